From an optimization exercise on the open Yosys and OpenROAD flow, aimed at small area, a short achievable clock period and few clock cycles per item; shortcuts taken in it are not production practice.
In this exercise RTL edits were held to simulation tests only and were not proved equivalent to the original.
Runs are listed by start time; runs that overlapped did not see each other's results, and the first one shown may already differ from the original design.
The series may have gaps, and a smaller design here may also do less where the tests do not look.

<file path="config.mk">
export PLATFORM = sky130hd
export DESIGN_NAME = polymul_wb
export DESIGN_NICKNAME = polymul_wb
export VERILOG_FILES = /design/flow/design.v
export SDC_FILE = /design/flow/constraint.sdc
export NUM_CORES = 4
export LEC_CHECK = 0
export CAP_MARGIN = 20
export CORE_MARGIN = 2
export CORE_UTILIZATION = 40
export SLEW_MARGIN = 20
</file>
<file path="run.sh">
#!/bin/bash
# synth_recipe.tcl (not shown) runs the flow's synth.tcl, then flattens the netlist and writes it again
# the make line also repeats each setting of config.mk as NAME=value (left out here)
make -C /OpenROAD-flow-scripts/flow DESIGN_CONFIG=/design/flow/config.mk WORK_HOME=/design/flow/orfs CLKGATE_MAP_FILE= SYNTH_SCRIPT=/design/flow/synth_recipe.tcl finish
</file>
<file path="design.v">
package polymul_pkg;
	localparam int GF_M = 8;                           
	localparam logic [GF_M-1:0] FIELD_POLY = 8'h1B;   
	localparam int COEFS = 5;                          
	localparam int DEPTH = 8;                          
	localparam int ADDR_W = 3;
	localparam int WORD_W = COEFS * GF_M;
	localparam int STEPS = DEPTH * DEPTH;              
	localparam int BUS_ADR_W = 5;                      
	localparam logic [1:0] REGION_A = 2'd0;
	localparam logic [1:0] REGION_B = 2'd1;
	localparam logic [1:0] REGION_C = 2'd2;
	localparam logic [1:0] REGION_CTRL = 2'd3;
	localparam int STAT_BUSY = 0;                      
	localparam int STAT_DONE = 1;
	typedef logic [GF_M-1:0] coef_t;
	typedef union packed {
		logic [WORD_W-1:0] raw;
		coef_t [COEFS-1:0] coef;
	} poly_word_u;
	typedef struct packed {
		logic cyc;
		logic stb;
		logic we;
		logic [BUS_ADR_W-1:0] adr;
		logic [WORD_W-1:0] dat;
	} wb_req_t;
	typedef struct packed {
		logic ack;
		logic [WORD_W-1:0] dat;
	} wb_rsp_t;
	typedef struct packed {
		logic en;
		logic [ADDR_W-1:0] addr;
		poly_word_u data;
	} mem_wr_t;
endpackage
import polymul_pkg::*;
module gf_mul (
	input polymul_pkg::coef_t a,
	input polymul_pkg::coef_t b,
	output polymul_pkg::coef_t p
);
	always_comb begin : mul_loop
		logic [GF_M-1:0] acc;
		logic [GF_M-1:0] sh;
		acc = '0;
		sh = a;
		for (int i = 0; i < GF_M; i++) begin
			if (b[i])
				acc = acc ^ sh;
			if (sh[GF_M-1])
				sh = {sh[GF_M-2:0], 1'b0} ^ FIELD_POLY;
			else
				sh = {sh[GF_M-2:0], 1'b0};
		end
		p = acc;
	end
endmodule
import polymul_pkg::*;
module gf_mac_array (
	input polymul_pkg::poly_word_u a_word,
	input polymul_pkg::poly_word_u b_hi,
	input polymul_pkg::poly_word_u b_lo,
	output polymul_pkg::poly_word_u prod
);
	logic [2*COEFS-1:0][GF_M-1:0] win;
	logic [GF_M-1:0] pp [COEFS][COEFS];
	assign win = {b_hi.coef, b_lo.coef};
	for (genvar gr = 0; gr < COEFS; gr++) begin : g_row
		for (genvar ga = 0; ga < COEFS; ga++) begin : g_col
			gf_mul u_mul (
				.a(a_word.coef[ga]),
				.b(win[COEFS + gr - ga]),
				.p(pp[gr][ga])
			);
		end
	end
	always_comb begin
		for (int r = 0; r < COEFS; r++) begin
			prod.coef[r] = '0;
			for (int k = 0; k < COEFS; k++)
				prod.coef[r] = prod.coef[r] ^ pp[r][k];
		end
	end
endmodule
import polymul_pkg::*;
module polymul_mem (
	input logic clk,
	input polymul_pkg::mem_wr_t wr,
	input logic [polymul_pkg::ADDR_W-1:0] raddr0,
	output polymul_pkg::poly_word_u rdata0,
	input logic [polymul_pkg::ADDR_W-1:0] raddr1,
	output polymul_pkg::poly_word_u rdata1
);
	logic [WORD_W-1:0] mem [DEPTH];
	always_ff @(posedge clk) begin
		if (wr.en)
			mem[wr.addr] <= wr.data;
	end
	assign rdata0 = mem[raddr0];
	assign rdata1 = mem[raddr1];
endmodule
import polymul_pkg::*;
module polymul_seq (
	input logic clk,
	input logic rst_b,
	input logic start,
	output logic busy,
	output logic finish,
	output logic [polymul_pkg::ADDR_W-1:0] a_addr,
	output logic [polymul_pkg::ADDR_W-1:0] b_hi_addr,
	output logic [polymul_pkg::ADDR_W-1:0] b_lo_addr,
	output logic [polymul_pkg::ADDR_W-1:0] c_raddr,
	input polymul_pkg::poly_word_u a_data,
	input polymul_pkg::poly_word_u b_hi_data,
	input polymul_pkg::poly_word_u b_lo_data,
	input polymul_pkg::poly_word_u c_rdata,
	output polymul_pkg::mem_wr_t c_wr
);
	typedef enum logic [1:0] {
		IDLE,
		RUN,
		DRAIN    
	} state_t;
	state_t state;
	logic [ADDR_W-1:0] p;           
	logic [ADDR_W-1:0] q;           
	logic go;
	polymul_pkg::poly_word_u prod;
	logic pipe_vld;
	logic pipe_first;               
	logic [ADDR_W-1:0] pipe_q;
	polymul_pkg::poly_word_u pipe_prod;
	assign go = (state == IDLE) & start & ~busy;
	always_ff @(posedge clk) begin
		if (!rst_b) begin
			state <= IDLE;
			p <= '0;
			q <= '0;
			busy <= 1'b0;
			finish <= 1'b0;
			pipe_vld <= 1'b0;
			pipe_first <= 1'b0;
			pipe_q <= '0;
		end else begin
			finish <= 1'b0;
			case (state)
				IDLE: if (go) begin
					state <= RUN;
					p <= '0;
					q <= '0;
				end
				RUN: begin
					q <= q + 1'b1;
					if (&q) begin   
						p <= p + 1'b1;
						if (&p)
							state <= DRAIN;
					end
				end
				DRAIN: begin
					state <= IDLE;
					finish <= 1'b1;
				end
				default: state <= IDLE;
			endcase
			if (finish)
				busy <= 1'b0;
			else if (go)
				busy <= 1'b1;
			pipe_vld <= (state == RUN);
			pipe_first <= (p == '0);
			pipe_q <= q;
		end
	end
	always_ff @(posedge clk)
		pipe_prod <= prod;
	assign a_addr = p;
	assign b_hi_addr = q - p;
	assign b_lo_addr = q - p - 1'b1;
	gf_mac_array u_mac (
		.a_word(a_data),
		.b_hi(b_hi_data),
		.b_lo(b_lo_data),
		.prod(prod)
	);
	assign c_raddr = pipe_q;
	always_comb begin
		c_wr.en = pipe_vld;
		c_wr.addr = pipe_q;
		if (pipe_first)
			c_wr.data.raw = pipe_prod.raw;
		else
			c_wr.data.raw = pipe_prod.raw ^ c_rdata.raw;   
	end
endmodule
import polymul_pkg::*;
module polymul_wb_slave (
	input logic clk,
	input logic rst_b,
	input polymul_pkg::wb_req_t req,
	output polymul_pkg::wb_rsp_t rsp,
	output polymul_pkg::mem_wr_t a_wr,
	output polymul_pkg::mem_wr_t b_wr,
	output logic [polymul_pkg::ADDR_W-1:0] host_raddr,
	input polymul_pkg::poly_word_u a_rdata,
	input polymul_pkg::poly_word_u c_rdata,
	output logic start,
	input logic busy,
	input logic finish
);
	logic [1:0] region;
	logic [ADDR_W-1:0] word;
	logic hit;                      
	logic wr_hit;
	logic locked;                   
	logic done;
	logic ack;
	logic [WORD_W-1:0] rdat;
	logic [WORD_W-1:0] rd_mux;
	logic [WORD_W-1:0] status;
	logic a_en;
	logic b_en;
	logic [ADDR_W-1:0] wr_addr;
	polymul_pkg::poly_word_u wr_data;
	assign region = req.adr[BUS_ADR_W-1 -: 2];
	assign word = req.adr[ADDR_W-1:0];
	assign hit = req.cyc & req.stb & ~ack;
	assign wr_hit = hit & req.we;
	assign locked = busy | start;
	assign host_raddr = word;
	always_comb begin
		status = '0;
		status[STAT_BUSY] = busy;
		status[STAT_DONE] = done;
		case (region)
			REGION_A: rd_mux = a_rdata.raw;
			REGION_C: rd_mux = c_rdata.raw;
			REGION_CTRL: rd_mux = status;
			default: rd_mux = '0;   
		endcase
	end
	always_ff @(posedge clk) begin
		if (!rst_b) begin
			ack <= 1'b0;
			a_en <= 1'b0;
			b_en <= 1'b0;
			start <= 1'b0;
			done <= 1'b0;
		end else begin
			ack <= hit;
			a_en <= wr_hit && region == REGION_A && !locked;
			b_en <= wr_hit && region == REGION_B && !locked;
			start <= wr_hit && region == REGION_CTRL && !locked;
			if (start)
				done <= 1'b0;
			else if (finish)
				done <= 1'b1;
		end
		if (hit) begin
			rdat <= rd_mux;
			wr_addr <= word;
			wr_data.raw <= req.dat;
		end
	end
	assign a_wr = {a_en, wr_addr, wr_data};
	assign b_wr = {b_en, wr_addr, wr_data};
	assign rsp = {ack, rdat};
endmodule
import polymul_pkg::*;
module polymul_top (
	input logic clk,
	input logic rst_b,
	input polymul_pkg::wb_req_t req,
	output polymul_pkg::wb_rsp_t rsp
);
	polymul_pkg::mem_wr_t a_wr;
	polymul_pkg::mem_wr_t b_wr;
	logic [ADDR_W-1:0] host_raddr;
	polymul_pkg::poly_word_u host_a_rdata;
	polymul_pkg::poly_word_u host_c_rdata;
	logic start;
	logic busy;
	logic finish;
	logic [ADDR_W-1:0] a_addr;
	logic [ADDR_W-1:0] b_hi_addr;
	logic [ADDR_W-1:0] b_lo_addr;
	logic [ADDR_W-1:0] c_raddr;
	polymul_pkg::poly_word_u a_data;
	polymul_pkg::poly_word_u b_hi_data;
	polymul_pkg::poly_word_u b_lo_data;
	polymul_pkg::poly_word_u c_rdata;
	polymul_pkg::mem_wr_t c_wr;
	polymul_wb_slave u_slave (
		.clk(clk),
		.rst_b(rst_b),
		.req(req),
		.rsp(rsp),
		.a_wr(a_wr),
		.b_wr(b_wr),
		.host_raddr(host_raddr),
		.a_rdata(host_a_rdata),
		.c_rdata(host_c_rdata),
		.start(start),
		.busy(busy),
		.finish(finish)
	);
	polymul_seq u_seq (
		.clk(clk),
		.rst_b(rst_b),
		.start(start),
		.busy(busy),
		.finish(finish),
		.a_addr(a_addr),
		.b_hi_addr(b_hi_addr),
		.b_lo_addr(b_lo_addr),
		.c_raddr(c_raddr),
		.a_data(a_data),
		.b_hi_data(b_hi_data),
		.b_lo_data(b_lo_data),
		.c_rdata(c_rdata),
		.c_wr(c_wr)
	);
	polymul_mem mem_a (
		.clk(clk), .wr(a_wr),
		.raddr0(a_addr), .rdata0(a_data),
		.raddr1(host_raddr), .rdata1(host_a_rdata)
	);
	polymul_mem mem_b (   
		.clk(clk), .wr(b_wr),
		.raddr0(b_hi_addr), .rdata0(b_hi_data),
		.raddr1(b_lo_addr), .rdata1(b_lo_data)
	);
	polymul_mem mem_c (
		.clk(clk), .wr(c_wr),
		.raddr0(c_raddr), .rdata0(c_rdata),
		.raddr1(host_raddr), .rdata1(host_c_rdata)
	);
endmodule
module polymul_wb (
	input logic clk,
	input logic rst_b,
	input logic wb_cyc_i,
	input logic wb_stb_i,
	input logic wb_we_i,
	input logic [4:0] wb_adr_i,
	input logic [39:0] wb_dat_i,
	output logic wb_ack_o,
	output logic [39:0] wb_dat_o
);
	polymul_pkg::wb_req_t req;
	polymul_pkg::wb_rsp_t rsp;
	assign req.cyc = wb_cyc_i;
	assign req.stb = wb_stb_i;
	assign req.we = wb_we_i;
	assign req.adr = wb_adr_i;
	assign req.dat = wb_dat_i;
	assign wb_ack_o = rsp.ack;
	assign wb_dat_o = rsp.dat;
	polymul_top u_top (
		.clk(clk),
		.rst_b(rst_b),
		.req(req),
		.rsp(rsp)
	);
endmodule
</file>
<file path="constraint.sdc">
create_clock -name core_clock -period 7.0 [get_ports {clk}]
set_input_delay 1.4000 -clock core_clock [delete_from_list [all_inputs] [get_ports {clk}]]
set_output_delay 1.4000 -clock core_clock [all_outputs]
set_load 0.01 [all_outputs]
</file>
==> Flow_metrics.wiki, run 1 <==
{| class="wikitable"
! Metric !! Value
|-
| Number of buffers added on ports || 90
|-
| Clock transition at the register clock pins on the worst setup and hold paths after CTS || 0.07 ns
|-
| Most used standard cell by instance count after synthesis || nor2_1
|-
| CP Launch Type || flip-flop
|-
| Required time at the endpoint of the critical path || 7.69 ns
|-
| Pin count of the biggest net entering global routing || 80
|-
| Count of warnings emitted by yosys || 6
|-
| Number of sinks handled by clock tree synthesis || 1,106
|-
| Max-slew violation count || 0
|-
| Via count of the first global-routing pass || 50,100
|-
| Mean instance size in the synthesized netlist || 12.6 um2
|-
| Number of antenna violations at the first check in global routing || 9
|-
| Ports placed on the boundary || 91
|-
| Number of nets produced by synthesis || 5,889
|-
| Count of endpoints failing setup in the final report || 0
|-
| Post-route antenna net violation count || 0
|-
| Largest buffer count on any clock path || 3
|-
| Synth area leader || edfxtp_1
|-
| Number of instances resized during post-cts repair || 0
|-
| Worst-case setup margin in the final layout || 0.936 ns
|-
| Global-route usage over all layers || 0.296
|-
| Post-synth top area share || 0.428
|-
| Synthesized instance count || 5,832
|-
| Number of H-tree levels || 3
|-
| Clock Tree Root || clkbuf_16
|-
| Worst slack at placement || 1.13 ns
|-
| Maximum Capacitance Violations || 0
|-
| Peak clock frequency supported by timing || 0.165 GHz
|-
| Crit path kind || reg -> reg
|-
| Most used standard cells in the synthesized netlist || nor2_1 (1,583), xnor2_1 (1,172), edfxtp_1 (1,043), mux4_2 (518), xor2_1 (388)
|-
| Clock latency reported for the late side of the worst-skew pair || 0.81 ns
|-
| Synthesized flop and latch total || 1,106
|-
| Violation count after the first detailed-route iteration || 6,887
|-
| Setup skew after layout || 0.0552 ns
|-
| Congestion Overflow GR || 0
|-
| Drt first pass iters || 6
|-
| Postcts setup bufs || 0
|-
| Area growth, synth to finish || 12.9%
|-
| Share of flip-flops with an asynchronous set or reset || 0
|-
| Number of vias per cell || 6.00
|-
| Crit path arrival time || 6.75 ns
|-
| Kind of end point of the critical path || flip-flop
|-
| First-pass GRT wire length || 389,000 um
|-
| Aggregate negative setup slack || 0 ns
|-
| Slew at the pin with the worst max-slew slack || 1.22 ns
|-
| Drc violations || 0
|-
| Weighted congestion reported at the end of routability-driven placement || 1.08
|-
| Number of buffers inserted for hold repair after clock tree synthesis || 0
|-
| Min Tclk post-route || 6.06 ns
|-
| Ranking of synthesized cells by area || edfxtp_1 (43%), mux4_2 (16%), xnor2_1 (14%)
|-
| Maximum fanout along the worst path || 38
|-
| Height of the die || 432 um
|-
| Final Hold Fails || 0
|-
| Via Count || 50,700
|-
| Ratio of final minimum period to clock period || 0.866
|-
| Result of the run || timing/DRC/antenna clean
|-
| Unrepaired setup endpoints after global routing || false
|-
| Wire length reported by the detailed router || 278,000 um
|-
| Final routed wire length divided by cell count || 32.9 um
|-
| Proportion of layout cells with a drive suffix above 1 || 0.197
|-
| Area of the core || 0.182 mm2
|-
| Area of the mapped netlist || 0.0733 mm2
|-
| Worst hold-check path type || reg -> reg
|-
| Max transition margin || 0.173
|-
| TritonCTS clock tree || built
|-
| Row cnt || 157
|-
| Total Die Area || 0.187 mm2
|-
| Effective utilization at floorplan || 0.401
|-
| Post-synth top flop || edfxtp_1
|-
| Net count of the finished layout || 6,015
|-
| EDFF count, synth || 1,043
|-
| Share of the yosys chip area belonging to registers || 0.445
|-
| Horizontal die dimension || 432 um
|-
| Inserted Clock Buffers || 118
|-
| Count of different cell masters after synthesis || 65
|-
| Detail Placement HPWL || 189,000 um
|}
## state kept, by name (all words and copies together) (netlist names), 40 cells and up, named ones only
| register | cells |
|---|---|
| u_top.mem_b.mem | 320 |
| u_top.mem_c.mem | 320 |
| u_top.mem_a.mem | 320 |
| u_top.u_slave.wr_data | 40 |
| u_top.u_seq.pipe_prod | 40 |
| u_top.u_slave.rdat | 40 |
## critical path: stages (launching register included)
cell     delay [ns]
dfxtp_1        0.34
inv_1          0.12
ha_4           0.13
inv_1          0.05
fa_4           1.19
buf_12         0.37
buf_12         0.25
mux4_2         0.56
mux2i_4        0.86
buf_12         0.28
nor2_1         0.08
xnor2_1        0.18
xnor2_1        0.16
xnor2_1        0.10
xnor2_1        0.61
xnor2_1        0.20
xnor3_1        0.41
## logic make-up after synthesis
family                   Yosys count  synth area share
AO/OA/AOI/OAI                     95           0.00863
XOR/XNOR                        1710             0.231
multiplexers                     718             0.191
flip-flops                      1106             0.445
AND/OR/NAND/NOR                 1777            0.0960
buffers and inverters            419            0.0274
adder cells (fa/ha/maj)            7           0.00130
## worst paths after layout
path              cells past startpoint  slack (ns)                   endpoint               start
setup / recovery                     16        0.94  u_top.u_seq.pipe_prod[33]    u_top.u_seq.q[0]
setup reg to reg                     16        0.94  u_top.u_seq.pipe_prod[33]    u_top.u_seq.q[0]
hold reg to reg                       1        0.44           u_top.u_seq.busy  u_top.u_seq.finish
hold / removal                        1        0.44           u_top.u_seq.busy  u_top.u_seq.finish
## per-layer routing
layer  part of all wire  global-route usage
met2               0.44               0.447
met1               0.38               0.383
met5            0.00036                   0
met3               0.10              0.0702
met4              0.079               0.190
## layout make-up
cell class | count | area, um2
Antenna cell | 4 | 10.0
Clock buffer | 146 | 3120
Clock inverter | 77 | 828
Fill cell | 16200 | 99800
Inverter | 23 | 86.3
Multi-Input combinational cell | 4307 | 39600
Sequential cell | 1106 | 32600
Tap cell | 2385 | 2980
Timing Repair Buffer | 402 | 3430
## per-stage QoR
| step | util | instances | area, um2 | hold WS [ns] |
|---|---|---|---|---|
| floorplan | - | 5832 | 73300 | 0.400 |
| global placement | 0.431 | 8222 | 78700 | 0.429 |
| detailed placement | 0.431 | 8222 | 78700 | 0.443 |
| CTS | 0.453 | 8445 | 82600 | 0.451 |
| global route | 0.453 | 8446 | 82700 | 0.458 |
| finish | 0.453 | 8450 | 82700 | 0.442 |
## placed cells by master, fill, tap and decap left out, types with 9 or more instances in the layout
| master | netlist | layout |
|---|---|---|
| nor2_4 | 1 | 21 |
| o21ai_0 | 16 | 16 |
| buf_4 | 29 | 298 |
| clkdlybuf4s50_1 | 0 | 85 |
| a21oi_1 | 19 | 19 |
| clkbuf_16 | 0 | 119 |
| nand2b_1 | 21 | 21 |
| xnor2_2 | 17 | 22 |
| clkinv_1 | 2 | 24 |
| nor3_1 | 22 | 16 |
| and2_1 | 11 | 11 |
| xor2_1 | 388 | 388 |
| edfxtp_1 | 1043 | 1043 |
| xnor2_1 | 1172 | 1163 |
| dfxtp_1 | 63 | 56 |
| mux2i_2 | 9 | 21 |
| xnor3_1 | 127 | 126 |
| buf_12 | 0 | 14 |
| mux2i_4 | 19 | 67 |
| inv_1 | 20 | 20 |
| mux2i_1 | 158 | 98 |
| mux4_2 | 518 | 518 |
| nor2_1 | 1583 | 1564 |
| bufinv_16 | 0 | 13 |
| nand3_1 | 9 | 9 |
| o22ai_1 | 18 | 18 |
| nor2b_1 | 54 | 54 |
| nand2_1 | 48 | 48 |
| clkbuf_1 | 155 | 23 |
| mux2_2 | 14 | 14 |
| clkinv_2 | 0 | 20 |
Testbench counts, summed over its fixed seeds: cycles 5,664, runs 48.
Power of run 1 is not shown: the default activity estimate is doubtful for this run.
==> inputs of run 2 (changes only) <==
==> design.v (replaced) <==
package polymul_pkg;
	localparam int GF_M = 8;                           
	localparam logic [GF_M-1:0] FIELD_POLY = 8'h1B;   
	localparam int COEFS = 5;                          
	localparam int DEPTH = 8;                          
	localparam int ADDR_W = 3;
	localparam int WORD_W = COEFS * GF_M;
	localparam int STEPS = DEPTH * DEPTH;              
	localparam int BUS_ADR_W = 5;                      
	localparam logic [1:0] REGION_A = 2'd0;
	localparam logic [1:0] REGION_B = 2'd1;
	localparam logic [1:0] REGION_C = 2'd2;
	localparam logic [1:0] REGION_CTRL = 2'd3;
	localparam int STAT_BUSY = 0;                      
	localparam int STAT_DONE = 1;
	typedef logic [GF_M-1:0] coef_t;
	typedef union packed {
		logic [WORD_W-1:0] raw;
		coef_t [COEFS-1:0] coef;
	} poly_word_u;
	typedef struct packed {
		logic cyc;
		logic stb;
		logic we;
		logic [BUS_ADR_W-1:0] adr;
		logic [WORD_W-1:0] dat;
	} wb_req_t;
	typedef struct packed {
		logic ack;
		logic [WORD_W-1:0] dat;
	} wb_rsp_t;
	typedef struct packed {
		logic en;
		logic [ADDR_W-1:0] addr;
		poly_word_u data;
	} mem_wr_t;
endpackage
module gf_kpre (
	input logic [7:0] a,
	output logic [26:0] p
);
	function automatic logic [2:0] pre2(input logic [1:0] y);
		pre2 = {y[1] ^ y[0], y[1], y[0]};
	endfunction
	function automatic logic [8:0] pre4(input logic [3:0] x);
		pre4 = {pre2(x[3:2] ^ x[1:0]), pre2(x[3:2]), pre2(x[1:0])};
	endfunction
	assign p = {pre4(a[7:4] ^ a[3:0]), pre4(a[7:4]), pre4(a[3:0])};
endmodule
module gf_kpost (
	input logic [26:0] d,
	output logic [7:0] p
);
	function automatic logic [2:0] post2(input logic [2:0] e);
		post2 = {e[1], e[0] ^ e[1] ^ e[2], e[0]};
	endfunction
	function automatic logic [6:0] post4(input logic [8:0] e);
		logic [2:0] l, h, m;
		l = post2(e[2:0]);
		h = post2(e[5:3]);
		m = post2(e[8:6]);
		post4 = {4'b0, l} ^ {2'b0, m ^ l ^ h, 2'b0} ^ {h, 4'b0};
	endfunction
	logic [6:0] l, h, m;
	logic [14:0] w;
	always_comb begin
		l = post4(d[8:0]);
		h = post4(d[17:9]);
		m = post4(d[26:18]);
		w = {8'b0, l} ^ {4'b0, m ^ l ^ h, 4'b0} ^ {h, 8'b0};
		for (int i = 14; i >= 8; i--)
			if (w[i])
				w = w ^ (15'h11B << (i - 8));
		p = w[7:0];
	end
endmodule
module gf_mac_array (
	input logic clk,
	input logic [319:0] a,
	input logic [319:0] b,
	output logic [15:0] c
);
	localparam int N = 40;
	logic [26:0] ap [N];
	logic [26:0] bp [N];
	logic [26:0] d [2];
	logic [26:0] d_q [2];
	for (genvar i = 0; i < N; i++) begin : g_pre
		gf_kpre u_pa (.a(a[8*i +: 8]), .p(ap[i]));
		gf_kpre u_pb (.a(b[8*i +: 8]), .p(bp[i]));
	end
	always_comb begin
		for (int r = 0; r < 2; r++) begin
			d[r] = '0;
			for (int i = 0; i < N; i++)
				d[r] = d[r] ^ (ap[i] & bp[(r - i + N) % N]);
		end
	end
	always_ff @(posedge clk) begin
		d_q[0] <= d[0];
		d_q[1] <= d[1];
	end
	for (genvar r = 0; r < 2; r++) begin : g_post
		gf_kpost u_post (.d(d_q[r]), .p(c[8*r +: 8]));
	end
endmodule
module polymul_wb (
	input logic clk,
	input logic rst_b,
	input logic wb_cyc_i,
	input logic wb_stb_i,
	input logic wb_we_i,
	input logic [4:0] wb_adr_i,
	input logic [39:0] wb_dat_i,
	output logic wb_ack_o,
	output logic [39:0] wb_dat_o
);
	localparam logic [1:0] R_A = 2'd0, R_B = 2'd1, R_C = 2'd2, R_CTRL = 2'd3;
	localparam int LAST = 20;           
	logic [319:0] a_mem;
	logic [319:0] b_mem;
	logic [319:0] c_mem;
	logic [15:0] c_new;
	logic busy, done;
	logic [4:0] cnt;
	logic busy_n, done_n;
	logic req, start, hit, rot;
	logic [1:0] rg;
	logic [2:0] wd;
	logic [39:0] rdat;
	logic [1:0] t_rg;
	logic [2:0] t_wd;
	logic [1:0] t_rg_n;
	logic [2:0] t_wd_n;
	logic [39:0] rdat_n;
	assign req = wb_cyc_i & wb_stb_i;
	assign rg = wb_adr_i[4:3];
	assign wd = wb_adr_i[2:0];
	assign hit = (rg == t_rg) & ((wd == t_wd) | t_rg[0]);   
	assign start = req & wb_we_i & (rg == R_CTRL) & ~busy;
	assign rot = start | (busy & (cnt != 5'(LAST)));
	assign wb_ack_o = req & (wb_we_i | hit);
	assign wb_dat_o = rdat;
	always_comb begin
		busy_n = busy;
		done_n = done;
		if (!rst_b) begin
			busy_n = 1'b0;
			done_n = 1'b0;
		end else if (start) begin
			busy_n = 1'b1;
			done_n = 1'b0;
		end else if (busy && cnt == 5'(LAST)) begin
			busy_n = 1'b0;
			done_n = 1'b1;
		end
	end
	always_ff @(posedge clk) begin
		busy <= busy_n;
		done <= done_n;
		if (!rst_b || start)
			cnt <= 5'd1;
		else if (busy)
			cnt <= cnt + 1'b1;
	end
	always_ff @(posedge clk) begin
		for (int w = 0; w < 8; w++)
			if (req && wb_we_i && rg == R_A && wd == 3'(w) && !busy)
				a_mem[40*w +: 40] <= wb_dat_i;
	end
	always_ff @(posedge clk) begin
		if (rot)
			b_mem <= {b_mem[15:0], b_mem[319:16]};
		else
			for (int w = 0; w < 8; w++)
				if (req && wb_we_i && rg == R_B && wd == 3'(w))
					b_mem[40*w +: 40] <= wb_dat_i;
	end
	gf_mac_array u_mac (
		.clk(clk),
		.a(a_mem),
		.b(b_mem),
		.c(c_new)
	);
	always_ff @(posedge clk) begin
		if (busy)
			c_mem <= {c_new, c_mem[319:16]};
	end
	always_comb begin
		t_rg_n = t_rg;
		t_wd_n = t_wd;
		if (!rst_b || (req && wb_we_i)) begin
			t_rg_n = R_CTRL;
		end else if (req && !hit) begin
			t_rg_n = rg;
			t_wd_n = wd;
		end else if (req) begin
			case (t_rg)
				R_A, R_C: t_wd_n = t_wd + 1'b1;
				R_CTRL: if (rdat[1]) begin
					t_rg_n = R_C;
					t_wd_n = '0;
				end
				default: ;
			endcase
		end
		case (t_rg_n)
			R_A: rdat_n = a_mem[40*t_wd_n +: 40];
			R_C: rdat_n = c_mem[40*t_wd_n +: 40];
			R_CTRL: rdat_n = {38'b0, done_n, busy_n};
			default: rdat_n = '0;
		endcase
	end
	always_ff @(posedge clk) begin
		t_rg <= t_rg_n;
		t_wd <= t_wd_n;
		rdat <= rdat_n;
	end
endmodule
--- a/config.mk
+++ b/config.mk
@@ -5,7 +5,10 @@
 export SDC_FILE = /design/flow/constraint.sdc
 export NUM_CORES = 4
 export LEC_CHECK = 0
+export ABC_CLOCK_PERIOD_IN_PS = 3500
 export CAP_MARGIN = 20
 export CORE_MARGIN = 2
-export CORE_UTILIZATION = 40
+export CORE_UTILIZATION = 25
+export PLACE_DENSITY = 0.4
+export SETUP_SLACK_MARGIN = 3.5
 export SLEW_MARGIN = 20
==> Flow_metrics.wiki, run 2 <==
{| class="wikitable"
! Metric !! Value
|-
| Commonest non-fill, non-tap cells in the layout || xnor2_1 (2,810), nor2_1 (1,312), buf_4 (1,044), edfxtp_1 (960), nand2_1 (763)
|-
| Max-slew violation count || 0
|-
| EDFF count, synth || 960
|-
| Count of different cell masters after synthesis || 55
|-
| Max transition margin || 0.167
|-
| Area of the mapped netlist || 0.0847 mm2
|-
| Delay contributed by the slowest stage of the critical path || 0.93 ns
|-
| Final Hold Fails || 0
|-
| Critical Path Slowest Stage Cell || xor2_1
|-
| Capturing point of the worst reg2reg path || c_mem[316]
|-
| Most common cell after layout, fill and taps aside || xnor2_1
|-
| Maximum Capacitance Violations || 0
|-
| Slew at the pin with the worst max-slew slack || 1.25 ns
|-
| Cell seen most often among critical-path stages || xnor2_1
|-
| Result of the run || timing/DRC/antenna clean
|-
| Setup skew after layout || 0.0669 ns
|-
| Share of flip-flops with an asynchronous set or reset || 0
|-
| Horizontal die dimension || 586 um
|-
| Slack of the worst reg-to-reg path || 3.14 ns
|-
| Share of synthesized cell area in full adder, half adder and majority cells || 0.000443
|-
| Cells along the critical path || xnor2_1, xnor2_1, xnor2_1, xnor2_2, xnor2_1, xor2_1
|-
| Synthesized instance count || 8,742
|-
| Post-route antenna net violation count || 0
|-
| Inserted Clock Buffers || 143
|-
| Kind of end point of the critical path || flip-flop
|-
| Number of antenna violations at the first check in global routing || 88
|-
| TritonCTS clock tree || built
|-
| Min Tclk post-route || 3.86 ns
|-
| Maximum fanout along the worst path || 2
|-
| Via count of the first global-routing pass || 71,800
|-
| Largest buffer count on any clock path || 4
|-
| Net count of the finished layout || 9,431
|-
| Row cnt || 213
|-
| Multiplexer share of the synthesized area || 0.0559
|-
| Launch point of the worst path || u_mac.d_q[1][3]
|-
| Number of buffers added on ports || 90
|-
| Area of the core || 0.337 mm2
|-
| Aggregate negative setup slack || 0 ns
|-
| Weighted congestion reported at the end of routability-driven placement || 1.15
|-
| Clock transition at the register clock pins on the worst setup and hold paths after CTS || 0.07 ns
|-
| Synthesized flop and latch total || 1,066
|-
| Wire length reported by the detailed router || 760,000 um
|-
| Most used standard cell by instance count after synthesis || xnor2_1
|-
| Clock Tree Root || clkbuf_16
|-
| Largest family of logic cells by synthesized area || XOR/XNOR gates
|-
| Number of H-tree levels || 4
|-
| Height of the die || 586 um
|-
| Pin count of the biggest net entering global routing || 145
|-
| Final routed wire length divided by cell count || 54.1 um
|-
| Area growth, synth to finish || 28.1%
|-
| Synth area leader || edfxtp_1
|-
| Count of endpoints failing setup in the final report || 0
|-
| Startpoint of the worst register-to-register path || u_mac.d_q[1][3]
|-
| Post-synth top area share || 0.340
|-
| Post-synth top flop || edfxtp_1
|-
| Congestion Overflow GR || 0
|-
| Drt first pass iters || 6
|-
| Required time at the endpoint of the critical path || 7.50 ns
|-
| Clock latency reported for the late side of the worst-skew pair || 0.90 ns
|-
| Number of vias per cell || 5.57
|-
| Peak clock frequency supported by timing || 0.259 GHz
|-
| Crit path kind || reg -> reg
|-
| Setup crit end || c_mem[316]
|-
| Number of cells traversed by the worst register-to-register path || 6
|-
| Ratio of final minimum period to clock period || 0.552
|-
| Effective utilization at floorplan || 0.251
|-
| Via Count || 78,300
|-
| Most used standard cells in the synthesized netlist || xnor2_1 (3,218), nor2_1 (1,322), edfxtp_1 (960), nand2_1 (764), clkbuf_1 (544)
|-
| Number of nets produced by synthesis || 8,795
|-
| Unrepaired setup endpoints after global routing || true
|-
| Ranking of synthesized cells by area || edfxtp_1 (34%), xnor2_1 (33%), nor2_1 (5.9%)
|-
| Compound-gate portion of the synthesized area || 0.0360
|-
| Mean instance size in the synthesized netlist || 9.69 um2
|-
| Ports placed on the boundary || 91
|-
| Violation count after the first detailed-route iteration || 13,700
|-
| Proportion of layout cells with a drive suffix above 1 || 0.208
|-
| Area fraction in and, or, nand and nor cells after synthesis || 0.109
|-
| Count of warnings emitted by yosys || 10
|-
| Largest regs || a_mem x320, b_mem x320, c_mem x320
|-
| Detail Placement HPWL || 599,000 um
|-
| Number of buffers inserted for hold repair after clock tree synthesis || 0
|-
| Drc violations || 0
|-
| Xor/xnor cell area share of the yosys netlist || 0.394
|-
| Share of the yosys chip area belonging to registers || 0.365
|-
| Crit path arrival time || 4.36 ns
|-
| First-pass GRT wire length || 919,000 um
|-
| Worst hold-check path type || reg -> reg
|-
| CP Launch Type || flip-flop
|-
| Total Die Area || 0.344 mm2
|-
| Number of sinks handled by clock tree synthesis || 1,066
|-
| Global-route usage over all layers || 0.432
|}
==> run 2: cells by family (layout without fill, tap and decap cells) <==
kind of cell / count (synthesis) / count (layout)
flops: 1066 / 1066
xor+xnor: 3761 / 3761
buf+inv: 808 / 1545
mux: 380 / 380
other cells: 0 / 58
compound gates: 417 / 419
simple gates: 2307 / 2308
fa+ha+maj: 3 / 3
==> run 2: worst min-delay path by stage <==
| stage | startpoint | endpoint | slack [ns] | cells after the start |
|---|---|---|---|---|
| final | c_mem[268] | c_mem[252] | 0.43 | 0 |
| after global routing | c_mem[233] | c_mem[217] | 0.45 | 0 |
| after CTS | c_mem[268] | c_mem[252] | 0.44 | 0 |
| after detailed placement | c_mem[261] | c_mem[245] | 0.43 | 0 |
| after global placement | c_mem[259] | c_mem[243] | 0.43 | 0 |
| after floorplan | c_mem[81] | c_mem[65] | 0.42 | 0 |
==> run 2: cell type report <==
class | count | area, um2
timing repair buffer | 1276 | 11500
clock buffer | 185 | 3830
antenna | 58 | 145
inverter | 18 | 91.3
fill | 34900 | 228000
tap | 4515 | 5650
sequential | 1066 | 31000
timing repair inverter | 2 | 20.0
clock inverter | 64 | 702
multi-input combinational | 6871 | 55600
==> run 2: per-stage QoR <==
stage / hold slack [ns] / std cells / setup slack (ns) / instance area [um2] / util
2_1_floorplan: 0.420 / 8742 / 3.00 / 85200 / -
6_report: 0.430 / 14100 / 3.14 / 109000 / 0.322
3_5_place_dp: 0.431 / 13400 / 1.47 / 96400 / 0.286
3_3_place_gp: 0.427 / 13400 / 1.41 / 95900 / 0.285
5_1_grt: 0.455 / 14000 / 3.10 / 108000 / 0.322
4_1_cts: 0.444 / 13900 / 3.14 / 107000 / 0.316
==> run 2: critical path, delay by kind of cell (launching register included) <==
kind	cells	cell delay (ns)
XOR/XNOR	6	2.58
flip-flops	1	0.86
==> run 2: metal layers <==
layer,vias up,part of all wire,track usage
met4,16,0.11,0.400
met2,6826,0.39,0.598
met3,2187,0.11,0.143
met1,40100,0.38,0.524
li1,29200,-,-
met5,-,0.00034,0.00364
==> run 2: repair_timing <==
action / 4_1_cts / 5_1_grt
gates cloned: 4 / 4
endpoints found under the setup margin: 619 / 546
resized for setup: 365 / 133
setup buffers: 244 / 76
pin swaps: 33 / 23
Testbench counts for the RTL of run 2, summed over its fixed seeds: cycles 2,208, runs 48.
Power of run 2 is not shown: the default activity estimate is doubtful for this run.
==> inputs of run 3 (changes only) <==
--- a/design.v
+++ b/design.v
@@ -89,11 +89,15 @@
 		gf_kpre u_pa (.a(a[8*i +: 8]), .p(ap[i]));
 		gf_kpre u_pb (.a(b[8*i +: 8]), .p(bp[i]));
 	end
+	logic [26:0] t [2][64];
 	always_comb begin
 		for (int r = 0; r < 2; r++) begin
-			d[r] = '0;
-			for (int i = 0; i < N; i++)
-				d[r] = d[r] ^ (ap[i] & bp[(r - i + N) % N]);
+			for (int i = 0; i < 64; i++)
+				t[r][i] = (i < N) ? (ap[i] & bp[(r - i + N) % N]) : '0;
+			for (int w = 32; w >= 1; w = w / 2)
+				for (int k = 0; k < w; k++)
+					t[r][k] = t[r][2*k] ^ t[r][2*k+1];
+			d[r] = t[r][0];
 		end
 	end
 	always_ff @(posedge clk) begin
@@ -130,13 +134,15 @@
 	logic [39:0] rdat;
 	logic [1:0] t_rg;
 	logic [2:0] t_wd;
+	logic [4:0] m1, m0;                 
+	logic [4:0] m1_n, m0_n;
 	logic [1:0] t_rg_n;
 	logic [2:0] t_wd_n;
 	logic [39:0] rdat_n;
 	assign req = wb_cyc_i & wb_stb_i;
 	assign rg = wb_adr_i[4:3];
 	assign wd = wb_adr_i[2:0];
-	assign hit = (rg == t_rg) & ((wd == t_wd) | t_rg[0]);   
+	assign hit = &((wb_adr_i & m1) | (~wb_adr_i & m0));
 	assign start = req & wb_we_i & (rg == R_CTRL) & ~busy;
 	assign rot = start | (busy & (cnt != 5'(LAST)));
 	assign wb_ack_o = req & (wb_we_i | hit);
@@ -211,9 +217,13 @@
 			default: rdat_n = '0;
 		endcase
 	end
+	assign m1_n = {t_rg_n, t_rg_n[0] ? 3'b111 : t_wd_n};
+	assign m0_n = {~t_rg_n, t_rg_n[0] ? 3'b111 : ~t_wd_n};
 	always_ff @(posedge clk) begin
 		t_rg <= t_rg_n;
 		t_wd <= t_wd_n;
+		m1 <= m1_n;
+		m0 <= m0_n;
 		rdat <= rdat_n;
 	end
 endmodule
==> flow/run.sh (new file) <==
#!/bin/bash
# The standard layout, except that the port buffers are buf_4 cells
# rather than the delay-buffer cells buffer_ports picks by default.
set -euo pipefail
export BUFFER_PORTS_ARGS="-buffer_cell sky130_fd_sc_hd__buf_4"
bash standard.sh > layout.log 2>&1
==> standard.sh (new file) <==
#!/bin/bash
# synth_recipe.tcl (not shown) runs the flow's synth.tcl, then flattens the netlist and writes it again
# the make line also repeats each setting of config.mk as NAME=value (left out here)
make -C /OpenROAD-flow-scripts/flow DESIGN_CONFIG=/design/flow/config.mk WORK_HOME=/design/flow/orfs CLKGATE_MAP_FILE= SYNTH_SCRIPT=/design/flow/synth_recipe.tcl "${@:-finish}"
--- a/config.mk
+++ b/config.mk
@@ -10,5 +10,5 @@
 export CORE_MARGIN = 2
 export CORE_UTILIZATION = 25
 export PLACE_DENSITY = 0.4
-export SETUP_SLACK_MARGIN = 3.5
+export SETUP_SLACK_MARGIN = 3.4
 export SLEW_MARGIN = 20
removed: run.sh
==> Flow_metrics.wiki, run 3 <==
{| class="wikitable"
! Metric !! Value
|-
| Result of the run || timing/DRC/antenna clean
|-
| Maximum Capacitance Violations || 0
|-
| Mean instance size in the synthesized netlist || 8.88 um2
|-
| Clock transition at the register clock pins on the worst setup and hold paths after CTS || 0.06 ns
|-
| Horizontal die dimension || 585 um
|-
| Final Core Density || 0.332
|-
| Weighted congestion reported at the end of routability-driven placement || 1.15
|-
| Crit path arrival time || 4.69 ns
|-
| Height of the die || 585 um
|-
| Congestion Overflow GR || 0
|-
| Largest buffer count on any clock path || 4
|-
| Area of the mapped netlist || 0.0845 mm2
|-
| Count of different cell masters after synthesis || 49
|-
| Clock latency reported for the late side of the worst-skew pair || 0.94 ns
|-
| Number of H-tree levels || 4
|-
| Post-synth top area share || 0.341
|-
| Delay contributed by the slowest stage of the critical path || 0.73 ns
|-
| Most common cell after layout, fill and taps aside || xnor2_1
|-
| Worst hold-check path type || reg -> reg
|-
| Area of the core || 0.337 mm2
|-
| Count of endpoints failing setup in the final report || 0
|-
| Proportion of layout cells with a drive suffix above 1 || 0.214
|-
| Number of antenna violations at the first check in global routing || 116
|-
| Synth area leader || edfxtp_1
|-
| Net count of the finished layout || 10,400
|-
| Synthesized flop and latch total || 1,074
|-
| Fill cell instance count of the final layout || 35,000
|-
| Violation count after the first detailed-route iteration || 15,800
|-
| Maximum fanout along the worst path || 3
|-
| Final routed wire length divided by cell count || 57.5 um
|-
| Most used standard cell by instance count after synthesis || xnor2_1
|-
| Peak clock frequency supported by timing || 0.252 GHz
|-
| Sum of buffers and inverters on the critical path || 0
|-
| Cells along the critical path || xnor2_2, xnor2_2, nor2_1, xnor2_2, xnor2_2, xnor2_1, xnor2_1, xnor2_1, xnor2_2
|-
| Total Die Area || 0.343 mm2
|-
| Aggregate negative setup slack || 0 ns
|-
| Slew at the pin with the worst max-slew slack || 1.28 ns
|-
| Family with the most delay on the worst path || XOR/XNOR gates
|-
| First-pass GRT wire length || 1,030,000 um
|-
| Inserted Clock Buffers || 148
|-
| Number of buffers added on ports || 90
|-
| Worst-case setup margin in the final layout || 3.04 ns
|-
| Commonest non-fill, non-tap cells in the layout || xnor2_1 (2,793), nand2_1 (1,736), nor2_1 (1,307), buf_4 (1,261), edfxtp_1 (960)
|-
| Via count of the first global-routing pass || 76,900
|-
| Detail Placement HPWL || 705,000 um
|-
| Cell seen most often among critical-path stages || xnor2_2
|-
| Effective utilization at floorplan || 0.251
|-
| Critical Path Slowest Stage Cell || xnor2_2
|-
| Number of sinks handled by clock tree synthesis || 1,074
|-
| Min Tclk post-route || 3.96 ns
|-
| Ports placed on the boundary || 91
|-
| Crit path kind || reg -> reg
|-
| Drc violations || 0
|-
| Ratio of final minimum period to clock period || 0.566
|-
| Largest regs || a_mem x320, b_mem x320, c_mem x320
|-
| Wire length reported by the detailed router || 863,000 um
|-
| Count of warnings emitted by yosys || 12
|-
| CP Launch Type || flip-flop
|-
| Number of nets produced by synthesis || 9,574
|-
| Ranking of synthesized cells by area || edfxtp_1 (34%), xnor2_1 (34%), nand2_1 (7.7%)
|-
| Post-synth top flop || edfxtp_1
|-
| Area growth, synth to finish || 32.1%
|-
| Max transition margin || 0.143
|-
| Clock Tree Root || clkbuf_16
|-
| Required time at the endpoint of the critical path || 7.73 ns
|-
| Worst slack at placement || 1.60 ns
|-
| Share of flip-flops with an asynchronous set or reset || 0
|-
| TritonCTS clock tree || built
|-
| Share of the yosys chip area belonging to registers || 0.368
|-
| Drt first pass iters || 9
|-
| Via Count || 85,400
|-
| Row cnt || 213
|-
| Kind of end point of the critical path || flip-flop
|-
| Global-route usage over all layers || 0.491
|-
| Final Hold Fails || 0
|-
| Post-route antenna net violation count || 0
|-
| Unrepaired setup endpoints after global routing || true
|-
| Synthesized instance count || 9,521
|-
| Number of vias per cell || 5.69
|-
| Setup skew after layout || 0.0665 ns
|-
| Max-slew violation count || 0
|-
| EDFF count, synth || 960
|-
| Pin count of the biggest net entering global routing || 184
|-
| Most used standard cells in the synthesized netlist || xnor2_1 (3,250), nand2_1 (1,736), nor2_1 (1,326), edfxtp_1 (960), clkbuf_1 (658)
|-
| Number of non-filler instances in the completed layout || 15,000
|-
| Inst Count DP || 14,300
|}
-- run 3: worst paths after layout --
kind,startpoint,end,slack [ns],cells past startpoint
max,a_mem[262],u_mac.d_q[1][24],3.04,9
min,c_mem[38],c_mem[22],0.43,0
max reg2reg,a_mem[262],u_mac.d_q[1][24],3.04,9
min reg2reg,c_mem[38],c_mem[22],0.43,0
-- run 3: area by class of cell --
class	count	area, um2	share of cell area
timing repair buffer	1450	13100	0.117
antenna	63	158	0.00141
sequential	1074	31100	0.279
clock buffer	188	4030	0.0360
multi-input combinational	7617	56600	0.507
clock inverter	81	965	0.00864
inverter	11	71.3	0.000638
timing repair inverter	2	31.3	0.000280
tap	4515	5650	0.0506
-- run 3: layer usage --
layer  wire length [um]  share of wire  up-vias  GRT usage
li1                   -              -    31800          -
met1             344000           0.40    43700      0.630
met2             330000           0.38     7606      0.657
met3             102000           0.12     2265      0.167
met4              87200           0.10       24      0.405
met5                172        0.00020        -   0.000140
-- run 3: logic make-up (layout without fill, tap and decap cells) --
kind of cell	after synthesis	after routing	synth area share
AND/OR/NAND/NOR	3378	3383	0.159
multiplexers	14	14	0.00167
adder cells (fa/ha/maj)	3	3	0.000444
AO/OA/AOI/OAI	463	464	0.0375
buffers and inverters	836	1732	0.0397
XOR/XNOR	3753	3753	0.393
flip-flops	1074	1074	0.368
other	0	63	0
-- run 3: timing repair --
item / in CTS / in global routing
pin swaps: 39 / 53
cloned: 6 / 7
setup buffers: 190 / 168
gates resized for setup: 344 / 162
setup endpoints to repair: 172 / 148
hold buffers: 0 / 0
-- run 3: stage by stage --
| step | cell area, um2 | hold slack (ns) |
|---|---|---|
| 2_1_floorplan | 84700 | 0.426 |
| 3_3_place_gp | 97000 | 0.432 |
| 3_5_place_dp | 97500 | 0.434 |
| 4_1_cts | 108000 | 0.428 |
| 5_1_grt | 112000 | 0.444 |
| 6_report | 112000 | 0.432 |
Testbench counts for the RTL of run 3, summed over its fixed seeds: cycles 2,208, runs 48.
Power of run 3 is not shown: the default activity estimate is doubtful for this run.
==> inputs of run 4 (changes only) <==
--- a/design.v
+++ b/design.v
@@ -83,8 +83,9 @@
 	localparam int N = 40;
 	logic [26:0] ap [N];
 	logic [26:0] bp [N];
+	logic [26:0] h [2][2];
+	logic [26:0] h_q [2][2];
 	logic [26:0] d [2];
-	logic [26:0] d_q [2];
 	for (genvar i = 0; i < N; i++) begin : g_pre
 		gf_kpre u_pa (.a(a[8*i +: 8]), .p(ap[i]));
 		gf_kpre u_pb (.a(b[8*i +: 8]), .p(bp[i]));
@@ -94,18 +95,25 @@
 		for (int r = 0; r < 2; r++) begin
 			for (int i = 0; i < 64; i++)
 				t[r][i] = (i < N) ? (ap[i] & bp[(r - i + N) % N]) : '0;
-			for (int w = 32; w >= 1; w = w / 2)
+			for (int w = 32; w >= 2; w = w / 2)
 				for (int k = 0; k < w; k++)
 					t[r][k] = t[r][2*k] ^ t[r][2*k+1];
-			d[r] = t[r][0];
+			h[r][0] = t[r][0];
+			h[r][1] = t[r][1];
 		end
 	end
 	always_ff @(posedge clk) begin
-		d_q[0] <= d[0];
-		d_q[1] <= d[1];
+		h_q[0][0] <= h[0][0];
+		h_q[0][1] <= h[0][1];
+		h_q[1][0] <= h[1][0];
+		h_q[1][1] <= h[1][1];
+	end
+	always_comb begin
+		d[0] = h_q[0][0] ^ h_q[0][1];
+		d[1] = h_q[1][0] ^ h_q[1][1];
 	end
 	for (genvar r = 0; r < 2; r++) begin : g_post
-		gf_kpost u_post (.d(d_q[r]), .p(c[8*r +: 8]));
+		gf_kpost u_post (.d(d[r]), .p(c[8*r +: 8]));
 	end
 endmodule
 module polymul_wb (
==> Flow_metrics.wiki, run 4 <==
{| class="wikitable"
! Metric !! Value
|-
| Result of the run || timing/DRC/antenna clean
|-
| Number of sinks handled by clock tree synthesis || 1,128
|-
| Final Core Density || 0.321
|-
| Maximum fanout along the worst path || 2
|-
| EDFF count, synth || 960
|-
| Via Count || 82,300
|-
| Total Die Area || 0.347 mm2
|-
| Number of H-tree levels || 4
|-
| CP Launch Type || flip-flop
|-
| Peak clock frequency supported by timing || 0.256 GHz
|-
| Detail Placement HPWL || 662,000 um
|-
| Drt first pass iters || 8
|-
| Final routed wire length divided by cell count || 55.6 um
|-
| Clock transition at the register clock pins on the worst setup and hold paths after CTS || 0.07 ns
|-
| Share of synthesized cell area in full adder, half adder and majority cells || 0.000439
|-
| Fill cell instance count of the final layout || 35,400
|-
| Post-synth top flop || edfxtp_1
|-
| Final Hold Fails || 0
|-
| Pin count of the biggest net entering global routing || 102
|-
| Largest family of logic cells by synthesized area || XOR/XNOR gates
|-
| Kind of end point of the critical path || flip-flop
|-
| Compound-gate portion of the synthesized area || 0.0206
|-
| Startpoint of the worst register-to-register path || u_mac.h_q[2][25]
|-
| Most common cell after layout, fill and taps aside || xnor2_1
|-
| Synth area leader || edfxtp_1
|-
| Number of nets produced by synthesis || 9,397
|-
| TritonCTS clock tree || built
|-
| Min Tclk post-route || 3.91 ns
|-
| Violation count after the first detailed-route iteration || 14,900
|-
| Launch point of the worst path || u_mac.h_q[2][25]
|-
| Area fraction in and, or, nand and nor cells after synthesis || 0.149
|-
| Capturing point of the worst reg2reg path || c_mem[316]
|-
| Most used standard cell by instance count after synthesis || xnor2_1
|-
| Largest buffer count on any clock path || 4
|-
| Ports placed on the boundary || 91
|-
| Congestion Overflow GR || 0
|-
| Crit path kind || reg -> reg
|-
| Required time at the endpoint of the critical path || 7.61 ns
|-
| Ranking of synthesized cells by area || edfxtp_1 (34%), xnor2_1 (33%), nand2_1 (7.0%)
|-
| Unrepaired setup endpoints after global routing || true
|-
| Hold worst-path end || c_mem[94]
|-
| Aggregate negative setup slack || 0 ns
|-
| Slack of the worst reg-to-reg path || 3.09 ns
|-
| Number of stages on the worst hold path || 0
|-
| Drc violations || 0
|-
| Worst slack on hold paths || 0.430 ns
|-
| First-pass GRT wire length || 984,000 um
|-
| Setup skew after layout || 0.0538 ns
|-
| Synthesized flop and latch total || 1,128
|-
| Area growth, synth to finish || 27.9%
|-
| Number of vias per cell || 5.58
|-
| Number of buffers added on ports || 90
|-
| Synthesized instance count || 9,344
|-
| Clock latency reported for the late side of the worst-skew pair || 0.95 ns
|-
| Effective utilization at floorplan || 0.251
|-
| Xor/xnor cell area share of the yosys netlist || 0.388
|-
| Proportion of layout cells with a drive suffix above 1 || 0.188
|-
| Share of the yosys chip area belonging to registers || 0.376
|-
| Inserted Clock Buffers || 159
|-
| Number of buffers inserted for hold repair after clock tree synthesis || 0
|-
| Crit path arrival time || 4.52 ns
|-
| Number of antenna violations at the first check in global routing || 148
|-
| Slew at the pin with the worst max-slew slack || 1.38 ns
|-
| Number of cells traversed by the worst register-to-register path || 7
|-
| Clock Tree Root || clkbuf_16
|-
| Global-route usage over all layers || 0.459
|-
| Net count of the finished layout || 9,927
|-
| Count of endpoints failing setup in the final report || 0
|-
| Mean instance size in the synthesized netlist || 9.16 um2
|-
| Height of the die || 589 um
|-
| Ratio of final minimum period to clock period || 0.558
|-
| Largest regs || a_mem x320, b_mem x320, c_mem x320
|-
| Maximum Capacitance Violations || 0
|-
| Horizontal die dimension || 589 um
|-
| Count of different cell masters after synthesis || 56
|-
| Wire length reported by the detailed router || 821,000 um
|-
| Max-slew violation count || 0
|-
| Beginning of the worst hold path || c_mem[110]
|-
| Multiplexer share of the synthesized area || 0.0282
|-
| Weighted congestion reported at the end of routability-driven placement || 1.10
|-
| Row cnt || 214
|-
| Via count of the first global-routing pass || 73,700
|-
| Max transition margin || 0.0721
|-
| Most used standard cells in the synthesized netlist || xnor2_1 (3,234), nand2_1 (1,601), nor2_1 (1,353), edfxtp_1 (960), clkbuf_1 (708)
|-
| Area of the core || 0.340 mm2
|-
| Post-synth top area share || 0.337
|-
| Area of the mapped netlist || 0.0856 mm2
|-
| Commonest non-fill, non-tap cells in the layout || xnor2_1 (2,845), nand2_1 (1,592), nor2_1 (1,342), buf_4 (994), edfxtp_1 (960)
|-
| Share of flip-flops with an asynchronous set or reset || 0
|-
| Post-route antenna net violation count || 0
|-
| Worst hold-check path type || reg -> reg
|-
| Count of warnings emitted by yosys || 14
|}
==> run 4: cell types whose count changed after synthesis, moves of 77 or more <==
cell / previous run / this run
and3_1: 153 / 76
mux2i_1: 13 / 240
a31oi_1: 152 / 2
buf_2: 141 / 31
nand2_1: 1736 / 1601
a211oi_1: 153 / 74
==> run 4: timing repair <==
item / 4_1_cts / 5_1_grt
pin swaps: 23 / 24
setup buffers: 152 / 60
setup endpoints to repair: 176 / 174
resized for setup: 313 / 88
cloned: 5 / 13
==> run 4: cell families after synthesis <==
kind of cell / Yosys count
compound gates: 225
flops: 1128
mux: 241
fa+ha+maj: 3
buf+inv: 792
simple gates: 3217
xor+xnor: 3738
==> run 4: how the worst max path moves through the flow <==
stage / end / slack [ns]
after detailed placement: rdat[25] / 1.53
final: c_mem[316] / 3.09
after CTS: wb_ack_o / 3.25
after global placement: rdat[33] / 1.53
after global routing: wb_ack_o / 3.24
after floorplan: b_mem[0] / 3.00
==> run 4: per-layer routing <==
metal  routed length [um]  up-vias  global-route usage
li1                     -    30800                   -
met1               322000    42500               0.576
met2               325000     7167               0.631
met3               103000     1780               0.180
met4                71200       38               0.334
met5                  425        -             0.00369
==> run 4: final cells by class <==
| class | count | area, um2 | share of cell area |
|---|---|---|---|
| Clock buffer | 211 | 4340 | 0.0396 |
| Sequential cell | 1128 | 32200 | 0.294 |
| Clock inverter | 79 | 1090 | 0.00993 |
| Multi-Input combinational cell | 7431 | 55400 | 0.506 |
| Timing Repair inverter | 2 | 28.8 | 0.000263 |
| Inverter | 16 | 86.3 | 0.000789 |
| Timing Repair Buffer | 1136 | 10100 | 0.0922 |
| Tap cell | 4536 | 5680 | 0.0519 |
| Antenna cell | 214 | 536 | 0.00489 |
==> run 4: through the flow <==
step | setup slack [ns] | cell area [um2] | std cells
after floorplan | 3.00 | 85800 | 9344
after global placement | 1.53 | 96700 | 14000
after detailed placement | 1.53 | 97500 | 14000
after CTS | 3.25 | 107000 | 14500
after global routing | 3.24 | 109000 | 14700
final | 3.09 | 109000 | 14800
==> run 4: critical path, cell delays in order (launching register included) <==
cell and delay [ns]:
dfxtp_1 0.60, xnor2_1 1.07, xnor2_1 0.36, xnor2_1 0.48
xnor2_1 0.16, xnor2_1 0.16, xnor2_1 0.18, xnor2_2 0.55
Testbench counts for the RTL of run 4, summed over its fixed seeds: cycles 2,208, runs 48.
Power of run 4 is not shown: the default activity estimate is doubtful for this run.
==> inputs of run 5 (changes only) <==
--- a/design.v
+++ b/design.v
@@ -83,8 +83,8 @@
 	localparam int N = 40;
 	logic [26:0] ap [N];
 	logic [26:0] bp [N];
-	logic [26:0] h [2][2];
-	logic [26:0] h_q [2][2];
+	logic [26:0] h [2][3];
+	logic [26:0] h_q [2][3];
 	logic [26:0] d [2];
 	for (genvar i = 0; i < N; i++) begin : g_pre
 		gf_kpre u_pa (.a(a[8*i +: 8]), .p(ap[i]));
@@ -95,22 +95,22 @@
 		for (int r = 0; r < 2; r++) begin
 			for (int i = 0; i < 64; i++)
 				t[r][i] = (i < N) ? (ap[i] & bp[(r - i + N) % N]) : '0;
-			for (int w = 32; w >= 2; w = w / 2)
+			for (int w = 32; w >= 4; w = w / 2)
 				for (int k = 0; k < w; k++)
 					t[r][k] = t[r][2*k] ^ t[r][2*k+1];
 			h[r][0] = t[r][0];
 			h[r][1] = t[r][1];
+			h[r][2] = t[r][2];
 		end
 	end
 	always_ff @(posedge clk) begin
-		h_q[0][0] <= h[0][0];
-		h_q[0][1] <= h[0][1];
-		h_q[1][0] <= h[1][0];
-		h_q[1][1] <= h[1][1];
-	end
-	always_comb begin
-		d[0] = h_q[0][0] ^ h_q[0][1];
-		d[1] = h_q[1][0] ^ h_q[1][1];
+		for (int r = 0; r < 2; r++)
+			for (int k = 0; k < 3; k++)
+				h_q[r][k] <= h[r][k];
+	end
+	always_comb begin
+		d[0] = h_q[0][0] ^ h_q[0][1] ^ h_q[0][2];
+		d[1] = h_q[1][0] ^ h_q[1][1] ^ h_q[1][2];
 	end
 	for (genvar r = 0; r < 2; r++) begin : g_post
 		gf_kpost u_post (.d(d[r]), .p(c[8*r +: 8]));
==> Flow_metrics.wiki, run 5 <==
{| class="wikitable"
! Metric !! Value
|-
| Area used by sequential logic in the layout || 0.0333 mm2
|-
| Setup skew after layout || 0.0412 ns
|-
| Number of buffers added on ports || 90
|-
| Proportion of layout cells with a drive suffix above 1 || 0.116
|-
| Compound-gate portion of the synthesized area || 0.0299
|-
| Maximum Capacitance Violations || 0
|-
| Horizontal die dimension || 593 um
|-
| Most used standard cell by instance count after synthesis || xnor2_1
|-
| Result of the run || timing/DRC/antenna clean
|-
| TritonCTS clock tree || built
|-
| Aggregate negative setup slack || 0 ns
|-
| Largest buffer count on any clock path || 4
|-
| Fill cell instance count of the final layout || 36,500
|-
| Number of non-filler instances in the completed layout || 14,300
|-
| Total area of multi-input combinational cells || 0.0519 mm2
|-
| Peak clock frequency supported by timing || 0.254 GHz
|-
| Clock Tree Root || clkbuf_16
|-
| Synthesized flop and latch total || 1,182
|-
| Pin count of the biggest net entering global routing || 135
|-
| Synthesized instance count || 9,569
|-
| Number of H-tree levels || 4
|-
| Height of the die || 593 um
|-
| Kind of end point of the critical path || flip-flop
|-
| Unrepaired setup endpoints after global routing || true
|-
| Effective utilization at floorplan || 0.251
|-
| Ports placed on the boundary || 91
|-
| Area of the mapped netlist || 0.0868 mm2
|-
| Weighted congestion reported at the end of routability-driven placement || 1.02
|-
| Inst Count DP || 13,900
|-
| Number of nets produced by synthesis || 9,622
|-
| Worst slack on hold paths || 0.438 ns
|-
| Drt first pass iters || 6
|-
| First-pass GRT wire length || 763,000 um
|-
| Detail Placement HPWL || 486,000 um
|-
| Inserted Clock Buffers || 152
|-
| Via Count || 73,000
|-
| Violation count after the first detailed-route iteration || 10,200
|-
| Multiplexer share of the synthesized area || 0.0197
|-
| Ranking of synthesized cells by area || edfxtp_1 (33%), xnor2_1 (33%), nand2_1 (7.4%)
|-
| Most used standard cells in the synthesized netlist || xnor2_1 (3,285), nand2_1 (1,705), nor2_1 (1,378), edfxtp_1 (960), clkbuf_1 (707)
|-
| Count of different cell masters after synthesis || 63
|-
| Post-route antenna net violation count || 0
|-
| Final Hold Fails || 0
|-
| Congestion Overflow GR || 0
|-
| Most common cell after layout, fill and taps aside || xnor2_1
|-
| Slew at the pin with the worst max-slew slack || 1.37 ns
|-
| Share of the yosys chip area belonging to registers || 0.383
|-
| Clock transition at the register clock pins on the worst setup and hold paths after CTS || 0.06 ns
|-
| Synth area leader || edfxtp_1
|-
| Area growth, synth to finish || 16.9%
|-
| Count of endpoints failing setup in the final report || 0
|-
| Share of synthesized cell area in full adder, half adder and majority cells || 0.000432
|-
| Share of flip-flops with an asynchronous set or reset || 0
|-
| Via count of the first global-routing pass || 69,000
|-
| Largest regs || a_mem x320, b_mem x320, c_mem x320
|-
| Area fraction in and, or, nand and nor cells after synthesis || 0.146
|-
| CP Launch Type || flip-flop
|-
| Final routed wire length divided by cell count || 42.5 um
|-
| Post-synth top flop || edfxtp_1
|-
| Net count of the finished layout || 9,650
|-
| Crit path arrival time || 4.56 ns
|-
| Total Die Area || 0.352 mm2
|-
| Min Tclk post-route || 3.93 ns
|-
| Count of warnings emitted by yosys || 14
|-
| Row cnt || 216
|-
| Ratio of final minimum period to clock period || 0.562
|-
| Commonest non-fill, non-tap cells in the layout || xnor2_1 (3,179), nand2_1 (1,682), nor2_1 (1,370), edfxtp_1 (960), buf_4 (610)
|-
| Max transition margin || 0.0792
|-
| Area of the core || 0.346 mm2
|-
| Post-synth top area share || 0.332
|-
| Xor/xnor cell area share of the yosys netlist || 0.383
|-
| Number of sinks handled by clock tree synthesis || 1,182
|-
| Slack of the worst reg-to-reg path || 3.07 ns
|-
| Mean instance size in the synthesized netlist || 9.07 um2
|-
| Largest family of logic cells by synthesized area || XOR/XNOR gates
|-
| Number of vias per cell || 5.09
|-
| Required time at the endpoint of the critical path || 7.63 ns
|-
| Wire length reported by the detailed router || 610,000 um
|-
| Drc violations || 0
|-
| EDFF count, synth || 960
|-
| Global-route usage over all layers || 0.337
|-
| Number of antenna violations at the first check in global routing || 74
|-
| Crit path kind || reg -> reg
|-
| Clock latency reported for the late side of the worst-skew pair || 0.87 ns
|-
| Worst hold-check path type || reg -> reg
|-
| Maximum fanout along the worst path || 6
|-
| Max-slew violation count || 0
|}
run 5: changes by cell type after synthesis, moves of 39 or more:
cell,delta
a21oi_1,+116
a221oi_2,+39
mux2i_1,-74
a221o_1,-74
xnor2_1,+51
and3_1,-74
dfxtp_1,+54
o21ai_1,+101
a211oi_1,-73
nand2_1,+104
run 5: final timing paths:
check             startpoint               end  cells past startpoint
setup / recovery   b_mem[91]  u_mac.h_q[1][26]                      8
hold / removal    c_mem[225]        c_mem[209]                      0
setup reg to reg   b_mem[91]  u_mac.h_q[1][26]                      8
hold reg to reg   c_mem[225]        c_mem[209]                      0
run 5: cells by family (layout without fill, tap and decap cells):
group / count (synthesis) / in the layout
XOR/XNOR: 3757 / 3757
AND/OR/NAND/NOR: 3265 / 3267
flip-flops: 1182 / 1182
buffers and inverters: 799 / 948
AO/OA/AOI/OAI: 393 / 393
multiplexers: 170 / 170
adder cells (fa/ha/maj): 3 / 3
other: 0 / 46
run 5: critical path: stages, from the launching register on:
cell,delay [ns]
edfxtp_1,0.62
xnor2_1,1.02
xnor2_1,0.42
xnor2_1,0.26
nor2_1,0.35
xnor2_1,0.13
xnor2_1,0.25
xnor2_1,0.16
xnor3_1,0.47
run 5: area by class of cell:
cell class,instances,share of cell area
clock buffers,207,0.0422
clock inverters,70,0.00636
flip-flops and latches,1182,0.328
inverters,13,0.000555
multi-input cells,7590,0.511
well taps,4578,0.0565
diodes,46,0.00113
repair buffers,658,0.0540
run 5: layer usage:
layer  up-vias  GRT usage  routed length (um)
li1      30200          -                   -
met1     37100      0.427              246000
met2      4519      0.522              267000
met3      1166     0.0755               52300
met4        22      0.204               43800
met5         -          0                 138
run 5: through the flow:
stage / cell area (um2) / util / setup slack, ns
finish: 101000 / 0.293 / 3.07
global route: 101000 / 0.293 / 3.12
CTS: 100000 / 0.290 / 3.07
detailed placement: 94700 / 0.274 / 1.96
global placement: 94500 / 0.273 / 2.04
floorplan: 86900 / - / 2.92
run 5: timing repair:
item	4_1_cts	5_1_grt
hold buffers	0	0
endpoints found under the setup margin	290	63
gates cloned	4	4
setup buffers	25	44
gates resized for setup	87	69
pin swaps	13	9
Testbench counts for the RTL of run 5, summed over its fixed seeds: cycles 2,208, runs 48.
Power of run 5 is not shown: the default activity estimate is doubtful for this run.
==> inputs of run 6 (changes only) <==
--- a/design.v
+++ b/design.v
@@ -83,8 +83,8 @@
 	localparam int N = 40;
 	logic [26:0] ap [N];
 	logic [26:0] bp [N];
-	logic [26:0] h [2][3];
-	logic [26:0] h_q [2][3];
+	logic [26:0] h [2][2];
+	logic [26:0] h_q [2][2];
 	logic [26:0] d [2];
 	for (genvar i = 0; i < N; i++) begin : g_pre
 		gf_kpre u_pa (.a(a[8*i +: 8]), .p(ap[i]));
@@ -95,22 +95,22 @@
 		for (int r = 0; r < 2; r++) begin
 			for (int i = 0; i < 64; i++)
 				t[r][i] = (i < N) ? (ap[i] & bp[(r - i + N) % N]) : '0;
-			for (int w = 32; w >= 4; w = w / 2)
+			for (int w = 32; w >= 2; w = w / 2)
 				for (int k = 0; k < w; k++)
 					t[r][k] = t[r][2*k] ^ t[r][2*k+1];
 			h[r][0] = t[r][0];
 			h[r][1] = t[r][1];
-			h[r][2] = t[r][2];
 		end
 	end
 	always_ff @(posedge clk) begin
-		for (int r = 0; r < 2; r++)
-			for (int k = 0; k < 3; k++)
-				h_q[r][k] <= h[r][k];
-	end
-	always_comb begin
-		d[0] = h_q[0][0] ^ h_q[0][1] ^ h_q[0][2];
-		d[1] = h_q[1][0] ^ h_q[1][1] ^ h_q[1][2];
+		h_q[0][0] <= h[0][0];
+		h_q[0][1] <= h[0][1];
+		h_q[1][0] <= h[1][0];
+		h_q[1][1] <= h[1][1];
+	end
+	always_comb begin
+		d[0] = h_q[0][0] ^ h_q[0][1];
+		d[1] = h_q[1][0] ^ h_q[1][1];
 	end
 	for (genvar r = 0; r < 2; r++) begin : g_post
 		gf_kpost u_post (.d(d[r]), .p(c[8*r +: 8]));
@@ -142,10 +142,15 @@
 	logic [39:0] rdat;
 	logic [1:0] t_rg;
 	logic [2:0] t_wd;
+	logic v;                            
+	logic [1:0] p_rg;
+	logic [2:0] p_wd;
 	logic [4:0] m1, m0;                 
+	logic [1:0] t_rg_n, p_rg_n;
+	logic [2:0] t_wd_n, p_wd_n;
+	logic v_n, load;
 	logic [4:0] m1_n, m0_n;
-	logic [1:0] t_rg_n;
-	logic [2:0] t_wd_n;
+	logic [39:0] p_data;
 	logic [39:0] rdat_n;
 	assign req = wb_cyc_i & wb_stb_i;
 	assign rg = wb_adr_i[4:3];
@@ -182,13 +187,14 @@
 			if (req && wb_we_i && rg == R_A && wd == 3'(w) && !busy)
 				a_mem[40*w +: 40] <= wb_dat_i;
 	end
-	always_ff @(posedge clk) begin
-		if (rot)
-			b_mem <= {b_mem[15:0], b_mem[319:16]};
-		else
-			for (int w = 0; w < 8; w++)
-				if (req && wb_we_i && rg == R_B && wd == 3'(w))
-					b_mem[40*w +: 40] <= wb_dat_i;
+	logic b_shift;
+	logic [319:0] b_rot;
+	assign b_shift = busy | wb_adr_i[4];
+	assign b_rot = {b_mem[15:0], b_mem[319:16]};
+	always_ff @(posedge clk) begin
+		for (int w = 0; w < 8; w++)
+			if (rot || (req && wb_we_i && rg == R_B && wd == 3'(w) && !busy))
+				b_mem[40*w +: 40] <= b_shift ? b_rot[40*w +: 40] : wb_dat_i;
 	end
 	gf_mac_array u_mac (
 		.clk(clk),
@@ -203,33 +209,51 @@
 	always_comb begin
 		t_rg_n = t_rg;
 		t_wd_n = t_wd;
+		v_n = v;
+		p_rg_n = p_rg;
+		p_wd_n = p_wd;
+		load = 1'b0;
 		if (!rst_b || (req && wb_we_i)) begin
 			t_rg_n = R_CTRL;
-		end else if (req && !hit) begin
-			t_rg_n = rg;
-			t_wd_n = wd;
-		end else if (req) begin
-			case (t_rg)
-				R_A, R_C: t_wd_n = t_wd + 1'b1;
-				R_CTRL: if (rdat[1]) begin
-					t_rg_n = R_C;
-					t_wd_n = '0;
-				end
-				default: ;
-			endcase
+			v_n = 1'b1;
+			p_rg_n = R_C;
+			p_wd_n = '0;
+		end else if (req && !hit && v) begin
+			v_n = 1'b0;
+			p_rg_n = rg;
+			p_wd_n = wd;
+		end else if (!v || (req && hit && (t_rg != R_CTRL || rdat[1]))) begin
+			load = 1'b1;
+			t_rg_n = p_rg;
+			t_wd_n = p_wd;
+			v_n = 1'b1;
+			if (p_rg == R_CTRL) begin
+				p_rg_n = R_C;
+				p_wd_n = '0;
+			end else
+				p_wd_n = p_wd + 1'b1;
 		end
-		case (t_rg_n)
-			R_A: rdat_n = a_mem[40*t_wd_n +: 40];
-			R_C: rdat_n = c_mem[40*t_wd_n +: 40];
-			R_CTRL: rdat_n = {38'b0, done_n, busy_n};
-			default: rdat_n = '0;
+		case (p_rg)
+			R_A: p_data = a_mem[40*p_wd +: 40];
+			R_C: p_data = c_mem[40*p_wd +: 40];
+			R_CTRL: p_data = {38'b0, done_n, busy_n};
+			default: p_data = '0;
 		endcase
-	end
-	assign m1_n = {t_rg_n, t_rg_n[0] ? 3'b111 : t_wd_n};
-	assign m0_n = {~t_rg_n, t_rg_n[0] ? 3'b111 : ~t_wd_n};
+		if (load)
+			rdat_n = p_data;
+		else if (t_rg_n == R_CTRL)
+			rdat_n = {38'b0, done_n, busy_n};
+		else
+			rdat_n = rdat;
+	end
+	assign m1_n = v_n ? {t_rg_n, t_rg_n[0] ? 3'b111 : t_wd_n} : 5'b0;
+	assign m0_n = v_n ? {~t_rg_n, t_rg_n[0] ? 3'b111 : ~t_wd_n} : 5'b0;
 	always_ff @(posedge clk) begin
 		t_rg <= t_rg_n;
 		t_wd <= t_wd_n;
+		v <= v_n;
+		p_rg <= p_rg_n;
+		p_wd <= p_wd_n;
 		m1 <= m1_n;
 		m0 <= m0_n;
 		rdat <= rdat_n;
--- a/config.mk
+++ b/config.mk
@@ -9,6 +9,6 @@
 export CAP_MARGIN = 20
 export CORE_MARGIN = 2
 export CORE_UTILIZATION = 25
-export PLACE_DENSITY = 0.4
+export PLACE_DENSITY = 0.7
 export SETUP_SLACK_MARGIN = 3.4
 export SLEW_MARGIN = 20
==> Flow_metrics.wiki, run 6 <==
{| class="wikitable"
! Metric !! Value
|-
| Inserted Clock Buffers || 150
|-
| Via count of the first global-routing pass || 68,300
|-
| SO Faults || capacitance limit, slew limit
|-
| Count of endpoints failing setup in the final report || 0
|-
| Capturing point of the worst reg2reg path || u_mac.h_q[0][16]
|-
| Share of synthesized cell area in full adder, half adder and majority cells || 0.000429
|-
| Ranking of synthesized cells by area || edfxtp_1 (34%), xnor2_1 (32%), nor2_1 (5.9%)
|-
| Row cnt || 217
|-
| Most common cell after layout, fill and taps aside || xnor2_1
|-
| Result of the run || failed layout checks
|-
| Final Hold Fails || 0
|-
| Min Tclk post-route || 3.84 ns
|-
| Most used standard cell by instance count after synthesis || xnor2_1
|-
| Worst hold-check path type || reg -> reg
|-
| CP Launch Type || flip-flop
|-
| Number of vias per cell || 5.28
|-
| Crit path arrival time || 4.50 ns
|-
| Required time at the endpoint of the critical path || 7.66 ns
|-
| Peak clock frequency supported by timing || 0.260 GHz
|-
| Area fraction in and, or, nand and nor cells after synthesis || 0.105
|-
| Post-synth top area share || 0.343
|-
| Maximum fanout along the worst path || 14
|-
| Proportion of layout cells with a drive suffix above 1 || 0.202
|-
| Ports placed on the boundary || 91
|-
| Congestion Overflow GR || 0
|-
| Weighted congestion reported at the end of routability-driven placement || 1.04
|-
| Share of flip-flops with an asynchronous set or reset || 0
|-
| Xor/xnor cell area share of the yosys netlist || 0.395
|-
| Area of the core || 0.349 mm2
|-
| Wire length reported by the detailed router || 757,000 um
|-
| Number of buffers added on ports || 90
|-
| TritonCTS clock tree || built
|-
| Count of warnings emitted by yosys || 14
|-
| Detail Placement HPWL || 626,000 um
|-
| First-pass GRT wire length || 911,000 um
|-
| Clock transition at the register clock pins on the worst setup and hold paths after CTS || 0.07 ns
|-
| Final routed wire length divided by cell count || 55.0 um
|-
| Horizontal die dimension || 596 um
|-
| Total Die Area || 0.355 mm2
|-
| Synthesized flop and latch total || 1,136
|-
| Kind of end point of the critical path || flip-flop
|-
| Clock latency reported for the late side of the worst-skew pair || 0.91 ns
|-
| Startpoint of the worst register-to-register path || b_mem[245]
|-
| Most used standard cells in the synthesized netlist || xnor2_1 (3,163), nor2_1 (1,375), edfxtp_1 (1,000), nand2_1 (732), xor2_1 (441)
|-
| Global-route usage over all layers || 0.416
|-
| Compound-gate portion of the synthesized area || 0.0293
|-
| Post-route antenna net violation count || 0
|-
| Height of the die || 596 um
|-
| Ratio of final minimum period to clock period || 0.549
|-
| Via Count || 72,700
|-
| Final Core Density || 0.303
|-
| Launch point of the worst path || b_mem[245]
|-
| Slew at the pin with the worst max-slew slack || 1.57 ns
|-
| Setup crit end || u_mac.h_q[0][16]
|-
| Crit path kind || reg -> reg
|-
| Area of the mapped netlist || 0.0875 mm2
|-
| Largest family of logic cells by synthesized area || XOR/XNOR gates
|-
| Number of cells traversed by the worst register-to-register path || 8
|-
| Multiplexer share of the synthesized area || 0.0527
|-
| Max-slew violation count || 12
|-
| Drc violations || 0
|-
| Largest buffer count on any clock path || 4
|-
| Area growth, synth to finish || 20.7%
|-
| Maximum Capacitance Violations || 1
|-
| Share of the yosys chip area belonging to registers || 0.374
|-
| EDFF count, synth || 1,000
|-
| Count of different cell masters after synthesis || 51
|-
| Clock Tree Root || clkbuf_16
|-
| Number of nets produced by synthesis || 8,609
|-
| Slack of the worst reg-to-reg path || 3.16 ns
|-
| Unrepaired setup endpoints after global routing || true
|-
| Pin count of the biggest net entering global routing || 135
|-
| Net count of the finished layout || 8,927
|-
| Number of buffers inserted for hold repair after clock tree synthesis || 0
|-
| Number of antenna violations at the first check in global routing || 106
|-
| Largest regs || a_mem x320, b_mem x320, c_mem x320
|-
| Synthesized instance count || 8,556
|-
| Max transition margin || -0.0485
|-
| Drt first pass iters || 6
|-
| Number of H-tree levels || 4
|-
| Commonest non-fill, non-tap cells in the layout || xnor2_1 (2,911), nor2_1 (1,365), edfxtp_1 (1,000), buf_4 (889), nand2_1 (731)
|-
| Violation count after the first detailed-route iteration || 12,100
|-
| Post-synth top flop || edfxtp_1
|-
| Effective utilization at floorplan || 0.251
|-
| Setup skew after layout || 0.0888 ns
|-
| Number of sinks handled by clock tree synthesis || 1,136
|-
| Mean instance size in the synthesized netlist || 10.2 um2
|-
| Synth area leader || edfxtp_1
|-
| Aggregate negative setup slack || 0 ns
|}
==> run 6: cell count changes after synthesis, moves of 40 or more <==
cell / before / now
nand2_1: 1705 / 732
clkbuf_1: 707 / 294
buf_2: 41 / 392
a21o_1: 1 / 319
mux4_2: 0 / 200
mux2i_1: 166 / 6
a21oi_1: 158 / 8
xnor2_1: 3285 / 3163
o21ai_1: 102 / 1
xnor2_2: 0 / 88
dfxtp_1: 222 / 136
buf_4: 10 / 71
edfxtp_1: 960 / 1000
==> run 6: per-layer routing <==
metal	up-vias	track usage	wire length (um)
met5	-	0	79
met4	12	0.258	58500
met3	1215	0.0991	68200
met2	5216	0.599	310000
met1	38100	0.558	320000
li1	28100	-	-
==> run 6: worst min path at each step <==
stage                     startpoint  cells after the start  slack [ns]          to
final                      c_mem[19]                      0        0.42    c_mem[3]
after global routing       c_mem[19]                      0        0.42    c_mem[3]
after CTS                  c_mem[19]                      0        0.40    c_mem[3]
after detailed placement   c_mem[39]                      0        0.43   c_mem[23]
after global placement    c_mem[318]                      0        0.42  c_mem[302]
after floorplan           c_mem[116]                      0        0.42  c_mem[100]
==> run 6: layout make-up <==
class	count	area, um2
Fill cell	36400	243000
Multi-Input combinational cell	6632	53900
Sequential cell	1136	32800
Timing Repair Buffer	937	7550
Tap cell	4599	5750
Clock buffer	186	4100
Clock inverter	88	1070
Antenna cell	170	425
Inverter	17	67.6
==> run 6: critical path, cell delays in order, from the launching register on <==
cell      delay, ns
edfxtp_1       0.97
buf_4          0.41
xnor2_1        0.31
nor2_1         0.18
xnor2_1        0.30
xnor2_1        0.17
xnor2_1        0.18
xnor2_1        0.16
xnor2_2        0.94
==> run 6: per-stage QoR <==
stage	worst slack, ns	instance area (um2)	hold slack [ns]	std cells
after floorplan	2.75	87700	0.421	8556
after global placement	1.79	97100	0.424	13200
after detailed placement	2.47	97500	0.430	13200
after CTS	3.20	105000	0.401	13600
after global routing	3.19	106000	0.424	13700
final	3.16	106000	0.416	13800
==> run 6: cell families after synthesis <==
kind of cell / Yosys count
buffers and inverters: 792
AO/OA/AOI/OAI: 349
multiplexers: 210
XOR/XNOR: 3756
AND/OR/NAND/NOR: 2310
flip-flops: 1136
adder cells (fa/ha/maj): 3
==> run 6: repair_timing <==
item,in CTS,in global routing
resized for setup,97,33
pin swaps,18,4
endpoints found under the hold margin,0,0
endpoints found under the setup margin,108,111
setup buffers,92,35
cloned,3,1
Testbench counts for the RTL of run 6, summed over its fixed seeds: cycles 2,208, runs 48.
Power of run 6 is not shown: the default activity estimate is doubtful for this run.
==> inputs of run 7 (changes only) <==
--- a/design.v
+++ b/design.v
@@ -83,8 +83,8 @@
 	localparam int N = 40;
 	logic [26:0] ap [N];
 	logic [26:0] bp [N];
-	logic [26:0] h [2][2];
-	logic [26:0] h_q [2][2];
+	logic [26:0] h [2][5];
+	logic [26:0] h_q [2][5];
 	logic [26:0] d [2];
 	for (genvar i = 0; i < N; i++) begin : g_pre
 		gf_kpre u_pa (.a(a[8*i +: 8]), .p(ap[i]));
@@ -95,22 +95,21 @@
 		for (int r = 0; r < 2; r++) begin
 			for (int i = 0; i < 64; i++)
 				t[r][i] = (i < N) ? (ap[i] & bp[(r - i + N) % N]) : '0;
-			for (int w = 32; w >= 2; w = w / 2)
+			for (int w = 32; w >= 8; w = w / 2)
 				for (int k = 0; k < w; k++)
 					t[r][k] = t[r][2*k] ^ t[r][2*k+1];
-			h[r][0] = t[r][0];
-			h[r][1] = t[r][1];
+			for (int k = 0; k < 5; k++)
+				h[r][k] = t[r][k];
 		end
 	end
 	always_ff @(posedge clk) begin
-		h_q[0][0] <= h[0][0];
-		h_q[0][1] <= h[0][1];
-		h_q[1][0] <= h[1][0];
-		h_q[1][1] <= h[1][1];
-	end
-	always_comb begin
-		d[0] = h_q[0][0] ^ h_q[0][1];
-		d[1] = h_q[1][0] ^ h_q[1][1];
+		for (int r = 0; r < 2; r++)
+			for (int k = 0; k < 5; k++)
+				h_q[r][k] <= h[r][k];
+	end
+	always_comb begin
+		d[0] = h_q[0][0] ^ h_q[0][1] ^ h_q[0][2] ^ h_q[0][3] ^ h_q[0][4];
+		d[1] = h_q[1][0] ^ h_q[1][1] ^ h_q[1][2] ^ h_q[1][3] ^ h_q[1][4];
 	end
 	for (genvar r = 0; r < 2; r++) begin : g_post
 		gf_kpost u_post (.d(d[r]), .p(c[8*r +: 8]));
--- a/config.mk
+++ b/config.mk
@@ -6,9 +6,9 @@
 export NUM_CORES = 4
 export LEC_CHECK = 0
 export ABC_CLOCK_PERIOD_IN_PS = 3500
-export CAP_MARGIN = 20
+export CAP_MARGIN = 30
 export CORE_MARGIN = 2
 export CORE_UTILIZATION = 25
-export PLACE_DENSITY = 0.7
+export PLACE_DENSITY = 0.55
 export SETUP_SLACK_MARGIN = 3.4
-export SLEW_MARGIN = 20
+export SLEW_MARGIN = 30
==> Flow_metrics.wiki, run 7 <==
{| class="wikitable"
! Metric !! Value
|-
| Result of the run || timing/DRC/antenna clean
|-
| Drc violations || 0
|-
| Share of flip-flops with an asynchronous set or reset || 0
|-
| Sum of buffers and inverters on the critical path || 2
|-
| Launch point of the worst path || wb_adr_i[2]
|-
| Clock transition at the register clock pins on the worst setup and hold paths after CTS || 0.07 ns
|-
| CP Launch Type || primary input
|-
| Detail Placement HPWL || 375,000 um
|-
| Post-route antenna net violation count || 0
|-
| Crit path arrival time || 2.44 ns
|-
| Congestion Overflow GR || 0
|-
| Weighted congestion reported at the end of routability-driven placement || 1.09
|-
| Min Tclk post-route || 3.84 ns
|-
| Required time at the endpoint of the critical path || 5.60 ns
|-
| Synthesized flop and latch total || 1,298
|-
| Total Die Area || 0.360 mm2
|-
| Capturing point of the worst reg2reg path || u_mac.h_q[7][19]
|-
| Startpoint of the worst register-to-register path || a_mem[133]
|-
| Number of sinks handled by clock tree synthesis || 1,298
|-
| Worst hold-check path type || reg -> reg
|-
| Post-synth top flop || edfxtp_1
|-
| Inserted Clock Buffers || 152
|-
| Peak clock frequency supported by timing || 0.261 GHz
|-
| Clock Tree Root || clkbuf_16
|-
| Wire length reported by the detailed router || 479,000 um
|-
| Largest buffer count on any clock path || 3
|-
| Ranking of synthesized cells by area || edfxtp_1 (34%), xnor2_1 (33%), dfxtp_1 (6.7%)
|-
| Number of antenna violations at the first check in global routing || 81
|-
| Proportion of layout cells with a drive suffix above 1 || 0.0979
|-
| Net count of the finished layout || 8,384
|-
| Row cnt || 218
|-
| Maximum fanout along the worst path || 6
|-
| Number of buffers added on ports || 90
|-
| Unrepaired setup endpoints after global routing || true
|-
| Fill cell instance count of the final layout || 36,900
|-
| Mean instance size in the synthesized netlist || 10.2 um2
|-
| Number of non-filler instances in the completed layout || 13,200
|-
| Share of the yosys chip area belonging to registers || 0.405
|-
| Area growth, synth to finish || 12.8%
|-
| Pin count of the biggest net entering global routing || 179
|-
| Post-synth top area share || 0.338
|-
| Synth area leader || edfxtp_1
|-
| Most used standard cell by instance count after synthesis || xnor2_1
|-
| Via count of the first global-routing pass || 61,300
|-
| Synthesized instance count || 8,671
|-
| Ratio of final minimum period to clock period || 0.548
|-
| Number of vias per cell || 5.09
|-
| Critical Path Slowest Stage Cell || mux2_2
|-
| Max-slew violation count || 0
|-
| Slack of the worst reg-to-reg path || 3.26 ns
|-
| Number of H-tree levels || 4
|-
| Area of the mapped netlist || 0.0888 mm2
|-
| Crit path kind || in -> out
|-
| Global-route usage over all layers || 0.259
|-
| Area of the core || 0.353 mm2
|-
| Kind of end point of the critical path || primary output
|-
| Count of cell instances traversed by the critical path || 6
|-
| Drt first pass iters || 6
|-
| Count of different cell masters after synthesis || 45
|-
| Violation count after the first detailed-route iteration || 12,300
|-
| Most common cell after layout, fill and taps aside || xnor2_1
|-
| Delay contributed by the slowest stage of the critical path || 0.32 ns
|-
| Setup skew after layout || 0.0489 ns
|-
| Final Hold Fails || 0
|-
| Cells along the critical path || buf_12, mux2_2, o211ai_1, nor2_4, o211a_1, buf_4
|-
| Setup crit end || wb_ack_o
|-
| EDFF count, synth || 1,000
|-
| Aggregate negative setup slack || 0 ns
|-
| Horizontal die dimension || 600 um
|-
| Via Count || 67,400
|-
| Most used standard cells in the synthesized netlist || xnor2_1 (3,315), nor2_1 (1,457), edfxtp_1 (1,000), clkbuf_1 (738), nand2_1 (692)
|-
| Height of the die || 600 um
|-
| Commonest non-fill, non-tap cells in the layout || xnor2_1 (3,268), nor2_1 (1,448), edfxtp_1 (1,000), nand2_1 (692), a21o_1 (320)
|-
| Effective utilization at floorplan || 0.251
|-
| Clock latency reported for the late side of the worst-skew pair || 0.87 ns
|-
| Number of cells traversed by the worst register-to-register path || 5
|-
| Inst Count DP || 12,900
|-
| Max transition margin || 0.135
|-
| Number of nets produced by synthesis || 8,724
|-
| Count of warnings emitted by yosys || 14
|-
| First-pass GRT wire length || 614,000 um
|-
| Largest regs || a_mem x320, b_mem x320, c_mem x320
|-
| Family with the most delay on the worst path || compound AO/OA/AOI/OAI gates
|-
| Beginning of the worst hold path || c_mem[233]
|-
| Count of endpoints failing setup in the final report || 0
|-
| Maximum Capacitance Violations || 0
|-
| Final routed wire length divided by cell count || 36.2 um
|-
| Ports placed on the boundary || 91
|-
| TritonCTS clock tree || built
|-
| Slew at the pin with the worst max-slew slack || 1.29 ns
|}
run 7: changes by cell type after synthesis, moves of 8 or more:
| cell | delta |
|---|---|
| buf_4 | -71 |
| dfxtp_1 | +162 |
| clkbuf_1 | +444 |
| xor2_1 | -126 |
| buf_6 | -8 |
| buf_1 | +26 |
| nor2_1 | +82 |
| nand2_1 | -40 |
| xnor2_1 | +152 |
| nand2b_1 | -31 |
| xnor2_4 | -27 |
| xnor2_2 | -78 |
| xnor3_1 | +38 |
| buf_2 | -390 |
run 7: how the worst min path moves through the flow:
stage                      end  slack, ns  depth (start not counted)
floorplan           c_mem[100]       0.42                          0
CTS                 c_mem[272]       0.44                          0
detailed placement  c_mem[211]       0.43                          0
global placement    c_mem[105]       0.42                          0
global route        c_mem[217]       0.44                          0
finish              c_mem[217]       0.43                          0
run 7: metrics by stage:
stage	setup WS, ns	area, um2	util	hold WS (ns)
after floorplan	2.75	89000	-	0.421
after global placement	1.44	94200	0.267	0.423
after detailed placement	2.65	94600	0.268	0.430
after CTS	3.19	100000	0.283	0.439
after global routing	3.14	100000	0.283	0.441
final	3.16	100000	0.284	0.433
run 7: layer usage:
metal / vias to the layer above / track usage / routed length (um) / part of all wire
li1: 27000 / - / - / -
met1: 33500 / 0.325 / 175000 / 0.36
met2: 5594 / 0.362 / 193000 / 0.40
met3: 1201 / 0.0881 / 66600 / 0.14
met4: 28 / 0.204 / 44700 / 0.093
met5: - / 0.00321 / 333 / 0.00070
run 7: worst reg2reg max path: cells and delay by family, from the launching register on:
family / cells / cell delay [ns]
and+or+nand+nor: 1 / 0.64
xor gates and xnor gates: 4 / 1.81
DFF: 1 / 1.10
run 7: timing repair:
item,in CTS,in global routing
pin swaps,3,1
setup endpoints to repair,1,18
resized for setup,11,2
setup buffers,2,2
hold buffers,0,0
run 7: cell families (layout without fill, tap and decap cells):
| kind of cell | count (synthesis) | after routing | synth area share |
|---|---|---|---|
| AO/OA/AOI/OAI | 352 | 352 | 0.0292 |
| other | 0 | 48 | 0 |
| flip-flops | 1298 | 1298 | 0.405 |
| multiplexers | 209 | 209 | 0.0518 |
| buffers and inverters | 789 | 572 | 0.0334 |
| adder cells (fa/ha/maj) | 3 | 3 | 0.000423 |
| XOR/XNOR | 3710 | 3710 | 0.378 |
| AND/OR/NAND/NOR | 2310 | 2310 | 0.102 |
run 7: layout make-up:
| class | instances | area [um2] | share of cell area |
|---|---|---|---|
| Antenna cell | 48 | 120 | 0.00120 |
| Sequential cell | 1298 | 36000 | 0.359 |
| Multi-Input combinational cell | 6584 | 50500 | 0.504 |
| Timing Repair Buffer | 281 | 2310 | 0.0231 |
| Clock buffer | 180 | 3990 | 0.0398 |
| Clock inverter | 97 | 1310 | 0.0131 |
| Inverter | 14 | 52.6 | 0.000524 |
| Tap cell | 4730 | 5920 | 0.0591 |
Testbench counts for the RTL of run 7, summed over its fixed seeds: cycles 2,208, runs 48.
Power of run 7 is not shown: the default activity estimate is doubtful for this run.
==> inputs of run 8 (changes only) <==
--- a/design.v
+++ b/design.v
@@ -83,8 +83,8 @@
 	localparam int N = 40;
 	logic [26:0] ap [N];
 	logic [26:0] bp [N];
-	logic [26:0] h [2][5];
-	logic [26:0] h_q [2][5];
+	logic [26:0] h [2][3];
+	logic [26:0] h_q [2][3];
 	logic [26:0] d [2];
 	for (genvar i = 0; i < N; i++) begin : g_pre
 		gf_kpre u_pa (.a(a[8*i +: 8]), .p(ap[i]));
@@ -95,21 +95,22 @@
 		for (int r = 0; r < 2; r++) begin
 			for (int i = 0; i < 64; i++)
 				t[r][i] = (i < N) ? (ap[i] & bp[(r - i + N) % N]) : '0;
-			for (int w = 32; w >= 8; w = w / 2)
+			for (int w = 32; w >= 4; w = w / 2)
 				for (int k = 0; k < w; k++)
 					t[r][k] = t[r][2*k] ^ t[r][2*k+1];
-			for (int k = 0; k < 5; k++)
-				h[r][k] = t[r][k];
+			h[r][0] = t[r][0];
+			h[r][1] = t[r][1];
+			h[r][2] = t[r][2];
 		end
 	end
 	always_ff @(posedge clk) begin
 		for (int r = 0; r < 2; r++)
-			for (int k = 0; k < 5; k++)
+			for (int k = 0; k < 3; k++)
 				h_q[r][k] <= h[r][k];
 	end
 	always_comb begin
-		d[0] = h_q[0][0] ^ h_q[0][1] ^ h_q[0][2] ^ h_q[0][3] ^ h_q[0][4];
-		d[1] = h_q[1][0] ^ h_q[1][1] ^ h_q[1][2] ^ h_q[1][3] ^ h_q[1][4];
+		d[0] = h_q[0][0] ^ h_q[0][1] ^ h_q[0][2];
+		d[1] = h_q[1][0] ^ h_q[1][1] ^ h_q[1][2];
 	end
 	for (genvar r = 0; r < 2; r++) begin : g_post
 		gf_kpost u_post (.d(d[r]), .p(c[8*r +: 8]));
--- a/config.mk
+++ b/config.mk
@@ -9,6 +9,7 @@
 export CAP_MARGIN = 30
 export CORE_MARGIN = 2
 export CORE_UTILIZATION = 25
+export CTS_BUF_LIST = sky130_fd_sc_hd__clkbuf_8
 export PLACE_DENSITY = 0.55
 export SETUP_SLACK_MARGIN = 3.4
 export SLEW_MARGIN = 30
==> Flow_metrics.wiki, run 8 <==
{| class="wikitable"
! Metric !! Value
|-
| Most used standard cells in the synthesized netlist || xnor2_1 (3,274), nor2_1 (1,369), edfxtp_1 (1,000), nand2_1 (716), buf_2 (508)
|-
| Area of the core || 0.347 mm2
|-
| Number of H-tree levels || 4
|-
| Setup skew after layout || 0.218 ns
|-
| Detail Placement HPWL || 404,000 um
|-
| Effective utilization at floorplan || 0.252
|-
| Number of buffers inserted for hold repair after clock tree synthesis || 0
|-
| Most used standard cell by instance count after synthesis || xnor2_1
|-
| Violation count after the first detailed-route iteration || 12,100
|-
| Mean instance size in the synthesized netlist || 10.1 um2
|-
| CP Launch Type || flip-flop
|-
| Inst Count DP || 12,900
|-
| Ports placed on the boundary || 91
|-
| Kind of end point of the critical path || flip-flop
|-
| Fill cell instance count of the final layout || 36,500
|-
| Top metal layer carrying routed signals || met5
|-
| Max-slew violation count || 0
|-
| Final Hold Fails || 0
|-
| Crit path kind || reg -> reg
|-
| Ranking of synthesized cells by area || edfxtp_1 (34%), xnor2_1 (33%), nor2_1 (5.9%)
|-
| Max transition margin || 0.195
|-
| Area of the mapped netlist || 0.0873 mm2
|-
| Wire length reported by the detailed router || 510,000 um
|-
| Proportion of layout cells with a drive suffix above 1 || 0.129
|-
| Sum of buffers and inverters on the critical path || 1
|-
| Synthesized flop and latch total || 1,190
|-
| Slew at the pin with the worst max-slew slack || 1.21 ns
|-
| Number of vias per cell || 5.16
|-
| Most common cell after layout, fill and taps aside || xnor2_1
|-
| Clock latency reported for the late side of the worst-skew pair || 1.08 ns
|-
| WL met3 || 64,100 um
|-
| Number of buffers added on ports || 90
|-
| Result of the run || timing/DRC/antenna clean
|-
| Congestion Overflow GR || 0
|-
| Required time at the endpoint of the critical path || 7.88 ns
|-
| Drc violations || 0
|-
| Maximum fanout along the worst path || 6
|-
| Drt first pass iters || 7
|-
| Clock Tree Root || clkbuf_8
|-
| Final routed wire length divided by cell count || 38.3 um
|-
| Number of antenna violations at the first check in global routing || 45
|-
| Largest regs || a_mem x320, b_mem x320, c_mem x320
|-
| Launch point of the worst path || a_mem[255]
|-
| Delay contributed by the slowest stage of the critical path || 0.88 ns
|-
| Number of non-filler instances in the completed layout || 13,300
|-
| Ratio of final minimum period to clock period || 0.567
|-
| Share of the yosys chip area belonging to registers || 0.388
|-
| Total area of multi-input combinational cells || 0.0508 mm2
|-
| Maximum Capacitance Violations || 0
|-
| Slack of the worst reg-to-reg path || 3.03 ns
|-
| Unrepaired setup endpoints after global routing || true
|-
| Post-synth top area share || 0.344
|-
| TritonCTS clock tree || built
|-
| Worst slack on hold paths || 0.332 ns
|-
| Crit path arrival time || 4.85 ns
|-
| Post-synth top flop || edfxtp_1
|-
| Share of flip-flops with an asynchronous set or reset || 0
|-
| Synthesized instance count || 8,617
|-
| Largest buffer count on any clock path || 4
|-
| Inserted Clock Buffers || 209
|-
| Horizontal die dimension || 595 um
|-
| Beginning of the worst hold path || c_mem[285]
|-
| Area growth, synth to finish || 13.0%
|-
| Startpoint of the worst register-to-register path || a_mem[255]
|-
| Aggregate negative setup slack || 0 ns
|-
| Global-route usage over all layers || 0.278
|-
| Peak clock frequency supported by timing || 0.252 GHz
|-
| Min Tclk post-route || 3.97 ns
|-
| Total Die Area || 0.354 mm2
|-
| Routed length on met1 || 189,000 um
|-
| Clock transition at the register clock pins on the worst setup and hold paths after CTS || 0.07 ns
|-
| Height of the die || 595 um
|-
| Commonest non-fill, non-tap cells in the layout || xnor2_1 (3,191), nor2_1 (1,361), edfxtp_1 (1,000), nand2_1 (716), buf_4 (466)
|-
| Net count of the finished layout || 8,596
|-
| Number of sinks handled by clock tree synthesis || 1,190
|-
| EDFF count, synth || 1,000
|-
| Cell seen most often among critical-path stages || xnor2_1
|-
| First-pass GRT wire length || 648,000 um
|-
| Family with the most delay on the worst path || XOR/XNOR gates
|-
| Pin count of the biggest net entering global routing || 185
|-
| Row cnt || 216
|-
| Cells along the critical path || buf_4, xor2_1, xnor2_1, xnor2_1, nand2_1, xnor2_1, xnor2_1, xnor2_1, xnor2_1
|-
| Post-route antenna net violation count || 0
|-
| Number of nets produced by synthesis || 8,670
|-
| Weighted congestion reported at the end of routability-driven placement || 1.08
|-
| Via Count || 68,700
|-
| Count of endpoints failing setup in the final report || 0
|-
| Area used by sequential logic in the layout || 0.0338 mm2
|-
| Worst hold-check path type || reg -> reg
|-
| Via count of the first global-routing pass || 64,700
|-
| Routed wire length on met2 || 205,000 um
|-
| Count of different cell masters after synthesis || 45
|-
| Critical Path Slowest Stage Cell || xnor2_1
|-
| Count of warnings emitted by yosys || 14
|-
| Synth area leader || edfxtp_1
|}
## run 8: per-layer routing
metal / vias up / GRT usage
met5: - / 0
met4: 34 / 0.228
met3: 1565 / 0.0866
met2: 5717 / 0.394
met1: 34100 / 0.345
li1: 27300 / -
## run 8: area by class of cell
type                       count  area share
antenna                       22    0.000558
clock buffer                 226      0.0315
clock inverter               156      0.0113
inverter                       9    0.000343
multi-input combinational   6640       0.515
sequential                  1190       0.343
tap                         4578      0.0581
timing repair buffer         493      0.0401
## run 8: cells by family (layout without fill, tap and decap cells)
group           after synthesis  count (layout)  synth area share
compound gates              359             359            0.0302
flops                      1190            1190             0.388
simple gates               2317            2318             0.106
fa+ha+maj                     3               3          0.000430
xor+xnor                   3748            3748             0.381
other cells                   0              22                 0
buf+inv                     788             884            0.0416
mux                         212             212            0.0528
## run 8: worst reg2reg max path: stages (launching register included)
cell and delay, ns:
edfxtp_1 0.37, buf_4 0.20, xor2_1 0.74, xnor2_1 0.27
xnor2_1 0.88, nand2_1 0.55, xnor2_1 0.39, xnor2_1 0.17
xnor2_1 0.16, xnor2_1 0.13
## run 8: repair_timing
action,in CTS,in global routing
setup endpoints to repair,17,129
resized for setup,17,4
gates cloned,0,1
pin swaps,3,1
endpoints found under the hold margin,0,0
setup buffers,3,11
## run 8: final timing paths
path / to / depth (start not counted)
setup / recovery: u_mac.h_q[1][26] / 9
hold reg to reg: c_mem[269] / 0
setup reg to reg: u_mac.h_q[1][26] / 9
hold / removal: c_mem[269] / 0
## run 8: stage by stage
step                      utilization  area (um2)  setup slack (ns)
after floorplan                     -       87400              2.74
after global placement          0.269       93300              1.37
after detailed placement        0.271       93900              2.51
after CTS                       0.283       98300              3.17
after global routing            0.284       98600              3.13
final                           0.284       98600              3.03
Testbench counts for the RTL of run 8, summed over its fixed seeds: cycles 2,208, runs 48.
Power of run 8 is not shown: the default activity estimate is doubtful for this run.
==> inputs of run 9 (changes only) <==
--- a/design.v
+++ b/design.v
@@ -83,8 +83,8 @@
 	localparam int N = 40;
 	logic [26:0] ap [N];
 	logic [26:0] bp [N];
-	logic [26:0] h [2][3];
-	logic [26:0] h_q [2][3];
+	logic [26:0] h [2][5];
+	logic [26:0] h_q [2][5];
 	logic [26:0] d [2];
 	for (genvar i = 0; i < N; i++) begin : g_pre
 		gf_kpre u_pa (.a(a[8*i +: 8]), .p(ap[i]));
@@ -95,22 +95,21 @@
 		for (int r = 0; r < 2; r++) begin
 			for (int i = 0; i < 64; i++)
 				t[r][i] = (i < N) ? (ap[i] & bp[(r - i + N) % N]) : '0;
-			for (int w = 32; w >= 4; w = w / 2)
+			for (int w = 32; w >= 8; w = w / 2)
 				for (int k = 0; k < w; k++)
 					t[r][k] = t[r][2*k] ^ t[r][2*k+1];
-			h[r][0] = t[r][0];
-			h[r][1] = t[r][1];
-			h[r][2] = t[r][2];
+			for (int k = 0; k < 5; k++)
+				h[r][k] = t[r][k];
 		end
 	end
 	always_ff @(posedge clk) begin
 		for (int r = 0; r < 2; r++)
-			for (int k = 0; k < 3; k++)
+			for (int k = 0; k < 5; k++)
 				h_q[r][k] <= h[r][k];
 	end
 	always_comb begin
-		d[0] = h_q[0][0] ^ h_q[0][1] ^ h_q[0][2];
-		d[1] = h_q[1][0] ^ h_q[1][1] ^ h_q[1][2];
+		d[0] = h_q[0][0] ^ h_q[0][1] ^ h_q[0][2] ^ h_q[0][3] ^ h_q[0][4];
+		d[1] = h_q[1][0] ^ h_q[1][1] ^ h_q[1][2] ^ h_q[1][3] ^ h_q[1][4];
 	end
 	for (genvar r = 0; r < 2; r++) begin : g_post
 		gf_kpost u_post (.d(d[r]), .p(c[8*r +: 8]));
==> Flow_metrics.wiki, run 9 <==
{| class="wikitable"
! Metric !! Value
|-
| EDFF count, synth || 1,000
|-
| Area growth, synth to finish || 12.3%
|-
| Crit path kind || in -> out
|-
| Clock latency reported for the late side of the worst-skew pair || 1.11 ns
|-
| Congestion Overflow GR || 0
|-
| Final Hold Fails || 0
|-
| Count of endpoints failing setup in the final report || 0
|-
| Most used standard cells in the synthesized netlist || xnor2_1 (3,315), nor2_1 (1,457), edfxtp_1 (1,000), clkbuf_1 (738), nand2_1 (692)
|-
| Via Count || 67,800
|-
| Horizontal die dimension || 600 um
|-
| Post-synth top area share || 0.338
|-
| Critical Path Slowest Stage Cell || or3_4
|-
| Count of different cell masters after synthesis || 45
|-
| Total area of multi-input combinational cells || 0.0505 mm2
|-
| Post-route antenna net violation count || 0
|-
| Synthesized instance count || 8,671
|-
| Post-synth top flop || edfxtp_1
|-
| Maximum Capacitance Violations || 0
|-
| Required time at the endpoint of the critical path || 5.60 ns
|-
| Number of nets produced by synthesis || 8,724
|-
| Kind of end point of the critical path || primary output
|-
| Clock transition at the register clock pins on the worst setup and hold paths after CTS || 0.06 ns
|-
| Number of buffers added on ports || 90
|-
| Number of H-tree levels || 4
|-
| Share of flip-flops with an asynchronous set or reset || 0
|-
| Setup skew after layout || 0.0796 ns
|-
| Pin count of the biggest net entering global routing || 179
|-
| Total Die Area || 0.360 mm2
|-
| Proportion of layout cells with a drive suffix above 1 || 0.105
|-
| Count of warnings emitted by yosys || 14
|-
| Ratio of final minimum period to clock period || 0.546
|-
| Clock Tree Root || clkbuf_8
|-
| Largest buffer count on any clock path || 3
|-
| Final routed wire length divided by cell count || 35.9 um
|-
| Synth area leader || edfxtp_1
|-
| Violation count after the first detailed-route iteration || 12,000
|-
| Worst hold-check path type || reg -> reg
|-
| Inserted Clock Buffers || 226
|-
| CP Launch Type || primary input
|-
| Global-route usage over all layers || 0.260
|-
| Delay contributed by the slowest stage of the critical path || 0.41 ns
|-
| Weighted congestion reported at the end of routability-driven placement || 1.09
|-
| Area used by sequential logic in the layout || 0.0360 mm2
|-
| Wire length reported by the detailed router || 481,000 um
|-
| Height of the die || 600 um
|-
| Max transition margin || 0.208
|-
| First-pass GRT wire length || 616,000 um
|-
| Result of the run || timing/DRC/antenna clean
|-
| Largest regs || a_mem x320, b_mem x320, c_mem x320
|-
| Net count of the finished layout || 8,458
|-
| Ranking of synthesized cells by area || edfxtp_1 (34%), xnor2_1 (33%), dfxtp_1 (6.7%)
|-
| Most used standard cell by instance count after synthesis || xnor2_1
|-
| Cells along the critical path || buf_12, mux2i_1, or3_4, nor2_4, o211a_1, buf_4
|-
| Maximum fanout along the worst path || 9
|-
| Mean instance size in the synthesized netlist || 10.2 um2
|-
| Number of sinks handled by clock tree synthesis || 1,298
|-
| Drc violations || 0
|-
| Effective utilization at floorplan || 0.251
|-
| Fill cell instance count of the final layout || 37,100
|-
| Most common cell after layout, fill and taps aside || xnor2_1
|-
| Crit path arrival time || 2.42 ns
|-
| Max-slew violation count || 0
|-
| Synthesized flop and latch total || 1,298
|-
| TritonCTS clock tree || built
|-
| Row cnt || 218
|-
| Number of antenna violations at the first check in global routing || 80
|-
| Via count of the first global-routing pass || 61,900
|-
| Aggregate negative setup slack || 0 ns
|-
| Share of the yosys chip area belonging to registers || 0.405
|-
| Number of vias per cell || 5.06
|-
| Unrepaired setup endpoints after global routing || true
|-
| Area of the core || 0.353 mm2
|-
| Drt first pass iters || 6
|-
| Peak clock frequency supported by timing || 0.262 GHz
|-
| Number of buffers inserted for hold repair after clock tree synthesis || 0
|-
| Ports placed on the boundary || 91
|-
| Area of the mapped netlist || 0.0888 mm2
|-
| Min Tclk post-route || 3.82 ns
|-
| Slew at the pin with the worst max-slew slack || 1.18 ns
|-
| Commonest non-fill, non-tap cells in the layout || xnor2_1 (3,266), nor2_1 (1,448), edfxtp_1 (1,000), nand2_1 (692), a21o_1 (320)
|-
| Detail Placement HPWL || 375,000 um
|}
-- run 9: cell types whose count changed after synthesis, moves of 8 or more --
cell      change
buf_1        +18
buf_2       -506
clkbuf_1    +490
dfxtp_1     +108
nand2_1      -24
nand2b_1     -49
nor2_1       +88
nor2b_1      -12
o31ai_1       -8
xnor2_1      +41
xnor3_1      +40
xor2_1      -122
-- run 9: cell families after synthesis --
family          Yosys count  synth area share
xor+xnor               3710             0.378
compound gates          352            0.0292
fa+ha+maj                 3          0.000423
buf+inv                 789            0.0334
simple gates           2310             0.102
mux                     209            0.0518
flops                  1298             0.405
-- run 9: final timing paths --
check	from	to	slack, ns	cells after the start
max reg2reg	b_mem[11]	u_mac.h_q[5][26]	3.36	9
min	c_mem[86]	c_mem[70]	0.43	0
min reg2reg	c_mem[86]	c_mem[70]	0.43	0
max	wb_adr_i[1]	wb_ack_o	3.18	6
-- run 9: critical path: cells and delay by family --
kind,cells,cell delay [ns]
AO/OA/AOI/OAI,1,0.14
buffers and inverters,2,0.24
multiplexers,1,0.13
AND/OR/NAND/NOR,2,0.51
-- run 9: layout make-up --
type | count | area share
clock inverters | 183 | 0.0138
flip-flops and latches | 1298 | 0.361
inverters | 14 | 0.000527
multi-input cells | 6584 | 0.507
repair buffers | 281 | 0.0234
diodes | 41 | 0.00103
well taps | 4730 | 0.0594
clock buffers | 247 | 0.0341
-- run 9: timing repair --
action	in CTS	in global routing
gates cloned	0	0
pin swaps	3	0
gates resized for setup	14	1
setup buffers	2	1
setup endpoints to repair	4	10
hold endpoints to repair	0	0
-- run 9: metal layers --
layer,routed length [um],GRT usage
met1,175000,0.323
met2,194000,0.365
met3,67200,0.0937
met4,44400,0.201
met5,225,0
-- run 9: metrics by stage --
stage               hold WS (ns)  utilization  setup WS [ns]  std cells  instance area [um2]
floorplan                  0.421            -           2.75       8671                89000
global placement           0.423        0.267           1.44      12900                94200
detailed placement         0.430        0.268           2.65      12900                94600
CTS                        0.425        0.282           3.19      13300                99500
global route               0.440        0.282           3.14      13300                99600
finish                     0.427        0.282           3.18      13400                99700
Testbench counts for the RTL of run 9, summed over its fixed seeds: cycles 2,208, runs 48.
Power of run 9 is not shown: the default activity estimate is doubtful for this run.
==> inputs of run 10 (changes only) <==
--- a/config.mk
+++ b/config.mk
@@ -11,5 +11,5 @@
 export CORE_UTILIZATION = 25
 export CTS_BUF_LIST = sky130_fd_sc_hd__clkbuf_8
 export PLACE_DENSITY = 0.55
-export SETUP_SLACK_MARGIN = 3.4
+export SETUP_SLACK_MARGIN = 3.3
 export SLEW_MARGIN = 30
==> Flow_metrics.wiki, run 10 <==
{| class="wikitable"
! Metric !! Value
|-
| Number of sinks handled by clock tree synthesis || 1,298
|-
| Beginning of the worst hold path || c_mem[284]
|-
| Ports placed on the boundary || 91
|-
| EDFF count, synth || 1,000
|-
| Number of buffers inserted for hold repair after clock tree synthesis || 0
|-
| Required time at the endpoint of the critical path || 5.60 ns
|-
| Max transition margin || 0.215
|-
| Via Count || 67,700
|-
| Congestion Overflow GR || 0
|-
| Net count of the finished layout || 8,458
|-
| Area growth, synth to finish || 12.2%
|-
| Number of nets produced by synthesis || 8,724
|-
| Global-route met3 utilization || 0.0937
|-
| Number of buffers added on ports || 90
|-
| Peak clock frequency supported by timing || 0.262 GHz
|-
| Share of flip-flops with an asynchronous set or reset || 0
|-
| Via count of the first global-routing pass || 61,900
|-
| Height of the die || 600 um
|-
| Count of different cell masters after synthesis || 45
|-
| Maximum Capacitance Violations || 0
|-
| Drc violations || 0
|-
| GR met1 Demand/Resource || 0.323
|-
| Global-route layer with the greatest usage || met2
|-
| Clock Tree Root || clkbuf_8
|-
| Hold worst-path end || c_mem[268]
|-
| Slack of the worst reg-to-reg path || 3.41 ns
|-
| Count of endpoints failing setup in the final report || 0
|-
| M2 GR Usage || 0.365
|-
| Maximum fanout along the worst path || 9
|-
| Result of the run || timing/DRC/antenna clean
|-
| Count of warnings emitted by yosys || 14
|-
| Area of the mapped netlist || 0.0888 mm2
|-
| Synthesized instance count || 8,671
|-
| Startpoint of the worst register-to-register path || a_mem[199]
|-
| Kind of end point of the critical path || primary output
|-
| Setup skew after layout || 0.0804 ns
|-
| Max-slew violation count || 0
|-
| Wire length reported by the detailed router || 480,000 um
|-
| Final Hold Fails || 0
|-
| Pin count of the biggest net entering global routing || 179
|-
| Number of antenna violations at the first check in global routing || 80
|-
| Slew at the pin with the worst max-slew slack || 1.17 ns
|-
| Crit path arrival time || 2.42 ns
|-
| Violation count after the first detailed-route iteration || 12,000
|-
| Post-route antenna net violation count || 0
|-
| Number of vias per cell || 5.06
|-
| Most common cell after layout, fill and taps aside || xnor2_1
|-
| Unrepaired setup endpoints after global routing || true
|-
| Number of stages on the worst hold path || 0
|-
| CP Launch Type || primary input
|-
| Synthesized flop and latch total || 1,298
|-
| Number of H-tree levels || 4
|-
| Horizontal die dimension || 600 um
|-
| Fill cell instance count of the final layout || 37,100
|-
| Share of the yosys chip area belonging to registers || 0.405
|-
| Ranking of synthesized cells by area || edfxtp_1 (34%), xnor2_1 (33%), dfxtp_1 (6.7%)
|-
| Drt first pass iters || 9
|-
| Effective utilization at floorplan || 0.251
|-
| First-pass GRT wire length || 616,000 um
|-
| Weighted congestion reported at the end of routability-driven placement || 1.09
|-
| Area of the core || 0.353 mm2
|-
| Global-route usage over all layers || 0.260
|-
| Largest regs || a_mem x320, b_mem x320, c_mem x320
|-
| Ratio of final minimum period to clock period || 0.546
|-
| Final routed wire length divided by cell count || 35.9 um
|-
| Largest buffer count on any clock path || 3
|-
| Clock transition at the register clock pins on the worst setup and hold paths after CTS || 0.06 ns
|-
| Proportion of layout cells with a drive suffix above 1 || 0.105
|-
| Aggregate negative setup slack || 0 ns
|-
| Min Tclk post-route || 3.82 ns
|-
| Detail Placement HPWL || 375,000 um
|-
| Total Die Area || 0.360 mm2
|-
| TritonCTS clock tree || built
|-
| Most used standard cell by instance count after synthesis || xnor2_1
|-
| Post-synth top area share || 0.338
|-
| Synth area leader || edfxtp_1
|-
| Launch point of the worst path || wb_adr_i[1]
|-
| Number of cells traversed by the worst register-to-register path || 6
|-
| Clock latency reported for the late side of the worst-skew pair || 1.10 ns
|-
| Capturing point of the worst reg2reg path || u_mac.h_q[8][25]
|-
| Commonest non-fill, non-tap cells in the layout || xnor2_1 (3,266), nor2_1 (1,448), edfxtp_1 (1,000), nand2_1 (692), a21o_1 (320)
|-
| Mean instance size in the synthesized netlist || 10.2 um2
|-
| Crit path kind || in -> out
|-
| Inserted Clock Buffers || 226
|-
| Most used standard cells in the synthesized netlist || xnor2_1 (3,315), nor2_1 (1,457), edfxtp_1 (1,000), clkbuf_1 (738), nand2_1 (692)
|-
| Post-synth top flop || edfxtp_1
|-
| Row cnt || 218
|-
| Worst hold-check path type || reg -> reg
|}
-- run 10: cell count changes in the layout (fill, tap and decap cells not counted) --
cell / change
buf_6: -3
buf_4: +3
-- run 10: cell type report --
| class | instances | area [um2] | area share |
|---|---|---|---|
| diodes | 41 | 103 | 0.00103 |
| clock buffers | 247 | 3400 | 0.0341 |
| clock inverters | 183 | 1380 | 0.0138 |
| inverters | 14 | 52.6 | 0.000527 |
| multi-input cells | 6584 | 50500 | 0.507 |
| flip-flops and latches | 1298 | 36000 | 0.361 |
| well taps | 4730 | 5920 | 0.0594 |
| repair buffers | 281 | 2320 | 0.0233 |
-- run 10: critical path: stages --
cell and delay, ns:
buf_12 0.13, mux2i_1 0.13, or3_4 0.41, nor2_4 0.10
o211a_1 0.14, buf_4 0.11
-- run 10: per-layer routing --
metal  share of wire  up-vias
met2            0.40     5655
met5         0.00055        -
met1            0.37    33600
met3            0.14     1223
li1                -    27200
met4           0.091       42
-- run 10: cell families (layout without fill, tap and decap cells) --
family | after synthesis | after routing | share of synthesized area
and+or+nand+nor | 2310 | 2310 | 0.102
muxes | 209 | 209 | 0.0518
xor gates and xnor gates | 3710 | 3710 | 0.378
other | 0 | 41 | 0
AOI/OAI and AO/OA | 352 | 352 | 0.0292
DFF | 1298 | 1298 | 0.405
buffers and inverters | 789 | 725 | 0.0334
adders and majority gates | 3 | 3 | 0.000423
-- run 10: stage by stage --
stage / worst slack (ns) / util / cell area (um2) / instances / hold slack [ns]
finish: 3.18 / 0.282 / 99700 / 13400 / 0.427
global placement: 1.44 / 0.267 / 94200 / 12900 / 0.423
CTS: 3.19 / 0.282 / 99400 / 13300 / 0.425
global route: 3.14 / 0.282 / 99600 / 13300 / 0.440
detailed placement: 2.65 / 0.268 / 94600 / 12900 / 0.430
floorplan: 2.75 / - / 89000 / 8671 / 0.421
-- run 10: how the worst max path moves through the flow --
stage	slack (ns)	depth (start not counted)	end
after global routing	3.14	6	wb_ack_o
after detailed placement	2.65	6	b_mem[159]
final	3.18	6	wb_ack_o
after global placement	1.44	7	u_mac.h_q[5][26]
after CTS	3.19	6	wb_ack_o
after floorplan	2.75	6	b_mem[0]
-- run 10: what timing repair did --
item                                    in CTS  in global routing
pin swaps                                    3                  0
endpoints found under the setup margin       1                  3
resized for setup                           11                  1
setup buffers                                2                  1
hold endpoints to repair                     0                  0
gates cloned                                 0                  0
Power of run 10 is not shown: the default activity estimate is doubtful for this run.
==> inputs of run 11 (changes only) <==
--- a/config.mk
+++ b/config.mk
@@ -10,6 +10,6 @@
 export CORE_MARGIN = 2
 export CORE_UTILIZATION = 25
 export CTS_BUF_LIST = sky130_fd_sc_hd__clkbuf_8
-export PLACE_DENSITY = 0.55
-export SETUP_SLACK_MARGIN = 3.3
+export PLACE_DENSITY = 0.62
+export SETUP_SLACK_MARGIN = 3.4
 export SLEW_MARGIN = 30
==> Flow_metrics.wiki, run 11 <==
{| class="wikitable"
! Metric !! Value
|-
| Number of sinks handled by clock tree synthesis || 1,298
|-
| Violation count after the first detailed-route iteration || 13,500
|-
| Max-slew violation count || 0
|-
| Unrepaired setup endpoints after global routing || true
|-
| Required time at the endpoint of the critical path || 7.93 ns
|-
| TritonCTS clock tree || built
|-
| Maximum Capacitance Violations || 0
|-
| Count of warnings emitted by yosys || 14
|-
| Global-route usage over all layers || 0.253
|-
| Largest regs || a_mem x320, b_mem x320, c_mem x320
|-
| Clock latency reported for the late side of the worst-skew pair || 1.07 ns
|-
| Number of buffers inserted for hold repair after clock tree synthesis || 0
|-
| Number of nets produced by synthesis || 8,724
|-
| Height of the die || 600 um
|-
| Result of the run || timing/DRC/antenna clean
|-
| Kind of end point of the critical path || flip-flop
|-
| Sum of buffers and inverters on the critical path || 0
|-
| Ranking of synthesized cells by area || edfxtp_1 (34%), xnor2_1 (33%), dfxtp_1 (6.7%)
|-
| Peak clock frequency supported by timing || 0.261 GHz
|-
| Cell seen most often among critical-path stages || xnor2_1
|-
| Most used standard cells in the synthesized netlist || xnor2_1 (3,315), nor2_1 (1,457), edfxtp_1 (1,000), clkbuf_1 (738), nand2_1 (692)
|-
| Cells along the critical path || xnor2_1, xnor2_1, xnor2_1, nor2_1, xnor2_1, xnor2_1, xnor2_1
|-
| Capturing point of the worst reg2reg path || u_mac.h_q[1][26]
|-
| Most common cell after layout, fill and taps aside || xnor2_1
|-
| Post-route antenna net violation count || 0
|-
| Commonest non-fill, non-tap cells in the layout || xnor2_1 (3,277), nor2_1 (1,447), edfxtp_1 (1,000), nand2_1 (692), a21o_1 (320)
|-
| Post-synth top flop || edfxtp_1
|-
| Net count of the finished layout || 8,466
|-
| Drt first pass iters || 8
|-
| Final Hold Fails || 0
|-
| Row cnt || 218
|-
| Ratio of final minimum period to clock period || 0.547
|-
| Clock Tree Root || clkbuf_8
|-
| Number of stages on the worst hold path || 0
|-
| Count of different cell masters after synthesis || 45
|-
| Crit path arrival time || 4.76 ns
|-
| Proportion of layout cells with a drive suffix above 1 || 0.107
|-
| Beginning of the worst hold path || c_mem[64]
|-
| First-pass GRT wire length || 603,000 um
|-
| Worst hold-check path type || reg -> reg
|-
| Ports placed on the boundary || 91
|-
| Inserted Clock Buffers || 220
|-
| Share of the yosys chip area belonging to registers || 0.405
|-
| Clock transition at the register clock pins on the worst setup and hold paths after CTS || 0.08 ns
|-
| Critical Path Slowest Stage Cell || edfxtp_1
|-
| Synthesized flop and latch total || 1,298
|-
| CP Launch Type || flip-flop
|-
| Synthesized instance count || 8,671
|-
| Post-synth top area share || 0.338
|-
| Most used standard cell by instance count after synthesis || xnor2_1
|-
| Mean instance size in the synthesized netlist || 10.2 um2
|-
| Horizontal die dimension || 600 um
|-
| Maximum fanout along the worst path || 6
|-
| Total Die Area || 0.360 mm2
|-
| Share of flip-flops with an asynchronous set or reset || 0
|-
| Hold worst-path end || c_mem[48]
|-
| Area of the core || 0.353 mm2
|-
| Crit path kind || reg -> reg
|-
| Slew at the pin with the worst max-slew slack || 1.19 ns
|-
| Family with the most delay on the worst path || XOR/XNOR gates
|-
| Congestion Overflow GR || 0
|-
| Setup skew after layout || 0.101 ns
|-
| Slack of the worst reg-to-reg path || 3.17 ns
|-
| Largest buffer count on any clock path || 3
|-
| Number of antenna violations at the first check in global routing || 77
|-
| Delay contributed by the slowest stage of the critical path || 0.91 ns
|-
| Drc violations || 0
|-
| Via count of the first global-routing pass || 62,600
|-
| Final routed wire length divided by cell count || 35.1 um
|-
| Pin count of the biggest net entering global routing || 201
|-
| Number of cells traversed by the worst register-to-register path || 7
|-
| Min Tclk post-route || 3.83 ns
|-
| Weighted congestion reported at the end of routability-driven placement || 1.07
|-
| Max transition margin || 0.202
|-
| Number of H-tree levels || 4
|-
| Area growth, synth to finish || 12.2%
|-
| Number of buffers added on ports || 90
|-
| Startpoint of the worst register-to-register path || a_mem[127]
|-
| Aggregate negative setup slack || 0 ns
|-
| Synth area leader || edfxtp_1
|-
| EDFF count, synth || 1,000
|-
| Count of endpoints failing setup in the final report || 0
|-
| Area of the mapped netlist || 0.0888 mm2
|-
| Via Count || 68,800
|-
| Wire length reported by the detailed router || 469,000 um
|-
| Detail Placement HPWL || 373,000 um
|-
| Effective utilization at floorplan || 0.251
|-
| Number of vias per cell || 5.14
|}
==> run 11: cell count changes in the layout (fill, tap and decap cells not counted), sizes merged, moves of 4 or more <==
cell	previous run	this run
clkinv	69	55
clkbuf	247	259
inv	107	97
bufinv	16	12
buf	281	295
clkinvlp	5	9
==> run 11: worst register-to-register path: stages (launching register included) <==
cell and delay, ns:
edfxtp_1 0.91, xnor2_1 0.45, xnor2_1 0.86, xnor2_1 0.43
nor2_1 0.59, xnor2_1 0.18, xnor2_1 0.16, xnor2_1 0.13
==> run 11: through the flow <==
step,util,hold WS [ns],cells,cell area (um2),worst slack [ns]
after floorplan,-,0.421,8671,89000,2.75
after global placement,0.267,0.422,12900,94200,2.11
after detailed placement,0.267,0.428,12900,94500,2.93
after CTS,0.281,0.401,13300,99300,3.20
after global routing,0.282,0.424,13300,99500,3.15
final,0.282,0.413,13400,99600,3.17
==> run 11: per-layer routing <==
metal | GRT usage | wire (um) | vias to the layer above | part of all wire
li1 | - | - | 27200 | -
met1 | 0.318 | 170000 | 34000 | 0.36
met2 | 0.354 | 187000 | 6179 | 0.40
met3 | 0.0975 | 72000 | 1419 | 0.15
met4 | 0.176 | 39600 | 42 | 0.084
met5 | 0 | 301 | - | 0.00064
==> run 11: cell families after synthesis <==
kind of cell / synth area share
compound gates: 0.0292
xor+xnor: 0.378
fa+ha+maj: 0.000423
buf+inv: 0.0334
flops: 0.405
mux: 0.0518
simple gates: 0.102
==> run 11: worst max path at each step <==
stage | start | to | slack (ns) | cells after the start
detailed placement | wb_adr_i[4] | b_mem[179] | 2.93 | 6
finish | a_mem[127] | u_mac.h_q[1][26] | 3.17 | 7
global route | wb_adr_i[2] | wb_ack_o | 3.15 | 6
floorplan | busy | b_mem[0] | 2.75 | 6
global placement | b_mem[10] | u_mac.h_q[5][26] | 2.11 | 7
CTS | wb_adr_i[1] | wb_ack_o | 3.20 | 6
==> run 11: layout make-up <==
class | count | area (um2)
clock inverters | 159 | 1210
inverters | 14 | 52.6
flip-flops and latches | 1298 | 36000
diodes | 43 | 108
fillers | 37000 | 254000
repair buffers | 295 | 2350
clock buffers | 259 | 3560
well taps | 4730 | 5920
multi-input cells | 6584 | 50400
==> run 11: repair_timing <==
item / CTS / global route
setup buffers: 3 / 3
resized for setup: 10 / 6
pin swaps: 4 / 1
setup endpoints to repair: 42 / 4
Power of run 11 is not shown: the default activity estimate is doubtful for this run.
==> inputs of run 12 (changes only) <==
--- a/config.mk
+++ b/config.mk
@@ -10,6 +10,7 @@
 export CORE_MARGIN = 2
 export CORE_UTILIZATION = 25
 export CTS_BUF_LIST = sky130_fd_sc_hd__clkbuf_8
-export PLACE_DENSITY = 0.62
+export GPL_ROUTABILITY_DRIVEN = 0
+export PLACE_DENSITY = 0.55
 export SETUP_SLACK_MARGIN = 3.4
 export SLEW_MARGIN = 30
==> Flow_metrics.wiki, run 12 <==
{| class="wikitable"
! Metric !! Value
|-
| Largest buffer count on any clock path || 3
|-
| Congestion Overflow GR || 0
|-
| Slew at the pin with the worst max-slew slack || 1.31 ns
|-
| Number of sinks handled by clock tree synthesis || 1,298
|-
| Compound-gate portion of the synthesized area || 0.0292
|-
| Area fraction in and, or, nand and nor cells after synthesis || 0.102
|-
| Number of cells traversed by the worst register-to-register path || 6
|-
| Aggregate negative setup slack || 0 ns
|-
| Mean instance size in the synthesized netlist || 10.2 um2
|-
| Synthesized instance count || 8,671
|-
| Final routed wire length divided by cell count || 34.3 um
|-
| Kind of end point of the critical path || primary output
|-
| Inserted Clock Buffers || 224
|-
| Crit path arrival time || 2.37 ns
|-
| Net count of the finished layout || 8,431
|-
| Number of H-tree levels || 4
|-
| Max transition margin || 0.117
|-
| Number of buffers inserted for hold repair after clock tree synthesis || 0
|-
| Synth area leader || edfxtp_1
|-
| Number of nets produced by synthesis || 8,724
|-
| Largest regs || a_mem x320, b_mem x320, c_mem x320
|-
| Global-route met3 utilization || 0.104
|-
| Detail Placement HPWL || 354,000 um
|-
| Maximum Capacitance Violations || 0
|-
| Number of vias per cell || 5.12
|-
| Crit path kind || in -> out
|-
| Area of the core || 0.353 mm2
|-
| Unrepaired setup endpoints after global routing || true
|-
| Final Hold Fails || 0
|-
| Horizontal die dimension || 600 um
|-
| Post-route antenna net violation count || 0
|-
| Count of endpoints failing setup in the final report || 0
|-
| Number of buffers added on ports || 90
|-
| Wire length reported by the detailed router || 458,000 um
|-
| Global-route layer with the greatest usage || met2
|-
| Drt first pass iters || 8
|-
| Most used standard cells in the synthesized netlist || xnor2_1 (3,315), nor2_1 (1,457), edfxtp_1 (1,000), clkbuf_1 (738), nand2_1 (692)
|-
| Worst hold-check path type || reg -> reg
|-
| Number of antenna violations at the first check in global routing || 59
|-
| Worst slack at placement || 2.84 ns
|-
| Row cnt || 218
|-
| Share of the yosys chip area belonging to registers || 0.405
|-
| Worst-case setup margin in the final layout || 3.23 ns
|-
| Post-synth top flop || edfxtp_1
|-
| Largest family of logic cells by synthesized area || XOR/XNOR gates
|-
| Ranking of synthesized cells by area || edfxtp_1 (34%), xnor2_1 (33%), dfxtp_1 (6.7%)
|-
| Max-slew violation count || 0
|-
| Area of the mapped netlist || 0.0888 mm2
|-
| Height of the die || 600 um
|-
| Violation count after the first detailed-route iteration || 12,900
|-
| Multiplexer share of the synthesized area || 0.0518
|-
| Clock Tree Root || clkbuf_8
|-
| Area growth, synth to finish || 11.4%
|-
| GR met1 Demand/Resource || 0.303
|-
| Synthesized flop and latch total || 1,298
|-
| Most used standard cell by instance count after synthesis || xnor2_1
|-
| Proportion of layout cells with a drive suffix above 1 || 0.0994
|-
| Fill cell instance count of the final layout || 37,000
|-
| Share of synthesized cell area in full adder, half adder and majority cells || 0.000423
|-
| M2 GR Usage || 0.340
|-
| Setup skew after layout || 0.109 ns
|-
| Via count of the first global-routing pass || 62,100
|-
| Post-synth top area share || 0.338
|-
| Drc violations || 0
|-
| CP Launch Type || primary input
|-
| Total Die Area || 0.360 mm2
|-
| Commonest non-fill, non-tap cells in the layout || xnor2_1 (3,281), nor2_1 (1,448), edfxtp_1 (1,000), nand2_1 (692), a21o_1 (320)
|-
| Number of stages on the worst hold path || 0
|-
| Via Count || 68,300
|-
| Min Tclk post-route || 3.77 ns
|-
| TritonCTS clock tree || built
|-
| Share of flip-flops with an asynchronous set or reset || 0
|-
| Clock transition at the register clock pins on the worst setup and hold paths after CTS || 0.07 ns
|-
| Effective utilization at floorplan || 0.251
|-
| Required time at the endpoint of the critical path || 5.60 ns
|-
| Pin count of the biggest net entering global routing || 160
|-
| Peak clock frequency supported by timing || 0.265 GHz
|-
| Clock latency reported for the late side of the worst-skew pair || 1.10 ns
|-
| Global-route usage over all layers || 0.248
|-
| Result of the run || timing/DRC/antenna clean
|-
| First-pass GRT wire length || 594,000 um
|-
| Xor/xnor cell area share of the yosys netlist || 0.378
|-
| Ratio of final minimum period to clock period || 0.538
|-
| Ports placed on the boundary || 91
|-
| Count of different cell masters after synthesis || 45
|-
| Maximum fanout along the worst path || 2
|-
| Count of warnings emitted by yosys || 14
|-
| EDFF count, synth || 1,000
|-
| Most common cell after layout, fill and taps aside || xnor2_1
|}
## run 12: cell types whose count changed in the layout (fill, tap and decap cells not counted), moves of 5 or more
cell	delta
clkinv_2	-8
and2_1	-9
inv_1	+21
buf_4	-39
and2_2	+9
bufinv_16	-5
clkinv_1	+19
clkbuf_8	-17
## run 12: final timing paths
path                                  start                to  slack [ns]
worst max-delay path            wb_adr_i[2]          wb_ack_o        3.23
worst min-delay path             c_mem[298]        c_mem[282]        0.40
worst max register to register   a_mem[231]  u_mac.h_q[3][23]        3.41
worst min register to register   c_mem[298]        c_mem[282]        0.40
## run 12: stage by stage
| stage | cells | cell area [um2] | util | hold WS, ns |
|---|---|---|---|---|
| after floorplan | 8671 | 89000 | - | 0.421 |
| after global placement | 12900 | 94000 | 0.266 | 0.423 |
| after CTS | 13300 | 98700 | 0.279 | 0.396 |
| after detailed placement | 12900 | 94200 | 0.267 | 0.428 |
| after global routing | 13300 | 98800 | 0.280 | 0.409 |
| final | 13400 | 98900 | 0.280 | 0.402 |
## run 12: layout make-up
class	instances	area, um2	share of cell area
clock buffers	242	3330	0.0337
flip-flops and latches	1298	36000	0.364
well taps	4730	5920	0.0598
repair buffers	256	2070	0.0209
clock inverters	181	1110	0.0112
multi-input cells	6584	50400	0.509
inverters	14	52.6	0.000531
diodes	45	113	0.00114
## run 12: critical path, cell delays in order
cell and delay [ns]:
buf_12 0.10, mux2_4 0.28, o211ai_1 0.17, nor2_4 0.07, o211a_1 0.22, buf_6 0.12
## run 12: timing repair
action	4_1_cts	5_1_grt
setup endpoints to repair	4	146
resized for setup	18	3
pin swaps	4	1
endpoints found under the hold margin	0	0
setup buffers	4	0
## run 12: cells by family after synthesis
group | count (synthesis)
flip-flops | 1298
multiplexers | 209
XOR/XNOR | 3710
AO/OA/AOI/OAI | 352
adder cells (fa/ha/maj) | 3
buffers and inverters | 789
AND/OR/NAND/NOR | 2310
## run 12: layer usage
metal,up-vias,part of all wire
li1,27100,-
met2,6258,0.39
met1,33500,0.35
met5,-,0.00025
met3,1429,0.16
met4,18,0.095
Power of run 12 is not shown: the default activity estimate is doubtful for this run.
==> inputs of run 13 (changes only) <==
--- a/config.mk
+++ b/config.mk
@@ -12,5 +12,5 @@
 export CTS_BUF_LIST = sky130_fd_sc_hd__clkbuf_8
 export GPL_ROUTABILITY_DRIVEN = 0
 export PLACE_DENSITY = 0.55
-export SETUP_SLACK_MARGIN = 3.4
+export SETUP_SLACK_MARGIN = 3.2
 export SLEW_MARGIN = 30
==> Flow_metrics.wiki, run 13 <==
{| class="wikitable"
! Metric !! Value
|-
| Largest buffer count on any clock path || 3
|-
| Global-route usage over all layers || 0.248
|-
| Post-synth top area share || 0.338
|-
| Final Hold Fails || 0
|-
| Ratio of final minimum period to clock period || 0.544
|-
| Synthesized instance count || 8,671
|-
| Number of nets produced by synthesis || 8,724
|-
| Delay contributed by the slowest stage of the critical path || 0.41 ns
|-
| Via count of the first global-routing pass || 62,000
|-
| Crit path arrival time || 2.41 ns
|-
| Crit path kind || in -> out
|-
| Area growth, synth to finish || 11.4%
|-
| Clock latency reported for the late side of the worst-skew pair || 1.09 ns
|-
| Launch point of the worst path || wb_adr_i[1]
|-
| Max transition margin || 0.156
|-
| Clock transition at the register clock pins on the worst setup and hold paths after CTS || 0.07 ns
|-
| Number of vias per cell || 5.11
|-
| Max-slew violation count || 0
|-
| Detail Placement HPWL || 354,000 um
|-
| Inst Count DP || 12,900
|-
| Net count of the finished layout || 8,432
|-
| Ports placed on the boundary || 91
|-
| Commonest non-fill, non-tap cells in the layout || xnor2_1 (3,283), nor2_1 (1,448), edfxtp_1 (1,000), nand2_1 (692), a21o_1 (320)
|-
| CP Launch Type || primary input
|-
| Proportion of layout cells with a drive suffix above 1 || 0.0992
|-
| Post-route antenna net violation count || 0
|-
| Maximum Capacitance Violations || 0
|-
| TritonCTS clock tree || built
|-
| Kind of end point of the critical path || primary output
|-
| Min Tclk post-route || 3.81 ns
|-
| Compound-gate portion of the synthesized area || 0.0292
|-
| Xor/xnor cell area share of the yosys netlist || 0.378
|-
| Unrepaired setup endpoints after global routing || true
|-
| Number of non-filler instances in the completed layout || 13,400
|-
| Post-synth top flop || edfxtp_1
|-
| Inserted Clock Buffers || 224
|-
| Beginning of the worst hold path || c_mem[298]
|-
| Wire length reported by the detailed router || 458,000 um
|-
| Cells along the critical path || buf_12, mux2i_1, or3_4, nor2_4, o211a_1, buf_6
|-
| Share of flip-flops with an asynchronous set or reset || 0
|-
| Peak clock frequency supported by timing || 0.263 GHz
|-
| Setup skew after layout || 0.108 ns
|-
| Number of antenna violations at the first check in global routing || 60
|-
| Family with the most delay on the worst path || simple AND/OR/NAND/NOR gates
|-
| Most common cell after layout, fill and taps aside || xnor2_1
|-
| Effective utilization at floorplan || 0.251
|-
| Number of buffers added on ports || 90
|-
| EDFF count, synth || 1,000
|-
| Most used standard cells in the synthesized netlist || xnor2_1 (3,315), nor2_1 (1,457), edfxtp_1 (1,000), clkbuf_1 (738), nand2_1 (692)
|-
| Worst hold-check path type || reg -> reg
|-
| Maximum fanout along the worst path || 2
|-
| Final routed wire length divided by cell count || 34.3 um
|-
| Largest family of logic cells by synthesized area || XOR/XNOR gates
|-
| Ranking of synthesized cells by area || edfxtp_1 (34%), xnor2_1 (33%), dfxtp_1 (6.7%)
|-
| Violation count after the first detailed-route iteration || 13,200
|-
| Count of different cell masters after synthesis || 45
|-
| Number of sinks handled by clock tree synthesis || 1,298
|-
| Share of the yosys chip area belonging to registers || 0.405
|-
| Startpoint of the worst register-to-register path || u_mac.h_q[8][10]
|-
| Clock Tree Root || clkbuf_8
|-
| Slew at the pin with the worst max-slew slack || 1.26 ns
|-
| Via Count || 68,200
|-
| Area of the core || 0.353 mm2
|-
| Aggregate negative setup slack || 0 ns
|-
| Drc violations || 0
|-
| Height of the die || 600 um
|-
| Largest regs || a_mem x320, b_mem x320, c_mem x320
|-
| Row cnt || 218
|-
| Pin count of the biggest net entering global routing || 160
|-
| Drt first pass iters || 7
|-
| Sum of buffers and inverters on the critical path || 2
|-
| Mean instance size in the synthesized netlist || 10.2 um2
|-
| Area of the mapped netlist || 0.0888 mm2
|-
| Synth area leader || edfxtp_1
|-
| Synthesized flop and latch total || 1,298
|-
| Share of synthesized cell area in full adder, half adder and majority cells || 0.000423
|-
| Congestion Overflow GR || 0
|-
| Critical Path Slowest Stage Cell || or3_4
|-
| Multiplexer share of the synthesized area || 0.0518
|-
| Horizontal die dimension || 600 um
|-
| Number of H-tree levels || 4
|-
| Area fraction in and, or, nand and nor cells after synthesis || 0.102
|-
| Count of endpoints failing setup in the final report || 0
|-
| Most used standard cell by instance count after synthesis || xnor2_1
|-
| First-pass GRT wire length || 594,000 um
|-
| Count of warnings emitted by yosys || 14
|-
| Required time at the endpoint of the critical path || 5.60 ns
|-
| Result of the run || timing/DRC/antenna clean
|-
| Total Die Area || 0.360 mm2
|}
[run 13: cell families (layout without fill, tap and decap cells)]
| logic type | Yosys count | in the layout |
|---|---|---|
| other | 0 | 48 |
| buffers and inverters | 789 | 694 |
| DFF | 1298 | 1298 |
| AOI/OAI and AO/OA | 352 | 352 |
| muxes | 209 | 209 |
| xor gates and xnor gates | 3710 | 3710 |
| adders and majority gates | 3 | 3 |
| and+or+nand+nor | 2310 | 2310 |
[run 13: metal layers]
layer / wire [um] / track usage / vias up / share of wire
met5: 299 / 0 / - / 0.00065
met4: 43200 / 0.192 / 26 / 0.094
li1: - / - / 27100 / -
met3: 73600 / 0.103 / 1388 / 0.16
met2: 180000 / 0.340 / 6273 / 0.39
met1: 161000 / 0.304 / 33400 / 0.35
[run 13: metrics by stage]
stage	hold WS, ns	area, um2	setup WS [ns]	util
2_1_floorplan	0.421	89000	2.75	-
3_3_place_gp	0.423	94000	2.37	0.266
3_5_place_dp	0.428	94200	2.84	0.267
4_1_cts	0.396	98700	3.20	0.279
5_1_grt	0.409	98800	3.16	0.280
6_report	0.406	98900	3.19	0.280
[run 13: timing repair]
action	4_1_cts	5_1_grt
setup endpoints to repair	1	79
resized for setup	10	5
setup buffers	1	3
pin swaps	4	3
hold buffers	0	0
[run 13: final cells by class]
class	count	area [um2]
antenna	48	120
timing repair buffer	257	2060
multi-input combinational	6584	50300
inverter	14	52.6
clock buffer	242	3330
fill	37000	254000
sequential	1298	36000
tap	4730	5920
clock inverter	181	1110
[run 13: path summary, 6_finish.rpt]
check | endpoint | slack (ns) | cells after the start
max | wb_ack_o | 3.19 | 6
min | c_mem[282] | 0.41 | 0
max reg2reg | c_mem[313] | 3.45 | 7
min reg2reg | c_mem[282] | 0.41 | 0
Power of run 13 is not shown: the default activity estimate is doubtful for this run.
==> inputs of run 14 (changes only) <==
--- a/config.mk
+++ b/config.mk
@@ -9,8 +9,10 @@
 export CAP_MARGIN = 30
 export CORE_MARGIN = 2
 export CORE_UTILIZATION = 25
-export CTS_BUF_LIST = sky130_fd_sc_hd__clkbuf_8
+export CTS_BUF_LIST = sky130_fd_sc_hd__clkbuf_16
+export CTS_CLUSTER_DIAMETER = 90
+export CTS_CLUSTER_SIZE = 16
 export GPL_ROUTABILITY_DRIVEN = 0
 export PLACE_DENSITY = 0.55
-export SETUP_SLACK_MARGIN = 3.2
+export SETUP_SLACK_MARGIN = 3.4
 export SLEW_MARGIN = 30
==> Flow_metrics.wiki, run 14 <==
{| class="wikitable"
! Metric !! Value
|-
| Result of the run || timing/DRC/antenna clean
|-
| Most used standard cells in the synthesized netlist || xnor2_1 (3,315), nor2_1 (1,457), edfxtp_1 (1,000), clkbuf_1 (738), nand2_1 (692)
|-
| Setup skew after layout || 0.0647 ns
|-
| Number of buffers inserted for hold repair after clock tree synthesis || 0
|-
| Most used standard cell by instance count after synthesis || xnor2_1
|-
| Detail Placement HPWL || 354,000 um
|-
| Congestion Overflow GR || 0
|-
| Min Tclk post-route || 3.76 ns
|-
| Violation count after the first detailed-route iteration || 13,300
|-
| Share of flip-flops with an asynchronous set or reset || 0
|-
| Via count of the first global-routing pass || 61,200
|-
| Proportion of layout cells with a drive suffix above 1 || 0.0829
|-
| Wire length reported by the detailed router || 457,000 um
|-
| Post-synth top area share || 0.338
|-
| Maximum fanout along the worst path || 2
|-
| CP Launch Type || primary input
|-
| Unrepaired setup endpoints after global routing || true
|-
| Ranking of synthesized cells by area || edfxtp_1 (34%), xnor2_1 (33%), dfxtp_1 (6.7%)
|-
| Row cnt || 218
|-
| Required time at the endpoint of the critical path || 5.60 ns
|-
| Post-synth top flop || edfxtp_1
|-
| First-pass GRT wire length || 591,000 um
|-
| Mean instance size in the synthesized netlist || 10.2 um2
|-
| Crit path arrival time || 2.36 ns
|-
| Pin count of the biggest net entering global routing || 160
|-
| Area of the mapped netlist || 0.0888 mm2
|-
| Clock Tree Root || clkbuf_16
|-
| Final Core Density || 0.277
|-
| Area of the core || 0.353 mm2
|-
| TritonCTS clock tree || built
|-
| Maximum Capacitance Violations || 0
|-
| Via Count || 67,500
|-
| Clock transition at the register clock pins on the worst setup and hold paths after CTS || 0.08 ns
|-
| Slew at the pin with the worst max-slew slack || 1.22 ns
|-
| Total Die Area || 0.360 mm2
|-
| Number of antenna violations at the first check in global routing || 75
|-
| Largest regs || a_mem x320, b_mem x320, c_mem x320
|-
| Peak clock frequency supported by timing || 0.266 GHz
|-
| Drt first pass iters || 6
|-
| Aggregate negative setup slack || 0 ns
|-
| Synthesized flop and latch total || 1,298
|-
| Height of the die || 600 um
|-
| Final Hold Fails || 0
|-
| Most common cell after layout, fill and taps aside || xnor2_1
|-
| Horizontal die dimension || 600 um
|-
| Kind of end point of the critical path || primary output
|-
| Dpl cell area || 0.0942 mm2
|-
| Worst hold-check path type || reg -> reg
|-
| Clock latency reported for the late side of the worst-skew pair || 0.86 ns
|-
| Ports placed on the boundary || 91
|-
| Number of buffers added on ports || 90
|-
| Final design area excluding fillers || 0.0978 mm2
|-
| Max-slew violation count || 0
|-
| EDFF count, synth || 1,000
|-
| Number of H-tree levels || 3
|-
| Area growth, synth to finish || 10.2%
|-
| Number of vias per cell || 5.14
|-
| Ratio of final minimum period to clock period || 0.537
|-
| Count of warnings emitted by yosys || 14
|-
| Effective utilization at floorplan || 0.251
|-
| Count of endpoints failing setup in the final report || 0
|-
| Global-route usage over all layers || 0.246
|-
| Final routed wire length divided by cell count || 34.8 um
|-
| Share of the yosys chip area belonging to registers || 0.405
|-
| Max transition margin || 0.182
|-
| Synthesized instance count || 8,671
|-
| Largest buffer count on any clock path || 3
|-
| Count of different cell masters after synthesis || 45
|-
| Number of nets produced by synthesis || 8,724
|-
| Commonest non-fill, non-tap cells in the layout || xnor2_1 (3,281), nor2_1 (1,448), edfxtp_1 (1,000), nand2_1 (692), a21o_1 (320)
|-
| Drc violations || 0
|-
| Synth area leader || edfxtp_1
|-
| Net count of the finished layout || 8,312
|-
| Post-route antenna net violation count || 0
|-
| Inserted Clock Buffers || 104
|-
| Crit path kind || in -> out
|-
| Number of sinks handled by clock tree synthesis || 1,298
|}
## run 14: layout make-up
| type | count | area, um2 |
|---|---|---|
| clock buffers | 106 | 2650 |
| inverters | 14 | 52.6 |
| clock inverters | 91 | 639 |
| well taps | 4730 | 5920 |
| fillers | 37000 | 255000 |
| multi-input cells | 6584 | 50400 |
| flip-flops and latches | 1298 | 36000 |
| repair buffers | 257 | 2080 |
| diodes | 55 | 138 |
## run 14: metrics by stage
stage	setup slack [ns]	cells	hold WS (ns)
3_3_place_gp	2.37	12900	0.423
3_5_place_dp	2.84	12900	0.428
5_1_grt	3.18	13100	0.443
6_report	3.24	13100	0.428
4_1_cts	3.22	13100	0.432
2_1_floorplan	2.75	8671	0.421
## run 14: what timing repair did
item	in CTS	in global routing
hold endpoints to repair	0	0
gates cloned	0	1
pin swaps	4	1
setup buffers	4	0
resized for setup	16	3
setup endpoints to repair	1	169
## run 14: kinds of logic after synthesis
logic type                 after synthesis  synth area share
buffers and inverters                  789            0.0334
xor gates and xnor gates              3710             0.378
DFF                                   1298             0.405
AOI/OAI and AO/OA                      352            0.0292
muxes                                  209            0.0518
adders and majority gates                3          0.000423
and+or+nand+nor                       2310             0.102
## run 14: worst max-delay path, stage by stage
cell and delay, ns:
buf_12 0.10, mux2_4 0.28, o211ai_1 0.17, nor2_4 0.07
o211a_1 0.22, buf_6 0.12
## run 14: layer usage
| metal | vias up | wire length [um] | GRT usage |
|---|---|---|---|
| li1 | 26800 | - | - |
| met1 | 33300 | 163000 | 0.304 |
| met2 | 6052 | 181000 | 0.340 |
| met3 | 1311 | 71100 | 0.100 |
| met4 | 24 | 41400 | 0.187 |
| met5 | - | 265 | 0 |
## run 14: worst paths after layout
kind / from / endpoint / slack, ns / depth (start not counted)
setup / recovery: wb_adr_i[2] / wb_ack_o / 3.24 / 6
hold / removal: c_mem[282] / c_mem[266] / 0.43 / 0
setup reg to reg: u_mac.h_q[3][6] / c_mem[307] / 3.37 / 7
hold reg to reg: c_mem[282] / c_mem[266] / 0.43 / 0
Power of run 14 is not shown: the default activity estimate is doubtful for this run.
==> inputs of run 15 (changes only) <==
--- a/config.mk
+++ b/config.mk
@@ -9,10 +9,8 @@
 export CAP_MARGIN = 30
 export CORE_MARGIN = 2
 export CORE_UTILIZATION = 25
-export CTS_BUF_LIST = sky130_fd_sc_hd__clkbuf_16
-export CTS_CLUSTER_DIAMETER = 90
-export CTS_CLUSTER_SIZE = 16
+export CTS_BUF_LIST = sky130_fd_sc_hd__clkbuf_8
 export GPL_ROUTABILITY_DRIVEN = 0
-export PLACE_DENSITY = 0.55
+export PLACE_DENSITY = 0.5
 export SETUP_SLACK_MARGIN = 3.4
 export SLEW_MARGIN = 30
==> Flow_metrics.wiki, run 15 <==
{| class="wikitable"
! Metric !! Value
|-
| Most used standard cells in the synthesized netlist || xnor2_1 (3,315), nor2_1 (1,457), edfxtp_1 (1,000), clkbuf_1 (738), nand2_1 (692)
|-
| Delay contributed by the slowest stage of the critical path || 0.41 ns
|-
| Commonest non-fill, non-tap cells in the layout || xnor2_1 (3,293), nor2_1 (1,448), edfxtp_1 (1,000), nand2_1 (692), a21o_1 (320)
|-
| Crit path arrival time || 2.41 ns
|-
| Final Hold Fails || 0
|-
| Result of the run || timing/DRC/antenna clean
|-
| Fill cell instance count of the final layout || 36,700
|-
| Horizontal die dimension || 600 um
|-
| Height of the die || 600 um
|-
| Most used standard cell by instance count after synthesis || xnor2_1
|-
| Largest regs || a_mem x320, b_mem x320, c_mem x320
|-
| Worst hold-check path type || reg -> reg
|-
| Global-route usage over all layers || 0.250
|-
| Number of H-tree levels || 4
|-
| Post-synth top area share || 0.338
|-
| Violation count after the first detailed-route iteration || 12,100
|-
| Number of sinks handled by clock tree synthesis || 1,298
|-
| Total Die Area || 0.360 mm2
|-
| Ports placed on the boundary || 91
|-
| Clock transition at the register clock pins on the worst setup and hold paths after CTS || 0.07 ns
|-
| Synthesized flop and latch total || 1,298
|-
| Ranking of synthesized cells by area || edfxtp_1 (34%), xnor2_1 (33%), dfxtp_1 (6.7%)
|-
| Count of different cell masters after synthesis || 45
|-
| Inserted Clock Buffers || 220
|-
| Critical Path Slowest Stage Cell || or3_4
|-
| Required time at the endpoint of the critical path || 5.60 ns
|-
| Inst Count DP || 12,900
|-
| Clock latency reported for the late side of the worst-skew pair || 1.10 ns
|-
| Maximum Capacitance Violations || 0
|-
| Peak clock frequency supported by timing || 0.262 GHz
|-
| CP Launch Type || primary input
|-
| Final routed wire length divided by cell count || 34.8 um
|-
| Area of the mapped netlist || 0.0888 mm2
|-
| Share of the yosys chip area belonging to registers || 0.405
|-
| Cells along the critical path || buf_6, mux2i_1, or3_4, nor2_4, o211a_1, buf_6
|-
| Ratio of final minimum period to clock period || 0.545
|-
| Post-route antenna net violation count || 0
|-
| Pin count of the biggest net entering global routing || 180
|-
| Drt first pass iters || 6
|-
| Clock Tree Root || clkbuf_8
|-
| Worst slack at placement || 1.98 ns
|-
| Via count of the first global-routing pass || 64,200
|-
| Effective utilization at floorplan || 0.251
|-
| Synthesized instance count || 8,671
|-
| Unrepaired setup endpoints after global routing || true
|-
| Number of antenna violations at the first check in global routing || 71
|-
| Max-slew violation count || 0
|-
| Mean instance size in the synthesized netlist || 10.2 um2
|-
| Most common cell after layout, fill and taps aside || xnor2_1
|-
| Drc violations || 0
|-
| Via Count || 68,500
|-
| Aggregate negative setup slack || 0 ns
|-
| Number of non-filler instances in the completed layout || 13,400
|-
| Slew at the pin with the worst max-slew slack || 1.24 ns
|-
| Share of flip-flops with an asynchronous set or reset || 0
|-
| Area growth, synth to finish || 12.1%
|-
| Synth area leader || edfxtp_1
|-
| Largest buffer count on any clock path || 3
|-
| Min Tclk post-route || 3.81 ns
|-
| Congestion Overflow GR || 0
|-
| Maximum fanout along the worst path || 8
|-
| Crit path kind || in -> out
|-
| Proportion of layout cells with a drive suffix above 1 || 0.105
|-
| Detail Placement HPWL || 362,000 um
|-
| Worst-case setup margin in the final layout || 3.19 ns
|-
| Post-synth top flop || edfxtp_1
|-
| Wire length reported by the detailed router || 464,000 um
|-
| Count of warnings emitted by yosys || 14
|-
| Row cnt || 218
|-
| Number of vias per cell || 5.13
|-
| Number of buffers added on ports || 90
|-
| First-pass GRT wire length || 600,000 um
|-
| Setup skew after layout || 0.0965 ns
|-
| Cell seen most often among critical-path stages || buf_6
|-
| TritonCTS clock tree || built
|-
| Number of nets produced by synthesis || 8,724
|-
| Area of the core || 0.353 mm2
|-
| Net count of the finished layout || 8,452
|-
| Max transition margin || 0.167
|-
| Count of endpoints failing setup in the final report || 0
|-
| Kind of end point of the critical path || primary output
|-
| EDFF count, synth || 1,000
|}
[run 15: area by class of cell]
type	instances	area (um2)	area share
Multi-Input combinational cell	6585	50300	0.505
Sequential cell	1298	36000	0.362
Tap cell	4730	5920	0.0594
Clock buffer	260	3580	0.0359
Timing Repair Buffer	280	2310	0.0232
Clock inverter	157	1330	0.0133
Antenna cell	37	92.6	0.000930
Inverter	14	52.6	0.000528
[run 15: per-stage QoR]
stage / hold WS (ns) / util / area (um2)
after floorplan: 0.421 / - / 89000
after global placement: 0.422 / 0.266 / 94000
after detailed placement: 0.429 / 0.267 / 94300
after CTS: 0.436 / 0.281 / 99300
after global routing: 0.450 / 0.282 / 99500
final: 0.432 / 0.282 / 99600
[run 15: routing by layer]
layer | share of wire | wire length [um] | track usage | up-vias
met2 | 0.40 | 185000 | 0.346 | 5770
met4 | 0.092 | 42800 | 0.194 | 22
met5 | 0.00032 | 150 | 0 | -
met1 | 0.37 | 171000 | 0.313 | 34200
met3 | 0.14 | 65600 | 0.0926 | 1375
li1 | - | - | - | 27100
[run 15: worst max-delay path: cells and delay by family]
family	cells	cell delay [ns]
muxes	1	0.12
AOI/OAI and AO/OA	1	0.16
and+or+nand+nor	2	0.51
buffers and inverters	2	0.22
[run 15: worst paths after layout]
kind                     end   startpoint  slack, ns  cells after the start
max reg2reg  u_mac.h_q[5][8]     b_mem[8]       3.34                      6
min               c_mem[276]   c_mem[292]       0.43                      0
min reg2reg       c_mem[276]   c_mem[292]       0.43                      0
max                 wb_ack_o  wb_adr_i[3]       3.19                      6
[run 15: cell families (layout without fill, tap and decap cells)]
family,count (synthesis),in the layout,share of synthesized area
XOR/XNOR,3710,3710,0.378
AND/OR/NAND/NOR,2310,2311,0.102
flip-flops,1298,1298,0.405
buffers and inverters,789,711,0.0334
AO/OA/AOI/OAI,352,352,0.0292
multiplexers,209,209,0.0518
adder cells (fa/ha/maj),3,3,0.000423
other,0,37,0
[run 15: what timing repair did]
action / CTS / global route
pin swaps: 4 / 4
cloned: 1 / 0
gates resized for setup: 16 / 3
setup buffers: 4 / 9
endpoints found under the setup margin: 70 / 86
hold buffers: 0 / 0
Power of run 15 is not shown: the default activity estimate is doubtful for this run.
==> inputs of run 16 (changes only) <==
--- a/config.mk
+++ b/config.mk
@@ -9,8 +9,10 @@
 export CAP_MARGIN = 30
 export CORE_MARGIN = 2
 export CORE_UTILIZATION = 25
-export CTS_BUF_LIST = sky130_fd_sc_hd__clkbuf_8
+export CTS_BUF_LIST = sky130_fd_sc_hd__clkbuf_16
+export CTS_CLUSTER_DIAMETER = 90
+export CTS_CLUSTER_SIZE = 16
 export GPL_ROUTABILITY_DRIVEN = 0
-export PLACE_DENSITY = 0.5
+export PLACE_DENSITY = 0.58
 export SETUP_SLACK_MARGIN = 3.4
 export SLEW_MARGIN = 30
==> Flow_metrics.wiki, run 16 <==
{| class="wikitable"
! Metric !! Value
|-
| Result of the run || timing/DRC/antenna clean
|-
| Peak clock frequency supported by timing || 0.264 GHz
|-
| Post-synth top flop || edfxtp_1
|-
| Most common cell after layout, fill and taps aside || xnor2_1
|-
| Number of sinks handled by clock tree synthesis || 1,298
|-
| Number of antenna violations at the first check in global routing || 68
|-
| Number of vias per cell || 5.11
|-
| Total Die Area || 0.360 mm2
|-
| Synthesized instance count || 8,671
|-
| Final routed wire length divided by cell count || 33.2 um
|-
| Congestion Overflow GR || 0
|-
| Inserted Clock Buffers || 98
|-
| Max-slew violation count || 0
|-
| Detail Placement HPWL || 345,000 um
|-
| Clock Tree Root || clkbuf_16
|-
| Family with the most delay on the worst path || simple AND/OR/NAND/NOR gates
|-
| Largest regs || a_mem x320, b_mem x320, c_mem x320
|-
| Drt first pass iters || 6
|-
| Ranking of synthesized cells by area || edfxtp_1 (34%), xnor2_1 (33%), dfxtp_1 (6.7%)
|-
| Required time at the endpoint of the critical path || 5.60 ns
|-
| Dpl cell area || 0.0938 mm2
|-
| Count of endpoints failing setup in the final report || 0
|-
| Synth area leader || edfxtp_1
|-
| Ports placed on the boundary || 91
|-
| Kind of end point of the critical path || primary output
|-
| Synthesized flop and latch total || 1,298
|-
| Row cnt || 218
|-
| Aggregate negative setup slack || 0 ns
|-
| EDFF count, synth || 1,000
|-
| Pin count of the biggest net entering global routing || 110
|-
| Via count of the first global-routing pass || 60,900
|-
| Most used standard cell by instance count after synthesis || xnor2_1
|-
| Critical Path Slowest Stage Cell || or3_4
|-
| Crit path arrival time || 2.38 ns
|-
| Max transition margin || 0.195
|-
| Sum of buffers and inverters on the critical path || 2
|-
| TritonCTS clock tree || built
|-
| Net count of the finished layout || 8,276
|-
| Number of buffers inserted for hold repair after clock tree synthesis || 0
|-
| Delay contributed by the slowest stage of the critical path || 0.39 ns
|-
| CP Launch Type || primary input
|-
| Crit path kind || in -> out
|-
| Clock transition at the register clock pins on the worst setup and hold paths after CTS || 0.08 ns
|-
| Via Count || 66,900
|-
| Largest buffer count on any clock path || 3
|-
| Post-synth top area share || 0.338
|-
| Mean instance size in the synthesized netlist || 10.2 um2
|-
| Area of the mapped netlist || 0.0888 mm2
|-
| Count of warnings emitted by yosys || 14
|-
| Beginning of the worst hold path || c_mem[54]
|-
| Post-route antenna net violation count || 0
|-
| Count of different cell masters after synthesis || 45
|-
| Min Tclk post-route || 3.78 ns
|-
| Share of the yosys chip area belonging to registers || 0.405
|-
| Ratio of final minimum period to clock period || 0.540
|-
| Maximum Capacitance Violations || 0
|-
| Launch point of the worst path || wb_adr_i[4]
|-
| Final design area excluding fillers || 0.0971 mm2
|-
| Share of flip-flops with an asynchronous set or reset || 0
|-
| Horizontal die dimension || 600 um
|-
| Area growth, synth to finish || 9.36%
|-
| Proportion of layout cells with a drive suffix above 1 || 0.0750
|-
| Height of the die || 600 um
|-
| First-pass GRT wire length || 564,000 um
|-
| Most used standard cells in the synthesized netlist || xnor2_1 (3,315), nor2_1 (1,457), edfxtp_1 (1,000), clkbuf_1 (738), nand2_1 (692)
|-
| Number of H-tree levels || 3
|-
| Area of the core || 0.353 mm2
|-
| Worst hold-check path type || reg -> reg
|-
| Unrepaired setup endpoints after global routing || true
|-
| Violation count after the first detailed-route iteration || 12,800
|-
| Drc violations || 0
|-
| Commonest non-fill, non-tap cells in the layout || xnor2_1 (3,297), nor2_1 (1,448), edfxtp_1 (1,000), nand2_1 (692), a21o_1 (320)
|-
| Clock latency reported for the late side of the worst-skew pair || 0.81 ns
|-
| Setup skew after layout || 0.0412 ns
|-
| Cells along the critical path || buf_6, mux2i_1, or3_4, nor2_4, o211a_1, buf_6
|-
| Number of nets produced by synthesis || 8,724
|-
| Startpoint of the worst register-to-register path || b_mem[8]
|-
| Final Hold Fails || 0
|-
| Final Core Density || 0.275
|-
| Effective utilization at floorplan || 0.251
|-
| Maximum fanout along the worst path || 6
|-
| Global-route usage over all layers || 0.233
|-
| Cell seen most often among critical-path stages || buf_6
|-
| Number of buffers added on ports || 90
|-
| Slew at the pin with the worst max-slew slack || 1.20 ns
|-
| Wire length reported by the detailed router || 434,000 um
|}
run 16: cell counts after synthesis:
No cell type changed its count.
run 16: path summary, 6_finish.rpt:
path / to / slack (ns) / cells after the start
worst max register to register: u_mac.h_q[5][26] / 3.31 / 7
worst min-delay path: c_mem[38] / 0.42 / 0
worst min register to register: c_mem[38] / 0.42 / 0
worst max-delay path: wb_ack_o / 3.22 / 6
run 16: metal layers:
metal  up-vias  share of wire  GRT usage
li1      26700              -          -
met1     32800           0.35      0.288
met2      5957           0.40      0.324
met3      1408           0.16     0.0964
met4        32          0.091      0.172
met5         -        0.00058          0
run 16: worst reg2reg max path, delay by kind of cell (launching register included):
kind | cells | cell delay (ns)
DFF | 1 | 0.61
xor gates and xnor gates | 6 | 2.83
and+or+nand+nor | 1 | 0.12
run 16: repair_timing:
item	CTS	global route
pin swaps	4	1
setup buffers	2	0
gates resized for setup	13	3
hold endpoints to repair	0	0
endpoints found under the setup margin	2	77
run 16: cell type report:
cell class                 count  area, um2
fill                       37000     256000
clock inverter                85        542
timing repair buffer         227       1760
clock buffer                 100       2500
sequential                  1298      36000
multi-input combinational   6584      50200
inverter                      14       52.6
antenna                       44        110
tap                         4730       5920
run 16: cell families (layout without fill, tap and decap cells):
kind of cell	Yosys count	count (layout)	synth area share
xor gates and xnor gates	3710	3710	0.378
and+or+nand+nor	2310	2310	0.102
DFF	1298	1298	0.405
buffers and inverters	789	426	0.0334
AOI/OAI and AO/OA	352	352	0.0292
muxes	209	209	0.0518
adders and majority gates	3	3	0.000423
other	0	44	0
run 16: through the flow:
stage	instances	worst slack [ns]	hold WS, ns
3_3_place_gp	12900	2.52	0.422
5_1_grt	13100	3.17	0.445
6_report	13100	3.22	0.419
2_1_floorplan	8671	2.75	0.421
4_1_cts	13000	3.20	0.426
3_5_place_dp	12900	2.79	0.429
Power of run 16 is not shown: the default activity estimate is doubtful for this run.
==> inputs of run 17 (changes only) <==
--- a/config.mk
+++ b/config.mk
@@ -10,8 +10,8 @@
 export CORE_MARGIN = 2
 export CORE_UTILIZATION = 25
 export CTS_BUF_LIST = sky130_fd_sc_hd__clkbuf_16
-export CTS_CLUSTER_DIAMETER = 90
-export CTS_CLUSTER_SIZE = 16
+export CTS_CLUSTER_DIAMETER = 100
+export CTS_CLUSTER_SIZE = 20
 export GPL_ROUTABILITY_DRIVEN = 0
 export PLACE_DENSITY = 0.58
 export SETUP_SLACK_MARGIN = 3.4
==> Flow_metrics.wiki, run 17 <==
{| class="wikitable"
! Metric !! Value
|-
| Ports placed on the boundary || 91
|-
| Via Count || 66,800
|-
| Peak clock frequency supported by timing || 0.264 GHz
|-
| Min Tclk post-route || 3.78 ns
|-
| Clock Tree Root || clkbuf_16
|-
| Fill cell instance count of the final layout || 37,000
|-
| Result of the run || timing/DRC/antenna clean
|-
| Aggregate negative setup slack || 0 ns
|-
| Number of vias per cell || 5.12
|-
| Largest buffer count on any clock path || 3
|-
| Synthesized instance count || 8,671
|-
| Mean instance size in the synthesized netlist || 10.2 um2
|-
| Congestion Overflow GR || 0
|-
| Slew at the pin with the worst max-slew slack || 1.19 ns
|-
| Kind of end point of the critical path || primary output
|-
| Final routed wire length divided by cell count || 33.2 um
|-
| Post-route antenna net violation count || 0
|-
| Drc violations || 0
|-
| Number of sinks handled by clock tree synthesis || 1,298
|-
| CP Launch Type || primary input
|-
| Most used standard cell by instance count after synthesis || xnor2_1
|-
| Crit path kind || in -> out
|-
| Max transition margin || 0.198
|-
| Number of stages on the worst hold path || 0
|-
| Proportion of layout cells with a drive suffix above 1 || 0.0736
|-
| EDFF count, synth || 1,000
|-
| Unrepaired setup endpoints after global routing || true
|-
| Dpl cell area || 0.0938 mm2
|-
| Largest regs || a_mem x320, b_mem x320, c_mem x320
|-
| Clock transition at the register clock pins on the worst setup and hold paths after CTS || 0.08 ns
|-
| Maximum fanout along the worst path || 6
|-
| Wire length reported by the detailed router || 434,000 um
|-
| Number of antenna violations at the first check in global routing || 78
|-
| Number of nets produced by synthesis || 8,724
|-
| Total Die Area || 0.360 mm2
|-
| Number of buffers inserted for hold repair after clock tree synthesis || 0
|-
| Post-synth top flop || edfxtp_1
|-
| Count of warnings emitted by yosys || 14
|-
| Detail Placement HPWL || 345,000 um
|-
| Number of H-tree levels || 3
|-
| Setup skew after layout || 0.0516 ns
|-
| Most used standard cells in the synthesized netlist || xnor2_1 (3,315), nor2_1 (1,457), edfxtp_1 (1,000), clkbuf_1 (738), nand2_1 (692)
|-
| TritonCTS clock tree || built
|-
| Number of buffers added on ports || 90
|-
| Area of the mapped netlist || 0.0888 mm2
|-
| Commonest non-fill, non-tap cells in the layout || xnor2_1 (3,297), nor2_1 (1,448), edfxtp_1 (1,000), nand2_1 (692), a21o_1 (320)
|-
| Max-slew violation count || 0
|-
| Violation count after the first detailed-route iteration || 13,300
|-
| Inserted Clock Buffers || 82
|-
| Net count of the finished layout || 8,260
|-
| Required time at the endpoint of the critical path || 5.60 ns
|-
| Synth area leader || edfxtp_1
|-
| Global-route usage over all layers || 0.233
|-
| Pin count of the biggest net entering global routing || 110
|-
| Ranking of synthesized cells by area || edfxtp_1 (34%), xnor2_1 (33%), dfxtp_1 (6.7%)
|-
| First-pass GRT wire length || 563,000 um
|-
| Share of the yosys chip area belonging to registers || 0.405
|-
| Count of endpoints failing setup in the final report || 0
|-
| Horizontal die dimension || 600 um
|-
| Drt first pass iters || 6
|-
| Effective utilization at floorplan || 0.251
|-
| Count of different cell masters after synthesis || 45
|-
| Crit path arrival time || 2.38 ns
|-
| Post-synth top area share || 0.338
|-
| Height of the die || 600 um
|-
| Final design area excluding fillers || 0.0968 mm2
|-
| Worst hold-check path type || reg -> reg
|-
| Share of flip-flops with an asynchronous set or reset || 0
|-
| Area of the core || 0.353 mm2
|-
| Number of cells traversed by the worst register-to-register path || 7
|-
| Row cnt || 218
|-
| Area growth, synth to finish || 8.95%
|-
| Synthesized flop and latch total || 1,298
|-
| Final Hold Fails || 0
|-
| Via count of the first global-routing pass || 60,600
|-
| Clock latency reported for the late side of the worst-skew pair || 0.81 ns
|-
| Maximum Capacitance Violations || 0
|-
| Most common cell after layout, fill and taps aside || xnor2_1
|-
| Ratio of final minimum period to clock period || 0.540
|}
run 17: cell types whose count changed in the layout (fill, tap and decap cells not counted):
cell	change
diode_2	+11
inv_12	+1
inv_6	-6
clkinv_2	+1
clkinv_8	+5
clkinv_4	-2
inv_1	-15
inv_16	-3
clkbuf_16	-12
inv_8	+2
clkinvlp_4	+1
clkinv_1	-2
bufinv_16	-1
run 17: path summary, 6_finish.rpt:
check | start | endpoint | slack [ns]
max | wb_adr_i[4] | wb_ack_o | 3.22
min | c_mem[234] | c_mem[218] | 0.41
max reg2reg | b_mem[12] | u_mac.h_q[5][26] | 3.27
min reg2reg | c_mem[234] | c_mem[218] | 0.41
run 17: logic make-up (layout without fill, tap and decap cells):
group / count (synthesis) / in the layout / share of synthesized area
AO/OA/AOI/OAI: 352 / 352 / 0.0292
XOR/XNOR: 3710 / 3710 / 0.378
adder cells (fa/ha/maj): 3 / 3 / 0.000423
buffers and inverters: 789 / 395 / 0.0334
flip-flops: 1298 / 1298 / 0.405
multiplexers: 209 / 209 / 0.0518
other: 0 / 55 / 0
AND/OR/NAND/NOR: 2310 / 2310 / 0.102
run 17: what timing repair did:
| action | in CTS | in global routing |
|---|---|---|
| setup endpoints to repair | 2 | 76 |
| pin swaps | 4 | 1 |
| resized for setup | 13 | 3 |
| endpoints found under the hold margin | 0 | 0 |
| setup buffers | 2 | 0 |
run 17: through the flow:
stage | cells | utilization | hold slack, ns | worst slack [ns]
2_1_floorplan | 8671 | - | 0.421 | 2.75
3_3_place_gp | 12900 | 0.265 | 0.422 | 2.52
3_5_place_dp | 12900 | 0.266 | 0.429 | 2.79
4_1_cts | 13000 | 0.273 | 0.411 | 3.20
5_1_grt | 13000 | 0.274 | 0.425 | 3.17
6_report | 13100 | 0.274 | 0.415 | 3.22
run 17: metal layers:
layer  track usage  vias to the layer above  routed length (um)
met3        0.0932                     1355               68000
met5             0                        -                 291
met2         0.326                     5920              173000
met1         0.290                    32900              154000
li1              -                    26700                   -
met4         0.167                       24               37700
run 17: critical path, cell delays in order:
cell	delay (ns)
buf_6	0.11
mux2i_1	0.12
or3_4	0.39
nor2_4	0.10
o211a_1	0.16
buf_6	0.10
run 17: area by class of cell:
| cell class | instances | area, um2 | share of cell area |
|---|---|---|---|
| antenna | 55 | 138 | 0.00142 |
| inverter | 14 | 52.6 | 0.000543 |
| timing repair buffer | 227 | 1760 | 0.0182 |
| clock buffer | 88 | 2200 | 0.0228 |
| multi-input combinational | 6584 | 50200 | 0.519 |
| tap | 4730 | 5920 | 0.0612 |
| sequential | 1298 | 36000 | 0.372 |
| clock inverter | 66 | 450 | 0.00466 |
Power of run 17 is not shown: the default activity estimate is doubtful for this run.
==> inputs of run 18 (changes only) <==
--- a/config.mk
+++ b/config.mk
@@ -10,9 +10,9 @@
 export CORE_MARGIN = 2
 export CORE_UTILIZATION = 25
 export CTS_BUF_LIST = sky130_fd_sc_hd__clkbuf_16
-export CTS_CLUSTER_DIAMETER = 100
-export CTS_CLUSTER_SIZE = 20
+export CTS_CLUSTER_DIAMETER = 90
+export CTS_CLUSTER_SIZE = 16
 export GPL_ROUTABILITY_DRIVEN = 0
-export PLACE_DENSITY = 0.58
+export PLACE_DENSITY = 0.6
 export SETUP_SLACK_MARGIN = 3.4
 export SLEW_MARGIN = 30
==> Flow_metrics.wiki, run 18 <==
{| class="wikitable"
! Metric !! Value
|-
| Result of the run || timing/DRC/antenna clean
|-
| Launch point of the worst path || wb_adr_i[2]
|-
| Via Count || 67,000
|-
| Worst hold-check path type || reg -> reg
|-
| Synthesized instance count || 8,671
|-
| Area of the mapped netlist || 0.0888 mm2
|-
| Area growth, synth to finish || 10.1%
|-
| Commonest non-fill, non-tap cells in the layout || xnor2_1 (3,298), nor2_1 (1,447), edfxtp_1 (1,000), nand2_1 (690), a21o_1 (320)
|-
| Clock transition at the register clock pins on the worst setup and hold paths after CTS || 0.08 ns
|-
| Height of the die || 600 um
|-
| Share of flip-flops with an asynchronous set or reset || 0
|-
| Largest family of logic cells by synthesized area || XOR/XNOR gates
|-
| Most used standard cells in the synthesized netlist || xnor2_1 (3,315), nor2_1 (1,457), edfxtp_1 (1,000), clkbuf_1 (738), nand2_1 (692)
|-
| Most used standard cell by instance count after synthesis || xnor2_1
|-
| Number of non-filler instances in the completed layout || 13,200
|-
| Post-synth top area share || 0.338
|-
| Count of cell instances traversed by the critical path || 7
|-
| Inserted Clock Buffers || 98
|-
| Family with the most delay on the worst path || buffers and inverters
|-
| Unrepaired setup endpoints after global routing || true
|-
| Horizontal die dimension || 600 um
|-
| Number of sinks handled by clock tree synthesis || 1,298
|-
| Min Tclk post-route || 3.89 ns
|-
| Kind of end point of the critical path || primary output
|-
| Number of antenna violations at the first check in global routing || 80
|-
| Row cnt || 218
|-
| Number of cells traversed by the worst register-to-register path || 7
|-
| Beginning of the worst hold path || c_mem[45]
|-
| Share of synthesized cell area in full adder, half adder and majority cells || 0.000423
|-
| Area of the core || 0.353 mm2
|-
| Aggregate negative setup slack || 0 ns
|-
| Count of warnings emitted by yosys || 14
|-
| Wire length reported by the detailed router || 424,000 um
|-
| Crit path arrival time || 2.49 ns
|-
| Proportion of layout cells with a drive suffix above 1 || 0.0815
|-
| Capturing point of the worst reg2reg path || u_mac.h_q[8][26]
|-
| Clock latency reported for the late side of the worst-skew pair || 0.82 ns
|-
| Setup skew after layout || 0.0428 ns
|-
| Ranking of synthesized cells by area || edfxtp_1 (34%), xnor2_1 (33%), dfxtp_1 (6.7%)
|-
| CP Launch Type || primary input
|-
| Maximum fanout along the worst path || 2
|-
| Total Die Area || 0.360 mm2
|-
| Mean instance size in the synthesized netlist || 10.2 um2
|-
| First-pass GRT wire length || 551,000 um
|-
| Number of buffers added on ports || 90
|-
| Drc violations || 0
|-
| EDFF count, synth || 1,000
|-
| Final Hold Fails || 0
|-
| Max transition margin || 0.170
|-
| Congestion Overflow GR || 0
|-
| Number of stages on the worst hold path || 0
|-
| Ports placed on the boundary || 91
|-
| Via count of the first global-routing pass || 60,700
|-
| Ratio of final minimum period to clock period || 0.556
|-
| Inst Count DP || 12,800
|-
| Global-route usage over all layers || 0.227
|-
| Pin count of the biggest net entering global routing || 158
|-
| Critical Path Slowest Stage Cell || mux2_4
|-
| Maximum Capacitance Violations || 0
|-
| Max-slew violation count || 0
|-
| TritonCTS clock tree || built
|-
| Effective utilization at floorplan || 0.251
|-
| Largest regs || a_mem x320, b_mem x320, c_mem x320
|-
| Delay contributed by the slowest stage of the critical path || 0.29 ns
|-
| Final routed wire length divided by cell count || 32.2 um
|-
| Multiplexer share of the synthesized area || 0.0518
|-
| Slew at the pin with the worst max-slew slack || 1.24 ns
|-
| Final Core Density || 0.277
|-
| Count of different cell masters after synthesis || 45
|-
| Peak clock frequency supported by timing || 0.257 GHz
|-
| Compound-gate portion of the synthesized area || 0.0292
|-
| Slack of the worst reg-to-reg path || 3.34 ns
|-
| Share of the yosys chip area belonging to registers || 0.405
|-
| Number of nets produced by synthesis || 8,724
|-
| Setup crit end || wb_ack_o
|-
| Drt first pass iters || 6
|-
| Number of H-tree levels || 3
|-
| Post-synth top flop || edfxtp_1
|-
| Sum of buffers and inverters on the critical path || 3
|-
| Area fraction in and, or, nand and nor cells after synthesis || 0.102
|-
| Post-route antenna net violation count || 0
|-
| Clock Tree Root || clkbuf_16
|-
| Cells along the critical path || buf_12, mux2_4, o211ai_1, buf_4, nor2_4, o211a_1, buf_6
|-
| Synth area leader || edfxtp_1
|-
| Xor/xnor cell area share of the yosys netlist || 0.378
|-
| Number of vias per cell || 5.09
|-
| Startpoint of the worst register-to-register path || a_mem[199]
|-
| Most common cell after layout, fill and taps aside || xnor2_1
|-
| Violation count after the first detailed-route iteration || 12,700
|-
| Worst slack on hold paths || 0.445 ns
|-
| Net count of the finished layout || 8,313
|-
| Required time at the endpoint of the critical path || 5.60 ns
|-
| Detail Placement HPWL || 333,000 um
|-
| Crit path kind || in -> out
|-
| Count of endpoints failing setup in the final report || 0
|-
| Synthesized flop and latch total || 1,298
|-
| Largest buffer count on any clock path || 3
|}
-- run 18: cell counts after synthesis --
No cell type changed its count.
-- run 18: routing by layer --
| metal | vias to the layer above | wire length (um) | track usage |
|---|---|---|---|
| li1 | 26900 | - | - |
| met1 | 32600 | 148000 | 0.279 |
| met2 | 6073 | 167000 | 0.312 |
| met3 | 1426 | 70700 | 0.0996 |
| met4 | 18 | 38000 | 0.164 |
| met5 | - | 141 | 0 |
-- run 18: cell type report --
cell class / count / area (um2)
Clock buffer: 101 / 2530
Timing Repair Buffer: 258 / 2120
Sequential cell: 1298 / 36000
Tap cell: 4730 / 5920
Multi-Input combinational cell: 6590 / 50300
Clock inverter: 81 / 574
Fill cell: 36800 / 255000
Antenna cell: 83 / 208
Inverter: 14 / 52.6
-- run 18: worst min-delay path by stage --
stage | end | slack, ns
2_1_floorplan | c_mem[100] | 0.42
3_3_place_gp | c_mem[145] | 0.42
3_5_place_dp | c_mem[173] | 0.43
4_1_cts | c_mem[259] | 0.45
5_1_grt | c_mem[29] | 0.45
6_report | c_mem[29] | 0.44
-- run 18: logic make-up after synthesis --
kind of cell	Yosys count
XOR/XNOR	3710
AND/OR/NAND/NOR	2310
flip-flops	1298
buffers and inverters	789
AO/OA/AOI/OAI	352
multiplexers	209
adder cells (fa/ha/maj)	3
-- run 18: what timing repair did --
action | CTS | global route
pin swaps | 5 | 13
resized for setup | 17 | 40
endpoints found under the setup margin | 20 | 203
cloned | 1 | 5
hold buffers | 0 | 0
setup buffers | 15 | 23
-- run 18: worst reg2reg max path, delay by kind of cell (launching register included) --
kind	cells	cell delay [ns]
and+or+nand+nor	1	0.72
DFF	1	0.64
xor gates and xnor gates	6	2.19
-- run 18: metrics by stage --
stage,cell area (um2),setup WS (ns)
finish,97700,3.11
global route,97700,3.10
CTS,97100,3.22
detailed placement,93800,2.53
global placement,93700,2.58
floorplan,89000,2.75
Power of run 18 is not shown: the default activity estimate is doubtful for this run.

[separate check: timing with driven ports]
In the flow no input, the clock included, has a driving cell. The finished layouts below were timed again as built, in two steps.
Step 1 sets driving cells, clkbuf_16 on the clock port and buf_2 on the other inputs (assumed; they add their load-dependent delay and slew).
Step 2 times the ports against the registers' clock, not the clock port: input delays grow and output delays shrink by t, the midpoint of the rising clock arrivals with the driver on.
a / b / c = ideal / step 1 / step 2; a / b = the first two.
run	t (ns)	slack for setup (ns)	clock arrival spread, ns	worst slew at a driven data input, ns
run 1	0.873	0.936 / 0.936 / 0.936	0.056 / 0.055	0.08
run 2	0.985	3.139 / 3.137 / 2.446	0.075 / 0.075	0.11
run 3	1.007	3.037 / 3.037 / 2.418	0.067 / 0.068	0.25
run 4	1.035	3.093 / 3.093 / 2.179	0.060 / 0.060	0.12
run 5	0.961	3.067 / 3.067 / 2.388	0.042 / 0.042	0.12
run 6	0.977	3.160 / 3.160 / 2.404	0.091 / 0.092	0.08
run 7	0.940	3.165 / 3.090 / 2.628	0.052 / 0.052	0.14
run 8	1.075	3.030 / 3.030 / 2.247	0.220 / 0.219	0.09
run 9	1.146	3.179 / 3.103 / 2.538	0.098 / 0.098	0.14
run 10	1.144	3.179 / 3.104 / 2.556	0.095 / 0.095	0.14
run 11	1.107	3.171 / 3.136 / 2.937	0.104 / 0.105	0.33
run 12	1.133	3.232 / 3.185 / 2.630	0.112 / 0.112	0.16
run 13	1.127	3.192 / 3.140 / 2.759	0.111 / 0.111	0.16
run 14	0.913	3.239 / 3.192 / 2.657	0.076 / 0.076	0.19
run 15	1.140	3.188 / 3.151 / 2.382	0.120 / 0.120	0.38
run 16	0.884	3.218 / 3.168 / 2.734	0.042 / 0.042	0.21
run 17	0.871	3.218 / 3.169 / 2.714	0.061 / 0.061	0.21
run 18	0.893	3.109 / 3.058 / 2.491	0.047 / 0.047	0.17
For run 4, which loses most, drivers alone change the setup slack by 0.000 ns; drivers and shift together by -0.914 ns.
